From an optimization exercise on the open Yosys and OpenROAD flow, aimed at small area; shortcuts taken in it are not production practice. RTL that was checked went through simulation tests only; none was proved equivalent to the original. Runs are listed by start time; runs that overlapped did not see each other's results, and the first one shown may already differ from the original design. Not every run is shown, and edits may drop behaviour that the tests do not exercise. No functional check of the RTL was part of runs 3 to 7, 14, 23, 25, 26 and 28. The clock cells of runs 22 to 30 come from the design's own scripts or RTL, not from TritonCTS. The clock port is modelled as an ideal driver, which makes a skipped or thinned clock tree look cheaper than it is; a real chip needs a root buffer or a tree.

$ cat design.v
package tspes_pkg;
    localparam int PACKET_BYTES  = 188;
    localparam int PAYLOAD_BYTES = 184;
    localparam int HDR_BYTES  = 6;
    localparam int HOLD_BYTES = HDR_BYTES - 1;
    localparam int POS_W   = 8;
    localparam int LEFT_W  = 17;
    localparam int TAKE_W  = 8;
    localparam int COUNT_W = 16;
    localparam int BYTE_W  = 8;
    localparam logic [POS_W-1:0] POS_HDR_FIRST  = POS_W'(4);
    localparam logic [POS_W-1:0] POS_START_LAST = POS_W'(6);
    localparam logic [POS_W-1:0] POS_LEN_LO     = POS_W'(9);
    localparam logic [POS_W-1:0] POS_PKT_LAST   = POS_W'(PACKET_BYTES - 1);
    localparam int HOLD_SC0     = 0;
    localparam int HOLD_SC1     = 1;
    localparam int HOLD_SID     = 3;
    localparam int HOLD_LEN_HI  = 4;
    localparam logic [BYTE_W-1:0] START_LAST_BYTE = 8'h01;
    localparam int FIFO_DEPTH = 32;
    localparam int FIFO_AW    = $clog2(FIFO_DEPTH);
    localparam int FIFO_CW    = $clog2(FIFO_DEPTH + 1);
    localparam int PUSH_W     = $clog2(HDR_BYTES + 1);
    typedef struct packed {
        logic [BYTE_W-1:0]  data;
        logic               last;
        logic [BYTE_W-1:0]  stream_id;
        logic [COUNT_W-1:0] total_length;
    } pes_beat_t;
    localparam int BEAT_W = 2 * BYTE_W + 1 + COUNT_W;
    typedef struct packed {
        logic [PUSH_W-1:0]               count;
        logic [HDR_BYTES*BEAT_W-1:0]     beats;    
    } tspes_push_t;
endpackage
import tspes_pkg::*;
module tspes_beat_fifo
(
    input  logic               clk,
    input  logic               rst_n,
    input  tspes_pkg::tspes_push_t push,
    input  logic               pop,
    output logic               not_empty,
    output tspes_pkg::pes_beat_t head,
    output logic [tspes_pkg::FIFO_CW-1:0] count
);
    logic [BEAT_W-1:0] mem_reg [0:FIFO_DEPTH-1];
    logic [FIFO_AW-1:0]   wr_ptr_reg;
    logic [FIFO_AW-1:0]   rd_ptr_reg;
    logic [FIFO_CW-1:0]   count_reg;
    logic                 do_pop;
    assign not_empty = (count_reg != '0);
    assign head      = mem_reg[rd_ptr_reg];
    assign count     = count_reg;
    assign do_pop    = pop && not_empty;
    always_ff @(posedge clk)
    begin
        for (int i = 0; i < HDR_BYTES; i++)
        begin
            if (PUSH_W'(i) < push.count)
                mem_reg[wr_ptr_reg + FIFO_AW'(i)] <= push.beats[i*BEAT_W +: BEAT_W];
        end
    end
    always_ff @(posedge clk or negedge rst_n)
    begin
        if (!rst_n)
        begin
            wr_ptr_reg <= '0;
            rd_ptr_reg <= '0;
            count_reg  <= '0;
        end
        else
        begin
            wr_ptr_reg <= wr_ptr_reg + FIFO_AW'(push.count);
            if (do_pop)
                rd_ptr_reg <= rd_ptr_reg + FIFO_AW'(1);
            count_reg <= count_reg + FIFO_CW'(push.count) - FIFO_CW'(do_pop);
        end
    end
endmodule
import tspes_pkg::*;
module ts_pes_reassembler_core
(
    input  logic                clk,
    input  logic                rst_n,
    input  logic                ts_valid,
    output logic                ts_stall,
    input  logic [7:0]   ts_byte,
    output logic                pes_valid,
    input  logic                pes_stall,
    output logic [7:0]   pes_byte,
    output logic                pes_end,
    output logic [7:0]   pes_stream_id,
    output logic [15:0]         pes_total_length
);
    logic                in_valid_reg;
    logic [7:0]   in_byte_reg;
    logic [POS_W-1:0]    pos_reg,      pos_next;
    logic [LEFT_W-1:0]   left_reg,     left_next;
    logic [TAKE_W-1:0]   take_reg,     take_next;
    logic                opening_reg,  opening_next;
    logic [7:0]   sid_reg,      sid_next;
    logic [COUNT_W-1:0]  count_reg,    count_next;
    logic [7:0]   hold_reg [0:HOLD_BYTES-1];
    logic [HOLD_BYTES-1:0] hold_we;
    logic [LEFT_W-1:0]   pes_len;
    logic [LEFT_W-1:0]   hdr_len;
    logic [TAKE_W-1:0]   take_left, take_hdr;
    tspes_pkg::tspes_push_t push;
    tspes_pkg::pes_beat_t head;
    logic [FIFO_CW-1:0]  fifo_count;
    logic                fifo_not_empty;
    logic                accept;
    assign ts_stall = (fifo_count > FIFO_CW'(FIFO_DEPTH - 2 * HDR_BYTES));
    assign accept   = ts_valid && !ts_stall;
    always_ff @(posedge clk or negedge rst_n)
    begin
        if (!rst_n)
            in_valid_reg <= 1'b0;
        else
            in_valid_reg <= accept;
    end
    always_ff @(posedge clk)
    begin
        if (accept)
            in_byte_reg <= ts_byte;
    end
    assign hdr_len   = {1'b0, hold_reg[HOLD_LEN_HI], in_byte_reg} + LEFT_W'(HDR_BYTES);
    assign take_left = (left_reg < LEFT_W'(PAYLOAD_BYTES)) ? left_reg[TAKE_W-1:0]
                                                           : TAKE_W'(PAYLOAD_BYTES);
    assign take_hdr  = (hdr_len < LEFT_W'(PAYLOAD_BYTES)) ? hdr_len[TAKE_W-1:0]
                                                          : TAKE_W'(PAYLOAD_BYTES);
    always_comb
    begin
        pos_next     = pos_reg;
        left_next    = left_reg;
        take_next    = take_reg;
        opening_next = opening_reg;
        sid_next     = sid_reg;
        count_next   = count_reg;
        hold_we      = '0;
        pes_len      = '0;
        push         = '0;
        if (in_valid_reg)
        begin
            if (pos_reg == '0)
            begin
                if (left_reg != '0)
                begin
                    opening_next = 1'b0;
                    take_next    = take_left;
                end
                else
                begin
                    opening_next = 1'b1;
                    take_next    = '0;
                end
            end
            if (opening_next)
            begin
                for (int i = 0; i < HOLD_BYTES; i++)
                begin
                    if (pos_reg == POS_HDR_FIRST + POS_W'(i))
                        hold_we[i] = 1'b1;
                end
                if (pos_reg == POS_START_LAST)
                begin
                    if (hold_reg[HOLD_SC0] != '0 || hold_reg[HOLD_SC1] != '0
                        || in_byte_reg != START_LAST_BYTE)
                        opening_next = 1'b0;
                end
                else if (pos_reg == POS_LEN_LO)
                begin
                    pes_len      = hdr_len;
                    opening_next = 1'b0;
                    left_next    = pes_len - LEFT_W'(HDR_BYTES);
                    sid_next     = hold_reg[HOLD_SID];
                    count_next   = COUNT_W'(HDR_BYTES);
                    take_next    = take_hdr - TAKE_W'(HDR_BYTES);
                    push.count = PUSH_W'(HDR_BYTES);
                    for (int i = 0; i < HOLD_BYTES; i++)
                        push.beats[i*BEAT_W +: BEAT_W] = {hold_reg[i], 1'b0, BYTE_W'(0), COUNT_W'(0)};
                    if (pes_len == LEFT_W'(HDR_BYTES))
                        push.beats[(HDR_BYTES-1)*BEAT_W +: BEAT_W] =
                            {in_byte_reg, 1'b1, hold_reg[HOLD_SID], COUNT_W'(HDR_BYTES)};
                    else
                        push.beats[(HDR_BYTES-1)*BEAT_W +: BEAT_W] =
                            {in_byte_reg, 1'b0, BYTE_W'(0), COUNT_W'(0)};
                end
            end
            else if (pos_reg >= POS_HDR_FIRST && take_next != '0 && left_reg != '0)
            begin
                take_next  = take_next - TAKE_W'(1);
                left_next  = left_reg - LEFT_W'(1);
                count_next = count_reg + COUNT_W'(1);
                push.count         = PUSH_W'(1);
                if (left_next == '0)
                    push.beats[0 +: BEAT_W] = {in_byte_reg, 1'b1, sid_reg, count_next};
                else
                    push.beats[0 +: BEAT_W] = {in_byte_reg, 1'b0, BYTE_W'(0), COUNT_W'(0)};
            end
            pos_next = (pos_reg == POS_PKT_LAST) ? '0 : pos_reg + POS_W'(1);
        end
    end
    always_ff @(posedge clk or negedge rst_n)
    begin
        if (!rst_n)
        begin
            pos_reg     <= '0;
            left_reg    <= '0;
            take_reg    <= '0;
            opening_reg <= 1'b0;
            sid_reg     <= '0;
            count_reg   <= '0;
        end
        else
        begin
            pos_reg     <= pos_next;
            left_reg    <= left_next;
            take_reg    <= take_next;
            opening_reg <= opening_next;
            sid_reg     <= sid_next;
            count_reg   <= count_next;
        end
    end
    always_ff @(posedge clk)
    begin
        for (int i = 0; i < HOLD_BYTES; i++)
        begin
            if (hold_we[i])
                hold_reg[i] <= in_byte_reg;
        end
    end
    tspes_beat_fifo u_fifo
    (
        .clk       (clk),
        .rst_n     (rst_n),
        .push      (push),
        .pop       (!pes_stall),
        .not_empty (fifo_not_empty),
        .head      (head),
        .count     (fifo_count)
    );
    assign pes_valid        = fifo_not_empty;
    assign pes_byte         = head.data;
    assign pes_end          = head.last;
    assign pes_stream_id    = head.stream_id;
    assign pes_total_length = head.total_length;
endmodule
$ cat run.sh
#!/bin/bash
# synth_recipe.tcl (not shown) runs the flow's synth.tcl, then flattens the netlist and writes it again
# the make line also repeats each setting of config.mk as NAME=value (left out here)
make -C /OpenROAD-flow-scripts/flow DESIGN_CONFIG=/design/flow/config.mk WORK_HOME=/design/flow/orfs CLKGATE_MAP_FILE= SYNTH_SCRIPT=/design/flow/synth_recipe.tcl finish
$ cat config.mk
export PLATFORM = sky130hd
export DESIGN_NAME = ts_pes_reassembler_core
export DESIGN_NICKNAME = ts_pes_reassembler_core
export VERILOG_FILES = /design/flow/design.v
export SDC_FILE = /design/flow/constraint.sdc
export NUM_CORES = 4
export LEC_CHECK = 0
export CAP_MARGIN = 20
export CELL_PAD_IN_SITES_DETAIL_PLACEMENT = 1
export CELL_PAD_IN_SITES_GLOBAL_PLACEMENT = 2
export CORE_MARGIN = 2
export CORE_UTILIZATION = 30
export PLACE_DENSITY = 0.5
export SLEW_MARGIN = 20
$ cat constraint.sdc
create_clock -name core_clock -period 6.5 [get_ports {clk}]
set_input_delay 1.3000 -clock core_clock [delete_from_list [all_inputs] [get_ports {clk}]]
set_output_delay 1.3000 -clock core_clock [all_outputs]
set_load 0.01 [all_outputs]
==> run_results.csv, run 1 <==
group,metric,value,unit
clock_network,post_cts_resized,0,
cells_and_area,design_area,77300,um^2
clock_network,cts_setup_buffers,0,
grt,antenna_found_initial,31,
sta,fmax,167,MHz
detailed_routing,drt_iter0_drc,8694,
detailed_routing,vias,63700,
yosys,ys_warn_count,3,
clock_network,cts_tree,"built",
die,ioPinCount,47,
cells_and_area,largest_register_ffs,1056,
die,die_x,476,um
flow_run,maxCapViolations,0,
sta,layout_setup_ws,523,ps
sta,drv_slew,0,
yosys,synthDominantCellAreaShare,29.5,%
clock_network,clockBufferDepth,3,
yosys,async_flop_share,6.36,%
placement,routabilityCongestion,1.00,
worst_setup_path,crit_arrival,6680,ps
yosys,netlist_instances,6186,
die,die_y,476,um
clock_network,numCtsBuffers,151,
sta,tightest_slew,1210,ps
clock_network,clkSinkCount,1179,
grt,overflow,0,
cells_and_area,layout_commonest_cell,"edfxtp_1",
grt,grt_pass1_vias,62600,
worst_setup_path,start_kind,"flip-flop",
sta,min_period,5980,ps
worst_setup_path,cp.required,7210,ps
clock_network,hold_buffers,0,
sta,fin_skew,50.8,ps
clock_network,cts.reportedPaths.clkPinSlew,60,ps
yosys,synth_seq_cells,1179,
grt,grt_pass1_wl,568,mm
yosys,synth_area_leaders,"edfxtp_1 (30%), dfxtp_1 (13%), mux4_2 (11%)",
placement,pre_cts_slack,624,ps
worst_setup_path,path_class,"flip-flop to flip-flop",
detailed_routing,routed_wl,420,mm
cells_and_area,fin_util,34.9,%
detailed_routing,avgRoutedWirePerCell,45.4,um
die,start_util,30.1,%
detailed_routing,first_pass_iters,10,
hold_path,min_path_type,"primary input to asynchronous set/reset pin",
worst_setup_path,crit_fanout,31,
placement,placement.io_buffers,46,
worst_setup_path,critPathCaptureType,"flip-flop",
detailed_routing,drt-vias-per-instance,6.90,
cells_and_area,nets,6164,
detailed_routing,final_antenna_net_count,0,
outcome,status,"complete, no violations",
cells_and_area,n_fill_cell,24100,
clock_network,root_buffer,"clkbuf_16",
die,core_area,222000,um^2
die,placementRows,173,
grt,grt.total_usage,36.3,%
sta,finalSetupViolations,0,
placement,place_hpwl,284,mm
yosys,synth_seq_area_share,45.8,%
cells_and_area,drive_gt1_share,21.0,%
die,dieArea,226000,um^2
yosys,synth_area,66700,um^2
yosys,yosysTopAreaCell,"edfxtp_1",
clock_network,htree_levels,4,
sta,rsz0062_at_grt,"false",
grt,grt_max_degree,85,
yosys,synth_flop_cell,"edfxtp_1",
placement,placed_cell_area,72200,um^2
yosys,avgSynthCellArea,10.8,um^2
cells_and_area,syn2layout_area_growth,15.9,%
yosys,synth_edf_count,656,
sta,max_slew_margin,18.7,%
yosys,synth.distinct_cells,108,
sta,setup_tns,0,ps
detailed_routing,drcViolationCount,0,
clock_network,clk_latency,820,ps
cells_and_area,layout_common_cells,"edfxtp_1 (656), buf_4 (467), dfxtp_1 (448)",
sta,period_share,92.0,%
sta,final-hold-violation-count,0,
[synth_stat cells, drive strengths merged (62+ instances only)]
cell type / instances
nand2: 336
o221ai: 74
a31oi: 72
a221oi: 84
nand4: 63
dfrtp: 75
nor3: 106
a21oi: 175
o211ai: 192
nor4: 62
nand3: 222
o311ai: 172
o22ai: 506
nor2: 305
inv: 71
mux4: 330
buf: 242
dfxtp: 448
clkbuf: 513
edfxtp: 656
o2bb2ai: 153
o21ai: 521
[worst max-delay path, stage by stage, from the launching register on]
cell	delay, ps
dfrtp_1	440
inv_1	110
ha_1	250
nor4b_4	490
nand4_1	210
nor4_1	300
or2_2	190
inv_1	50
ha_1	210
or3b_2	200
a21oi_1	30
a41oi_1	480
o41a_2	870
buf_4	390
buf_4	330
nand3_2	750
o21ai_0	490
[logic make-up after synthesis]
logic type               synth area share, %
AO/OA/AOI/OAI                           26.4
AND/OR/NAND/NOR                         9.38
flip-flops                              45.8
buffers and inverters                   5.21
multiplexers                            11.8
XOR/XNOR                               0.801
adder cells (fa/ha/maj)                0.623
[area by class of cell]
class	count	area (um^2)	area share, %
Clock inverter	65	786	1.02
Clock buffer	212	4290	5.55
Tap cell	2975	3720	4.81
Multi-Input combinational cell	4175	33200	43.0
Inverter	77	290	0.375
Timing Repair Buffer	536	4420	5.71
Antenna cell	13	32.5	0.0421
Sequential cell	1179	30600	39.5
[path summary, 6_finish.rpt]
path	start	to	slack [ps]	depth (start not counted)
worst max register to register	pos_reg[0]	u_fifo.mem_reg[13][3]	520	16
worst min-delay path	rst_n	u_fifo.wr_ptr_reg[0]	440	1
worst min register to register	u_fifo.mem_reg[27][10]	u_fifo.mem_reg[27][10]	460	1
worst max-delay path	pos_reg[0]	u_fifo.mem_reg[13][3]	520	16
max in group asynchronous	rst_n	u_fifo.rd_ptr_reg[1]	4810	2
min in group core_clock	u_fifo.mem_reg[27][10]	u_fifo.mem_reg[27][10]	460	1
[routing by layer]
layer | GRT usage (%) | up-vias | share of wire, %
met5 | 0.0640 | - | 0.031
met4 | 20.1 | 18 | 6.5
met3 | 7.90 | 1023 | 8.4
met2 | 55.0 | 3664 | 44
met1 | 48.0 | 33800 | 41
li1 | - | 25200 | -
[per-stage QoR]
step / hold WS, ps / std cells
after global placement: 438 / 8938
after CTS: 426 / 9216
final: 441 / 9232
after floorplan: 427 / 6186
after global routing: 441 / 9222
after detailed placement: 442 / 8939
Power of run 1 is not shown: the default activity estimate is doubtful for this run.
==> run 2, diff against run 1 <==
==> design.v (replaced) <==
package tspes_pkg;
    localparam int PACKET_BYTES = 188;
    localparam int FIFO_DEPTH   = 5;
endpackage
import tspes_pkg::*;
module tspes_beat_fifo
(
    input  logic        clk,
    input  logic        rst_n,
    input  logic        push,
    input  logic [7:0]  din,
    input  logic        pop,
    output logic [7:0]  head,
    output logic [2:0]  count
);
    logic [7:0] mem_reg [0:FIFO_DEPTH-1];
    logic [2:0] count_reg;
    assign count = count_reg;
    assign head  = mem_reg[count_reg - 3'd1];
    always_ff @(posedge clk)
    begin
        if (push)
        begin
            mem_reg[0] <= din;
            for (int i = 1; i < FIFO_DEPTH; i++)
                mem_reg[i] <= mem_reg[i-1];
        end
    end
    always_ff @(posedge clk or negedge rst_n)
    begin
        if (!rst_n)
            count_reg <= '0;
        else
            count_reg <= count_reg + 3'(push) - 3'(pop);
    end
endmodule
import tspes_pkg::*;
module ts_pes_reassembler_core
(
    input  logic                clk,
    input  logic                rst_n,
    input  logic                ts_valid,
    output logic                ts_stall,
    input  logic [7:0]   ts_byte,
    output logic                pes_valid,
    input  logic                pes_stall,
    output logic [7:0]   pes_byte,
    output logic                pes_end,
    output logic [7:0]   pes_stream_id,
    output logic [15:0]         pes_total_length
);
    logic [7:0]  pos_reg;       
    logic [15:0] left_reg;      
    logic        cand_reg;      
    logic        hold_reg;      
    logic [1:0]  pfx_reg;       
    logic        endp_reg;      
    logic [7:0]  sid_reg;
    logic [15:0] tot_reg;       
    logic        accept, open, push, pop, release_hdr;
    logic [7:0]  head;
    logic [2:0]  count;
    assign open = (left_reg != '0);
    assign ts_stall = ((count == 3'(FIFO_DEPTH)) && (pes_stall || pfx_reg != '0))
                   || ((pos_reg == 8'd7) && endp_reg);
    assign accept   = ts_valid && !ts_stall;
    assign push = accept && ((cand_reg && pos_reg >= 8'd7 && pos_reg <= 8'd9)
                             || (open && pos_reg >= 8'd4));
    assign release_hdr = hold_reg && ts_valid && (pos_reg == 8'd9);
    always_ff @(posedge clk)
    begin
        if (accept)
        begin
            if (pos_reg == 8'd4)
                cand_reg <= !open && (ts_byte == 8'h00);
            else if (pos_reg == 8'd5)
                cand_reg <= cand_reg && (ts_byte == 8'h00);
            else if (pos_reg == 8'd6)
                cand_reg <= cand_reg && (ts_byte == 8'h01);
            else if (pos_reg == 8'd9)
                cand_reg <= 1'b0;
            if (cand_reg && pos_reg == 8'd7)
                sid_reg <= ts_byte;
            if (cand_reg && pos_reg == 8'd8)
                tot_reg[15:8] <= ts_byte;
            if (cand_reg && pos_reg == 8'd9)
                tot_reg <= {tot_reg[15:8], ts_byte} + 16'd6;
        end
    end
    always_ff @(posedge clk or negedge rst_n)
    begin
        if (!rst_n)
        begin
            pos_reg  <= '0;
            left_reg <= '0;
            hold_reg <= 1'b0;
            pfx_reg  <= '0;
            endp_reg <= 1'b0;
        end
        else
        begin
            if (accept)
            begin
                pos_reg <= (pos_reg == 8'(PACKET_BYTES - 1)) ? '0 : pos_reg + 8'd1;
                if (cand_reg && pos_reg == 8'd7)
                    hold_reg <= 1'b1;
                if (cand_reg && pos_reg == 8'd9)
                begin
                    hold_reg <= 1'b0;
                    left_reg <= {tot_reg[15:8], ts_byte};
                    if ({tot_reg[15:8], ts_byte} == 16'd0)
                        endp_reg <= 1'b1;
                end
                else if (open && pos_reg >= 8'd4)
                begin
                    left_reg <= left_reg - 16'd1;
                    if (left_reg == 16'd1)
                        endp_reg <= 1'b1;
                end
            end
            if (release_hdr)
                pfx_reg <= pes_stall ? 2'd3 : 2'd2;
            else if (pfx_reg != '0 && !pes_stall)
                pfx_reg <= pfx_reg - 2'd1;
            if (pes_end && !pes_stall)
                endp_reg <= 1'b0;
        end
    end
    assign pop = !hold_reg && (pfx_reg == '0) && (count != '0) && !pes_stall;
    tspes_beat_fifo u_fifo
    (
        .clk   (clk),
        .rst_n (rst_n),
        .push  (push),
        .din   (ts_byte),
        .pop   (pop),
        .head  (head),
        .count (count)
    );
    assign pes_valid        = hold_reg ? release_hdr : ((pfx_reg != '0) || (count != '0));
    assign pes_byte         = (hold_reg || pfx_reg != '0) ? {7'd0, !hold_reg && pfx_reg == 2'd1}
                                                          : head;
    assign pes_end          = endp_reg && (count == 3'd1);
    assign pes_stream_id    = pes_end ? sid_reg : 8'd0;
    assign pes_total_length = pes_end ? tot_reg : 16'd0;
endmodule
==> run 2 against run 1 <==
Effect of this change:
- sequential cell count fell by 1083
- register-to-register slack gained 2400 ps
- critical path depth down 11
- non-clock buffer count down 481
- sequential share of layout area rose by 4.0 points
- global-route usage decreased by 18 points
- design area down 92%
- synthesized cell count shrank 92%
- worst hold slack improved by 13 ps
- worst setup slack better by 1700 ps
==> run_results.csv, run 2 <==
group,metric,value,unit
detailed_routing,avgRoutedWirePerCell,20.3,um
sta,finalSetupViolations,0,
yosys,synthDominantCellAreaShare,37.1,%
grt,grt_pass1_wl,24.9,mm
sta,fmax,236,MHz
yosys,synth_area,5260,um^2
hold_path,min_path_type,"flip-flop to flip-flop",
cells_and_area,layout_common_cells,"edfxtp_1 (65), nand2_1 (48), clkdlybuf4s50_1 (46)",
die,dieArea,18600,um^2
grt,antenna_found_initial,0,
yosys,yosysTopAreaCell,"edfxtp_1",
clock_network,clockBufferDepth,2,
cells_and_area,syn2layout_area_growth,19.1,%
die,placementRows,48,
yosys,avgSynthCellArea,10.5,um^2
die,core_area,17200,um^2
yosys,synth_common_cells,"edfxtp_1 (65), nand2_1 (48), nor2_1 (35)",
yosys,synth_seq_area_share,51.9,%
cells_and_area,antennaDiodeCount,0,
worst_setup_path,path_class,"primary input to primary output",
clock_network,cts.reportedPaths.clkPinSlew,70,ps
worst_setup_path,critPathCaptureType,"primary output",
sta,final-hold-violation-count,0,
die,ioPinCount,47,
sta,drv_slew,0,
sta,tightest_slew,906,ps
sta,rsz0062_at_grt,"false",
clock_network,clkSinkCount,96,
worst_setup_path,regToRegStartpoint,"left_reg[13]",
grt,grt_pass1_vias,4062,
outcome,status,"complete, no violations",
yosys,synth_edf_count,65,
yosys,netlist_instances,500,
detailed_routing,drcViolationCount,0,
grt,overflow,0,
clock_network,post_cts_resized,0,
yosys,synth_area_leaders,"edfxtp_1 (37%), dfrtp_1 (15%), mux2i_1 (3.6%)",
clock_network,clk_latency,350,ps
cells_and_area,drive_gt1_share,7.75,%
die,start_util,30.5,%
clock_network,htree_levels,3,
detailed_routing,final_antenna_net_count,0,
clock_network,cts_tree,"built",
cells_and_area,layout_commonest_cell,"edfxtp_1",
sta,max_slew_margin,39.6,%
sta,period_share,65.3,%
yosys,synth.distinct_cells,66,
detailed_routing,routed_wl,15.6,mm
clock_network,root_buffer,"clkbuf_16",
worst_setup_path,crit_arrival,2950,ps
yosys,post-synth-top-count-cell,"edfxtp_1",
cells_and_area,nets,563,
yosys,synth_seq_cells,96,
sta,setup_tns,0,ps
worst_setup_path,cp.required,5200,ps
cells_and_area,n_fill_cell,1902,
placement,placement.io_buffers,46,
yosys,synth_flop_cell,"edfxtp_1",
detailed_routing,vias,3986,
sta,min_period,4250,ps
yosys,ys_warn_count,3,
clock_network,hold_buffers,0,
worst_setup_path,crit_fanout,6,
sta,fin_skew,14.1,ps
clock_network,cts_setup_buffers,0,
worst_setup_path,start_kind,"primary input",
placement,place_hpwl,10.7,mm
detailed_routing,drt-vias-per-instance,5.20,
hold_path,min_from,"u_fifo.mem_reg[1][5]",
cells_and_area,largest_register_ffs,40,
worst_setup_path,cp-startpoint,"ts_valid",
grt,grt.total_usage,17.8,%
detailed_routing,first_pass_iters,4,
detailed_routing,drt_iter0_drc,246,
sta,fin_hold_ws,454,ps
placement,routabilityCongestion,0.797,
yosys,async_flop_share,32.3,%
flow_run,maxCapViolations,0,
clock_network,numCtsBuffers,9,
die,die_y,136,um
die,die_x,136,um
grt,grt_max_degree,41,
## run 2: per-layer routing
layer	routed length, um	vias up	track usage, %
met3	319	15	2.20
met5	0	-	0
met1	7700	1987	25.0
met4	233	0	5.32
li1	-	1939	-
met2	7310	45	28.8
## run 2: cells by family (layout without fill, tap and decap cells)
logic type               Yosys count  in the layout  share of synthesized area [%]
buffers and inverters             46             88                           3.85
XOR/XNOR                          15             15                           2.50
AO/OA/AOI/OAI                    105            105                           13.2
adder cells (fa/ha/maj)           14             14                           3.47
flip-flops                        96             96                           51.9
AND/OR/NAND/NOR                  204            204                           21.2
multiplexers                      20             20                           3.83
## run 2: final timing paths
path / to / slack [ps] / depth (start not counted)
setup / recovery: pes_valid / 2250 / 5
hold / removal: u_fifo.mem_reg[2][5] / 450 / 0
setup reg to reg: u_fifo.count_reg[2] / 2960 / 11
hold reg to reg: u_fifo.mem_reg[2][5] / 450 / 0
max in group asynchronous: left_reg[4] / 4780 / 2
min in group asynchronous: pos_reg[5] / 1370 / 2
## run 2: worst max-delay path, cell delays in order
cell and delay, ps:
clkdlybuf4s50_1 570, and2_1 160, nand4_1 220, nand2_1 150, clkdlybuf4s50_1 550
## run 2: through the flow
step                utilization, %  worst slack [ps]  std cells  cell area [um^2]
global placement              34.5              2310        751              5950
global route                  36.3              2160        767              6260
finish                        36.3              2250        767              6260
detailed placement            34.5              2260        751              5950
floorplan                        -              2030        500              5260
CTS                           36.3              2220        767              6250
## run 2: cell type report
class | instances | area, um^2 | share of cell area (%)
well taps | 225 | 282 | 4.50
clock inverters | 7 | 77.6 | 1.24
clock buffers | 9 | 225 | 3.60
flip-flops and latches | 96 | 2730 | 43.6
multi-input cells | 358 | 2360 | 37.6
repair buffers | 55 | 528 | 8.43
inverters | 17 | 63.8 | 1.02
Power of run 2 is not shown: the default activity estimate is doubtful for this run.
==> run 3, diff against run 2 <==
==> design.v (replaced) <==
package tspes_pkg;
    localparam int PACKET_BYTES = 188;
    localparam int FIFO_DEPTH   = 5;
endpackage
import tspes_pkg::*;
module tspes_beat_fifo
(
    input  logic        clk,
    input  logic        rst_n,
    input  logic        push,
    input  logic [7:0]  din,
    input  logic        pop,
    input  logic        show,
    output logic [7:0]  head,
    output logic [2:0]  count
);
    logic [7:0] mem_reg [1:FIFO_DEPTH];
    logic [2:0] count_reg;
    assign count = count_reg;
    always_comb
    begin
        head = '0;
        for (int i = 1; i <= FIFO_DEPTH; i++)
            head = head | ({8{show && count_reg == 3'(i)}} & mem_reg[i]);
    end
    always_ff @(posedge clk)
    begin
        if (push)
        begin
            mem_reg[1] <= din;
            for (int i = 2; i <= FIFO_DEPTH; i++)
                mem_reg[i] <= mem_reg[i-1];
        end
    end
    always_ff @(posedge clk or negedge rst_n)
    begin
        if (!rst_n)
            count_reg <= '0;
        else
            count_reg <= count_reg + 3'(push) - 3'(pop);
    end
endmodule
import tspes_pkg::*;
module ts_pes_reassembler_core
(
    input  logic                clk,
    input  logic                rst_n,
    input  logic                ts_valid,
    output logic                ts_stall,
    input  logic [7:0]   ts_byte,
    output logic                pes_valid,
    input  logic                pes_stall,
    output logic [7:0]   pes_byte,
    output logic                pes_end,
    output logic [7:0]   pes_stream_id,
    output logic [15:0]         pes_total_length
);
    logic [7:0]  pos_reg;       
    logic        open_reg;      
    logic [15:0] left_reg;      
    logic        cand_reg;      
    logic [1:0]  pfx_reg;       
    logic [7:0]  sid_reg;
    logic [15:0] tot_reg;
    logic        accept, taking, owed, hold, push, pop, show, deliver;
    logic [7:0]  head;
    logic [15:0] left_flip;
    logic        load_hi, load_lo;
    logic [2:0]  count;
    assign taking = open_reg && (left_reg != '0);
    assign owed   = open_reg && (left_reg == '0);
    assign hold   = cand_reg && (pos_reg == 8'd8 || (pos_reg == 8'd9 && !ts_valid));
    assign ts_stall = ((count == 3'(FIFO_DEPTH)) && (pes_stall || pfx_reg != '0))
                   || ((pos_reg == 8'd7) && owed);
    assign accept   = ts_valid && !ts_stall;
    assign push = accept && ((cand_reg && pos_reg >= 8'd7 && pos_reg <= 8'd9)
                             || (taking && pos_reg >= 8'd4));
    always_ff @(posedge clk)
    begin
        if (accept)
        begin
            if (pos_reg == 8'd4)
                cand_reg <= !taking && (ts_byte == 8'h00);
            else if (pos_reg == 8'd5)
                cand_reg <= cand_reg && (ts_byte == 8'h00);
            else if (pos_reg == 8'd6)
                cand_reg <= cand_reg && (ts_byte == 8'h01);
            else if (pos_reg == 8'd9)
                cand_reg <= 1'b0;
            if (cand_reg && pos_reg == 8'd7)
                sid_reg <= ts_byte;
            if (cand_reg && pos_reg == 8'd9)
                tot_reg <= {left_reg[15:8], ts_byte} + 16'd6;
        end
    end
    always_comb
    begin
        logic t;
        t = accept && taking && (pos_reg >= 8'd4);
        for (int i = 0; i < 16; i++)
        begin
            left_flip[i] = t;
            t = t && !left_reg[i];
        end
    end
    assign load_hi = accept && cand_reg && (pos_reg == 8'd8);
    assign load_lo = accept && cand_reg && (pos_reg == 8'd9);
    always_ff @(posedge clk)
    begin
        left_reg[15:8] <= load_hi ? ts_byte : (left_reg[15:8] ^ left_flip[15:8]);
        left_reg[7:0]  <= load_lo ? ts_byte : (left_reg[7:0] ^ left_flip[7:0]);
    end
    always_ff @(posedge clk or negedge rst_n)
    begin
        if (!rst_n)
        begin
            pos_reg  <= '0;
            open_reg <= 1'b0;
            pfx_reg  <= '0;
        end
        else
        begin
            if (accept)
                pos_reg <= (pos_reg == 8'(PACKET_BYTES - 1)) ? '0 : pos_reg + 8'd1;
            if (accept && cand_reg && pos_reg == 8'd9)
                open_reg <= 1'b1;
            else if (pes_end && !pes_stall)
                open_reg <= 1'b0;
            if (accept && cand_reg && pos_reg == 8'd7)
                pfx_reg <= 2'd3;
            else if (pfx_reg != '0 && deliver)
                pfx_reg <= pfx_reg - 2'd1;
        end
    end
    assign show    = (pfx_reg == '0);
    assign deliver = pes_valid && !pes_stall;
    assign pop     = show && (count != '0) && !pes_stall;
    tspes_beat_fifo u_fifo
    (
        .clk   (clk),
        .rst_n (rst_n),
        .push  (push),
        .din   (ts_byte),
        .pop   (pop),
        .show  (show),
        .head  (head),
        .count (count)
    );
    assign pes_valid        = show ? (count != '0) : !hold;
    assign pes_byte         = {head[7:1], head[0] || pfx_reg == 2'd1};
    assign pes_end          = owed && (count == 3'd1);
    assign pes_stream_id    = pes_end ? sid_reg : 8'd0;
    assign pes_total_length = pes_end ? tot_reg : 16'd0;
endmodule
==> run 3 against run 2 <==
Effect of this change:
- still clean on timing, DRC and antenna
- sequential cell count down 1
- clock skew shrank 6.5 ps
- design area is 9.8% lower
- via count down 22%
- critical endpoint is now left_reg[15]
- largest cell class unchanged
- highest routed layer unchanged
==> run_results.csv, run 3 <==
group,metric,value,unit
worst_setup_path,start_kind,"primary input",
detailed_routing,vias,3107,
hold_path,hold_end,"u_fifo.mem_reg[3][0]",
clock_network,clockBufferDepth,2,
worst_setup_path,r2r_end,"left_reg[15]",
cells_and_area,drive_gt1_share,7.66,%
sta,period_share,81.8,%
worst_setup_path,crit_fanout,7,
hold_path,min_from,"u_fifo.mem_reg[2][0]",
sta,rsz0062_at_grt,"false",
die,dieArea,16500,um^2
die,placementRows,45,
yosys,synth_seq_cells,95,
worst_setup_path,critPathCaptureType,"flip-flop",
sta,setup_tns,0,ps
cells_and_area,final_cell_count_no_fill,632,
yosys,synthSimpleGateAreaFrac,15.9,%
worst_setup_path,rr_worst_depth,20,
die,ioPinCount,47,
worst_setup_path,path_class,"primary input to flip-flop",
grt,antenna_found_initial,0,
grt,grt_pass1_vias,3246,
yosys,synth_area_leaders,"edfxtp_1 (42%), dfrtp_1 (7.5%), dfxtp_1 (6.9%)",
yosys,synth_seq_area_share,56.4,%
hold_path,min_path_type,"flip-flop to flip-flop",
clock_network,root_buffer,"clkbuf_16",
sta,fmax,188,MHz
worst_setup_path,cp_slowest_stage_delay,500,ps
sta,min_period,5320,ps
yosys,synthAdderAreaFrac,7.15,%
die,start_util,30.6,%
cells_and_area,antennaDiodeCount,0,
placement,dp.cells,616,
clock_network,cts_tree,"built",
yosys,synthDominantCellAreaShare,42.0,%
cells_and_area,largest_register_ffs,40,
sta,drv_slew,0,
yosys,yosysTopAreaCell,"edfxtp_1",
cells_and_area,nets,477,
yosys,async_flop_share,14.7,%
outcome,status,"complete, no violations",
detailed_routing,routed_wl,11.5,mm
detailed_routing,first_pass_iters,4,
clock_network,cts.reportedPaths.clkPinSlew,70,ps
yosys,synth_comb_area_leader,"simple AND/OR/NAND/NOR gates",
yosys,synth_flop_cell,"edfxtp_1",
clock_network,htree_levels,3,
yosys,synth_edf_count,65,
die,die_y,129,um
sta,final-hold-violation-count,0,
detailed_routing,avgRoutedWirePerCell,18.2,um
flow_run,maxCapViolations,0,
yosys,synth.distinct_cells,57,
yosys,avgSynthCellArea,12.0,um^2
grt,grt.total_usage,14.9,%
yosys,synth_common_cells,"edfxtp_1 (65), inv_1 (32), and2_1 (26)",
worst_setup_path,regToRegStartpoint,"pos_reg[6]",
sta,tightest_slew,861,ps
hold_path,min_delay_path_depth,0,
yosys,synth_compound_area_share,9.41,%
worst_setup_path,reg2reg_slack,1570,ps
yosys,synth_xor_area_share,3.20,%
sta,fin_skew,7.64,ps
worst_setup_path,crit_chain,"clkdlybuf4s50_1 -> and2b_1 -> o21ai_1 -> nor2_1 -> ha_1 -> ha_1 -> ha_1 -> ha_1 -> ha_1 -> ha_1 -> ha_1 -> ha_1 -> ha_1 -> ha_1 -> ha_1 -> ha_1 -> ha_1 -> ha_1 -> ha_1 -> xnor2_1 -> mux2i_1",
worst_setup_path,critical-path-slowest-cell,"clkdlybuf4s50_1",
clock_network,hold_buffers,0,
die,die_x,129,um
detailed_routing,drt-vias-per-instance,4.92,
die,core_area,15200,um^2
yosys,ys_warn_count,3,
cells_and_area,layout_common_cells,"edfxtp_1 (65), clkdlybuf4s50_1 (46), inv_1 (32)",
clock_network,cts_setup_buffers,0,
cells_and_area,syn2layout_area_growth,21.4,%
cells_and_area,layout_commonest_cell,"edfxtp_1",
sta,layout_setup_ws,1180,ps
worst_setup_path,crit_arrival,5540,ps
yosys,netlist_instances,389,
detailed_routing,final_antenna_net_count,0,
yosys,synth_area,4650,um^2
detailed_routing,drt_iter0_drc,122,
placement,pre_cts_slack,813,ps
clock_network,clkSinkCount,95,
clock_network,post_cts_resized,0,
clock_network,clk_latency,340,ps
sta,max_slew_margin,42.6,%
placement,place_hpwl,8.45,mm
grt,grt_pass1_wl,18.7,mm
placement,placement.io_buffers,46,
grt,grt_max_degree,41,
placement,routabilityCongestion,0.721,
clock_network,numCtsBuffers,9,
worst_setup_path,crit_top_cell,"ha_1",
worst_setup_path,cp.required,6720,ps
yosys,synth_mux_area_share,4.14,%
grt,overflow,0,
sta,finalSetupViolations,0,
yosys,post-synth-top-count-cell,"edfxtp_1",
detailed_routing,drcViolationCount,0,
## run 3: worst max-delay path by stage
stage | startpoint | end
after floorplan | pes_stall | left_reg[15]
after global placement | pes_stall | left_reg[15]
after detailed placement | pes_stall | left_reg[15]
after CTS | pes_stall | left_reg[15]
after global routing | pes_stall | left_reg[15]
final | pes_stall | left_reg[15]
## run 3: routing by layer
metal | GRT usage, % | routed length (um) | vias up
met3 | 2.41 | 376 | 10
met2 | 23.5 | 5340 | 41
met4 | 5.18 | 150 | 0
met1 | 20.9 | 5610 | 1531
met5 | 0 | 0 | -
li1 | - | - | 1525
## run 3: cells by family (layout without fill, tap and decap cells)
group | after synthesis | in the layout
XOR/XNOR | 17 | 17
multiplexers | 19 | 19
flip-flops | 95 | 95
buffers and inverters | 44 | 99
AND/OR/NAND/NOR | 126 | 126
AO/OA/AOI/OAI | 62 | 62
adder cells (fa/ha/maj) | 26 | 26
## run 3: area by class of cell
| type | count | area (um^2) |
|---|---|---|
| Multi-Input combinational cell | 250 | 1870 |
| Inverter | 32 | 120 |
| Fill cell | 1635 | 9560 |
| Tap cell | 188 | 235 |
| Clock inverter | 7 | 78.8 |
| Timing Repair Buffer | 51 | 498 |
| Sequential cell | 95 | 2620 |
| Clock buffer | 9 | 225 |
## run 3: metrics by stage
| stage | utilization [%] | cell area (um^2) | hold WS (ps) |
|---|---|---|---|
| 3_5_place_dp | 35.1 | 5340 | 436 |
| 5_1_grt | 37.1 | 5650 | 453 |
| 4_1_cts | 37.1 | 5650 | 453 |
| 2_1_floorplan | - | 4650 | 418 |
| 6_report | 37.1 | 5650 | 450 |
| 3_3_place_gp | 35.1 | 5340 | 428 |
## run 3: critical path: cells and delay by family
| kind | cells | cell delay [ps] |
|---|---|---|
| AOI/OAI and AO/OA | 1 | 370 |
| xor gates and xnor gates | 1 | 130 |
| adders and majority gates | 15 | 2790 |
| buffers and inverters | 1 | 500 |
| muxes | 1 | 80 |
| and+or+nand+nor | 2 | 360 |
Power of run 3 is not shown: the default activity estimate is doubtful for this run.
==> run 4, diff against run 3 <==
--- a/config.mk
+++ b/config.mk
@@ -11,4 +11,5 @@
 export CORE_MARGIN = 2
-export CORE_UTILIZATION = 30
-export PLACE_DENSITY = 0.5
+export CORE_UTILIZATION = 60
+export CTS_BUF_LIST = sky130_fd_sc_hd__clkbuf_4
+export PLACE_DENSITY = 0.7
 export SLEW_MARGIN = 20
==> run 4 against run 3 <==
Effect of this change:
- the flow now stops in global placement
- area after synthesis did not move
- synthesized cell count stayed put
==> run_results.csv, run 4 <==
group,metric,value,unit
yosys,synth_area_leaders,"edfxtp_1 (42%), dfrtp_1 (7.5%), dfxtp_1 (6.9%)",
yosys,yosysTopAreaCell,"edfxtp_1",
yosys,avgSynthCellArea,12.0,um^2
yosys,synth_flop_cell,"edfxtp_1",
yosys,async_flop_share,14.7,%
placement,placement.io_buffers,46,
yosys,synth.distinct_cells,57,
outcome,firstError,"[ERROR GPL-0301] Utilization 104.635 % exceeds 100%.",
yosys,synth_common_cells,"edfxtp_1 (65), inv_1 (32), and2_1 (26)",
yosys,synthDominantCellAreaShare,42.0,%
yosys,post-synth-top-count-cell,"edfxtp_1",
yosys,synth_seq_area_share,56.4,%
die,placementRows,32,
outcome,stop_stage,"global placement",
yosys,synth_seq_cells,95,
die,die_y,92.1,um
yosys,synth_area,4650,um^2
yosys,synth_edf_count,65,
yosys,netlist_instances,389,
yosys,ys_warn_count,3,
outcome,status,"did not finish",
die,ioPinCount,47,
die,start_util,61.2,%
die,die_x,92.1,um
==> run 4: cell counts after synthesis <==
No cell type changed its count.
==> run 4: logic make-up after synthesis <==
logic type / Yosys count / share of synthesized area (%)
AOI/OAI and AO/OA: 62 / 9.41
xor gates and xnor gates: 17 / 3.20
adders and majority gates: 26 / 7.15
buffers and inverters: 44 / 3.77
DFF: 95 / 56.4
muxes: 19 / 4.14
and+or+nand+nor: 126 / 15.9
==> run 5, diff against run 4 <==
--- a/config.mk
+++ b/config.mk
@@ -8,8 +8,8 @@
 export CAP_MARGIN = 20
-export CELL_PAD_IN_SITES_DETAIL_PLACEMENT = 1
-export CELL_PAD_IN_SITES_GLOBAL_PLACEMENT = 2
+export CELL_PAD_IN_SITES_DETAIL_PLACEMENT = 0
+export CELL_PAD_IN_SITES_GLOBAL_PLACEMENT = 0
 export CORE_MARGIN = 2
 export CORE_UTILIZATION = 60
-export CTS_BUF_LIST = sky130_fd_sc_hd__clkbuf_4
-export PLACE_DENSITY = 0.7
+export CTS_BUF_LIST = sky130_fd_sc_hd__clkbuf_8
+export PLACE_DENSITY = 0.75
 export SLEW_MARGIN = 20
==> run 5 against run 4 <==
Effect of this change:
- area after synthesis unchanged
- synthesized cell count unchanged
- now clean on timing, DRC and antenna
==> run_results.csv, run 5 <==
group,metric,value,unit
outcome,status,"complete, no violations",
hold_path,min_delay_path_depth,0,
flow_run,maxCapViolations,0,
clock_network,clk_latency,360,ps
sta,final-hold-violation-count,0,
clock_network,numCtsBuffers,9,
die,start_util,61.2,%
sta,period_share,81.6,%
worst_setup_path,critPathCaptureType,"flip-flop",
clock_network,clkSinkCount,95,
sta,tightest_slew,755,ps
worst_setup_path,reg2reg_slack,1540,ps
cells_and_area,nets,475,
detailed_routing,first_pass_iters,6,
yosys,synth_seq_cells,95,
sta,rsz0062_at_grt,"false",
grt,antenna_found_initial,0,
yosys,synth_area,4650,um^2
cells_and_area,drive_gt1_share,7.01,%
grt,overflow,0,
clock_network,post_cts_resized,0,
grt,grt_pass1_wl,14.9,mm
clock_network,cts_setup_buffers,0,
worst_setup_path,cp-startpoint,"pes_stall",
detailed_routing,drt_iter0_drc,167,
yosys,synth_area_leaders,"edfxtp_1 (42%), dfrtp_1 (7.5%), dfxtp_1 (6.9%)",
detailed_routing,drcViolationCount,0,
die,die_x,92.1,um
yosys,synth_common_cells,"edfxtp_1 (65), inv_1 (32), and2_1 (26)",
detailed_routing,avgRoutedWirePerCell,16.9,um
yosys,yosysTopAreaCell,"edfxtp_1",
clock_network,cts.reportedPaths.clkPinSlew,100,ps
cells_and_area,layout_common_cells,"edfxtp_1 (65), clkdlybuf4s50_1 (46), inv_1 (33)",
worst_setup_path,path_class,"primary input to flip-flop",
cells_and_area,antennaDiodeCount,0,
yosys,synthDominantCellAreaShare,42.0,%
sta,max_slew_margin,49.7,%
clock_network,htree_levels,3,
yosys,async_flop_share,14.7,%
worst_setup_path,crit_arrival,5550,ps
grt,grt.total_usage,22.8,%
worst_setup_path,start_kind,"primary input",
sta,fin_hold_ws,456,ps
worst_setup_path,crit_fanout,7,
clock_network,hold_buffers,0,
sta,fin_skew,13.4,ps
cells_and_area,largest_register_ffs,40,
worst_setup_path,crit_end,"left_reg[15]",
detailed_routing,final_antenna_net_count,0,
placement,routabilityCongestion,0.883,
yosys,netlist_instances,389,
sta,min_period,5310,ps
worst_setup_path,rr_worst_depth,20,
worst_setup_path,regToRegStartpoint,"pos_reg[6]",
yosys,synth_edf_count,65,
yosys,post-synth-top-count-cell,"edfxtp_1",
cells_and_area,n_fill_cell,562,
detailed_routing,drt-vias-per-instance,5.71,
die,die_y,92.1,um
sta,finalSetupViolations,0,
die,dieArea,8470,um^2
sta,setup_tns,0,ps
die,ioPinCount,47,
yosys,synth_flop_cell,"edfxtp_1",
detailed_routing,vias,3106,
yosys,ys_warn_count,3,
yosys,synth.distinct_cells,57,
hold_path,min_path_type,"flip-flop to flip-flop",
placement,place_hpwl,6.64,mm
yosys,synth_seq_area_share,56.4,%
worst_setup_path,r2r_end,"left_reg[15]",
cells_and_area,layout_commonest_cell,"edfxtp_1",
cells_and_area,syn2layout_area_growth,16.5,%
clock_network,cts_tree,"built",
yosys,avgSynthCellArea,12.0,um^2
die,core_area,7610,um^2
worst_setup_path,cp.required,6740,ps
placement,placement.io_buffers,46,
grt,grt_max_degree,41,
die,placementRows,32,
detailed_routing,routed_wl,9.18,mm
sta,drv_slew,0,
clock_network,root_buffer,"clkbuf_8",
sta,fmax,188,MHz
clock_network,clockBufferDepth,2,
grt,grt_pass1_vias,2969,
run 5: how the worst min path moves through the flow:
stage                         startpoint                   end  slack [ps]
floorplan           u_fifo.mem_reg[2][0]  u_fifo.mem_reg[3][0]         420
global placement    u_fifo.mem_reg[2][0]  u_fifo.mem_reg[3][0]         430
detailed placement  u_fifo.mem_reg[2][0]  u_fifo.mem_reg[3][0]         430
CTS                 u_fifo.mem_reg[2][0]  u_fifo.mem_reg[3][0]         450
global route        u_fifo.mem_reg[1][2]  u_fifo.mem_reg[2][2]         460
finish              u_fifo.mem_reg[2][0]  u_fifo.mem_reg[3][0]         460
run 5: per-layer routing:
layer	up-vias	share of wire [%]	global-route usage, %	routed length (um)
li1	1524	-	-	-
met5	-	0	0	0
met1	1504	46	32.1	4260
met2	64	49	36.6	4470
met4	0	1.4	8.83	133
met3	14	3.4	2.47	316
run 5: layout make-up:
class / count / area [um^2] / share of cell area [%]
repair buffers: 49 / 483 / 8.91
inverters: 32 / 120 / 2.22
clock buffers: 9 / 124 / 2.28
well taps: 102 / 128 / 2.35
clock inverters: 7 / 72.6 / 1.34
flip-flops and latches: 95 / 2620 / 48.4
multi-input cells: 250 / 1870 / 34.5
run 5: critical path, cell delays in order:
cell and delay [ps]:
clkdlybuf4s50_1 500, and2b_1 270, o21ai_1 360, nor2_1 80, ha_1 210, ha_1 190
ha_1 190, ha_1 180, ha_1 180, ha_1 180, ha_1 180, ha_1 190
ha_1 190, ha_1 190, ha_1 190, ha_1 180, ha_1 180, ha_1 180
ha_1 190, xnor2_1 150, mux2i_1 90
run 5: kinds of logic (layout without fill, tap and decap cells):
kind of cell	after synthesis	count (layout)	share of synthesized area, %
compound gates	62	62	9.41
xor+xnor	17	17	3.20
fa+ha+maj	26	26	7.15
buf+inv	44	97	3.77
flops	95	95	56.4
mux	19	19	4.14
simple gates	126	126	15.9
run 5: per-stage QoR:
step                      utilization (%)  cells  cell area, um^2  setup WS [ps]
after detailed placement             68.6    528             5220            835
after global placement               68.6    528             5220            967
after global routing                 71.3    544             5420           1010
final                                71.3    544             5420           1190
after floorplan                         -    389             4650           1730
after CTS                            71.2    544             5420           1200
Power of run 5 is not shown: the default activity estimate is doubtful for this run.
==> run 6, diff against run 5 <==
==> design.v (replaced) <==
package tspes_pkg;
    localparam int PACKET_BYTES = 188;
    localparam logic [7:0] POS_BASE = 8'(256 - PACKET_BYTES);
endpackage
module tspes_beat_fifo
(
    input  logic        clk,
    input  logic        rst_n,
    input  logic        push,
    input  logic [7:0]  din,
    input  logic        pop,
    input  logic        show,
    output logic [7:0]  head,
    output logic        not_empty,
    output logic        full,
    output logic        one
);
    logic [7:0] mem_reg [1:5];
    logic [2:0] count_reg;
    logic [5:1] at;
    assign at[1] = !count_reg[1] &&  count_reg[0];
    assign at[2] = !count_reg[2] &&  count_reg[1];
    assign at[3] =  count_reg[2] &&  count_reg[0];
    assign at[4] =  count_reg[1] && !count_reg[0];
    assign at[5] =  count_reg[2] && !count_reg[1];
    assign not_empty = count_reg[2] || count_reg[0];
    assign full      = at[5];
    assign one       = at[1];
    always_comb
    begin
        head = '0;
        for (int i = 1; i <= 5; i++)
            head = head | ({8{show && at[i]}} & mem_reg[i]);
    end
    always_ff @(posedge clk)
    begin
        if (push)
        begin
            mem_reg[1] <= din;
            for (int i = 2; i <= 5; i++)
                mem_reg[i] <= mem_reg[i-1];
        end
    end
    always_ff @(posedge clk or negedge rst_n)
    begin
        if (!rst_n)
            count_reg <= '0;
        else if (push && !pop)
            count_reg <= {count_reg[1:0], !count_reg[2]};
        else if (pop && !push)
            count_reg <= {!count_reg[0], count_reg[2:1]};
    end
endmodule
import tspes_pkg::*;
module ts_pes_reassembler_core
(
    input  logic                clk,
    input  logic                rst_n,
    input  logic                ts_valid,
    output logic                ts_stall,
    input  logic [7:0]   ts_byte,
    output logic                pes_valid,
    input  logic                pes_stall,
    output logic [7:0]   pes_byte,
    output logic                pes_end,
    output logic [7:0]   pes_stream_id,
    output logic [15:0]         pes_total_length
);
    logic [7:0]  pos_reg;       
    logic        open_reg;      
    logic [15:0] left_reg;      
    logic        cand_reg;      
    logic [1:0]  pfx_reg;       
    logic [7:0]  sid_reg;
    logic [15:0] tot_reg;       
    logic        accept, taking, owed, hold, push, pop, show, deliver;
    logic        at4, at5, at6, at7, at8, at9, past3, hdr_push;
    logic        q_not_empty, q_full, q_one;
    logic [7:0]  head;
    logic [7:0]  pos_flip;
    logic        pos_wrap;
    logic [15:0] left_flip, tot_flip;
    logic        load_hi, load_lo;
    assign at4   = (pos_reg == POS_BASE + 8'd4);
    assign at5   = (pos_reg == POS_BASE + 8'd5);
    assign at6   = (pos_reg == POS_BASE + 8'd6);
    assign at7   = (pos_reg == POS_BASE + 8'd7);
    assign at8   = (pos_reg == POS_BASE + 8'd8);
    assign at9   = (pos_reg == POS_BASE + 8'd9);
    assign past3 = (pos_reg >= POS_BASE + 8'd4);
    assign taking = open_reg && (left_reg != '0);
    assign owed   = open_reg && (left_reg == '0);
    assign hold   = cand_reg && (at8 || (at9 && !ts_valid));
    assign ts_stall = (q_full && (pes_stall || pfx_reg != '0)) || (at7 && owed);
    assign accept   = ts_valid && !ts_stall;
    assign hdr_push = cand_reg && (at7 || at8 || at9);
    assign push     = accept && (hdr_push || (taking && past3));
    assign load_hi  = accept && cand_reg && at8;
    assign load_lo  = accept && cand_reg && at9;
    always_comb
    begin
        logic t;
        t = accept;
        for (int i = 0; i < 8; i++)
        begin
            pos_flip[i] = t;
            t = t && pos_reg[i];
        end
        pos_wrap = t;
        t = accept && taking && past3;
        for (int i = 0; i < 16; i++)
        begin
            left_flip[i] = t;
            t = t && !left_reg[i];
        end
        t = push;
        for (int i = 0; i < 16; i++)
        begin
            tot_flip[i] = t;
            t = t && tot_reg[i];
        end
    end
    always_ff @(posedge clk)
    begin
        if (accept)
        begin
            if (at4)
                cand_reg <= !taking && (ts_byte == 8'h00);
            else if (at5)
                cand_reg <= cand_reg && (ts_byte == 8'h00);
            else if (at6)
                cand_reg <= cand_reg && (ts_byte == 8'h01);
            else if (at9)
                cand_reg <= 1'b0;
            if (cand_reg && at7)
                sid_reg <= ts_byte;
        end
        left_reg[15:8] <= load_hi ? ts_byte : (left_reg[15:8] ^ left_flip[15:8]);
        left_reg[7:0]  <= load_lo ? ts_byte : (left_reg[7:0] ^ left_flip[7:0]);
        tot_reg <= (accept && cand_reg && at7) ? 16'd4 : (tot_reg ^ tot_flip);
    end
    always_ff @(posedge clk or negedge rst_n)
    begin
        if (!rst_n)
        begin
            pos_reg  <= POS_BASE;
            open_reg <= 1'b0;
            pfx_reg  <= '0;
        end
        else
        begin
            pos_reg <= (pos_reg ^ pos_flip) | (POS_BASE & {8{pos_wrap}});
            if (load_lo)
                open_reg <= 1'b1;
            else if (pes_end && !pes_stall)
                open_reg <= 1'b0;
            if (accept && cand_reg && at7)
                pfx_reg <= 2'd3;
            else if (pfx_reg != '0 && deliver)
                pfx_reg <= pfx_reg - 2'd1;
        end
    end
    assign show    = (pfx_reg == '0);
    assign deliver = pes_valid && !pes_stall;
    assign pop     = show && q_not_empty && !pes_stall;
    tspes_beat_fifo u_fifo
    (
        .clk       (clk),
        .rst_n     (rst_n),
        .push      (push),
        .din       (ts_byte),
        .pop       (pop),
        .show      (show),
        .head      (head),
        .not_empty (q_not_empty),
        .full      (q_full),
        .one       (q_one)
    );
    assign pes_valid        = show ? q_not_empty : !hold;
    assign pes_byte         = {head[7:1], head[0] || pfx_reg == 2'd1};
    assign pes_end          = owed && q_one;
    assign pes_stream_id    = pes_end ? sid_reg : 8'd0;
    assign pes_total_length = pes_end ? tot_reg : 16'd0;
endmodule
==> flow/run.sh (new file) <==
#!/bin/bash
# The standard layout, with the ports buffered by the smallest buffer
# (sky130_fd_sc_hd__buf_1) instead of the one buffer_ports picks by itself.
set -euo pipefail
bash standard.sh "BUFFER_PORTS_ARGS=-buffer_cell sky130_fd_sc_hd__buf_1" finish > flow_make.log 2>&1
==> standard.sh (new file) <==
#!/bin/bash
# synth_recipe.tcl (not shown) runs the flow's synth.tcl, then flattens the netlist and writes it again
# the make line also repeats each setting of config.mk as NAME=value (left out here)
make -C /OpenROAD-flow-scripts/flow DESIGN_CONFIG=/design/flow/config.mk WORK_HOME=/design/flow/orfs CLKGATE_MAP_FILE= SYNTH_SCRIPT=/design/flow/synth_recipe.tcl "${@:-finish}"
removed: run.sh
==> run 6 against run 5 <==
Effect of this change:
- design area fell by 14%
- clock-buffer cell count stayed put
- area after synthesis is 9.9% lower
- die area is 9.5% lower
- fmax rose by 13%
- non-clock buffer count down 2
- sequential share of layout area grew 4.6 points
- clock skew shrank 2.9 ps
- cell count shrank 9.7%
- register-to-register slack improved by 310 ps
- routed wire length is 17% lower
- highest routed layer unchanged
==> run_results.csv, run 6 <==
group,metric,value,unit
outcome,status,"complete, no violations",
flow_run,maxCapViolations,0,
worst_setup_path,critPathCaptureType,"flip-flop",
grt,grt_max_degree,42,
placement,routabilityCongestion,0.827,
die,start_util,61.7,%
sta,setup_tns,0,ps
sta,min_period,4720,ps
sta,fmax,212,MHz
hold_path,min_delay_path_depth,0,
sta,tightest_slew,773,ps
yosys,synth_area_leaders,"edfxtp_1 (35%), dfxtp_1 (15%), ha_1 (12%)",
cells_and_area,syn2layout_area_growth,11.1,%
clock_network,cts_tree,"built",
worst_setup_path,cp_slowest_stage_delay,240,ps
die,dieArea,7670,um^2
cells_and_area,layout_common_cells,"edfxtp_1 (49), buf_1 (46), ha_1 (41)",
worst_setup_path,reg2reg_slack,1850,ps
cells_and_area,largest_register_ffs,40,
worst_setup_path,rr_worst_depth,22,
hold_path,hold_end,"u_fifo.mem_reg[4][6]",
yosys,ys_warn_count,3,
cells_and_area,n_fill_cell,522,
clock_network,clkSinkCount,95,
yosys,async_flop_share,14.7,%
yosys,synth_area,4190,um^2
yosys,post-synth-top-count-cell,"edfxtp_1",
cells_and_area,layout_commonest_cell,"edfxtp_1",
clock_network,root_buffer,"clkbuf_8",
worst_setup_path,regToRegStartpoint,"pos_reg[7]",
worst_setup_path,crit_top_cell,"ha_1",
die,placementRows,30,
grt,grt_pass1_vias,2629,
clock_network,clk_latency,360,ps
die,core_area,6790,um^2
placement,place_hpwl,5.56,mm
cells_and_area,regArea,2460,um^2
sta,fin_skew,10.4,ps
yosys,synth_common_cells,"edfxtp_1 (49), ha_1 (41), and2_1 (39)",
detailed_routing,drt_iter0_drc,174,
detailed_routing,vias,2676,
grt,antenna_found_initial,0,
die,die_y,87.6,um
cells_and_area,final_cell_count_no_fill,491,
cells_and_area,antennaDiodeCount,0,
worst_setup_path,crit_fanout,4,
yosys,synth_flop_cell,"edfxtp_1",
cells_and_area,nets,443,
hold_path,min_path_type,"flip-flop to flip-flop",
placement,dp.cells,475,
sta,max_slew_margin,48.5,%
worst_setup_path,crit_arrival,4970,ps
detailed_routing,final_antenna_net_count,0,
clock_network,numCtsBuffers,9,
yosys,synth_seq_cells,95,
detailed_routing,first_pass_iters,4,
yosys,yosysTopAreaCell,"edfxtp_1",
yosys,synth.distinct_cells,46,
detailed_routing,drcViolationCount,0,
sta,layout_setup_ws,1780,ps
detailed_routing,drt-vias-per-instance,5.45,
worst_setup_path,start_kind,"primary input",
grt,grt.total_usage,21.5,%
cells_and_area,multiInputGateArea,1610,um^2
worst_setup_path,cp.required,6750,ps
cells_and_area,drive_gt1_share,9.37,%
die,ioPinCount,47,
clock_network,cts.reportedPaths.clkPinSlew,90,ps
sta,drv_slew,0,
clock_network,hold_buffers,0,
clock_network,clockBufferDepth,2,
worst_setup_path,crit_chain,"buf_1 -> and2b_1 -> o21a_1 -> o2111a_1 -> ha_1 -> ha_1 -> ha_1 -> ha_1 -> ha_1 -> ha_1 -> ha_1 -> ha_1 -> ha_1 -> ha_1 -> ha_1 -> ha_1 -> ha_1 -> ha_1 -> ha_1 -> xnor2_1 -> a21oi_2",
clock_network,post_cts_resized,0,
yosys,synth_seq_area_share,58.8,%
worst_setup_path,cp_top_family,"adder cells",
yosys,avgSynthCellArea,12.4,um^2
worst_setup_path,r2r_end,"tot_reg[15]",
detailed_routing,avgRoutedWirePerCell,15.5,um
yosys,netlist_instances,338,
worst_setup_path,crit_buf_inv,1,
worst_setup_path,critical-path-slowest-cell,"and2b_1",
grt,grt_pass1_wl,12.5,mm
sta,rsz0062_at_grt,"false",
sta,final-hold-violation-count,0,
sta,period_share,72.6,%
clock_network,cts_setup_buffers,0,
placement,pre_cts_slack,1390,ps
detailed_routing,routed_wl,7.63,mm
hold_path,min_from,"u_fifo.mem_reg[3][6]",
placement,placement.io_buffers,46,
sta,finalSetupViolations,0,
yosys,synth_edf_count,49,
die,die_x,87.6,um
grt,overflow,0,
yosys,synthDominantCellAreaShare,35.1,%
cells_and_area,fin_util,68.5,%
clock_network,htree_levels,3,
worst_setup_path,path_class,"primary input to flip-flop",
run 6: worst reg2reg max path, cell delays in order (launching register included):
cell	delay [ps]
dfrtp_1	460
nor4b_4	350
and2_1	250
nand3_1	110
o221ai_1	310
a21oi_4	110
ha_1	200
ha_1	180
ha_1	170
ha_1	170
ha_1	180
ha_1	180
ha_1	180
ha_1	190
ha_1	180
ha_1	170
ha_1	180
ha_1	190
ha_1	190
ha_1	190
ha_1	200
xnor2_1	120
a31oi_1	130
run 6: worst max path at each step:
stage               start           end  slack (ps)  cells past startpoint
3_5_place_dp    pes_stall   tot_reg[15]        1390                     21
5_1_grt        pos_reg[7]   tot_reg[15]        1530                     22
6_report        pes_stall  left_reg[15]        1780                     21
3_3_place_gp    pes_stall  left_reg[15]        1450                     21
4_1_cts         pes_stall   tot_reg[15]        1770                     21
2_1_floorplan   pes_stall   tot_reg[14]         240                     19
run 6: through the flow:
stage | hold WS, ps | area [um^2]
final | 457 | 4660
after detailed placement | 436 | 4460
after global placement | 430 | 4460
after CTS | 457 | 4660
after floorplan | 426 | 4190
after global routing | 474 | 4660
run 6: kinds of logic after synthesis:
group / count (synthesis) / share of synthesized area (%)
AOI/OAI and AO/OA: 52 / 9.28
xor gates and xnor gates: 3 / 0.627
adders and majority gates: 41 / 12.2
buffers and inverters: 29 / 3.16
DFF: 95 / 58.8
muxes: 4 / 0.985
and+or+nand+nor: 114 / 14.9
run 6: layout make-up:
class / instances / area share, %
Sequential cell: 95 / 52.9
Inverter: 23 / 1.85
Clock buffer: 9 / 2.66
Tap cell: 96 / 2.58
Multi-Input combinational cell: 214 / 34.5
Timing Repair Buffer: 47 / 3.87
Clock inverter: 7 / 1.56
run 6: per-layer routing:
metal	GRT usage (%)	share of wire (%)	up-vias
met1	28.2	47	1285
met2	36.0	48	54
met3	4.05	3.3	13
met4	7.97	1.7	0
li1	-	-	1324
met5	0	0	-
Power of run 6 is not shown: the default activity estimate is doubtful for this run.
==> run 7, diff against run 6 <==
==> run.sh (new file) <==
#!/bin/bash
# synth_recipe.tcl (not shown) runs the flow's synth.tcl, then flattens the netlist and writes it again
# the make line also repeats each setting of config.mk as NAME=value (left out here)
make -C /OpenROAD-flow-scripts/flow DESIGN_CONFIG=/design/flow/config.mk WORK_HOME=/design/flow/orfs CLKGATE_MAP_FILE= SYNTH_SCRIPT=/design/flow/synth_recipe.tcl finish
removed: flow/run.sh
removed: standard.sh
==> run 7 against run 6 <==
Effect of this change:
- still clean on timing, DRC and antenna
- register-to-register slack is essentially flat
- worst setup slack got worse by 420 ps
- synthesized cell count did not move
- global-route usage down 0.53 points
- utilization increased by 4.3 points
- design area grew 6.3%
- non-clock buffer count up 1
==> run_results.csv, run 7 <==
group,metric,value,unit
grt,grt_pass1_vias,2614,
clock_network,post_cts_resized,0,
detailed_routing,final_antenna_net_count,0,
placement,routabilityCongestion,0.860,
detailed_routing,drt_iter0_drc,147,
cells_and_area,antennaDiodeCount,0,
worst_setup_path,critPathCaptureType,"flip-flop",
worst_setup_path,crit_arrival,5370,ps
worst_setup_path,regToRegStartpoint,"pos_reg[7]",
die,die_y,87.6,um
grt,overflow,0,
yosys,synth_area_leaders,"edfxtp_1 (35%), dfxtp_1 (15%), ha_1 (12%)",
die,core_area,6790,um^2
clock_network,cts.reportedPaths.clkPinSlew,90,ps
sta,min_period,5140,ps
die,dieArea,7670,um^2
yosys,synth.distinct_cells,46,
yosys,netlist_instances,338,
yosys,synthDominantCellAreaShare,35.1,%
die,ioPinCount,47,
worst_setup_path,rr_worst_depth,22,
cells_and_area,layout_commonest_cell,"edfxtp_1",
worst_setup_path,cp.required,6730,ps
yosys,async_flop_share,14.7,%
clock_network,clkSinkCount,95,
worst_setup_path,crit_end,"left_reg[15]",
detailed_routing,routed_wl,7.57,mm
clock_network,hold_buffers,0,
die,start_util,61.7,%
clock_network,cts_setup_buffers,0,
worst_setup_path,r2r_end,"tot_reg[15]",
hold_path,min_path_type,"flip-flop to flip-flop",
worst_setup_path,path_class,"primary input to flip-flop",
sta,setup_tns,0,ps
grt,antenna_found_initial,0,
grt,grt_max_degree,42,
sta,finalSetupViolations,0,
outcome,status,"complete, no violations",
cells_and_area,layout_common_cells,"edfxtp_1 (49), clkdlybuf4s50_1 (46), ha_1 (41)",
grt,met2_usage,34.6,%
clock_network,numCtsBuffers,9,
sta,drv_slew,0,
grt,grt.total_usage,21.0,%
sta,tightest_slew,653,ps
grt,met1_usage,28.9,%
cells_and_area,drive_gt1_share,9.34,%
clock_network,cts_tree,"built",
worst_setup_path,reg2reg_slack,1860,ps
detailed_routing,drt-vias-per-instance,5.34,
sta,max_slew_margin,56.3,%
yosys,synth_edf_count,49,
yosys,synth_seq_area_share,58.8,%
cells_and_area,largest_register_ffs,40,
die,placementRows,30,
sta,fmax,195,MHz
worst_setup_path,cp-startpoint,"pes_stall",
flow_run,maxCapViolations,0,
worst_setup_path,crit_fanout,4,
yosys,synth_common_cells,"edfxtp_1 (49), ha_1 (41), and2_1 (39)",
yosys,synth_flop_cell,"edfxtp_1",
yosys,synth_area,4190,um^2
cells_and_area,nets,444,
yosys,avgSynthCellArea,12.4,um^2
worst_setup_path,start_kind,"primary input",
grt,met3_usage,3.11,%
clock_network,clk_latency,350,ps
yosys,ys_warn_count,3,
yosys,synth_seq_cells,95,
grt,grt_pass1_wl,12.3,mm
clock_network,htree_levels,3,
sta,fin_skew,13.6,ps
sta,period_share,79.0,%
placement,placement.io_buffers,46,
detailed_routing,first_pass_iters,4,
sta,rsz0062_at_grt,"false",
detailed_routing,avgRoutedWirePerCell,15.4,um
detailed_routing,vias,2627,
sta,final-hold-violation-count,0,
cells_and_area,syn2layout_area_growth,18.1,%
placement,place_hpwl,5.67,mm
clock_network,clockBufferDepth,2,
yosys,yosysTopAreaCell,"edfxtp_1",
grt,busiest_layer,"met2",
detailed_routing,drcViolationCount,0,
yosys,post-synth-top-count-cell,"edfxtp_1",
clock_network,root_buffer,"clkbuf_8",
die,die_x,87.6,um
sta,fin_hold_ws,456,ps
==> run 7: through the flow <==
step	instance area (um^2)	instances	setup slack [ps]	utilization [%]
floorplan	4190	338	239	-
global placement	4750	476	1090	69.9
detailed placement	4750	476	988	69.9
CTS	4950	492	1360	72.8
global route	4950	492	1130	72.8
finish	4950	492	1360	72.8
==> run 7: final cells by class <==
cell class              instances  area, um^2
flip-flops and latches         95        2460
fillers                       489        1850
multi-input cells             214        1610
repair buffers                 48         475
clock buffers                   9         124
well taps                      96         120
inverters                      23        86.3
clock inverters                 7        72.6
==> run 7: how the worst min path moves through the flow <==
stage / start / end / slack, ps / cells after the start
floorplan: u_fifo.mem_reg[2][5] / u_fifo.mem_reg[3][5] / 430 / 0
global placement: u_fifo.mem_reg[4][2] / u_fifo.mem_reg[5][2] / 430 / 0
detailed placement: u_fifo.mem_reg[4][2] / u_fifo.mem_reg[5][2] / 440 / 0
CTS: u_fifo.mem_reg[4][2] / u_fifo.mem_reg[5][2] / 460 / 0
global route: u_fifo.mem_reg[4][3] / u_fifo.mem_reg[5][3] / 470 / 0
finish: u_fifo.mem_reg[3][6] / u_fifo.mem_reg[4][6] / 460 / 0
==> run 7: kinds of logic (layout without fill, tap and decap cells) <==
group,after synthesis,count (layout),share of synthesized area (%)
compound gates,52,52,9.28
xor+xnor,3,3,0.627
fa+ha+maj,41,41,12.2
buf+inv,29,87,3.16
flops,95,95,58.8
mux,4,4,0.985
simple gates,114,114,14.9
==> run 7: worst max-delay path, cell delays in order <==
cell	delay (ps)
clkdlybuf4s50_1	490
and2b_1	230
o21a_1	230
o2111a_1	150
ha_1	180
ha_1	180
ha_1	190
ha_1	180
ha_1	180
ha_1	180
ha_1	170
ha_1	180
ha_1	180
ha_1	180
ha_1	180
ha_1	170
ha_1	180
ha_1	180
ha_1	190
xnor2_1	180
a21oi_2	70
==> run 7: metal layers <==
metal,wire (um),vias to the layer above
li1,-,1326
met1,3430,1246
met2,3790,49
met3,268,6
met4,76,0
met5,0,-
Power of run 7 is not shown: the default activity estimate is doubtful for this run.
==> run 8, diff against run 7 <==
--- a/design.v
+++ b/design.v
@@ -11,3 +11,3 @@
     input  logic        pop,
-    input  logic        show,
+    input  logic        clear,
     output logic [7:0]  head,
@@ -32,3 +32,3 @@
         for (int i = 1; i <= 5; i++)
-            head = head | ({8{show && at[i]}} & mem_reg[i]);
+            head = head | ({8{at[i]}} & mem_reg[i]);
     end
@@ -46,2 +46,4 @@
         if (!rst_n)
+            count_reg <= '0;
+        else if (clear)
             count_reg <= '0;
@@ -72,9 +74,8 @@
     logic        cand_reg;      
-    logic [1:0]  pfx_reg;       
     logic [7:0]  sid_reg;
     logic [15:0] tot_reg;       
-    logic        accept, taking, owed, hold, push, pop, show, deliver;
-    logic        at4, at5, at6, at7, at8, at9, past3, hdr_push;
+    logic        accept, taking, owed, hold, push, pop, clear;
+    logic        at4, at5, at6, at7, at8, at9, past3, in_hdr;
+    logic        cand_next;
     logic        q_not_empty, q_full, q_one;
-    logic [7:0]  head;
     logic [7:0]  pos_flip;
@@ -83,18 +84,30 @@
     logic        load_hi, load_lo;
-    assign at4   = (pos_reg == POS_BASE + 8'd4);
-    assign at5   = (pos_reg == POS_BASE + 8'd5);
-    assign at6   = (pos_reg == POS_BASE + 8'd6);
-    assign at7   = (pos_reg == POS_BASE + 8'd7);
-    assign at8   = (pos_reg == POS_BASE + 8'd8);
-    assign at9   = (pos_reg == POS_BASE + 8'd9);
-    assign past3 = (pos_reg >= POS_BASE + 8'd4);
+    assign at4    = (pos_reg == POS_BASE + 8'd4);
+    assign at5    = (pos_reg == POS_BASE + 8'd5);
+    assign at6    = (pos_reg == POS_BASE + 8'd6);
+    assign at7    = (pos_reg == POS_BASE + 8'd7);
+    assign at8    = (pos_reg == POS_BASE + 8'd8);
+    assign at9    = (pos_reg == POS_BASE + 8'd9);
+    assign past3  = (pos_reg >= POS_BASE + 8'd4);
+    assign in_hdr = (pos_reg >= POS_BASE + 8'd5) && (pos_reg <= POS_BASE + 8'd9);
     assign taking = open_reg && (left_reg != '0);
     assign owed   = open_reg && (left_reg == '0);
-    assign hold   = cand_reg && (at8 || (at9 && !ts_valid));
-    assign ts_stall = (q_full && (pes_stall || pfx_reg != '0)) || (at7 && owed);
+    assign hold   = cand_reg && in_hdr && !(at9 && ts_valid);
+    assign ts_stall = (q_full && pes_stall) || (at4 && owed && (pes_stall || !q_one));
     assign accept   = ts_valid && !ts_stall;
-    assign hdr_push = cand_reg && (at7 || at8 || at9);
-    assign push     = accept && (hdr_push || (taking && past3));
-    assign load_hi  = accept && cand_reg && at8;
-    assign load_lo  = accept && cand_reg && at9;
+    always_comb
+    begin
+        if (at4)
+            cand_next = !taking && (ts_byte == 8'h00);
+        else if (at5)
+            cand_next = cand_reg && (ts_byte == 8'h00);
+        else if (at6)
+            cand_next = cand_reg && (ts_byte == 8'h01);
+        else
+            cand_next = cand_reg;
+    end
+    assign push    = accept && ((cand_next && (at4 || in_hdr)) || (taking && past3));
+    assign clear   = accept && cand_reg && (at5 || at6) && !cand_next;
+    assign load_hi = accept && cand_reg && at8;
+    assign load_lo = accept && cand_reg && at9;
     always_comb
@@ -126,10 +139,4 @@
         begin
-            if (at4)
-                cand_reg <= !taking && (ts_byte == 8'h00);
-            else if (at5)
-                cand_reg <= cand_reg && (ts_byte == 8'h00);
-            else if (at6)
-                cand_reg <= cand_reg && (ts_byte == 8'h01);
-            else if (at9)
-                cand_reg <= 1'b0;
+            if (at4 || at5 || at6)
+                cand_reg <= cand_next;
             if (cand_reg && at7)
@@ -147,3 +154,2 @@
             open_reg <= 1'b0;
-            pfx_reg  <= '0;
         end
@@ -156,11 +162,5 @@
                 open_reg <= 1'b0;
-            if (accept && cand_reg && at7)
-                pfx_reg <= 2'd3;
-            else if (pfx_reg != '0 && deliver)
-                pfx_reg <= pfx_reg - 2'd1;
         end
     end
-    assign show    = (pfx_reg == '0);
-    assign deliver = pes_valid && !pes_stall;
-    assign pop     = show && q_not_empty && !pes_stall;
+    assign pop = pes_valid && !pes_stall;
     tspes_beat_fifo u_fifo
@@ -172,4 +172,4 @@
         .pop       (pop),
-        .show      (show),
-        .head      (head),
+        .clear     (clear),
+        .head      (pes_byte),
         .not_empty (q_not_empty),
@@ -178,4 +178,3 @@
     );
-    assign pes_valid        = show ? q_not_empty : !hold;
-    assign pes_byte         = {head[7:1], head[0] || pfx_reg == 2'd1};
+    assign pes_valid        = q_not_empty && !hold;
     assign pes_end          = owed && q_one;
==> flow/run.sh (new file) <==
#!/bin/bash
# The standard layout, with the ports buffered by the smallest buffer
# (sky130_fd_sc_hd__buf_1) instead of the one buffer_ports picks by itself.
set -euo pipefail
bash standard.sh "BUFFER_PORTS_ARGS=-buffer_cell sky130_fd_sc_hd__buf_1" finish > flow_make.log 2>&1
==> standard.sh (new file) <==
#!/bin/bash
# synth_recipe.tcl (not shown) runs the flow's synth.tcl, then flattens the netlist and writes it again
# the make line also repeats each setting of config.mk as NAME=value (left out here)
make -C /OpenROAD-flow-scripts/flow DESIGN_CONFIG=/design/flow/config.mk WORK_HOME=/design/flow/orfs CLKGATE_MAP_FILE= SYNTH_SCRIPT=/design/flow/synth_recipe.tcl "${@:-finish}"
removed: run.sh
==> run 8 against run 7 <==
Effect of this change:
- critical endpoint is now tot_reg[14]
- global-route usage rose by 0.20 points
- synthesized cell count decreased by 1.2%
- register-to-register slack got worse by 220 ps
- critical path type unchanged
==> run_results.csv, run 8 <==
group,metric,value,unit
outcome,status,"complete, no violations",
clock_network,clockBufferDepth,2,
die,core_area,6720,um^2
yosys,synth_flop_cell,"edfxtp_1",
hold_path,hold_end,"u_fifo.mem_reg[3][4]",
worst_setup_path,r2r_end,"tot_reg[14]",
cells_and_area,layout_common_cells,"edfxtp_1 (49), buf_1 (46), and2_1 (40)",
worst_setup_path,rr_worst_depth,21,
clock_network,cts_setup_buffers,0,
worst_setup_path,critPathCaptureType,"flip-flop",
detailed_routing,final_antenna_net_count,0,
grt,grt_pass1_vias,2521,
die,ioPinCount,47,
sta,rsz0062_at_grt,"false",
worst_setup_path,critical-path-slowest-cell,"mux2_2",
cells_and_area,syn2layout_area_growth,10.6,%
clock_network,root_buffer,"clkbuf_8",
detailed_routing,drt_iter0_drc,158,
die,placementRows,30,
yosys,async_flop_share,12.9,%
detailed_routing,vias,2685,
grt,antenna_found_initial,0,
detailed_routing,drcViolationCount,0,
yosys,synth_area_leaders,"edfxtp_1 (36%), dfxtp_1 (16%), ha_1 (12%)",
cells_and_area,nets,430,
sta,drv_slew,0,
worst_setup_path,crit_arrival,5510,ps
placement,placed_cell_area,4370,um^2
yosys,synth_edf_count,49,
yosys,yosysTopAreaCell,"edfxtp_1",
sta,finalSetupViolations,0,
cells_and_area,fin_util,68.0,%
worst_setup_path,path_class,"primary input to flip-flop",
grt,overflow,0,
yosys,synth.distinct_cells,49,
placement,place_hpwl,5.23,mm
yosys,avgSynthCellArea,12.4,um^2
sta,period_share,80.9,%
cells_and_area,layout_commonest_cell,"edfxtp_1",
sta,final-hold-violation-count,0,
clock_network,htree_levels,3,
clock_network,cts_tree,"built",
worst_setup_path,regToRegStartpoint,"left_reg[12]",
detailed_routing,avgRoutedWirePerCell,16.1,um
detailed_routing,drt-vias-per-instance,5.77,
sta,tightest_slew,678,ps
die,die_x,87.0,um
worst_setup_path,crit_fanout,6,
sta,setup_tns,0,ps
die,die_y,87.0,um
worst_setup_path,reg2reg_slack,1640,ps
worst_setup_path,start_kind,"primary input",
clock_network,hold_buffers,0,
cells_and_area,design_area,4570,um^2
yosys,synth_common_cells,"edfxtp_1 (49), and2_1 (40), ha_1 (38)",
cells_and_area,largest_register_ffs,40,
sta,fmax,190,MHz
worst_setup_path,cp.required,6750,ps
clock_network,clk_latency,350,ps
detailed_routing,routed_wl,7.50,mm
flow_run,maxCapViolations,0,
hold_path,min_from,"u_fifo.mem_reg[2][4]",
clock_network,numCtsBuffers,9,
placement,routabilityCongestion,0.894,
yosys,netlist_instances,334,
detailed_routing,first_pass_iters,4,
grt,grt_max_degree,47,
sta,min_period,5260,ps
placement,placement.io_buffers,46,
yosys,synth_seq_area_share,58.5,%
clock_network,clkSinkCount,93,
yosys,synthDominantCellAreaShare,35.6,%
yosys,ys_warn_count,3,
die,dieArea,7560,um^2
hold_path,min_path_type,"flip-flop to flip-flop",
cells_and_area,n_fill_cell,504,
cells_and_area,antennaDiodeCount,0,
yosys,synth_area,4130,um^2
clock_network,post_cts_resized,0,
cells_and_area,drive_gt1_share,9.35,%
sta,fin_skew,11.7,ps
hold_path,min_delay_path_depth,0,
worst_setup_path,cp_slowest_stage_delay,370,ps
yosys,post-synth-top-count-cell,"edfxtp_1",
worst_setup_path,crit_chain,"buf_1 -> mux2_2 -> nand3_1 -> a41o_2 -> o41ai_2 -> a31o_2 -> ha_1 -> ha_1 -> ha_1 -> ha_1 -> ha_1 -> ha_1 -> ha_1 -> ha_1 -> ha_1 -> ha_1 -> ha_1 -> ha_1 -> ha_1 -> ha_1 -> ha_1 -> and2_1",
grt,grt_pass1_wl,12.1,mm
worst_setup_path,crit_top_cell,"ha_1",
die,start_util,61.5,%
sta,max_slew_margin,54.6,%
grt,grt.total_usage,21.2,%
yosys,synth_seq_cells,93,
clock_network,cts.reportedPaths.clkPinSlew,90,ps
run 8: changes by cell type after synthesis, moves of 3 or more:
cell	change
clkbuf_1	+9
a222oi_1	-6
inv_1	-3
a21oi_1	+9
a221oi_1	+16
o21ai_0	+3
ha_1	-3
nand2_1	-7
nand2b_1	-3
a22oi_1	-10
a21oi_2	-8
run 8: worst max path at each step:
stage	startpoint	end	slack, ps	cells past startpoint
6_report	ts_byte[0]	tot_reg[14]	1240	22
5_1_grt	ts_byte[0]	tot_reg[15]	1020	23
4_1_cts	ts_byte[0]	tot_reg[14]	1240	22
3_5_place_dp	ts_byte[0]	tot_reg[14]	870	22
3_3_place_gp	ts_byte[0]	tot_reg[14]	1010	22
2_1_floorplan	ts_byte[0]	tot_reg[14]	1180	22
run 8: final cells by class:
class | instances | area, um^2 | share of cell area, %
multi-input combinational | 205 | 1580 | 34.5
inverter | 22 | 82.6 | 1.81
tap | 80 | 100 | 2.19
clock inverter | 7 | 73.8 | 1.62
clock buffer | 9 | 124 | 2.71
timing repair buffer | 49 | 195 | 4.27
sequential | 93 | 2410 | 52.9
run 8: critical path: cells and delay by family:
kind | cells | cell delay [ps]
fa+ha+maj | 15 | 2740
compound gates | 3 | 600
simple gates | 2 | 220
buf+inv | 1 | 250
mux | 1 | 370
run 8: cell families after synthesis:
| family | Yosys count | share of synthesized area [%] |
|---|---|---|
| compound gates | 60 | 11.0 |
| xor+xnor | 3 | 0.636 |
| fa+ha+maj | 38 | 11.5 |
| buf+inv | 36 | 3.48 |
| flops | 93 | 58.5 |
| mux | 3 | 0.879 |
| simple gates | 101 | 14.0 |
run 8: per-layer routing:
layer  vias to the layer above  global-route usage (%)  part of all wire (%)
met4                         0                    9.52                   2.0
li1                       1308                       -                     -
met3                        15                    4.74                   4.5
met2                        73                    31.7                    47
met5                         -                       0                     0
met1                      1289                    29.7                    47
run 8: metrics by stage:
step	setup slack [ps]	instances	hold slack, ps
floorplan	1180	334	426
global placement	1010	449	429
detailed placement	872	449	437
CTS	1240	465	452
global route	1020	465	463
finish	1240	465	450
Power of run 8 is not shown: the default activity estimate is doubtful for this run.
==> run 9, diff against run 8 <==
--- a/config.mk
+++ b/config.mk
@@ -12,3 +12,3 @@
 export CORE_UTILIZATION = 60
-export CTS_BUF_LIST = sky130_fd_sc_hd__clkbuf_8
+export CTS_BUF_LIST = sky130_fd_sc_hd__clkbuf_4 sky130_fd_sc_hd__clkbuf_8
 export PLACE_DENSITY = 0.75
==> run 9 against run 8 <==
Effect of this change:
- still clean
- design area unchanged
- synthesized cell count unchanged
- critical path depth unchanged
- worst setup slack is the same
- critical path type unchanged
- highest routed layer unchanged
==> run_results.csv, run 9 <==
group,metric,value,unit
outcome,status,"complete, no violations",
cells_and_area,layout_commonest_cell,"edfxtp_1",
yosys,yosysTopAreaCell,"edfxtp_1",
cells_and_area,syn2layout_area_growth,10.6,%
die,start_util,61.5,%
clock_network,root_buffer,"clkbuf_8",
sta,final-hold-violation-count,0,
cells_and_area,nets,430,
yosys,synth_edf_count,49,
sta,drv_slew,0,
grt,overflow,0,
sta,fmax,190,MHz
yosys,synth_seq_area_share,58.5,%
sta,tightest_slew,678,ps
die,placementRows,30,
clock_network,clockBufferDepth,2,
clock_network,htree_levels,3,
worst_setup_path,rr_worst_depth,21,
worst_setup_path,critical-path-slowest-cell,"mux2_2",
sta,setup_tns,0,ps
yosys,synth.distinct_cells,49,
sta,min_period,5260,ps
hold_path,min_path_type,"flip-flop to flip-flop",
detailed_routing,routed_wl,7.50,mm
yosys,synthDominantCellAreaShare,35.6,%
die,die_x,87.0,um
detailed_routing,drcViolationCount,0,
placement,place_hpwl,5.23,mm
placement,routabilityCongestion,0.894,
worst_setup_path,crit_fanout,6,
sta,fin_skew,11.7,ps
grt,grt.total_usage,21.2,%
sta,max_slew_margin,54.6,%
yosys,synth_common_cells,"edfxtp_1 (49), and2_1 (40), ha_1 (38)",
yosys,async_flop_share,12.9,%
detailed_routing,first_pass_iters,4,
worst_setup_path,critPathCaptureType,"flip-flop",
clock_network,post_cts_resized,0,
cells_and_area,layout_common_cells,"edfxtp_1 (49), buf_1 (46), and2_1 (40)",
worst_setup_path,path_class,"primary input to flip-flop",
flow_run,maxCapViolations,0,
grt,grt_pass1_vias,2521,
clock_network,clkSinkCount,93,
sta,period_share,80.9,%
yosys,avgSynthCellArea,12.4,um^2
detailed_routing,vias,2685,
worst_setup_path,cp.required,6750,ps
sta,rsz0062_at_grt,"false",
clock_network,clk_latency,350,ps
yosys,synth_seq_cells,93,
yosys,ys_warn_count,3,
sta,fin_hold_ws,450,ps
detailed_routing,final_antenna_net_count,0,
cells_and_area,drive_gt1_share,9.35,%
worst_setup_path,cp_top_family,"adder cells",
placement,dp.cells,449,
worst_setup_path,crit_arrival,5510,ps
worst_setup_path,start_kind,"primary input",
die,die_y,87.0,um
worst_setup_path,cp.depth,22,
cells_and_area,antennaDiodeCount,0,
grt,antenna_found_initial,0,
worst_setup_path,crit_top_cell,"ha_1",
cells_and_area,final_cell_count_no_fill,465,
sta,finalSetupViolations,0,
yosys,post-synth-top-count-cell,"edfxtp_1",
worst_setup_path,cp_slowest_stage_delay,370,ps
cells_and_area,largest_register_ffs,40,
yosys,synth_flop_cell,"edfxtp_1",
grt,grt_max_degree,47,
detailed_routing,drt_iter0_drc,158,
yosys,synth_area_leaders,"edfxtp_1 (36%), dfxtp_1 (16%), ha_1 (12%)",
detailed_routing,avgRoutedWirePerCell,16.1,um
clock_network,cts_setup_buffers,0,
yosys,netlist_instances,334,
worst_setup_path,crit_chain,"buf_1 -> mux2_2 -> nand3_1 -> a41o_2 -> o41ai_2 -> a31o_2 -> ha_1 -> ha_1 -> ha_1 -> ha_1 -> ha_1 -> ha_1 -> ha_1 -> ha_1 -> ha_1 -> ha_1 -> ha_1 -> ha_1 -> ha_1 -> ha_1 -> ha_1 -> and2_1",
worst_setup_path,crit_buf_inv,1,
detailed_routing,drt-vias-per-instance,5.77,
die,core_area,6720,um^2
grt,grt_pass1_wl,12.1,mm
clock_network,cts.reportedPaths.clkPinSlew,90,ps
die,dieArea,7560,um^2
placement,placement.io_buffers,46,
clock_network,numCtsBuffers,9,
yosys,synth_area,4130,um^2
die,ioPinCount,47,
clock_network,hold_buffers,0,
hold_path,min_delay_path_depth,0,
clock_network,cts_tree,"built",
-- run 9: worst reg2reg max path, delay by kind of cell, from the launching register on --
family / cells / cell delay (ps)
fa+ha+maj: 15 / 2740
simple gates: 3 / 840
compound gates: 2 / 740
flops: 1 / 330
buf+inv: 1 / 100
-- run 9: cells by family (layout without fill, tap and decap cells) --
logic type / Yosys count / after routing / synth area share (%)
compound gates: 60 / 60 / 11.0
xor+xnor: 3 / 3 / 0.636
fa+ha+maj: 38 / 38 / 11.5
buf+inv: 36 / 87 / 3.48
flops: 93 / 93 / 58.5
mux: 3 / 3 / 0.879
simple gates: 101 / 101 / 14.0
-- run 9: path summary, 6_finish.rpt --
check | slack, ps | endpoint | start
worst max-delay path | 1240 | tot_reg[14] | ts_byte[0]
worst min-delay path | 450 | u_fifo.mem_reg[3][4] | u_fifo.mem_reg[2][4]
worst max register to register | 1640 | tot_reg[14] | left_reg[12]
worst min register to register | 450 | u_fifo.mem_reg[3][4] | u_fifo.mem_reg[2][4]
max in group asynchronous | 5130 | pos_reg[1] | rst_n
min in group asynchronous | 940 | pos_reg[5] | rst_n
-- run 9: metrics by stage --
stage	util (%)	setup WS [ps]	cell area, um^2
after global routing	68.0	1020	4570
after CTS	68.0	1240	4570
final	68.0	1240	4570
after global placement	65.0	1010	4370
after detailed placement	65.0	872	4370
after floorplan	-	1180	4130
-- run 9: cell type report --
cell class	instances	area, um^2
well taps	80	100
repair buffers	49	195
fillers	504	2150
multi-input cells	205	1580
clock buffers	9	124
clock inverters	7	73.8
inverters	22	82.6
flip-flops and latches	93	2410
-- run 9: routing by layer --
layer | part of all wire (%) | track usage, % | vias up
met5 | 0 | 0 | -
met4 | 2.0 | 9.52 | 0
met3 | 4.5 | 4.74 | 15
met2 | 47 | 31.7 | 73
met1 | 47 | 29.7 | 1289
li1 | - | - | 1308
Power of run 9 is not shown: the default activity estimate is doubtful for this run.
==> run 10, diff against run 9 <==
==> flow/run.sh (replaced) <==
#!/bin/bash
# The standard layout, with the ports buffered by the smallest buffer
# (sky130_fd_sc_hd__buf_1), synthesis buffers removed before placement and
# non-critical gates downsized after global routing.
set -euo pipefail
bash standard.sh "BUFFER_PORTS_ARGS=-buffer_cell sky130_fd_sc_hd__buf_1" \
    REMOVE_ABC_BUFFERS=1 RECOVER_POWER=100 finish > flow_make.log 2>&1
--- a/config.mk
+++ b/config.mk
@@ -12,3 +12,3 @@
 export CORE_UTILIZATION = 60
-export CTS_BUF_LIST = sky130_fd_sc_hd__clkbuf_4 sky130_fd_sc_hd__clkbuf_8
+export CTS_BUF_LIST = sky130_fd_sc_hd__clkbuf_8
 export PLACE_DENSITY = 0.75
==> run 10 against run 9 <==
Effect of this change:
- sequential share of layout area increased by 0.59 points
- largest cell class unchanged
- design area decreased by 1.1%
- global-route usage increased by 0.43 points
- clock skew decreased by 2.4 ps
- worst setup slack got worse by 6.8 ps
- non-clock buffer count decreased by 1
- routed wire length increased by 3.5%
- area after synthesis unchanged
- cell count decreased by 0.22%
- utilization decreased by 0.74 points
- the layout now fails its checks (capacitance limit, slew limit)
- synthesized cell count unchanged
==> run_results.csv, run 10 <==
group,metric,value,unit
outcome,status,"complete, but fails checks",
die,ioPinCount,47,
detailed_routing,vias,2680,
hold_path,min_path_type,"flip-flop to flip-flop",
worst_setup_path,crit_arrival,5520,ps
cells_and_area,final_cell_count_no_fill,464,
sta,finalSetupViolations,0,
sta,min_period,5270,ps
detailed_routing,avgRoutedWirePerCell,16.7,um
placement,dp.cells,448,
detailed_routing,drt-vias-per-instance,5.78,
worst_setup_path,start_kind,"primary input",
cells_and_area,drive_gt1_share,7.03,%
yosys,avgSynthCellArea,12.4,um^2
sta,fmax,190,MHz
placement,routabilityCongestion,0.945,
cells_and_area,multiInputGateArea,1550,um^2
grt,grt_max_degree,47,
outcome,so_faults,"capacitance limit, slew limit",
die,core_area,6720,um^2
placement,place_hpwl,5.33,mm
clock_network,post_cts_resized,0,
yosys,post-synth-top-count-cell,"edfxtp_1",
die,start_util,61.5,%
worst_setup_path,cp.required,6760,ps
yosys,synth_common_cells,"edfxtp_1 (49), and2_1 (40), ha_1 (38)",
sta,rsz0062_at_grt,"false",
yosys,yosysTopAreaCell,"edfxtp_1",
hold_path,min_from,"u_fifo.mem_reg[1][5]",
yosys,synth_seq_cells,93,
detailed_routing,drt_iter0_drc,141,
cells_and_area,largest_register_ffs,40,
clock_network,clkSinkCount,93,
worst_setup_path,cp-startpoint,"ts_byte[0]",
cells_and_area,nets,429,
yosys,synth_mux_area_share,0.879,%
yosys,synth_area,4130,um^2
cells_and_area,syn2layout_area_growth,9.39,%
sta,tightest_slew,2310,ps
grt,antenna_found_initial,0,
die,die_y,87.0,um
die,die_x,87.0,um
sta,fin_skew,9.30,ps
sta,final-hold-violation-count,0,
yosys,synth_comb_area_leader,"simple AND/OR/NAND/NOR gates",
worst_setup_path,regToRegStartpoint,"left_reg[2]",
yosys,synthSimpleGateAreaFrac,14.0,%
yosys,synth_area_leaders,"edfxtp_1 (36%), dfxtp_1 (16%), ha_1 (12%)",
yosys,synth_compound_area_share,11.0,%
cells_and_area,layout_commonest_cell,"edfxtp_1",
worst_setup_path,path_class,"primary input to flip-flop",
die,dieArea,7560,um^2
yosys,synth_edf_count,49,
yosys,netlist_instances,334,
clock_network,root_buffer,"clkbuf_8",
grt,grt_pass1_wl,12.3,mm
placement,placement.io_buffers,46,
detailed_routing,first_pass_iters,4,
grt,grt_pass1_vias,2553,
die,placementRows,30,
clock_network,clockBufferDepth,2,
yosys,synthDominantCellAreaShare,35.6,%
worst_setup_path,crit_fanout,6,
flow_run,maxCapViolations,1,
clock_network,cts_setup_buffers,0,
sta,max_slew_margin,-53.9,%
grt,overflow,0,
sta,drv_slew,47,
cells_and_area,antennaDiodeCount,0,
sta,setup_tns,0,ps
clock_network,clk_latency,360,ps
yosys,ys_warn_count,3,
sta,fin_hold_ws,455,ps
worst_setup_path,critPathCaptureType,"flip-flop",
detailed_routing,routed_wl,7.76,mm
cells_and_area,n_fill_cell,508,
cells_and_area,layout_common_cells,"edfxtp_1 (49), ha_1 (38), buf_1 (38)",
clock_network,cts.reportedPaths.clkPinSlew,90,ps
clock_network,htree_levels,3,
grt,grt.total_usage,21.6,%
yosys,synth_xor_area_share,0.636,%
clock_network,cts_tree,"built",
yosys,synth_flop_cell,"edfxtp_1",
clock_network,hold_buffers,0,
cells_and_area,regArea,2410,um^2
detailed_routing,final_antenna_net_count,0,
yosys,synth.distinct_cells,49,
detailed_routing,drcViolationCount,0,
sta,period_share,81.0,%
yosys,async_flop_share,12.9,%
yosys,synthAdderAreaFrac,11.5,%
clock_network,numCtsBuffers,9,
yosys,synth_seq_area_share,58.5,%
[run 10: worst paths after layout]
kind | cells past startpoint | to | slack (ps)
setup / recovery | 22 | tot_reg[14] | 1230
hold / removal | 0 | u_fifo.mem_reg[2][5] | 450
setup reg to reg | 21 | tot_reg[14] | 1460
hold reg to reg | 0 | u_fifo.mem_reg[2][5] | 450
max in group asynchronous | 1 | pos_reg[3] | 5070
min in group asynchronous | 1 | pos_reg[5] | 960
[run 10: worst max-delay path: stages]
cell      delay (ps)
clkbuf_1         240
mux2_2           370
nand3_1          100
a41o_2           240
o41ai_1          120
a31o_2           280
ha_1             180
ha_1             180
ha_1             180
ha_1             170
ha_1             170
ha_1             180
ha_1             170
ha_1             170
ha_1             180
ha_1             180
ha_1             180
ha_1             180
ha_1             180
ha_1             180
ha_1             260
and2_1           130
[run 10: cell type report]
type,instances,area share [%]
inverters,22,1.83
multi-input cells,205,34.2
flip-flops and latches,93,53.5
well taps,80,2.22
clock buffers,10,3.05
clock inverters,6,1.22
repair buffers,48,3.99
[run 10: cell families (layout without fill, tap and decap cells)]
family	count (synthesis)	count (layout)
AO/OA/AOI/OAI	60	60
XOR/XNOR	3	3
adder cells (fa/ha/maj)	38	38
buffers and inverters	36	86
flip-flops	93	93
multiplexers	3	3
AND/OR/NAND/NOR	101	101
[run 10: metrics by stage]
step | area (um^2) | setup WS, ps | utilization [%]
5_1_grt | 4520 | 1010 | 67.2
3_3_place_gp | 4360 | 991 | 64.9
4_1_cts | 4550 | 1260 | 67.8
6_report | 4520 | 1230 | 67.2
2_1_floorplan | 4070 | 667 | -
3_5_place_dp | 4360 | 870 | 64.9
[run 10: metal layers]
layer / part of all wire [%] / up-vias / GRT usage, %
met4: 1.6 / 0 / 7.10
met2: 48 / 88 / 34.5
met5: 0 / - / 0
li1: - / 1308 / -
met3: 5.6 / 13 / 6.07
met1: 45 / 1271 / 28.7
Power of run 10 is not shown: the default activity estimate is doubtful for this run.
==> run 11, diff against run 10 <==
==> flow/run.sh (replaced) <==
#!/bin/bash
# The standard layout, with two changes: after floorplan the combinational
# logic is re-mapped for area by OpenROAD's restructure, and the ports are
# buffered by the smallest buffer (sky130_fd_sc_hd__buf_1).
set -euo pipefail
here=$(pwd)
mkdir -p "$here/rsz"
python3 flow/liberty_keep.py "$FLOW_HOME/platforms/sky130hd/lib/sky130_fd_sc_hd__tt_025C_1v80.lib" \
    "$here/rsz/keep.lib" \
    "sky130_fd_sc_hd__probe_p_8 sky130_fd_sc_hd__probec_p_8 sky130_fd_sc_hd__lpflow_*" \
    > liberty_keep.log 2>&1
export RSZ_LIB="$here/rsz/keep.lib"
export RSZ_DIR="$here/rsz"
bash standard.sh "POST_FLOORPLAN_TCL=$here/flow/restructure.tcl" \
    "BUFFER_PORTS_ARGS=-buffer_cell sky130_fd_sc_hd__buf_1" finish > flow_make.log 2>&1
==> flow/liberty_keep.py (new file) <==
# Writes a copy of a liberty file without the cells the platform marks
# don't-use, for OpenROAD's restructure (its ABC run ignores set_dont_use).
# usage: python3 liberty_keep.py IN.lib OUT.lib "pattern pattern ..."
import fnmatch
import re
import sys

src, dst, pats = sys.argv[1], sys.argv[2], sys.argv[3].split()
text = open(src).read()
out = []
pos = 0
for m in re.finditer(r'\n(\s*)cell\s*\(\s*"?([\w]+)"?\s*\)\s*\{', text):
    if m.start() < pos:
        continue
    name = m.group(2)
    # find the end of this cell group by brace matching
    depth = 0
    i = m.end() - 1
    while True:
        c = text[i]
        if c == '{':
            depth += 1
        elif c == '}':
            depth -= 1
            if depth == 0:
                break
        i += 1
    if any(fnmatch.fnmatch(name, p) for p in pats):
        out.append(text[pos:m.start()])
        pos = i + 1
out.append(text[pos:])
open(dst, 'w').write(''.join(out))
==> flow/restructure.tcl (new file) <==
# Re-map the combinational logic for area with OpenROAD's restructure (ABC),
# after floorplan and before placement. Registers are left as they are.
restructure -target area \
    -liberty_file $::env(RSZ_LIB) \
    -tielo_port sky130_fd_sc_hd__conb_1/LO \
    -tiehi_port sky130_fd_sc_hd__conb_1/HI \
    -work_dir $::env(RSZ_DIR) \
    -abc_logfile $::env(RSZ_DIR)/abc.log
report_design_area
==> run 11 against run 10 <==
Effect of this change:
- now clean on timing, DRC and antenna
- routed wire length grew 8.6%
- via count grew 13%
- first-iteration DRC count grew 52%
==> run_results.csv, run 11 <==
group,metric,value,unit
cells_and_area,layout_common_cells,"clkinv_1 (69), edfxtp_1 (49), buf_1 (46)",
yosys,synth_flop_cell,"edfxtp_1",
worst_setup_path,path_class,"primary input to flip-flop",
yosys,netlist_instances,334,
yosys,synth_seq_area_share,58.5,%
yosys,yosysTopAreaCell,"edfxtp_1",
grt,grt_max_degree,45,
placement,pre_cts_slack,-456,ps
sta,max_slew_margin,52.1,%
flow_run,maxCapViolations,0,
clock_network,cts.reportedPaths.clkPinSlew,90,ps
die,dieArea,7560,um^2
detailed_routing,avgRoutedWirePerCell,15.8,um
yosys,synth_seq_cells,93,
placement,placement.io_buffers,46,
grt,grt.total_usage,23.3,%
yosys,synth.distinct_cells,49,
yosys,synth_comb_area_leader,"simple AND/OR/NAND/NOR gates",
outcome,status,"complete, no violations",
sta,finalSetupViolations,0,
worst_setup_path,crit_top_cell,"nor2_2",
yosys,synth_area,4130,um^2
sta,layout_setup_ws,360,ps
cells_and_area,largest_register_ffs,40,
sta,min_period,6140,ps
die,placementRows,30,
yosys,ys_warn_count,3,
sta,fmax,163,MHz
worst_setup_path,cp_top_family,"simple AND/OR/NAND/NOR gates",
yosys,synthDominantCellAreaShare,35.6,%
yosys,synth_edf_count,49,
die,ioPinCount,47,
worst_setup_path,crit_arrival,6440,ps
cells_and_area,antennaDiodeCount,0,
sta,final-hold-violation-count,0,
detailed_routing,final_antenna_net_count,0,
grt,antenna_found_initial,0,
sta,fin_skew,11.6,ps
yosys,synth_common_cells,"edfxtp_1 (49), and2_1 (40), ha_1 (38)",
clock_network,clkSinkCount,93,
die,start_util,61.5,%
yosys,synthSimpleGateAreaFrac,14.0,%
clock_network,numCtsBuffers,9,
yosys,synth_compound_area_share,11.0,%
cells_and_area,nets,460,
yosys,synth_xor_area_share,0.636,%
cells_and_area,syn2layout_area_growth,11.0,%
detailed_routing,drcViolationCount,0,
placement,routabilityCongestion,0.892,
worst_setup_path,start_kind,"primary input",
worst_setup_path,cp_slowest_stage_delay,550,ps
die,die_x,87.0,um
yosys,synth_mux_area_share,0.879,%
detailed_routing,drt_iter0_drc,214,
hold_path,min_path_type,"flip-flop to flip-flop",
yosys,synthAdderAreaFrac,11.5,%
detailed_routing,routed_wl,8.42,mm
clock_network,cts_tree,"built",
grt,grt_pass1_wl,13.4,mm
worst_setup_path,critical-path-slowest-cell,"or4_1",
yosys,post-synth-top-count-cell,"edfxtp_1",
clock_network,clockBufferDepth,2,
worst_setup_path,crit_fanout,3,
grt,grt_pass1_vias,2833,
yosys,async_flop_share,12.9,%
clock_network,htree_levels,3,
detailed_routing,drt-vias-per-instance,5.67,
worst_setup_path,crit_buf_inv,15,
cells_and_area,drive_gt1_share,12.6,%
placement,place_hpwl,5.78,mm
sta,tightest_slew,714,ps
worst_setup_path,cp.required,6800,ps
die,die_y,87.0,um
grt,overflow,0,
cells_and_area,layout_commonest_cell,"clkinv_1",
clock_network,clk_latency,360,ps
detailed_routing,first_pass_iters,5,
yosys,synth_area_leaders,"edfxtp_1 (36%), dfxtp_1 (16%), ha_1 (12%)",
clock_network,root_buffer,"clkbuf_8",
sta,period_share,94.5,%
worst_setup_path,critPathCaptureType,"flip-flop",
yosys,avgSynthCellArea,12.4,um^2
cells_and_area,fin_util,68.2,%
detailed_routing,vias,3023,
sta,drv_slew,0,
die,core_area,6720,um^2
## run 11: per-stage QoR
step                instances  hold slack (ps)  TNS (ps)  instance area (um^2)
global placement          515              430      -147                  4310
global route              533              475      -148                  4580
CTS                       531              445         0                  4540
finish                    533              456         0                  4580
floorplan                 334              426         0                  4130
detailed placement        515              437     -1010                  4310
## run 11: final timing paths
kind / from / end / slack, ps / depth (start not counted)
max: ts_byte[1] / tot_reg[15] / 360 / 38
min: u_fifo.mem_reg[2][3] / u_fifo.mem_reg[3][3] / 460 / 0
max reg2reg: pos_reg[6] / tot_reg[15] / 1290 / 36
min reg2reg: u_fifo.mem_reg[2][3] / u_fifo.mem_reg[3][3] / 460 / 0
max in group asynchronous: rst_n / open_reg / 5130 / 1
min in group asynchronous: rst_n / pos_reg[5] / 940 / 1
## run 11: repair_timing
item / in CTS / in global routing
pin swaps: 0 / 2
gates cloned: 0 / 0
setup buffers: 0 / 2
setup endpoints to repair: 2 / 5
gates resized for setup: 5 / 15
hold buffers: 0 / 0
## run 11: worst reg2reg max path, delay by kind of cell, from the launching register on
family	cells	cell delay (ps)
flops	1	540
compound gates	4	810
simple gates	18	2450
buf+inv	14	1360
## run 11: area by class of cell
cell class,count,area (um^2)
multi-input combinational,206,1260
timing repair buffer,67,330
sequential,93,2410
tap,80,100
fill,526,2130
clock buffer,9,124
clock inverter,7,90.1
inverter,71,267
## run 11: kinds of logic (layout without fill, tap and decap cells)
group | count (synthesis) | after routing
adders and majority gates | 38 | 0
AOI/OAI and AO/OA | 60 | 95
and+or+nand+nor | 101 | 111
muxes | 3 | 0
buffers and inverters | 36 | 154
xor gates and xnor gates | 3 | 0
DFF | 93 | 93
## run 11: layer usage
metal	wire, um	track usage (%)	vias up
met2	4200	37.2	77
met4	149	8.52	0
met1	3680	30.5	1437
met3	389	6.54	15
met5	0	0	-
li1	-	-	1494
Power of run 11 is not shown: the default activity estimate is doubtful for this run.
==> run 12, diff against run 11 <==
--- a/config.mk
+++ b/config.mk
@@ -7,3 +7,3 @@
 export LEC_CHECK = 0
-export CAP_MARGIN = 20
+export CAP_MARGIN = 0
 export CELL_PAD_IN_SITES_DETAIL_PLACEMENT = 0
@@ -13,3 +13,4 @@
 export CTS_BUF_LIST = sky130_fd_sc_hd__clkbuf_8
+export GPL_TIMING_DRIVEN = 0
 export PLACE_DENSITY = 0.75
-export SLEW_MARGIN = 20
+export SLEW_MARGIN = 0
==> run 12 against run 11 <==
Effect of this change:
- still clean
- first-iteration DRC count grew 6.5%
- global-route usage shrank 1.0 points
- utilization shrank 1.9 points
- critical path depth is the same
- worst hold slack lost 3.9 ps
- cell count shrank 3.2%
- sequential share of layout area grew 1.5 points
- worst setup slack gained 150 ps
- register-to-register slack lost 230 ps
- area after synthesis is the same
- synthesized cell count is the same
- critical endpoint unchanged
==> run_results.csv, run 12 <==
group,metric,value,unit
sta,drv_slew,0,
hold_path,min_path_type,"flip-flop to flip-flop",
sta,min_period,5990,ps
sta,fmax,167,MHz
worst_setup_path,regToRegStartpoint,"u_fifo.count_reg[1]",
grt,antenna_found_initial,0,
grt,overflow,0,
detailed_routing,vias,2939,
detailed_routing,wl_met1,3.57,mm
sta,period_share,92.1,%
clock_network,clk_latency,360,ps
cells_and_area,antennaDiodeCount,0,
cells_and_area,drive_gt1_share,9.17,%
cells_and_area,layout_commonest_cell,"clkinv_1",
detailed_routing,first_pass_iters,5,
cells_and_area,layout_common_cells,"clkinv_1 (66), edfxtp_1 (49), nor2_1 (48)",
cells_and_area,multiInputGateArea,1270,um^2
detailed_routing,routed_wl,7.90,mm
detailed_routing,dr.max_layer_used,"met4",
yosys,post-synth-top-count-cell,"edfxtp_1",
hold_path,min_from,"tot_reg[15]",
die,die_x,87.0,um
detailed_routing,drt-vias-per-instance,5.70,
worst_setup_path,crit_arrival,6280,ps
clock_network,clockBufferDepth,2,
placement,routabilityCongestion,0.813,
clock_network,numCtsBuffers,9,
placement,place_hpwl,5.41,mm
die,placementRows,30,
yosys,synthDominantCellAreaShare,35.6,%
detailed_routing,drcViolationCount,0,
detailed_routing,wl_met3,411,um
worst_setup_path,critPathCaptureType,"flip-flop",
outcome,status,"complete, no violations",
worst_setup_path,rr_worst_depth,36,
worst_setup_path,cp-startpoint,"ts_byte[1]",
yosys,synth_seq_cells,93,
placement,placed_cell_area,4200,um^2
cells_and_area,largest_register_ffs,40,
cells_and_area,design_area,4460,um^2
grt,grt_max_degree,25,
worst_setup_path,reg2reg_slack,1060,ps
grt,grt_pass1_vias,2717,
yosys,synth_edf_count,49,
yosys,synth_area,4130,um^2
clock_network,root_buffer,"clkbuf_8",
cells_and_area,regArea,2410,um^2
detailed_routing,route.met2.wl,3.83,mm
yosys,synth_seq_area_share,58.5,%
worst_setup_path,critical-path-slowest-cell,"or4_1",
worst_setup_path,start_kind,"primary input",
yosys,netlist_instances,334,
grt,grt_pass1_wl,12.9,mm
yosys,synth_flop_cell,"edfxtp_1",
sta,fin_skew,9.84,ps
die,core_area,6720,um^2
worst_setup_path,crit_fanout,5,
flow_run,maxCapViolations,0,
yosys,async_flop_share,12.9,%
worst_setup_path,cp.required,6790,ps
clock_network,cts.reportedPaths.clkPinSlew,80,ps
clock_network,cts_tree,"built",
detailed_routing,drt_iter0_drc,228,
die,dieArea,7560,um^2
hold_path,hold_end,"tot_reg[15]",
sta,tightest_slew,1000,ps
worst_setup_path,r2r_end,"tot_reg[15]",
yosys,synth_area_leaders,"edfxtp_1 (36%), dfxtp_1 (16%), ha_1 (12%)",
die,die_y,87.0,um
die,start_util,61.5,%
cells_and_area,syn2layout_area_growth,8.00,%
clock_network,htree_levels,3,
sta,final-hold-violation-count,0,
worst_setup_path,path_class,"primary input to flip-flop",
yosys,avgSynthCellArea,12.4,um^2
detailed_routing,avgRoutedWirePerCell,15.3,um
sta,max_slew_margin,32.5,%
yosys,synth_common_cells,"edfxtp_1 (49), and2_1 (40), ha_1 (38)",
yosys,yosysTopAreaCell,"edfxtp_1",
worst_setup_path,cp_slowest_stage_delay,540,ps
cells_and_area,n_fill_cell,538,
cells_and_area,nets,443,
placement,placement.io_buffers,46,
grt,grt.total_usage,22.3,%
detailed_routing,final_antenna_net_count,0,
clock_network,clkSinkCount,93,
cells_and_area,fin_util,66.4,%
yosys,synth.distinct_cells,49,
yosys,ys_warn_count,3,
die,ioPinCount,47,
hold_path,min_delay_path_depth,1,
sta,finalSetupViolations,0,
## run 12: area by class of cell
class	instances	area share (%)
clock buffers	9	2.78
clock inverters	7	1.52
inverters	71	6.00
multi-input cells	206	28.4
flip-flops and latches	93	54.2
well taps	80	2.24
repair buffers	50	4.88
## run 12: per-stage QoR
stage / hold slack, ps / std cells / setup slack [ps] / setup TNS, ps
after floorplan: 426 / 334 / 1180 / 0
after detailed placement: 437 / 498 / -1570 / -6940
after global placement: 429 / 496 / -6010 / -136030
after global routing: 469 / 516 / -89.6 / -145
final: 452 / 516 / 512 / 0
after CTS: 449 / 516 / 23.5 / 0
## run 12: repair_timing
item	4_1_cts	5_1_grt
gates resized for setup	9	13
setup buffers	2	0
cloned	0	0
hold buffers	0	0
pin swaps	1	1
endpoints found under the setup margin	6	4
endpoints found under the hold margin	0	0
## run 12: worst max-delay path by stage
stage | depth (start not counted) | to | slack, ps
final | 38 | tot_reg[15] | 510
after global routing | 38 | tot_reg[15] | -90
after CTS | 38 | tot_reg[15] | 20
after detailed placement | 38 | tot_reg[15] | -1570
after global placement | 38 | tot_reg[15] | -6010
after floorplan | 22 | tot_reg[14] | 1180
## run 12: metal layers
metal	up-vias	GRT usage, %
li1	1452	-
met1	1382	30.4
met2	97	35.5
met3	8	4.83
met4	0	7.39
met5	-	0
## run 12: worst max-delay path: cells and delay by family
family                 cells  cell delay (ps)
AND/OR/NAND/NOR           17             2710
buffers and inverters     15             1400
AO/OA/AOI/OAI              6              840
## run 12: cell families (layout without fill, tap and decap cells)
| kind of cell | Yosys count | after routing | share of synthesized area (%) |
|---|---|---|---|
| compound gates | 60 | 95 | 11.0 |
| mux | 3 | 0 | 0.879 |
| simple gates | 101 | 111 | 14.0 |
| flops | 93 | 93 | 58.5 |
| xor+xnor | 3 | 0 | 0.636 |
| buf+inv | 36 | 137 | 3.48 |
| fa+ha+maj | 38 | 0 | 11.5 |
Power of run 12 is not shown: the default activity estimate is doubtful for this run.
==> run 13, diff against run 12 <==
==> flow/run.sh (replaced) <==
#!/bin/bash
# The standard layout, with the ports buffered by the smallest buffer
# (sky130_fd_sc_hd__buf_1) instead of the one buffer_ports picks by itself.
set -euo pipefail
bash standard.sh "BUFFER_PORTS_ARGS=-buffer_cell sky130_fd_sc_hd__buf_1" finish > flow_make.log 2>&1
removed: flow/liberty_keep.py
removed: flow/restructure.tcl
==> run 13 against run 12 <==
Effect of this change:
- still clean on timing, DRC and antenna
- utilization grew 2.0 points
- routed wire length shrank 4.4%
- first-iteration DRC count shrank 39%
- via count shrank 8.8%
- critical path depth shrank 14
- non-clock buffer count grew 10
- global-route usage shrank 1.5 points
- register-to-register slack gained 290 ps
- clock-buffer cell count is the same
- worst setup slack gained 350 ps
- highest routed layer unchanged
==> run_results.csv, run 13 <==
group,metric,value,unit
outcome,status,"complete, no violations",
grt,grt_pass1_vias,2489,
worst_setup_path,crit_chain,"buf_1 -> mux2_2 -> nand3_1 -> a41o_2 -> o41ai_2 -> a31o_1 -> buf_6 -> ha_1 -> ha_1 -> ha_1 -> ha_1 -> ha_1 -> ha_1 -> ha_1 -> ha_1 -> ha_1 -> ha_1 -> ha_1 -> ha_1 -> ha_1 -> ha_1 -> ha_1 -> xnor2_1 -> nor2_1",
clock_network,hold_buffers,0,
placement,placed_cell_area,4400,um^2
clock_network,clockBufferDepth,2,
yosys,synth_edf_count,49,
hold_path,min_delay_path_depth,0,
cells_and_area,fin_util,68.3,%
grt,grt.total_usage,20.8,%
die,die_x,87.0,um
yosys,synth_seq_area_share,58.5,%
worst_setup_path,path_class,"primary input to flip-flop",
grt,antenna_found_initial,0,
grt,overflow,0,
worst_setup_path,r2r_end,"tot_reg[15]",
cells_and_area,largest_register_ffs,40,
worst_setup_path,start_kind,"primary input",
hold_path,min_from,"u_fifo.mem_reg[2][6]",
sta,drv_slew,0,
detailed_routing,drcViolationCount,0,
die,dieArea,7560,um^2
worst_setup_path,crit_top_cell,"ha_1",
cells_and_area,antennaDiodeCount,0,
sta,finalSetupViolations,0,
detailed_routing,avgRoutedWirePerCell,15.9,um
grt,grt_pass1_wl,11.9,mm
sta,period_share,86.7,%
clock_network,clk_latency,360,ps
hold_path,min_path_type,"flip-flop to flip-flop",
yosys,post-synth-top-count-cell,"edfxtp_1",
sta,rsz0062_at_grt,"false",
clock_network,htree_levels,3,
sta,fin_skew,7.66,ps
yosys,async_flop_share,12.9,%
worst_setup_path,reg2reg_slack,1350,ps
worst_setup_path,crit_fanout,47,
flow_run,maxCapViolations,0,
yosys,synth_area,4130,um^2
detailed_routing,drt_iter0_drc,139,
cells_and_area,n_fill_cell,513,
yosys,synth_area_leaders,"edfxtp_1 (36%), dfxtp_1 (16%), ha_1 (12%)",
placement,placement.io_buffers,46,
cells_and_area,drive_gt1_share,7.83,%
detailed_routing,routed_wl,7.55,mm
die,ioPinCount,47,
sta,layout_setup_ws,863,ps
cells_and_area,nets,441,
yosys,synth_common_cells,"edfxtp_1 (49), and2_1 (40), ha_1 (38)",
worst_setup_path,critPathCaptureType,"flip-flop",
yosys,yosysTopAreaCell,"edfxtp_1",
worst_setup_path,rr_worst_depth,23,
hold_path,hold_end,"u_fifo.mem_reg[3][6]",
clock_network,cts_setup_buffers,0,
grt,grt_max_degree,48,
worst_setup_path,regToRegStartpoint,"pos_reg[7]",
worst_setup_path,crit_buf_inv,2,
clock_network,cts.reportedPaths.clkPinSlew,90,ps
detailed_routing,final_antenna_net_count,0,
worst_setup_path,cp_slowest_stage_delay,380,ps
worst_setup_path,crit_arrival,5880,ps
cells_and_area,layout_common_cells,"edfxtp_1 (49), buf_1 (46), and2_1 (40)",
detailed_routing,vias,2680,
yosys,synthDominantCellAreaShare,35.6,%
die,die_y,87.0,um
yosys,synth.distinct_cells,49,
die,placementRows,30,
clock_network,cts_tree,"built",
cells_and_area,regArea,2410,um^2
clock_network,root_buffer,"clkbuf_8",
yosys,synth_flop_cell,"edfxtp_1",
worst_setup_path,cp.required,6740,ps
yosys,netlist_instances,334,
placement,pre_cts_slack,462,ps
clock_network,post_cts_resized,0,
detailed_routing,drt-vias-per-instance,5.63,
cells_and_area,layout_commonest_cell,"edfxtp_1",
sta,final-hold-violation-count,0,
worst_setup_path,cp_top_family,"adder cells",
cells_and_area,design_area,4590,um^2
die,core_area,6720,um^2
clock_network,numCtsBuffers,9,
detailed_routing,first_pass_iters,5,
cells_and_area,syn2layout_area_growth,11.2,%
sta,max_slew_margin,34.3,%
sta,min_period,5640,ps
sta,tightest_slew,977,ps
placement,place_hpwl,5.31,mm
die,start_util,61.5,%
yosys,avgSynthCellArea,12.4,um^2
sta,setup_tns,0,ps
worst_setup_path,critical-path-slowest-cell,"mux2_2",
yosys,ys_warn_count,3,
yosys,synth_seq_cells,93,
placement,routabilityCongestion,0.875,
clock_network,clkSinkCount,93,
sta,fmax,177,MHz
cells_and_area,multiInputGateArea,1570,um^2
run 13: cell counts after synthesis:
No cell type changed its count.
run 13: layout make-up:
type	instances	share of cell area, %
Clock inverter	7	1.42
Sequential cell	93	52.6
Clock buffer	9	2.70
Tap cell	80	2.18
Buffer	14	1.34
Timing Repair Buffer	46	3.76
Inverter	22	1.80
Multi-Input combinational cell	205	34.2
run 13: cell families (layout without fill, tap and decap cells):
logic type,count (synthesis),in the layout,share of synthesized area [%]
fa+ha+maj,38,38,11.5
xor+xnor,3,3,0.636
flops,93,93,58.5
buf+inv,36,98,3.48
compound gates,60,60,11.0
simple gates,101,101,14.0
mux,3,3,0.879
run 13: worst max-delay path by stage:
stage,cells after the start,startpoint,to
floorplan,22,ts_byte[0],tot_reg[14]
global placement,24,ts_byte[0],tot_reg[15]
detailed placement,24,ts_byte[0],tot_reg[15]
CTS,24,ts_byte[0],tot_reg[15]
global route,24,ts_byte[0],tot_reg[15]
finish,24,ts_byte[0],tot_reg[15]
run 13: routing by layer:
layer  share of wire, %  vias to the layer above  track usage, %  wire length, um
met1                 46                     1286            27.6             3470
li1                   -                     1330               -                -
met4                1.2                        0            5.97               93
met2                 49                       53            33.4             3680
met3                4.1                       11            5.97              306
met5                  0                        -               0                0
run 13: through the flow:
step                      hold slack (ps)  instances
final                                 450        476
after global routing                  465        476
after CTS                             449        476
after detailed placement              433        460
after global placement                428        460
after floorplan                       426        334
run 13: worst register-to-register path, delay by kind of cell (launching register included):
| family | cells | cell delay [ps] |
|---|---|---|
| AOI/OAI and AO/OA | 2 | 580 |
| xor gates and xnor gates | 1 | 140 |
| adders and majority gates | 15 | 2810 |
| buffers and inverters | 2 | 320 |
| DFF | 1 | 470 |
| and+or+nand+nor | 3 | 720 |
Power of run 13 is not shown: the default activity estimate is doubtful for this run.
==> run 14, diff against run 13 <==
--- a/design.v
+++ b/design.v
@@ -123,3 +123,9 @@
         t = accept && taking && past3;
-        for (int i = 0; i < 16; i++)
+        for (int i = 0; i < 8; i++)
+        begin
+            left_flip[i] = t;
+            t = t && !left_reg[i];
+        end
+        t = accept && taking && past3 && (left_reg[7:0] == 8'd0);
+        for (int i = 8; i < 16; i++)
         begin
@@ -129,3 +135,9 @@
         t = push;
-        for (int i = 0; i < 16; i++)
+        for (int i = 0; i < 8; i++)
+        begin
+            tot_flip[i] = t;
+            t = t && tot_reg[i];
+        end
+        t = push && (tot_reg[7:0] == 8'hff);
+        for (int i = 8; i < 16; i++)
         begin
==> flow/run.sh (replaced) <==
#!/bin/bash
# The standard layout, with two changes: after floorplan the combinational
# logic is re-mapped for area by OpenROAD's restructure, and the ports are
# buffered by the smallest buffer (sky130_fd_sc_hd__buf_1).
set -euo pipefail
here=$(pwd)
mkdir -p "$here/rsz"
python3 flow/liberty_keep.py "$FLOW_HOME/platforms/sky130hd/lib/sky130_fd_sc_hd__tt_025C_1v80.lib" \
    "$here/rsz/keep.lib" \
    "sky130_fd_sc_hd__probe_p_8 sky130_fd_sc_hd__probec_p_8 sky130_fd_sc_hd__lpflow_*" \
    > liberty_keep.log 2>&1
export RSZ_LIB="$here/rsz/keep.lib"
export RSZ_DIR="$here/rsz"
bash standard.sh "POST_FLOORPLAN_TCL=$here/flow/restructure.tcl" \
    "BUFFER_PORTS_ARGS=-buffer_cell sky130_fd_sc_hd__buf_1" finish > flow_make.log 2>&1
==> flow/liberty_keep.py (new file) <==
# Writes a copy of a liberty file without the cells the platform marks
# don't-use, for OpenROAD's restructure (its ABC run ignores set_dont_use).
# usage: python3 liberty_keep.py IN.lib OUT.lib "pattern pattern ..."
import fnmatch
import re
import sys

src, dst, pats = sys.argv[1], sys.argv[2], sys.argv[3].split()
text = open(src).read()
out = []
pos = 0
for m in re.finditer(r'\n(\s*)cell\s*\(\s*"?([\w]+)"?\s*\)\s*\{', text):
    if m.start() < pos:
        continue
    name = m.group(2)
    # find the end of this cell group by brace matching
    depth = 0
    i = m.end() - 1
    while True:
        c = text[i]
        if c == '{':
            depth += 1
        elif c == '}':
            depth -= 1
            if depth == 0:
                break
        i += 1
    if any(fnmatch.fnmatch(name, p) for p in pats):
        out.append(text[pos:m.start()])
        pos = i + 1
out.append(text[pos:])
open(dst, 'w').write(''.join(out))
==> flow/restructure.tcl (new file) <==
# Re-map the combinational logic for area with OpenROAD's restructure (ABC),
# after floorplan and before placement. Registers are left as they are.
restructure -target area \
    -liberty_file $::env(RSZ_LIB) \
    -tielo_port sky130_fd_sc_hd__conb_1/LO \
    -tiehi_port sky130_fd_sc_hd__conb_1/HI \
    -work_dir $::env(RSZ_DIR) \
    -abc_logfile $::env(RSZ_DIR)/abc.log
report_design_area
==> run 14 against run 13 <==
Effect of this change:
- still clean on timing, DRC and antenna
- cell count up 10%
- area after synthesis up 2.5%
- register-to-register slack better by 100 ps
- clock-buffer cell count up 1
- first-iteration DRC count up 110%
- routed wire length up 7.0%
- worst hold slack better by 3.3 ps
==> run_results.csv, run 14 <==
group,metric,value,unit
yosys,synth_mux_area_share,0,%
hold_path,min_path_type,"flip-flop to flip-flop",
die,start_util,62.3,%
sta,setup_tns,0,ps
worst_setup_path,reg2reg_slack,1450,ps
yosys,post-synth-top-count-cell,"edfxtp_1",
die,dieArea,7740,um^2
die,placementRows,30,
clock_network,cts.reportedPaths.clkPinSlew,90,ps
sta,fmax,166,MHz
cells_and_area,syn2layout_area_growth,4.67,%
worst_setup_path,crit_arrival,6310,ps
cells_and_area,n_fill_cell,573,
detailed_routing,vias,2987,
die,ioPinCount,47,
yosys,synthSimpleGateAreaFrac,16.6,%
worst_setup_path,crit_fanout,16,
cells_and_area,largest_register_ffs,40,
yosys,synth_compound_area_share,10.3,%
yosys,synth_area_leaders,"edfxtp_1 (35%), dfxtp_1 (15%), ha_1 (11%)",
yosys,avgSynthCellArea,12.1,um^2
worst_setup_path,cp.required,6790,ps
cells_and_area,drive_gt1_share,6.54,%
yosys,yosysTopAreaCell,"edfxtp_1",
detailed_routing,routed_wl,8.08,mm
worst_setup_path,regToRegStartpoint,"pos_reg[6]",
worst_setup_path,rr_worst_depth,28,
yosys,synth_seq_cells,93,
die,core_area,6790,um^2
cells_and_area,layout_common_cells,"clkinv_1 (56), nor2_1 (54), edfxtp_1 (49)",
placement,placement.io_buffers,46,
worst_setup_path,critPathCaptureType,"flip-flop",
clock_network,clk_latency,350,ps
cells_and_area,antennaDiodeCount,0,
sta,period_share,92.5,%
sta,max_slew_margin,18.6,%
sta,drv_slew,0,
yosys,synth_area,4230,um^2
yosys,async_flop_share,12.9,%
yosys,synth.distinct_cells,50,
yosys,synth_common_cells,"edfxtp_1 (49), ha_1 (36), dfxtp_1 (32)",
cells_and_area,regArea,2410,um^2
worst_setup_path,path_class,"primary input to flip-flop",
flow_run,maxCapViolations,0,
hold_path,min_from,"u_fifo.mem_reg[2][1]",
clock_network,root_buffer,"clkbuf_8",
yosys,synthDominantCellAreaShare,34.8,%
sta,tightest_slew,1210,ps
worst_setup_path,start_kind,"primary input",
yosys,synthAdderAreaFrac,10.6,%
grt,grt_pass1_wl,12.7,mm
die,die_y,88.0,um
detailed_routing,first_pass_iters,5,
yosys,ys_warn_count,3,
yosys,synth_flop_cell,"edfxtp_1",
yosys,netlist_instances,349,
sta,min_period,6010,ps
yosys,synth_seq_area_share,57.1,%
hold_path,min_delay_path_depth,0,
clock_network,clkSinkCount,93,
placement,place_hpwl,5.60,mm
detailed_routing,drt-vias-per-instance,5.70,
detailed_routing,drcViolationCount,0,
detailed_routing,final_antenna_net_count,0,
worst_setup_path,r2r_end,"tot_reg[15]",
detailed_routing,drt_iter0_drc,290,
sta,fin_skew,11.2,ps
sta,final-hold-violation-count,0,
grt,grt_pass1_vias,2694,
detailed_routing,avgRoutedWirePerCell,15.4,um
grt,grt.total_usage,21.3,%
grt,antenna_found_initial,0,
clock_network,numCtsBuffers,9,
cells_and_area,nets,435,
yosys,synth_edf_count,49,
grt,overflow,0,
clock_network,htree_levels,3,
yosys,synth_comb_area_leader,"simple AND/OR/NAND/NOR gates",
sta,finalSetupViolations,0,
clock_network,cts_tree,"built",
cells_and_area,multiInputGateArea,1270,um^2
outcome,status,"complete, no violations",
hold_path,hold_end,"u_fifo.mem_reg[3][1]",
die,die_x,88.0,um
clock_network,clockBufferDepth,2,
cells_and_area,layout_commonest_cell,"clkinv_1",
grt,grt_max_degree,25,
placement,routabilityCongestion,0.864,
yosys,synth_xor_area_share,1.42,%
==> run 14: timing repair <==
item	CTS	global route
endpoints found under the setup margin	2	2
setup buffers	1	0
gates resized for setup	0	5
hold buffers	0	0
pin swaps	1	0
==> run 14: logic make-up after synthesis <==
logic type	Yosys count
AND/OR/NAND/NOR	115
flip-flops	93
AO/OA/AOI/OAI	62
buffers and inverters	37
adder cells (fa/ha/maj)	36
XOR/XNOR	6
==> run 14: worst max-delay path: stages <==
cell and delay [ps]:
buf_1 150, or4_1 530, or4_1 480, or4_1 560, o221ai_2 130, inv_2 80
o31ai_4 230, buf_8 210, clkinv_1 150, nor2_1 170, clkinv_1 140, nor3_2 230
nand2_1 190, nor3_4 190, nand2_1 120, nor2_1 170, clkinv_1 110, nor2_1 160
nand2_1 100, nor2_1 160, clkinv_1 100, nor2_1 140, clkinv_1 100, nor2_1 180
o21ai_0 120, a21oi_1 110
==> run 14: worst max-delay path by stage <==
stage / from / endpoint / slack [ps] / depth (start not counted)
2_1_floorplan: ts_byte[4] / tot_reg[14] / 2300 / 16
3_3_place_gp: ts_byte[1] / tot_reg[14] / -4930 / 24
3_5_place_dp: ts_byte[1] / tot_reg[15] / -700 / 26
4_1_cts: ts_byte[1] / tot_reg[15] / 200 / 26
5_1_grt: ts_byte[1] / tot_reg[15] / -60 / 26
6_report: ts_byte[1] / tot_reg[15] / 490 / 26
==> run 14: metrics by stage <==
step	hold WS [ps]	cells	worst slack (ps)	util (%)	cell area, um^2
2_1_floorplan	426	349	2300	-	4230
3_3_place_gp	431	503	-4930	61.1	4150
3_5_place_dp	441	507	-704	62.2	4220
4_1_cts	459	524	205	64.9	4410
5_1_grt	471	524	-57.9	65.2	4430
6_report	453	524	485	65.2	4430
==> run 14: cell type report <==
| class | instances | share of cell area, % |
|---|---|---|
| well taps | 96 | 2.71 |
| flip-flops and latches | 93 | 54.5 |
| clock buffers | 10 | 3.11 |
| multi-input cells | 211 | 28.7 |
| repair buffers | 51 | 5.25 |
| clock inverters | 6 | 0.847 |
| inverters | 57 | 4.83 |
==> run 14: metal layers <==
metal / wire [um] / track usage [%] / vias to the layer above
met5: 0 / 0 / -
met4: 85 / 7.55 / 0
met3: 344 / 3.20 / 9
met2: 3820 / 32.4 / 83
met1: 3830 / 31.4 / 1449
li1: - / - / 1446
Power of run 14 is not shown: the default activity estimate is doubtful for this run.
==> run 15, diff against run 14 <==
--- a/design.v
+++ b/design.v
@@ -73,3 +73,2 @@
     logic [15:0] left_reg;      
-    logic        cand_reg;      
     logic [7:0]  sid_reg;
@@ -78,3 +77,3 @@
     logic        at4, at5, at6, at7, at8, at9, past3, in_hdr;
-    logic        cand_next;
+    logic        cand, cand_next;
     logic        q_not_empty, q_full, q_one;
@@ -93,4 +92,5 @@
     assign taking = open_reg && (left_reg != '0);
+    assign cand   = !open_reg && q_not_empty;
     assign owed   = open_reg && (left_reg == '0);
-    assign hold   = cand_reg && in_hdr && !(at9 && ts_valid);
+    assign hold   = cand && in_hdr && !(at9 && ts_valid);
     assign ts_stall = (q_full && pes_stall) || (at4 && owed && (pes_stall || !q_one));
@@ -102,12 +102,12 @@
         else if (at5)
-            cand_next = cand_reg && (ts_byte == 8'h00);
+            cand_next = cand && (ts_byte == 8'h00);
         else if (at6)
-            cand_next = cand_reg && (ts_byte == 8'h01);
+            cand_next = cand && (ts_byte == 8'h01);
         else
-            cand_next = cand_reg;
+            cand_next = cand;
     end
     assign push    = accept && ((cand_next && (at4 || in_hdr)) || (taking && past3));
-    assign clear   = accept && cand_reg && (at5 || at6) && !cand_next;
-    assign load_hi = accept && cand_reg && at8;
-    assign load_lo = accept && cand_reg && at9;
+    assign clear   = accept && cand && (at5 || at6) && !cand_next;
+    assign load_hi = accept && cand && at8;
+    assign load_lo = accept && cand && at9;
     always_comb
@@ -151,5 +151,3 @@
         begin
-            if (at4 || at5 || at6)
-                cand_reg <= cand_next;
-            if (cand_reg && at7)
+            if (cand && at7)
                 sid_reg <= ts_byte;
@@ -158,3 +156,3 @@
         left_reg[7:0]  <= load_lo ? ts_byte : (left_reg[7:0] ^ left_flip[7:0]);
-        tot_reg <= (accept && cand_reg && at7) ? 16'd4 : (tot_reg ^ tot_flip);
+        tot_reg <= (accept && cand && at7) ? 16'd4 : (tot_reg ^ tot_flip);
     end
--- a/flow/run.sh
+++ b/flow/run.sh
@@ -14,2 +14,3 @@
 bash standard.sh "POST_FLOORPLAN_TCL=$here/flow/restructure.tcl" \
-    "BUFFER_PORTS_ARGS=-buffer_cell sky130_fd_sc_hd__buf_1" finish > flow_make.log 2>&1
+    "BUFFER_PORTS_ARGS=-buffer_cell sky130_fd_sc_hd__buf_1" \
+    "CTS_ARGS=-sink_clustering_enable -repair_clock_nets -buf_list sky130_fd_sc_hd__clkbuf_8 -sink_clustering_size 30 -sink_clustering_max_diameter 100 -dont_use_dummy_load" finish > flow_make.log 2>&1
==> run 15 against run 14 <==
Effect of this change:
- fmax grew 11%
- utilization shrank 1.9 points
- design area down 3.9%
- via count decreased by 2.8%
- first-iteration DRC count decreased by 20%
- cell count fell by 5.3%
- sequential cell count down 1
- worst hold slack lost 16 ps
- sequential share of layout area grew 1.5 points
- global-route usage increased by 0.75 points
- area after synthesis decreased by 2.3%
- critical endpoint unchanged
==> run_results.csv, run 15 <==
group,metric,value,unit
clock_network,cts.reportedPaths.clkPinSlew,90,ps
worst_setup_path,cp-startpoint,"ts_byte[3]",
cells_and_area,drive_gt1_share,3.37,%
worst_setup_path,path_class,"primary input to flip-flop",
yosys,synth_comb_area_leader,"simple AND/OR/NAND/NOR gates",
worst_setup_path,r2r_end,"tot_reg[15]",
detailed_routing,final_antenna_net_count,0,
detailed_routing,avgRoutedWirePerCell,16.0,um
worst_setup_path,crit_arrival,5690,ps
die,die_y,87.0,um
worst_setup_path,cp.required,6770,ps
die,start_util,61.5,%
sta,max_slew_margin,22.3,%
yosys,synth_common_cells,"edfxtp_1 (48), ha_1 (36), inv_1 (34)",
placement,placed_cell_area,4130,um^2
yosys,synth_compound_area_share,10.8,%
detailed_routing,drt-vias-per-instance,5.85,
yosys,synth_area,4140,um^2
clock_network,root_buffer,"clkbuf_8",
yosys,ys_warn_count,3,
sta,drv_slew,0,
yosys,async_flop_share,13.0,%
grt,antenna_found_initial,0,
clock_network,post_cts_resized,0,
sta,tightest_slew,1150,ps
sta,min_period,5410,ps
worst_setup_path,crit_chain,"buf_1 -> or4_1 -> nor4_1 -> o221ai_1 -> a41oi_1 -> clkinv_1 -> o22ai_1 -> o21ai_0 -> nor4_1 -> clkinv_1 -> nor2_1 -> clkinv_1 -> nor2_1 -> clkinv_1 -> nor2_1 -> nand2_1 -> nor2_1 -> clkinv_1 -> nor2_1 -> clkinv_1 -> nor2_1 -> nor2_1 -> a211oi_1",
yosys,synth.distinct_cells,47,
sta,rsz0062_at_grt,"false",
sta,period_share,83.3,%
yosys,synth_xor_area_share,1.06,%
detailed_routing,routed_wl,7.95,mm
yosys,synth_area_leaders,"edfxtp_1 (35%), dfxtp_1 (15%), ha_1 (11%)",
flow_run,maxCapViolations,0,
yosys,synthSimpleGateAreaFrac,15.2,%
yosys,netlist_instances,347,
grt,grt_pass1_wl,12.8,mm
hold_path,min_path_type,"flip-flop to flip-flop",
worst_setup_path,cp_slowest_stage_delay,520,ps
cells_and_area,antennaDiodeCount,0,
worst_setup_path,crit_fanout,5,
die,core_area,6720,um^2
detailed_routing,first_pass_iters,4,
worst_setup_path,crit_end,"tot_reg[15]",
clock_network,clk_latency,350,ps
clock_network,clockBufferDepth,2,
clock_network,numCtsBuffers,9,
cells_and_area,syn2layout_area_growth,2.90,%
placement,place_hpwl,5.40,mm
cells_and_area,layout_commonest_cell,"clkinv_1",
detailed_routing,drt_iter0_drc,231,
die,ioPinCount,47,
sta,fmax,185,MHz
yosys,synthAdderAreaFrac,10.9,%
cells_and_area,fin_util,63.3,%
yosys,synth_edf_count,48,
clock_network,cts_tree,"built",
grt,grt.total_usage,22.1,%
clock_network,hold_buffers,0,
clock_network,cts_setup_buffers,0,
yosys,avgSynthCellArea,11.9,um^2
sta,fin_skew,28.6,ps
cells_and_area,design_area,4260,um^2
sta,setup_tns,0,ps
yosys,synth_mux_area_share,0,%
worst_setup_path,critical-path-slowest-cell,"or4_1",
worst_setup_path,crit_top_cell,"nor2_1",
placement,pre_cts_slack,745,ps
yosys,synth_flop_cell,"edfxtp_1",
detailed_routing,vias,2904,
cells_and_area,nets,430,
worst_setup_path,start_kind,"primary input",
grt,grt_max_degree,42,
placement,routabilityCongestion,0.859,
die,dieArea,7570,um^2
cells_and_area,layout_common_cells,"clkinv_1 (69), nor2_1 (55), edfxtp_1 (48)",
sta,final-hold-violation-count,0,
placement,placement.io_buffers,46,
clock_network,htree_levels,3,
cells_and_area,largest_register_ffs,40,
worst_setup_path,rr_worst_depth,20,
grt,grt_pass1_vias,2718,
worst_setup_path,critPathCaptureType,"flip-flop",
sta,finalSetupViolations,0,
yosys,post-synth-top-count-cell,"edfxtp_1",
yosys,yosysTopAreaCell,"edfxtp_1",
worst_setup_path,reg2reg_slack,2140,ps
sta,layout_setup_ws,1090,ps
grt,overflow,0,
die,placementRows,30,
yosys,synth_seq_area_share,57.7,%
outcome,status,"complete, no violations",
clock_network,clkSinkCount,92,
worst_setup_path,regToRegStartpoint,"left_reg[1]",
hold_path,min_delay_path_depth,0,
die,die_x,87.0,um
yosys,synthDominantCellAreaShare,34.9,%
yosys,synth_seq_cells,92,
detailed_routing,drcViolationCount,0,
## run 15: worst max-delay path: cells and delay by family
family | cells | cell delay, ps
buffers and inverters | 7 | 870
AND/OR/NAND/NOR | 11 | 2450
AO/OA/AOI/OAI | 5 | 1080
## run 15: layer usage
metal,vias up,wire length (um),GRT usage [%]
met3,6,443,6.26
met4,0,65,7.10
met1,1383,3620,30.3
met2,91,3810,34.1
li1,1424,-,-
met5,-,0,0
## run 15: worst min-delay path by stage
stage                                end                 start
finish              u_fifo.mem_reg[2][1]  u_fifo.mem_reg[1][1]
global route        u_fifo.mem_reg[3][2]  u_fifo.mem_reg[2][2]
CTS                 u_fifo.mem_reg[4][4]  u_fifo.mem_reg[3][4]
detailed placement  u_fifo.mem_reg[5][0]  u_fifo.mem_reg[4][0]
global placement    u_fifo.mem_reg[4][3]  u_fifo.mem_reg[3][3]
floorplan           u_fifo.mem_reg[3][0]  u_fifo.mem_reg[2][0]
## run 15: area by class of cell
| cell class | count | area (um^2) |
|---|---|---|
| Fill cell | 541 | 2460 |
| Sequential cell | 92 | 2380 |
| Multi-Input combinational cell | 198 | 1200 |
| Inverter | 70 | 263 |
| Timing Repair Buffer | 47 | 188 |
| Clock buffer | 9 | 124 |
| Tap cell | 80 | 100 |
## run 15: per-stage QoR
stage,hold WS [ps],cells
final,437,496
after global routing,456,496
after CTS,442,496
after detailed placement,437,487
after global placement,430,486
after floorplan,426,347
## run 15: logic make-up after synthesis
kind of cell,Yosys count
AO/OA/AOI/OAI,56
XOR/XNOR,5
adder cells (fa/ha/maj),36
buffers and inverters,47
flip-flops,92
AND/OR/NAND/NOR,111
Power of run 15 is not shown: the default activity estimate is doubtful for this run.
==> run 16, diff against run 15 <==
--- a/flow/run.sh
+++ b/flow/run.sh
@@ -14,3 +14,2 @@
 bash standard.sh "POST_FLOORPLAN_TCL=$here/flow/restructure.tcl" \
-    "BUFFER_PORTS_ARGS=-buffer_cell sky130_fd_sc_hd__buf_1" \
-    "CTS_ARGS=-sink_clustering_enable -repair_clock_nets -buf_list sky130_fd_sc_hd__clkbuf_8 -sink_clustering_size 30 -sink_clustering_max_diameter 100 -dont_use_dummy_load" finish > flow_make.log 2>&1
+    "BUFFER_PORTS_ARGS=-buffer_cell sky130_fd_sc_hd__buf_1" finish > flow_make.log 2>&1
==> run 16 against run 15 <==
Effect of this change:
- synthesized cell count unchanged
- routed wire length up 0.28%
- clock-buffer cell count unchanged
- register-to-register slack worse by 40 ps
- cell count up 1.4%
- worst setup slack worse by 7.8 ps
- non-clock buffer count unchanged
- global-route usage up 0.20 points
- critical path depth unchanged
- sequential cell count unchanged
- sequential share of layout area down 0.86 points
==> run_results.csv, run 16 <==
group,metric,value,unit
outcome,status,"complete, no violations",
cells_and_area,drive_gt1_share,4.49,%
worst_setup_path,start_kind,"primary input",
clock_network,htree_levels,3,
cells_and_area,layout_commonest_cell,"clkinv_1",
sta,rsz0062_at_grt,"false",
grt,grt_pass1_wl,12.9,mm
clock_network,root_buffer,"clkbuf_8",
cells_and_area,largest_register_ffs,40,
die,die_x,87.0,um
grt,grt.total_usage,22.3,%
sta,final-hold-violation-count,0,
placement,placement.io_buffers,46,
die,placementRows,30,
yosys,post-synth-top-count-cell,"edfxtp_1",
worst_setup_path,cp.required,6770,ps
detailed_routing,routed_wl,7.97,mm
worst_setup_path,reg2reg_slack,2100,ps
clock_network,cts_setup_buffers,0,
grt,grt_pass1_vias,2737,
yosys,synth_area,4140,um^2
die,start_util,61.5,%
sta,max_slew_margin,23.7,%
yosys,netlist_instances,347,
placement,place_hpwl,5.40,mm
hold_path,min_path_type,"flip-flop to flip-flop",
clock_network,clk_latency,350,ps
flow_run,maxCapViolations,0,
hold_path,min_delay_path_depth,0,
clock_network,clockBufferDepth,2,
cells_and_area,fin_util,64.3,%
yosys,avgSynthCellArea,11.9,um^2
yosys,synth.distinct_cells,47,
yosys,synthDominantCellAreaShare,34.9,%
detailed_routing,drcViolationCount,0,
sta,period_share,83.4,%
cells_and_area,nets,430,
cells_and_area,layout_common_cells,"clkinv_1 (70), nor2_1 (55), edfxtp_1 (48)",
yosys,synth_flop_cell,"edfxtp_1",
detailed_routing,vias,2897,
hold_path,hold_end,"u_fifo.mem_reg[2][1]",
die,ioPinCount,47,
worst_setup_path,regToRegStartpoint,"left_reg[1]",
clock_network,hold_buffers,0,
cells_and_area,multiInputGateArea,1200,um^2
worst_setup_path,r2r_end,"tot_reg[15]",
clock_network,numCtsBuffers,9,
cells_and_area,antennaDiodeCount,0,
cells_and_area,syn2layout_area_growth,4.51,%
cells_and_area,regArea,2380,um^2
placement,routabilityCongestion,0.859,
die,dieArea,7570,um^2
clock_network,cts_tree,"built",
yosys,synth_seq_cells,92,
hold_path,min_from,"u_fifo.mem_reg[1][1]",
sta,min_period,5420,ps
yosys,synth_common_cells,"edfxtp_1 (48), ha_1 (36), inv_1 (34)",
grt,overflow,0,
clock_network,post_cts_resized,0,
worst_setup_path,cp-startpoint,"ts_byte[3]",
yosys,yosysTopAreaCell,"edfxtp_1",
yosys,ys_warn_count,3,
yosys,synth_edf_count,48,
worst_setup_path,critPathCaptureType,"flip-flop",
die,core_area,6720,um^2
detailed_routing,drt_iter0_drc,292,
clock_network,clkSinkCount,92,
worst_setup_path,path_class,"primary input to flip-flop",
sta,setup_tns,0,ps
sta,drv_slew,0,
worst_setup_path,rr_worst_depth,20,
sta,finalSetupViolations,0,
yosys,synth_area_leaders,"edfxtp_1 (35%), dfxtp_1 (15%), ha_1 (11%)",
detailed_routing,drt-vias-per-instance,5.76,
detailed_routing,avgRoutedWirePerCell,15.8,um
yosys,synth_seq_area_share,57.7,%
clock_network,cts.reportedPaths.clkPinSlew,90,ps
sta,fin_skew,10.3,ps
grt,antenna_found_initial,0,
detailed_routing,final_antenna_net_count,0,
sta,fmax,184,MHz
sta,tightest_slew,1130,ps
die,die_y,87.0,um
grt,grt_max_degree,42,
worst_setup_path,crit_fanout,5,
worst_setup_path,crit_arrival,5690,ps
detailed_routing,first_pass_iters,5,
yosys,async_flop_share,13.0,%
cells_and_area,n_fill_cell,539,
run 16: worst max-delay path by stage:
stage / endpoint / slack [ps] / depth (start not counted)
global route: tot_reg[15] / 470 / 23
CTS: u_fifo.count_reg[1] / 1150 / 12
global placement: u_fifo.count_reg[1] / 890 / 12
finish: tot_reg[15] / 1080 / 23
detailed placement: u_fifo.count_reg[1] / 740 / 12
floorplan: tot_reg[6] / 1620 / 14
run 16: area by class of cell:
type | instances | area share, %
sequential | 92 | 55.2
multi-input combinational | 198 | 27.7
inverter | 70 | 6.08
timing repair buffer | 47 | 4.34
clock buffer | 9 | 2.87
tap | 80 | 2.32
clock inverter | 7 | 1.53
run 16: cells by family (layout without fill, tap and decap cells):
logic type | after synthesis | in the layout | synth area share, %
buf+inv | 47 | 133 | 4.30
xor+xnor | 5 | 0 | 1.06
fa+ha+maj | 36 | 0 | 10.9
compound gates | 56 | 86 | 10.8
simple gates | 111 | 112 | 15.2
flops | 92 | 92 | 57.7
run 16: through the flow:
stage,setup slack (ps),hold slack [ps],std cells,area [um^2]
floorplan,1620,426,347,4140
CTS,1150,459,503,4320
global route,474,469,503,4320
global placement,887,430,486,4110
detailed placement,745,437,487,4130
finish,1080,457,503,4320
run 16: per-layer routing:
layer,global-route usage (%),vias to the layer above,share of wire [%]
li1,-,1429,-
met1,31.0,1369,45
met2,33.9,88,48
met3,6.45,11,5.8
met4,6.96,0,1.1
met5,0,-,0
run 16: worst max-delay path, stage by stage:
cell      delay (ps)
buf_1            180
or4_1            520
nor4_1           300
o221ai_1         190
a41oi_1          320
clkinv_1         100
o22ai_1          140
o21ai_0          280
nor4_1           500
clkinv_1         150
nor2_1           160
clkinv_1         110
nor2_1           150
clkinv_1         100
nor2_1           160
nand2_1          110
nor2_1           140
clkinv_1         100
nor2_1           140
clkinv_1         110
nor2_1           190
nor2_1            70
a211oi_1         160
Power of run 16 is not shown: the default activity estimate is doubtful for this run.
==> run 17, diff against run 16 <==
--- a/flow/run.sh
+++ b/flow/run.sh
@@ -14,2 +14,3 @@
 bash standard.sh "POST_FLOORPLAN_TCL=$here/flow/restructure.tcl" \
-    "BUFFER_PORTS_ARGS=-buffer_cell sky130_fd_sc_hd__buf_1" finish > flow_make.log 2>&1
+    "BUFFER_PORTS_ARGS=-buffer_cell sky130_fd_sc_hd__buf_1" \
+    "CTS_ARGS=-sink_clustering_enable -repair_clock_nets -buf_list sky130_fd_sc_hd__clkbuf_8 -sink_clustering_size 50 -sink_clustering_max_diameter 200 -dont_use_dummy_load" finish > flow_make.log 2>&1
==> run 17 against run 16 <==
Effect of this change:
- still clean on timing, DRC and antenna
- clock skew rose by 18 ps
- design area fell by 1.5%
- routed wire length fell by 0.28%
- global-route usage fell by 0.20 points
- utilization fell by 0.99 points
- sequential cell count did not move
- fmax rose by 0.15%
- cell count fell by 1.4%
- area after synthesis did not move
- critical path type unchanged
- critical endpoint unchanged
- highest routed layer unchanged
==> run_results.csv, run 17 <==
group,metric,value,unit
yosys,synthDominantCellAreaShare,34.9,%
detailed_routing,final_antenna_net_count,0,
worst_setup_path,cp.required,6770,ps
detailed_routing,drcViolationCount,0,
die,placementRows,30,
cells_and_area,syn2layout_area_growth,2.90,%
yosys,synth_mux_area_share,0,%
die,die_x,87.0,um
yosys,synth_common_cells,"edfxtp_1 (48), ha_1 (36), inv_1 (34)",
flow_run,maxCapViolations,0,
die,core_area,6720,um^2
yosys,ys_warn_count,3,
yosys,netlist_instances,347,
yosys,synthSimpleGateAreaFrac,15.2,%
placement,placed_cell_area,4130,um^2
grt,overflow,0,
grt,grt_pass1_wl,12.8,mm
worst_setup_path,crit_fanout,5,
detailed_routing,wl_met1,3.62,mm
worst_setup_path,cp_slowest_stage_delay,520,ps
cells_and_area,n_fill_cell,541,
clock_network,htree_levels,3,
cells_and_area,largest_register_ffs,40,
sta,setup_tns,0,ps
cells_and_area,layout_commonest_cell,"clkinv_1",
clock_network,numCtsBuffers,9,
yosys,synth_area,4140,um^2
worst_setup_path,cp_top_family,"simple AND/OR/NAND/NOR gates",
sta,tightest_slew,1150,ps
die,dieArea,7570,um^2
yosys,synthAdderAreaFrac,10.9,%
cells_and_area,fin_util,63.3,%
die,ioPinCount,47,
die,die_y,87.0,um
clock_network,clkSinkCount,92,
sta,finalSetupViolations,0,
detailed_routing,drt-vias-per-instance,5.85,
placement,dp.cells,487,
worst_setup_path,crit_top_cell,"nor2_1",
cells_and_area,layout_common_cells,"clkinv_1 (69), nor2_1 (55), edfxtp_1 (48)",
hold_path,min_path_type,"flip-flop to flip-flop",
sta,final-hold-violation-count,0,
detailed_routing,dr.max_layer_used,"met4",
yosys,synth_seq_area_share,57.7,%
sta,drv_slew,0,
sta,fmax,185,MHz
detailed_routing,vias,2904,
sta,min_period,5410,ps
yosys,async_flop_share,13.0,%
placement,placement.io_buffers,46,
yosys,synth_comb_area_leader,"simple AND/OR/NAND/NOR gates",
cells_and_area,design_area,4260,um^2
yosys,synth_flop_cell,"edfxtp_1",
cells_and_area,final_cell_count_no_fill,496,
cells_and_area,nets,430,
yosys,synth_edf_count,48,
grt,grt.total_usage,22.1,%
yosys,synth_area_leaders,"edfxtp_1 (35%), dfxtp_1 (15%), ha_1 (11%)",
detailed_routing,avgRoutedWirePerCell,16.0,um
placement,place_hpwl,5.40,mm
grt,grt_pass1_vias,2718,
clock_network,clk_latency,350,ps
worst_setup_path,crit_arrival,5690,ps
sta,max_slew_margin,22.3,%
sta,period_share,83.3,%
clock_network,cts.reportedPaths.clkPinSlew,90,ps
grt,antenna_found_initial,0,
die,start_util,61.5,%
worst_setup_path,crit_chain,"buf_1 -> or4_1 -> nor4_1 -> o221ai_1 -> a41oi_1 -> clkinv_1 -> o22ai_1 -> o21ai_0 -> nor4_1 -> clkinv_1 -> nor2_1 -> clkinv_1 -> nor2_1 -> clkinv_1 -> nor2_1 -> nand2_1 -> nor2_1 -> clkinv_1 -> nor2_1 -> clkinv_1 -> nor2_1 -> nor2_1 -> a211oi_1",
yosys,synth_xor_area_share,1.06,%
yosys,yosysTopAreaCell,"edfxtp_1",
worst_setup_path,critical-path-slowest-cell,"or4_1",
cells_and_area,drive_gt1_share,3.37,%
clock_network,root_buffer,"clkbuf_8",
detailed_routing,drt_iter0_drc,231,
clock_network,hold_buffers,0,
detailed_routing,wl_met3,443,um
yosys,avgSynthCellArea,11.9,um^2
worst_setup_path,path_class,"primary input to flip-flop",
yosys,synth.distinct_cells,47,
yosys,synth_compound_area_share,10.8,%
worst_setup_path,start_kind,"primary input",
sta,fin_skew,28.6,ps
clock_network,clockBufferDepth,2,
detailed_routing,routed_wl,7.95,mm
clock_network,cts_tree,"built",
worst_setup_path,critPathCaptureType,"flip-flop",
clock_network,post_cts_resized,0,
yosys,post-synth-top-count-cell,"edfxtp_1",
yosys,synth_seq_cells,92,
detailed_routing,first_pass_iters,4,
grt,grt_max_degree,42,
clock_network,cts_setup_buffers,0,
worst_setup_path,crit_buf_inv,7,
sta,rsz0062_at_grt,"false",
placement,routabilityCongestion,0.859,
detailed_routing,route.met2.wl,3.81,mm
cells_and_area,antennaDiodeCount,0,
outcome,status,"complete, no violations",
[run 17: cell counts after synthesis]
No cell type changed its count.
[run 17: logic make-up (layout without fill, tap and decap cells)]
logic type | after synthesis | after routing
buf+inv | 47 | 126
compound gates | 56 | 86
simple gates | 111 | 112
fa+ha+maj | 36 | 0
xor+xnor | 5 | 0
flops | 92 | 92
[run 17: per-stage QoR]
step	setup slack (ps)	hold slack, ps
floorplan	1620	426
detailed placement	745	437
CTS	1140	442
global route	473	456
finish	1090	437
global placement	887	430
[run 17: cell type report]
class | instances | area (um^2) | area share (%)
multi-input cells | 198 | 1200 | 28.1
clock buffers | 9 | 124 | 2.91
inverters | 70 | 263 | 6.17
flip-flops and latches | 92 | 2380 | 56.0
well taps | 80 | 100 | 2.35
repair buffers | 47 | 188 | 4.41
[run 17: worst paths after layout]
check | startpoint | endpoint | slack (ps) | cells after the start
setup / recovery | ts_byte[3] | tot_reg[15] | 1090 | 23
hold / removal | u_fifo.mem_reg[1][1] | u_fifo.mem_reg[2][1] | 440 | 0
setup reg to reg | left_reg[1] | tot_reg[15] | 2140 | 20
hold reg to reg | u_fifo.mem_reg[1][1] | u_fifo.mem_reg[2][1] | 440 | 0
max in group asynchronous | rst_n | open_reg | 5100 | 1
min in group asynchronous | rst_n | u_fifo.count_reg[0] | 960 | 1
[run 17: metal layers]
layer	vias up	global-route usage (%)
met5	-	0
met4	0	7.10
met3	6	6.26
met2	91	34.1
met1	1383	30.3
li1	1424	-
Power of run 17 is not shown: the default activity estimate is doubtful for this run.
==> run 18, diff against run 17 <==
--- a/flow/run.sh
+++ b/flow/run.sh
@@ -15,2 +15,2 @@
     "BUFFER_PORTS_ARGS=-buffer_cell sky130_fd_sc_hd__buf_1" \
-    "CTS_ARGS=-sink_clustering_enable -repair_clock_nets -buf_list sky130_fd_sc_hd__clkbuf_8 -sink_clustering_size 50 -sink_clustering_max_diameter 200 -dont_use_dummy_load" finish > flow_make.log 2>&1
+    "CTS_ARGS=-sink_clustering_enable -repair_clock_nets -buf_list sky130_fd_sc_hd__clkbuf_16 -root_buf sky130_fd_sc_hd__clkbuf_16 -sink_clustering_size 100 -sink_clustering_max_diameter 500 -sink_buffer_max_cap_derate 1.0 -dont_use_dummy_load" finish > flow_make.log 2>&1
==> run 18 against run 17 <==
Effect of this change:
- still clean on timing, DRC and antenna
- worst setup slack lost 120 ps
- utilization increased by 1.5 points
- sequential share of layout area down 1.3 points
- clock skew is 13 ps lower
- highest routed layer unchanged
==> run_results.csv, run 18 <==
group,metric,value,unit
yosys,synth_area_leaders,"edfxtp_1 (35%), dfxtp_1 (15%), ha_1 (11%)",
worst_setup_path,crit_chain,"buf_1 -> or4_1 -> nor4_1 -> o221ai_1 -> a41oi_1 -> clkinv_1 -> o22ai_1 -> o21ai_0 -> nor4_1 -> clkinv_1 -> nor2_1 -> clkinv_1 -> nor2_1 -> clkinv_1 -> nor2_1 -> nand2_1 -> nor2_1 -> clkinv_1 -> nor2_1 -> clkinv_1 -> nor2_1 -> nor2_1 -> a211oi_1",
yosys,synth.distinct_cells,47,
die,die_x,87.0,um
cells_and_area,syn2layout_area_growth,5.36,%
placement,placement.io_buffers,46,
worst_setup_path,cp.required,6750,ps
placement,routabilityCongestion,0.859,
die,dieArea,7570,um^2
clock_network,cts.reportedPaths.clkPinSlew,60,ps
worst_setup_path,crit_top_cell,"nor2_1",
worst_setup_path,crit_buf_inv,7,
worst_setup_path,cp_top_family,"simple AND/OR/NAND/NOR gates",
clock_network,cts_tree,"built",
detailed_routing,first_pass_iters,5,
yosys,netlist_instances,347,
hold_path,min_path_type,"flip-flop to flip-flop",
clock_network,clkSinkCount,92,
cells_and_area,n_fill_cell,521,
cells_and_area,layout_common_cells,"clkinv_1 (69), nor2_1 (55), edfxtp_1 (48)",
cells_and_area,final_cell_count_no_fill,496,
grt,grt.total_usage,22.4,%
sta,min_period,5540,ps
clock_network,clockBufferDepth,2,
yosys,synth_flop_cell,"edfxtp_1",
worst_setup_path,reg2reg_slack,2040,ps
flow_run,maxCapViolations,0,
cells_and_area,drive_gt1_share,3.37,%
placement,dp.cells,487,
die,placementRows,30,
grt,overflow,0,
yosys,yosysTopAreaCell,"edfxtp_1",
worst_setup_path,critical-path-slowest-cell,"or4_1",
sta,max_slew_margin,21.8,%
sta,rsz0062_at_grt,"false",
yosys,synth_seq_cells,92,
die,die_y,87.0,um
yosys,synth_edf_count,48,
worst_setup_path,cp_slowest_stage_delay,550,ps
detailed_routing,drcViolationCount,0,
clock_network,htree_levels,3,
clock_network,numCtsBuffers,9,
sta,fmax,181,MHz
grt,grt_max_degree,42,
sta,fin_skew,15.8,ps
die,core_area,6720,um^2
detailed_routing,avgRoutedWirePerCell,16.2,um
detailed_routing,drt_iter0_drc,270,
yosys,synth_area,4140,um^2
yosys,synth_common_cells,"edfxtp_1 (48), ha_1 (36), inv_1 (34)",
sta,finalSetupViolations,0,
cells_and_area,antennaDiodeCount,0,
clock_network,cts_setup_buffers,0,
worst_setup_path,crit_fanout,5,
clock_network,root_buffer,"clkbuf_16",
grt,grt_pass1_wl,12.9,mm
yosys,ys_warn_count,3,
cells_and_area,layout_commonest_cell,"clkinv_1",
clock_network,hold_buffers,0,
sta,setup_tns,0,ps
yosys,avgSynthCellArea,11.9,um^2
detailed_routing,drt-vias-per-instance,5.91,
yosys,synth_seq_area_share,57.7,%
worst_setup_path,crit_arrival,5780,ps
sta,layout_setup_ws,964,ps
cells_and_area,fin_util,64.8,%
detailed_routing,routed_wl,8.05,mm
detailed_routing,final_antenna_net_count,0,
placement,place_hpwl,5.40,mm
clock_network,post_cts_resized,0,
worst_setup_path,critPathCaptureType,"flip-flop",
outcome,status,"complete, no violations",
grt,grt_pass1_vias,2665,
placement,pre_cts_slack,745,ps
worst_setup_path,start_kind,"primary input",
yosys,post-synth-top-count-cell,"edfxtp_1",
sta,final-hold-violation-count,0,
die,start_util,61.5,%
yosys,synthDominantCellAreaShare,34.9,%
sta,drv_slew,0,
clock_network,clk_latency,330,ps
sta,period_share,85.2,%
detailed_routing,vias,2929,
grt,antenna_found_initial,0,
cells_and_area,largest_register_ffs,40,
yosys,async_flop_share,13.0,%
cells_and_area,nets,430,
die,ioPinCount,47,
worst_setup_path,path_class,"primary input to flip-flop",
sta,tightest_slew,1160,ps
run 18: final timing paths:
kind | startpoint | to | cells past startpoint
hold / removal | u_fifo.mem_reg[1][1] | u_fifo.mem_reg[2][1] | 0
setup reg to reg | left_reg[1] | tot_reg[15] | 20
min in group asynchronous | rst_n | u_fifo.count_reg[0] | 1
hold reg to reg | u_fifo.mem_reg[1][1] | u_fifo.mem_reg[2][1] | 0
setup / recovery | ts_byte[1] | tot_reg[15] | 23
max in group asynchronous | rst_n | open_reg | 1
run 18: cells by family (layout without fill, tap and decap cells):
kind of cell / after synthesis / count (layout) / share of synthesized area, %
AO/OA/AOI/OAI: 56 / 86 / 10.8
adder cells (fa/ha/maj): 36 / 0 / 10.9
AND/OR/NAND/NOR: 111 / 112 / 15.2
buffers and inverters: 47 / 126 / 4.30
XOR/XNOR: 5 / 0 / 1.06
flip-flops: 92 / 92 / 57.7
run 18: worst register-to-register path, cell delays in order (launching register included):
cell,delay [ps]
dfxtp_1,330
or4_1,500
nor4_1,530
nor2_1,160
o22ai_1,150
o21ai_0,290
nor4_1,520
clkinv_1,160
nor2_1,200
clkinv_1,110
nor2_1,170
clkinv_1,110
nor2_1,160
nand2_1,110
nor2_1,140
clkinv_1,100
nor2_1,140
clkinv_1,110
nor2_1,180
nor2_1,60
a211oi_1,160
run 18: area by class of cell:
cell class                 instances  area, um^2  share of cell area, %
tap                               80         100                   2.30
inverter                          70         263                   6.03
multi-input combinational        198        1200                   27.5
clock buffer                       9         225                   5.17
timing repair buffer              47         188                   4.31
sequential                        92        2380                   54.7
run 18: per-layer routing:
layer	vias to the layer above	part of all wire (%)	GRT usage, %
li1	1424	-	-
met1	1407	45	31.5
met2	88	48	34.1
met3	10	5.7	5.88
met4	0	0.87	7.39
met5	-	0	0
run 18: through the flow:
step                      area (um^2)  hold slack, ps
after CTS                        4360             444
final                            4360             444
after detailed placement         4130             437
after floorplan                  4140             426
after global routing             4360             459
after global placement           4110             430
Power of run 18 is not shown: the default activity estimate is doubtful for this run.
==> run 19, diff against run 18 <==
--- a/flow/run.sh
+++ b/flow/run.sh
@@ -15,2 +15,2 @@
     "BUFFER_PORTS_ARGS=-buffer_cell sky130_fd_sc_hd__buf_1" \
-    "CTS_ARGS=-sink_clustering_enable -repair_clock_nets -buf_list sky130_fd_sc_hd__clkbuf_16 -root_buf sky130_fd_sc_hd__clkbuf_16 -sink_clustering_size 100 -sink_clustering_max_diameter 500 -sink_buffer_max_cap_derate 1.0 -dont_use_dummy_load" finish > flow_make.log 2>&1
+    "CTS_ARGS=-repair_clock_nets -buf_list sky130_fd_sc_hd__clkbuf_8 -dont_use_dummy_load" finish > flow_make.log 2>&1
==> run 19 against run 18 <==
Effect of this change:
- clock skew is 13 ps higher
- sequential cell count unchanged
- worst hold slack worse by 7.0 ps
- clock-buffer cell count unchanged
- register-to-register slack improved by 100 ps
- area after synthesis unchanged
- routed wire length is 1.3% lower
- utilization fell by 1.5 points
- die area unchanged
==> run_results.csv, run 19 <==
group,metric,value,unit
outcome,status,"complete, no violations",
clock_network,post_cts_resized,0,
clock_network,hold_buffers,0,
worst_setup_path,crit_fanout,5,
yosys,async_flop_share,13.0,%
yosys,synth_seq_cells,92,
yosys,synth_flop_cell,"edfxtp_1",
cells_and_area,largest_register_ffs,40,
die,dieArea,7570,um^2
placement,pre_cts_slack,745,ps
cells_and_area,antennaDiodeCount,0,
worst_setup_path,cp.required,6770,ps
placement,routabilityCongestion,0.859,
grt,grt.total_usage,22.1,%
worst_setup_path,cp_top_family,"simple AND/OR/NAND/NOR gates",
cells_and_area,layout_commonest_cell,"clkinv_1",
worst_setup_path,reg2reg_slack,2140,ps
yosys,synth_seq_area_share,57.7,%
yosys,synth_area,4140,um^2
yosys,post-synth-top-count-cell,"edfxtp_1",
sta,finalSetupViolations,0,
placement,dp.cells,487,
grt,grt_pass1_wl,12.8,mm
grt,grt_pass1_vias,2718,
detailed_routing,drt_iter0_drc,231,
worst_setup_path,critical-path-slowest-cell,"or4_1",
worst_setup_path,crit_top_cell,"nor2_1",
grt,grt_max_degree,42,
cells_and_area,layout_common_cells,"clkinv_1 (69), nor2_1 (55), edfxtp_1 (48)",
sta,tightest_slew,1150,ps
worst_setup_path,critPathCaptureType,"flip-flop",
sta,period_share,83.3,%
grt,antenna_found_initial,0,
detailed_routing,drcViolationCount,0,
hold_path,min_path_type,"flip-flop to flip-flop",
yosys,synthDominantCellAreaShare,34.9,%
detailed_routing,avgRoutedWirePerCell,16.0,um
yosys,synth_edf_count,48,
die,placementRows,30,
worst_setup_path,path_class,"primary input to flip-flop",
die,die_x,87.0,um
clock_network,numCtsBuffers,9,
detailed_routing,first_pass_iters,4,
clock_network,root_buffer,"clkbuf_8",
detailed_routing,routed_wl,7.95,mm
sta,max_slew_margin,22.3,%
clock_network,clockBufferDepth,2,
cells_and_area,drive_gt1_share,3.37,%
detailed_routing,vias,2904,
sta,layout_setup_ws,1090,ps
detailed_routing,final_antenna_net_count,0,
worst_setup_path,crit_buf_inv,7,
placement,place_hpwl,5.40,mm
yosys,netlist_instances,347,
worst_setup_path,cp_slowest_stage_delay,520,ps
yosys,synth.distinct_cells,47,
sta,rsz0062_at_grt,"false",
clock_network,clkSinkCount,92,
yosys,avgSynthCellArea,11.9,um^2
cells_and_area,nets,430,
grt,overflow,0,
detailed_routing,drt-vias-per-instance,5.85,
sta,setup_tns,0,ps
worst_setup_path,start_kind,"primary input",
sta,final-hold-violation-count,0,
clock_network,cts_tree,"built",
yosys,synth_area_leaders,"edfxtp_1 (35%), dfxtp_1 (15%), ha_1 (11%)",
flow_run,maxCapViolations,0,
cells_and_area,final_cell_count_no_fill,496,
cells_and_area,syn2layout_area_growth,2.90,%
die,start_util,61.5,%
worst_setup_path,crit_chain,"buf_1 -> or4_1 -> nor4_1 -> o221ai_1 -> a41oi_1 -> clkinv_1 -> o22ai_1 -> o21ai_0 -> nor4_1 -> clkinv_1 -> nor2_1 -> clkinv_1 -> nor2_1 -> clkinv_1 -> nor2_1 -> nand2_1 -> nor2_1 -> clkinv_1 -> nor2_1 -> clkinv_1 -> nor2_1 -> nor2_1 -> a211oi_1",
die,ioPinCount,47,
clock_network,cts_setup_buffers,0,
sta,fmax,185,MHz
yosys,yosysTopAreaCell,"edfxtp_1",
clock_network,clk_latency,350,ps
placement,placement.io_buffers,46,
clock_network,cts.reportedPaths.clkPinSlew,90,ps
yosys,ys_warn_count,3,
sta,fin_skew,28.6,ps
yosys,synth_common_cells,"edfxtp_1 (48), ha_1 (36), inv_1 (34)",
sta,drv_slew,0,
worst_setup_path,crit_arrival,5690,ps
die,die_y,87.0,um
sta,min_period,5410,ps
clock_network,htree_levels,3,
die,core_area,6720,um^2
-- run 19: metal layers --
| layer | up-vias | global-route usage (%) | wire length, um |
|---|---|---|---|
| met4 | 0 | 7.10 | 65 |
| met2 | 91 | 34.1 | 3810 |
| met1 | 1383 | 30.3 | 3620 |
| met5 | - | 0 | 0 |
| li1 | 1424 | - | - |
| met3 | 6 | 6.26 | 443 |
-- run 19: cell families (layout without fill, tap and decap cells) --
| family | Yosys count | in the layout | synth area share (%) |
|---|---|---|---|
| buffers and inverters | 47 | 126 | 4.30 |
| xor gates and xnor gates | 5 | 0 | 1.06 |
| and+or+nand+nor | 111 | 112 | 15.2 |
| DFF | 92 | 92 | 57.7 |
| AOI/OAI and AO/OA | 56 | 86 | 10.8 |
| adders and majority gates | 36 | 0 | 10.9 |
-- run 19: worst reg2reg max path: stages (launching register included) --
cell	delay [ps]
dfxtp_1	330
or4_1	510
nor4_1	540
nor2_1	150
o22ai_1	140
o21ai_0	280
nor4_1	510
clkinv_1	160
nor2_1	170
clkinv_1	110
nor2_1	150
clkinv_1	100
nor2_1	160
nand2_1	110
nor2_1	140
clkinv_1	100
nor2_1	140
clkinv_1	110
nor2_1	180
nor2_1	60
a211oi_1	160
-- run 19: area by class of cell --
cell class	count	area (um^2)
clock buffer	9	124
fill	541	2460
inverter	70	263
multi-input combinational	198	1200
sequential	92	2380
tap	80	100
timing repair buffer	47	188
-- run 19: through the flow --
stage          hold WS [ps]  instance area (um^2)  utilization (%)
2_1_floorplan           426                  4140                -
3_3_place_gp            430                  4110             61.2
3_5_place_dp            437                  4130             61.5
4_1_cts                 442                  4260             63.3
5_1_grt                 456                  4260             63.3
6_report                437                  4260             63.3
-- run 19: worst paths after layout --
check / end / cells after the start / start
max in group asynchronous: open_reg / 1 / rst_n
setup reg to reg: tot_reg[15] / 20 / left_reg[1]
min in group asynchronous: u_fifo.count_reg[0] / 1 / rst_n
hold reg to reg: u_fifo.mem_reg[2][1] / 0 / u_fifo.mem_reg[1][1]
hold / removal: u_fifo.mem_reg[2][1] / 0 / u_fifo.mem_reg[1][1]
setup / recovery: tot_reg[15] / 23 / ts_byte[3]
Power of run 19 is not shown: the default activity estimate is doubtful for this run.
==> run 20, diff against run 19 <==
--- a/flow/run.sh
+++ b/flow/run.sh
@@ -15,2 +15,2 @@
     "BUFFER_PORTS_ARGS=-buffer_cell sky130_fd_sc_hd__buf_1" \
-    "CTS_ARGS=-repair_clock_nets -buf_list sky130_fd_sc_hd__clkbuf_8 -dont_use_dummy_load" finish > flow_make.log 2>&1
+    "CTS_ARGS=-sink_clustering_enable -repair_clock_nets -root_buf sky130_fd_sc_hd__clkbuf_8 -buf_list sky130_fd_sc_hd__clkbuf_4 -dont_use_dummy_load" finish > flow_make.log 2>&1
==> run 20 against run 19 <==
Effect of this change:
- still clean on timing, DRC and antenna
- clock skew did not move
- critical path depth unchanged
- clock-buffer cell count stayed put
- fmax unchanged
- cell count did not move
- non-clock buffer count is the same
- global-route usage did not move
- routed wire length stayed put
- critical path type unchanged
- critical endpoint unchanged
==> run_results.csv, run 20 <==
group,metric,value,unit
worst_setup_path,critical-path-slowest-cell,"or4_1",
die,ioPinCount,47,
detailed_routing,vias,2904,
hold_path,min_path_type,"flip-flop to flip-flop",
cells_and_area,nets,430,
clock_network,root_buffer,"clkbuf_8",
sta,fin_skew,28.6,ps
outcome,status,"complete, no violations",
cells_and_area,largest_register_ffs,40,
clock_network,hold_buffers,0,
grt,grt_pass1_vias,2718,
worst_setup_path,crit_top_cell,"nor2_1",
worst_setup_path,critPathCaptureType,"flip-flop",
die,die_y,87.0,um
detailed_routing,drt_iter0_drc,231,
yosys,netlist_instances,347,
yosys,yosysTopAreaCell,"edfxtp_1",
cells_and_area,drive_gt1_share,3.37,%
cells_and_area,layout_commonest_cell,"clkinv_1",
detailed_routing,drt-vias-per-instance,5.85,
placement,place_hpwl,5.40,mm
detailed_routing,routed_wl,7.95,mm
worst_setup_path,cp_slowest_stage_delay,520,ps
yosys,avgSynthCellArea,11.9,um^2
clock_network,numCtsBuffers,9,
grt,overflow,0,
clock_network,cts.reportedPaths.clkPinSlew,90,ps
detailed_routing,first_pass_iters,4,
cells_and_area,layout_common_cells,"clkinv_1 (69), nor2_1 (55), edfxtp_1 (48)",
clock_network,htree_levels,3,
worst_setup_path,path_class,"primary input to flip-flop",
sta,tightest_slew,1150,ps
yosys,synth_area,4140,um^2
worst_setup_path,cp_top_family,"simple AND/OR/NAND/NOR gates",
sta,drv_slew,0,
yosys,synth.distinct_cells,47,
sta,period_share,83.3,%
cells_and_area,n_fill_cell,541,
worst_setup_path,start_kind,"primary input",
cells_and_area,antennaDiodeCount,0,
sta,min_period,5410,ps
grt,antenna_found_initial,0,
clock_network,cts_setup_buffers,0,
cells_and_area,final_cell_count_no_fill,496,
yosys,synthDominantCellAreaShare,34.9,%
sta,finalSetupViolations,0,
grt,grt_pass1_wl,12.8,mm
clock_network,cts_tree,"built",
clock_network,clockBufferDepth,2,
yosys,synth_flop_cell,"edfxtp_1",
detailed_routing,final_antenna_net_count,0,
yosys,synth_area_leaders,"edfxtp_1 (35%), dfxtp_1 (15%), ha_1 (11%)",
sta,fmax,185,MHz
sta,final-hold-violation-count,0,
yosys,async_flop_share,13.0,%
clock_network,clk_latency,350,ps
flow_run,maxCapViolations,0,
sta,setup_tns,0,ps
clock_network,post_cts_resized,0,
clock_network,clkSinkCount,92,
grt,grt.total_usage,22.1,%
grt,grt_max_degree,42,
yosys,ys_warn_count,3,
die,start_util,61.5,%
worst_setup_path,crit_fanout,5,
placement,routabilityCongestion,0.859,
sta,max_slew_margin,22.3,%
placement,placement.io_buffers,46,
worst_setup_path,crit_chain,"buf_1 -> or4_1 -> nor4_1 -> o221ai_1 -> a41oi_1 -> clkinv_1 -> o22ai_1 -> o21ai_0 -> nor4_1 -> clkinv_1 -> nor2_1 -> clkinv_1 -> nor2_1 -> clkinv_1 -> nor2_1 -> nand2_1 -> nor2_1 -> clkinv_1 -> nor2_1 -> clkinv_1 -> nor2_1 -> nor2_1 -> a211oi_1",
sta,rsz0062_at_grt,"false",
yosys,synth_seq_cells,92,
die,dieArea,7570,um^2
worst_setup_path,crit_arrival,5690,ps
worst_setup_path,crit_buf_inv,7,
detailed_routing,drcViolationCount,0,
worst_setup_path,reg2reg_slack,2140,ps
yosys,synth_seq_area_share,57.7,%
yosys,synth_edf_count,48,
yosys,post-synth-top-count-cell,"edfxtp_1",
die,core_area,6720,um^2
die,placementRows,30,
detailed_routing,avgRoutedWirePerCell,16.0,um
yosys,synth_common_cells,"edfxtp_1 (48), ha_1 (36), inv_1 (34)",
placement,dp.cells,487,
worst_setup_path,cp.required,6770,ps
die,die_x,87.0,um
cells_and_area,syn2layout_area_growth,2.90,%
-- run 20: layer usage --
layer	vias up	part of all wire, %	global-route usage (%)	wire length (um)
met5	-	0	0	0
met2	91	48	34.1	3810
met4	0	0.82	7.10	65
met3	6	5.6	6.26	443
li1	1424	-	-	-
met1	1383	46	30.3	3620
-- run 20: layout make-up --
class	count	area, um^2	area share (%)
clock buffer	9	124	2.91
inverter	70	263	6.17
multi-input combinational	198	1200	28.1
sequential	92	2380	56.0
tap	80	100	2.35
timing repair buffer	47	188	4.41
-- run 20: worst paths after layout --
check,to,cells past startpoint,startpoint
worst max-delay path,tot_reg[15],23,ts_byte[3]
worst min-delay path,u_fifo.mem_reg[2][1],0,u_fifo.mem_reg[1][1]
worst max register to register,tot_reg[15],20,left_reg[1]
worst min register to register,u_fifo.mem_reg[2][1],0,u_fifo.mem_reg[1][1]
max in group asynchronous,open_reg,1,rst_n
min in group asynchronous,u_fifo.count_reg[0],1,rst_n
-- run 20: per-stage QoR --
step | utilization [%] | setup slack (ps) | area (um^2) | hold slack [ps]
finish | 63.3 | 1090 | 4260 | 437
global route | 63.3 | 473 | 4260 | 456
CTS | 63.3 | 1140 | 4260 | 442
detailed placement | 61.5 | 745 | 4130 | 437
global placement | 61.2 | 887 | 4110 | 430
floorplan | - | 1620 | 4140 | 426
-- run 20: cells by family after synthesis --
| kind of cell | share of synthesized area (%) |
|---|---|
| fa+ha+maj | 10.9 |
| compound gates | 10.8 |
| xor+xnor | 1.06 |
| buf+inv | 4.30 |
| flops | 57.7 |
| simple gates | 15.2 |
-- run 20: worst reg2reg max path, cell delays in order, from the launching register on --
cell      delay, ps
dfxtp_1         330
or4_1           510
nor4_1          540
nor2_1          150
o22ai_1         140
o21ai_0         280
nor4_1          510
clkinv_1        160
nor2_1          170
clkinv_1        110
nor2_1          150
clkinv_1        100
nor2_1          160
nand2_1         110
nor2_1          140
clkinv_1        100
nor2_1          140
clkinv_1        110
nor2_1          180
nor2_1           60
a211oi_1        160
Power of run 20 is not shown: the default activity estimate is doubtful for this run.
==> run 21, diff against run 20 <==
--- a/flow/run.sh
+++ b/flow/run.sh
@@ -3,3 +3,4 @@
 # logic is re-mapped for area by OpenROAD's restructure, and the ports are
-# buffered by the smallest buffer (sky130_fd_sc_hd__buf_1).
+# buffered by the smallest buffer (sky130_fd_sc_hd__buf_1). TritonCTS runs
+# without dummy loads.
 set -euo pipefail
@@ -15,2 +16,2 @@
     "BUFFER_PORTS_ARGS=-buffer_cell sky130_fd_sc_hd__buf_1" \
-    "CTS_ARGS=-sink_clustering_enable -repair_clock_nets -root_buf sky130_fd_sc_hd__clkbuf_8 -buf_list sky130_fd_sc_hd__clkbuf_4 -dont_use_dummy_load" finish > flow_make.log 2>&1
+    "CTS_ARGS=-sink_clustering_enable -repair_clock_nets -buf_list sky130_fd_sc_hd__clkbuf_8 -dont_use_dummy_load" finish > flow_make.log 2>&1
==> run 21 against run 20 <==
Effect of this change:
- still clean on timing, DRC and antenna
- area after synthesis unchanged
- critical path depth unchanged
- fmax unchanged
- sequential share of layout area unchanged
- global-route usage unchanged
- worst hold slack unchanged
- via count unchanged
- sequential cell count unchanged
- clock skew unchanged
- clock-buffer cell count unchanged
- utilization unchanged
- critical path type unchanged
- highest routed layer unchanged
==> run_results.csv, run 21 <==
group,metric,value,unit
yosys,ys_warn_count,3,
detailed_routing,first_pass_iters,4,
yosys,synth_area,4140,um^2
hold_path,min_path_type,"flip-flop to flip-flop",
yosys,async_flop_share,13.0,%
cells_and_area,nets,430,
die,ioPinCount,47,
worst_setup_path,crit_top_cell,"nor2_1",
hold_path,hold_end,"u_fifo.mem_reg[2][1]",
worst_setup_path,cp.required,6770,ps
yosys,synth.distinct_cells,47,
worst_setup_path,crit_buf_inv,7,
clock_network,root_buffer,"clkbuf_8",
sta,finalSetupViolations,0,
clock_network,cts_tree,"built",
worst_setup_path,path_class,"primary input to flip-flop",
yosys,yosysTopAreaCell,"edfxtp_1",
sta,setup_tns,0,ps
worst_setup_path,rr_worst_depth,20,
worst_setup_path,critical-path-slowest-cell,"or4_1",
worst_setup_path,cp_slowest_stage_delay,520,ps
flow_run,maxCapViolations,0,
sta,max_slew_margin,22.3,%
clock_network,cts_setup_buffers,0,
sta,final-hold-violation-count,0,
worst_setup_path,r2r_end,"tot_reg[15]",
yosys,avgSynthCellArea,11.9,um^2
sta,fin_skew,28.6,ps
placement,placement.io_buffers,46,
sta,tightest_slew,1150,ps
yosys,synth_mux_area_share,0,%
outcome,status,"complete, no violations",
sta,period_share,83.3,%
sta,rsz0062_at_grt,"false",
yosys,synthSimpleGateAreaFrac,15.2,%
die,dieArea,7570,um^2
worst_setup_path,cp_top_family,"simple AND/OR/NAND/NOR gates",
placement,place_hpwl,5.40,mm
grt,grt.total_usage,22.1,%
sta,drv_slew,0,
detailed_routing,routed_wl,7.95,mm
detailed_routing,final_antenna_net_count,0,
yosys,synth_compound_area_share,10.8,%
yosys,synth_common_cells,"edfxtp_1 (48), ha_1 (36), inv_1 (34)",
cells_and_area,antennaDiodeCount,0,
detailed_routing,drt_iter0_drc,231,
sta,min_period,5410,ps
cells_and_area,layout_common_cells,"clkinv_1 (69), nor2_1 (55), edfxtp_1 (48)",
clock_network,numCtsBuffers,9,
detailed_routing,drcViolationCount,0,
die,placementRows,30,
die,core_area,6720,um^2
detailed_routing,vias,2904,
grt,grt_max_degree,42,
die,start_util,61.5,%
clock_network,clockBufferDepth,2,
sta,fmax,185,MHz
yosys,synth_seq_cells,92,
detailed_routing,drt-vias-per-instance,5.85,
yosys,synth_edf_count,48,
yosys,synth_comb_area_leader,"simple AND/OR/NAND/NOR gates",
grt,antenna_found_initial,0,
grt,grt_pass1_vias,2718,
cells_and_area,layout_commonest_cell,"clkinv_1",
clock_network,post_cts_resized,0,
cells_and_area,fin_util,63.3,%
placement,routabilityCongestion,0.859,
yosys,synth_area_leaders,"edfxtp_1 (35%), dfxtp_1 (15%), ha_1 (11%)",
clock_network,clk_latency,350,ps
clock_network,cts.reportedPaths.clkPinSlew,90,ps
cells_and_area,syn2layout_area_growth,2.90,%
detailed_routing,avgRoutedWirePerCell,16.0,um
grt,overflow,0,
worst_setup_path,start_kind,"primary input",
worst_setup_path,reg2reg_slack,2140,ps
clock_network,htree_levels,3,
worst_setup_path,regToRegStartpoint,"left_reg[1]",
yosys,synthAdderAreaFrac,10.9,%
clock_network,clkSinkCount,92,
cells_and_area,largest_register_ffs,40,
worst_setup_path,crit_arrival,5690,ps
hold_path,min_from,"u_fifo.mem_reg[1][1]",
sta,fin_hold_ws,437,ps
grt,grt_pass1_wl,12.8,mm
worst_setup_path,crit_chain,"buf_1 -> or4_1 -> nor4_1 -> o221ai_1 -> a41oi_1 -> clkinv_1 -> o22ai_1 -> o21ai_0 -> nor4_1 -> clkinv_1 -> nor2_1 -> clkinv_1 -> nor2_1 -> clkinv_1 -> nor2_1 -> nand2_1 -> nor2_1 -> clkinv_1 -> nor2_1 -> clkinv_1 -> nor2_1 -> nor2_1 -> a211oi_1",
clock_network,hold_buffers,0,
die,die_y,87.0,um
yosys,synth_seq_area_share,57.7,%
hold_path,min_delay_path_depth,0,
cells_and_area,drive_gt1_share,3.37,%
worst_setup_path,crit_fanout,5,
die,die_x,87.0,um
yosys,post-synth-top-count-cell,"edfxtp_1",
worst_setup_path,critPathCaptureType,"flip-flop",
yosys,synth_xor_area_share,1.06,%
yosys,synth_flop_cell,"edfxtp_1",
yosys,synthDominantCellAreaShare,34.9,%
yosys,netlist_instances,347,
## run 21: worst max path at each step
stage	startpoint	endpoint	slack [ps]	cells past startpoint
after global placement	ts_byte[0]	u_fifo.count_reg[1]	890	12
after global routing	ts_byte[1]	tot_reg[15]	470	23
after CTS	ts_byte[0]	u_fifo.count_reg[1]	1140	12
after floorplan	ts_byte[4]	tot_reg[6]	1620	14
final	ts_byte[3]	tot_reg[15]	1090	23
after detailed placement	ts_byte[0]	u_fifo.count_reg[1]	740	12
## run 21: cells by family (layout without fill, tap and decap cells)
family / after synthesis / after routing
and+or+nand+nor: 111 / 112
adders and majority gates: 36 / 0
DFF: 92 / 92
xor gates and xnor gates: 5 / 0
AOI/OAI and AO/OA: 56 / 86
buffers and inverters: 47 / 126
## run 21: routing by layer
layer	global-route usage, %	vias to the layer above	part of all wire (%)
met4	7.10	0	0.82
met2	34.1	91	48
met1	30.3	1383	46
met5	0	-	0
li1	-	1424	-
met3	6.26	6	5.6
## run 21: layout make-up
cell class / count / area (um^2)
repair buffers: 47 / 188
flip-flops and latches: 92 / 2380
multi-input cells: 198 / 1200
fillers: 541 / 2460
inverters: 70 / 263
well taps: 80 / 100
clock buffers: 9 / 124
## run 21: metrics by stage
step / std cells / setup WS [ps] / area (um^2)
after floorplan: 347 / 1620 / 4140
after global placement: 486 / 887 / 4110
after detailed placement: 487 / 745 / 4130
after CTS: 496 / 1140 / 4260
after global routing: 496 / 473 / 4260
final: 496 / 1090 / 4260
Power of run 21 is not shown: the default activity estimate is doubtful for this run.
==> run 22, diff against run 21 <==
==> flow/run.sh (replaced) <==
#!/bin/bash
# The standard layout, with three changes: after floorplan the combinational
# logic is re-mapped for area by OpenROAD's restructure; the ports are
# buffered by the smallest buffer (sky130_fd_sc_hd__buf_1); and the clock
# port drives a few clock buffers directly, one per group of registers
# (flow/clock_groups.tcl), instead of TritonCTS's two-level tree.
set -euo pipefail
here=$(pwd)
mkdir -p "$here/rsz"
python3 flow/liberty_keep.py "$FLOW_HOME/platforms/sky130hd/lib/sky130_fd_sc_hd__tt_025C_1v80.lib" \
    "$here/rsz/keep.lib" \
    "sky130_fd_sc_hd__probe_p_8 sky130_fd_sc_hd__probec_p_8 sky130_fd_sc_hd__lpflow_*" \
    > liberty_keep.log 2>&1
export RSZ_LIB="$here/rsz/keep.lib"
export RSZ_DIR="$here/rsz"
bash standard.sh "POST_FLOORPLAN_TCL=$here/flow/restructure.tcl" \
    "BUFFER_PORTS_ARGS=-buffer_cell sky130_fd_sc_hd__buf_1" \
    "PRE_CTS_TCL=$here/flow/clock_groups.tcl" finish > flow_make.log 2>&1
==> flow/clock_groups.tcl (new file) <==
# Sourced before CTS (PRE_CTS_TCL). Replaces TritonCTS with a one-level
# clock distribution: the registers are split into $::mcts_nbuf compact
# groups (each time halving the longer side of a group's bounding box) and
# the clock port drives one clock buffer per group, placed at the group's
# centre. The groups are the same size, so the registers' clock arrivals
# stay balanced; detailed placement in the CTS step legalizes the buffers.
set ::mcts_nbuf 3
set ::mcts_cell sky130_fd_sc_hd__clkbuf_16

proc mcts_split {items n} {
  if {$n <= 1} { return [list $items] }
  set xs {}
  set ys {}
  foreach s $items {
    lappend xs [lindex $s 0]
    lappend ys [lindex $s 1]
  }
  set xs [lsort -integer $xs]
  set ys [lsort -integer $ys]
  set w [expr {[lindex $xs end] - [lindex $xs 0]}]
  set h [expr {[lindex $ys end] - [lindex $ys 0]}]
  set k [expr {$w >= $h ? 0 : 1}]
  set items [lsort -integer -index $k $items]
  set n1 [expr {$n / 2}]
  set cut [expr {[llength $items] * $n1 / $n}]
  return [concat [mcts_split [lrange $items 0 [expr {$cut - 1}]] $n1] \
                 [mcts_split [lrange $items $cut end] [expr {$n - $n1}]]]
}

proc clock_tree_synthesis {args} {
  set db [ord::get_db]
  set block [ord::get_db_block]
  set master [$db findMaster $::mcts_cell]
  set clk [$block findNet clk]
  set sinks {}
  foreach it [$clk getITerms] {
    set bb [[$it getInst] getBBox]
    set x [expr {([$bb xMin] + [$bb xMax]) / 2}]
    set y [expr {([$bb yMin] + [$bb yMax]) / 2}]
    lappend sinks [list $x $y $it]
  }
  set g 0
  foreach group [mcts_split $sinks $::mcts_nbuf] {
    set net [odb::dbNet_create $block "clknet_grp_$g"]
    $net setSigType CLOCK
    set sx 0
    set sy 0
    foreach s $group {
      lassign $s x y it
      set sx [expr {$sx + $x}]
      set sy [expr {$sy + $y}]
      $it disconnect
      $it connect $net
    }
    set cnt [llength $group]
    set buf [odb::dbInst_create $block $master "clkbuf_grp_$g"]
    $buf setLocation [expr {$sx / $cnt}] [expr {$sy / $cnt}]
    $buf setPlacementStatus PLACED
    [$buf findITerm A] connect $clk
    [$buf findITerm X] connect $net
    puts "clock group $g: $cnt registers, buffer $::mcts_cell"
    incr g
  }
  set_propagated_clock [all_clocks]
}
==> run 22 against run 21 <==
Effect of this change:
- worst setup slack got worse by 210 ps
- sequential cell count stayed put
- design area is 1.1% lower
- via count decreased by 1.7%
- first-iteration DRC count rose by 21%
- area after synthesis is the same
- global-route usage down 1.6 points
- synthesized cell count is the same
- die area stayed put
- sequential share of layout area is 0.65 points higher
- critical path depth unchanged
- cell count decreased by 1.2%
==> run_results.csv, run 22 <==
group,metric,value,unit
outcome,status,"complete, no violations",
sta,drv_slew,0,
cells_and_area,largest_register_ffs,40,
detailed_routing,drt_iter0_drc,279,
cells_and_area,n_fill_cell,538,
worst_setup_path,crit_arrival,5720,ps
sta,finalSetupViolations,0,
cells_and_area,regArea,2380,um^2
detailed_routing,first_pass_iters,5,
yosys,synth_area_leaders,"edfxtp_1 (35%), dfxtp_1 (15%), ha_1 (11%)",
detailed_routing,final_antenna_net_count,0,
yosys,synth_seq_area_share,57.7,%
yosys,synth_area,4140,um^2
worst_setup_path,cp.required,6600,ps
worst_setup_path,rr_worst_depth,20,
clock_network,cts_setup_buffers,0,
worst_setup_path,regToRegStartpoint,"left_reg[1]",
die,core_area,6720,um^2
detailed_routing,avgRoutedWirePerCell,16.0,um
yosys,synth.distinct_cells,47,
worst_setup_path,crit_fanout,5,
worst_setup_path,path_class,"primary input to flip-flop",
placement,pre_cts_slack,745,ps
yosys,synthDominantCellAreaShare,34.9,%
cells_and_area,nets,424,
worst_setup_path,reg2reg_slack,2090,ps
sta,fmax,178,MHz
cells_and_area,layout_commonest_cell,"clkinv_1",
die,placementRows,30,
yosys,ys_warn_count,3,
cells_and_area,syn2layout_area_growth,1.72,%
sta,setup_tns,0,ps
sta,min_period,5630,ps
detailed_routing,routed_wl,7.83,mm
hold_path,min_path_type,"flip-flop to flip-flop",
grt,overflow,0,
yosys,avgSynthCellArea,11.9,um^2
grt,grt_max_degree,42,
detailed_routing,drcViolationCount,0,
yosys,yosysTopAreaCell,"edfxtp_1",
sta,period_share,86.6,%
sta,fin_skew,7.49,ps
clock_network,cts.reportedPaths.clkPinSlew,110,ps
sta,final-hold-violation-count,0,
grt,antenna_found_initial,0,
sta,max_slew_margin,20.6,%
die,start_util,61.5,%
die,dieArea,7570,um^2
worst_setup_path,r2r_end,"tot_reg[15]",
die,die_y,87.0,um
die,die_x,87.0,um
yosys,netlist_instances,347,
hold_path,min_delay_path_depth,0,
clock_network,clk_latency,170,ps
detailed_routing,vias,2854,
detailed_routing,drt-vias-per-instance,5.82,
yosys,async_flop_share,13.0,%
placement,placement.io_buffers,46,
worst_setup_path,critPathCaptureType,"flip-flop",
grt,grt_pass1_vias,2619,
hold_path,min_from,"u_fifo.mem_reg[3][2]",
yosys,synth_common_cells,"edfxtp_1 (48), ha_1 (36), inv_1 (34)",
cells_and_area,final_cell_count_no_fill,490,
flow_run,maxCapViolations,0,
placement,dp.cells,487,
cells_and_area,multiInputGateArea,1200,um^2
grt,grt_pass1_wl,12.6,mm
yosys,synth_seq_cells,92,
clock_network,hold_buffers,0,
sta,layout_setup_ws,874,ps
grt,grt.total_usage,20.5,%
sta,rsz0062_at_grt,"false",
cells_and_area,drive_gt1_share,1.95,%
cells_and_area,layout_common_cells,"clkinv_1 (69), nor2_1 (55), edfxtp_1 (48)",
placement,routabilityCongestion,0.859,
yosys,synth_edf_count,48,
yosys,post-synth-top-count-cell,"edfxtp_1",
die,ioPinCount,47,
placement,place_hpwl,5.40,mm
sta,tightest_slew,1170,ps
hold_path,hold_end,"u_fifo.mem_reg[4][2]",
cells_and_area,antennaDiodeCount,0,
worst_setup_path,start_kind,"primary input",
yosys,synth_flop_cell,"edfxtp_1",
clock_network,post_cts_resized,0,
==> run 22: cell counts after synthesis <==
Identical to the previous run, type by type.
==> run 22: cell type report <==
| cell class | instances | area share [%] |
|---|---|---|
| flip-flops and latches | 92 | 56.7 |
| multi-input cells | 198 | 28.4 |
| inverters | 70 | 6.25 |
| repair buffers | 47 | 4.46 |
| well taps | 80 | 2.38 |
| plain buffers | 3 | 1.78 |
==> run 22: critical path, cell delays in order <==
cell and delay [ps]:
buf_1 190, or4_1 520, nor4_1 310, o221ai_1 200, a41oi_1 320, clkinv_1 100
o22ai_1 140, o21ai_0 280, nor4_1 520, clkinv_1 160, nor2_1 170, clkinv_1 100
nor2_1 150, clkinv_1 100, nor2_1 160, nand2_1 110, nor2_1 140, clkinv_1 100
nor2_1 140, clkinv_1 100, nor2_1 180, nor2_1 60, a211oi_1 160
==> run 22: kinds of logic (layout without fill, tap and decap cells) <==
kind of cell	count (synthesis)	after routing	share of synthesized area (%)
simple gates	111	112	15.2
flops	92	92	57.7
compound gates	56	86	10.8
buf+inv	47	120	4.30
fa+ha+maj	36	0	10.9
xor+xnor	5	0	1.06
==> run 22: worst max path at each step <==
| stage | to | from | slack [ps] | cells past startpoint |
|---|---|---|---|---|
| after floorplan | tot_reg[6] | ts_byte[4] | 1620 | 14 |
| final | tot_reg[15] | ts_byte[3] | 870 | 23 |
| after global routing | tot_reg[15] | ts_byte[1] | 280 | 23 |
| after CTS | u_fifo.count_reg[1] | ts_byte[0] | 970 | 12 |
| after global placement | u_fifo.count_reg[1] | ts_byte[0] | 890 | 12 |
| after detailed placement | u_fifo.count_reg[1] | ts_byte[0] | 740 | 12 |
==> run 22: metrics by stage <==
stage	instance area (um^2)	hold slack (ps)	utilization, %
floorplan	4140	426	-
global placement	4110	430	61.2
detailed placement	4130	437	61.5
CTS	4210	467	62.6
global route	4210	478	62.6
finish	4210	468	62.6
==> run 22: routing by layer <==
layer	vias up	GRT usage [%]	wire length, um
li1	1407	-	-
met1	1381	31.8	3680
met2	55	32.1	3740
met3	11	1.42	303
met4	0	4.12	102
met5	-	0	0
Power of run 22 is not shown: the default activity estimate is doubtful for this run.
==> run 23, diff against run 22 <==
--- a/design.v
+++ b/design.v
@@ -94,3 +94,3 @@
     assign owed   = open_reg && (left_reg == '0);
-    assign hold   = cand && in_hdr && !(at9 && ts_valid);
+    assign hold   = cand && !(at9 && ts_valid);
     assign ts_stall = (q_full && pes_stall) || (at4 && owed && (pes_stall || !q_one));
@@ -108,3 +108,3 @@
     end
-    assign push    = accept && ((cand_next && (at4 || in_hdr)) || (taking && past3));
+    assign push    = accept && (cand_next || (taking && past3));
     assign clear   = accept && cand && (at5 || at6) && !cand_next;
==> run 23 against run 22 <==
Effect of this change:
- still clean on timing, DRC and antenna
- register-to-register slack lost 1000 ps
- worst hold slack got worse by 3.7 ps
- design area rose by 1.5%
- die area fell by 1.1%
- first-iteration DRC count down 5.7%
- routed wire length grew 5.1%
- sequential share of layout area is 0.83 points lower
- via count rose by 0.74%
- synthesized cell count down 4.6%
- global-route usage rose by 0.52 points
- critical path depth increased by 3
- largest cell class unchanged
- highest routed layer unchanged
==> run_results.csv, run 23 <==
group,metric,value,unit
outcome,status,"complete, no violations",
yosys,synth_area_leaders,"edfxtp_1 (35%), dfxtp_1 (16%), ha_1 (11%)",
yosys,synth_area,4090,um^2
die,die_x,86.5,um
yosys,synth_seq_cells,92,
yosys,synth_seq_area_share,58.3,%
grt,grt_pass1_wl,12.7,mm
hold_path,min_delay_path_depth,0,
die,placementRows,30,
worst_setup_path,crit_arrival,6090,ps
die,ioPinCount,47,
yosys,synth.distinct_cells,50,
worst_setup_path,reg2reg_slack,1090,ps
hold_path,hold_end,"u_fifo.mem_reg[3][6]",
sta,fmax,167,MHz
detailed_routing,avgRoutedWirePerCell,16.6,um
cells_and_area,n_fill_cell,548,
cells_and_area,design_area,4270,um^2
hold_path,min_from,"u_fifo.mem_reg[2][6]",
worst_setup_path,cp.required,6610,ps
placement,placement.io_buffers,46,
worst_setup_path,cp-startpoint,"ts_byte[1]",
detailed_routing,first_pass_iters,5,
sta,min_period,5980,ps
die,start_util,61.2,%
yosys,synth_common_cells,"edfxtp_1 (48), ha_1 (36), dfxtp_1 (32)",
cells_and_area,nets,429,
sta,final-hold-violation-count,0,
worst_setup_path,regToRegStartpoint,"left_reg[4]",
cells_and_area,layout_commonest_cell,"clkinv_1",
detailed_routing,final_antenna_net_count,0,
clock_network,hold_buffers,0,
worst_setup_path,rr_worst_depth,26,
cells_and_area,largest_register_ffs,40,
worst_setup_path,path_class,"primary input to flip-flop",
sta,drv_slew,0,
yosys,synthDominantCellAreaShare,35.3,%
grt,antenna_found_initial,0,
sta,period_share,92.0,%
grt,grt_pass1_vias,2672,
flow_run,maxCapViolations,0,
detailed_routing,routed_wl,8.23,mm
sta,finalSetupViolations,0,
clock_network,cts.reportedPaths.clkPinSlew,110,ps
worst_setup_path,critPathCaptureType,"flip-flop",
grt,grt.total_usage,21.0,%
yosys,ys_warn_count,3,
detailed_routing,vias,2875,
yosys,netlist_instances,331,
die,dieArea,7490,um^2
die,die_y,86.5,um
yosys,synth_edf_count,48,
cells_and_area,syn2layout_area_growth,4.44,%
placement,placed_cell_area,4140,um^2
cells_and_area,antennaDiodeCount,0,
yosys,yosysTopAreaCell,"edfxtp_1",
grt,grt_max_degree,32,
detailed_routing,drcViolationCount,0,
cells_and_area,drive_gt1_share,3.61,%
yosys,avgSynthCellArea,12.3,um^2
sta,tightest_slew,923,ps
yosys,async_flop_share,13.0,%
worst_setup_path,start_kind,"primary input",
sta,max_slew_margin,37.9,%
yosys,synth_flop_cell,"edfxtp_1",
yosys,post-synth-top-count-cell,"edfxtp_1",
worst_setup_path,crit_fanout,16,
cells_and_area,layout_common_cells,"clkinv_1 (75), nor2_1 (59), edfxtp_1 (48)",
placement,routabilityCongestion,0.814,
worst_setup_path,r2r_end,"tot_reg[15]",
sta,fin_skew,7.66,ps
clock_network,clk_latency,170,ps
placement,place_hpwl,5.68,mm
grt,overflow,0,
detailed_routing,drt_iter0_drc,263,
die,core_area,6680,um^2
detailed_routing,drt-vias-per-instance,5.81,
hold_path,min_path_type,"flip-flop to flip-flop",
==> run 23: cell count changes after synthesis, sizes merged, moves of 8 or more <==
cell / delta
a21oi: -8
a221o: -11
a221oi: +16
a22o: -8
inv: -8
nand2: +9
nor2: -9
o21ai: +9
==> run 23: worst max-delay path by stage <==
stage                     slack [ps]           to
after global placement         -3030  tot_reg[15]
final                            520  tot_reg[15]
after detailed placement        -420  tot_reg[15]
after global routing              -6  tot_reg[15]
after CTS                        240  tot_reg[15]
after floorplan                 1520  tot_reg[14]
==> run 23: repair_timing <==
action,in CTS,in global routing
setup buffers,1,0
endpoints found under the setup margin,2,3
pin swaps,1,0
gates cloned,1,0
resized for setup,0,6
==> run 23: layout make-up <==
cell class / count / area (um^2) / share of cell area (%)
plain buffers: 3 / 75.1 / 1.76
flip-flops and latches: 92 / 2380 / 55.9
repair buffers: 48 / 195 / 4.57
multi-input cells: 197 / 1230 / 28.9
well taps: 80 / 100 / 2.34
inverters: 75 / 282 / 6.59
==> run 23: per-stage QoR <==
step | TNS, ps | cells | setup slack, ps | hold slack [ps] | utilization [%]
final | 0 | 495 | 518 | 464 | 63.9
after global routing | -6.08 | 495 | -6.08 | 481 | 63.9
after CTS | 0 | 495 | 243 | 463 | 63.3
after detailed placement | -814 | 490 | -418 | 436 | 61.9
after global placement | -32100 | 489 | -3030 | 430 | 61.5
after floorplan | 0 | 331 | 1520 | 426 | -
==> run 23: cells by family (layout without fill, tap and decap cells) <==
| family | after synthesis | after routing | synth area share [%] |
|---|---|---|---|
| AOI/OAI and AO/OA | 46 | 85 | 8.05 |
| xor gates and xnor gates | 5 | 0 | 1.07 |
| adders and majority gates | 36 | 0 | 11.0 |
| buffers and inverters | 38 | 126 | 3.92 |
| DFF | 92 | 92 | 58.3 |
| muxes | 7 | 0 | 1.71 |
| and+or+nand+nor | 107 | 112 | 15.9 |
==> run 23: layer usage <==
metal	share of wire [%]	global-route usage (%)	vias to the layer above
met5	0	0	-
met1	45	30.7	1385
met3	4.0	1.05	8
met2	50	36.1	73
met4	0.91	2.98	0
li1	-	-	1409
==> run 23: critical path, stage by stage <==
cell	delay, ps
buf_1	160
or4_1	610
nor4_4	220
or4b_4	550
a31oi_4	220
buf_8	190
clkinv_1	170
nor2_2	140
clkinv_1	130
nor3_2	230
nand2_1	170
nor3_2	190
nand2_1	110
nor2_1	150
clkinv_1	100
nor2_1	150
clkinv_1	100
nor2_1	140
clkinv_1	100
nor2_1	170
clkinv_1	110
nor2_1	150
clkinv_1	110
nor2_1	150
o21ai_0	100
a21oi_1	140
Power of run 23 is not shown: the default activity estimate is doubtful for this run.
==> run 24, diff against run 23 <==
--- a/design.v
+++ b/design.v
@@ -94,3 +94,3 @@
     assign owed   = open_reg && (left_reg == '0);
-    assign hold   = cand && !(at9 && ts_valid);
+    assign hold   = cand && in_hdr && !(at9 && ts_valid);
     assign ts_stall = (q_full && pes_stall) || (at4 && owed && (pes_stall || !q_one));
@@ -108,3 +108,3 @@
     end
-    assign push    = accept && (cand_next || (taking && past3));
+    assign push    = accept && ((cand_next && (at4 || in_hdr)) || (taking && past3));
     assign clear   = accept && cand && (at5 || at6) && !cand_next;
--- a/config.mk
+++ b/config.mk
@@ -11,6 +11,6 @@
 export CORE_MARGIN = 2
-export CORE_UTILIZATION = 60
+export CORE_UTILIZATION = 75
 export CTS_BUF_LIST = sky130_fd_sc_hd__clkbuf_8
 export GPL_TIMING_DRIVEN = 0
-export PLACE_DENSITY = 0.75
+export PLACE_DENSITY = 0.85
 export SLEW_MARGIN = 0
==> run 24 against run 23 <==
Effect of this change:
- still clean
- area after synthesis up 1.2%
- worst setup slack gained 420 ps
- sequential cell count is the same
- design area down 1.7%
- via count increased by 1.9%
- critical path depth shrank 3
- synthesized cell count rose by 4.8%
- critical path type unchanged
- critical endpoint unchanged
==> run_results.csv, run 24 <==
group,metric,value,unit
die,dieArea,6120,um^2
cells_and_area,syn2layout_area_growth,1.48,%
placement,routabilityCongestion,0.872,
die,die_y,78.3,um
yosys,synth_area_leaders,"edfxtp_1 (35%), dfxtp_1 (15%), ha_1 (11%)",
yosys,synth_common_cells,"edfxtp_1 (48), ha_1 (36), inv_1 (34)",
yosys,synthAdderAreaFrac,10.9,%
clock_network,hold_buffers,0,
cells_and_area,largest_register_ffs,40,
yosys,synth_comb_area_leader,"simple AND/OR/NAND/NOR gates",
sta,drv_slew,0,
placement,placement.io_buffers,46,
worst_setup_path,path_class,"primary input to flip-flop",
grt,met1_usage,34.8,%
clock_network,cts_setup_buffers,0,
detailed_routing,drcViolationCount,0,
cells_and_area,design_area,4200,um^2
yosys,post-synth-top-count-cell,"edfxtp_1",
grt,grt_pass1_vias,2827,
yosys,avgSynthCellArea,11.9,um^2
grt,grt_pass1_wl,12.8,mm
sta,fin_hold_ws,457,ps
detailed_routing,drt-vias-per-instance,6.08,
yosys,synthDominantCellAreaShare,34.9,%
die,placementRows,27,
grt,met2_usage,45.6,%
yosys,synth.distinct_cells,47,
hold_path,min_from,"u_fifo.mem_reg[2][4]",
yosys,netlist_instances,347,
yosys,synth_xor_area_share,1.06,%
detailed_routing,routed_wl,7.85,mm
detailed_routing,vias,2931,
worst_setup_path,regToRegStartpoint,"left_reg[1]",
yosys,synth_flop_cell,"edfxtp_1",
detailed_routing,avgRoutedWirePerCell,16.3,um
cells_and_area,drive_gt1_share,1.95,%
worst_setup_path,crit_end,"tot_reg[15]",
grt,overflow,0,
cells_and_area,antennaDiodeCount,0,
worst_setup_path,cp-startpoint,"ts_byte[3]",
worst_setup_path,critPathCaptureType,"flip-flop",
sta,setup_tns,0,ps
grt,met3_usage,1.95,%
placement,placed_cell_area,4120,um^2
hold_path,min_path_type,"flip-flop to flip-flop",
clock_network,clk_latency,170,ps
sta,rsz0062_at_grt,"false",
cells_and_area,nets,424,
yosys,synth_compound_area_share,10.8,%
worst_setup_path,reg2reg_slack,2140,ps
clock_network,cts.reportedPaths.clkPinSlew,110,ps
yosys,synthSimpleGateAreaFrac,15.2,%
sta,period_share,85.6,%
grt,busiest_layer,"met2",
worst_setup_path,crit_arrival,5650,ps
sta,fin_skew,8.91,ps
worst_setup_path,r2r_end,"tot_reg[15]",
die,ioPinCount,47,
detailed_routing,final_antenna_net_count,0,
cells_and_area,layout_common_cells,"clkinv_1 (69), nor2_1 (55), edfxtp_1 (48)",
sta,max_slew_margin,17.4,%
yosys,synth_seq_cells,92,
placement,place_hpwl,5.66,mm
grt,grt_max_degree,42,
yosys,synth_seq_area_share,57.7,%
yosys,ys_warn_count,3,
outcome,status,"complete, no violations",
grt,antenna_found_initial,0,
yosys,synth_mux_area_share,0,%
detailed_routing,first_pass_iters,7,
sta,tightest_slew,1220,ps
die,start_util,76.5,%
sta,final-hold-violation-count,0,
worst_setup_path,start_kind,"primary input",
sta,finalSetupViolations,0,
sta,fmax,180,MHz
die,die_x,78.3,um
yosys,synth_area,4140,um^2
die,core_area,5410,um^2
worst_setup_path,cp.required,6590,ps
grt,grt.total_usage,25.8,%
yosys,yosysTopAreaCell,"edfxtp_1",
sta,min_period,5560,ps
detailed_routing,drt_iter0_drc,297,
yosys,async_flop_share,13.0,%
worst_setup_path,crit_fanout,5,
yosys,synth_edf_count,48,
cells_and_area,layout_commonest_cell,"clkinv_1",
clock_network,post_cts_resized,0,
flow_run,maxCapViolations,0,
worst_setup_path,rr_worst_depth,20,
-- run 24: cell count changes after synthesis, sizes merged, moves of 8 or more --
cell | before | now
a221o | 0 | 11
a22o | 0 | 8
nor2 | 18 | 27
a21oi | 8 | 16
o21ai | 10 | 1
a221oi | 16 | 0
nand2 | 15 | 6
inv | 26 | 34
-- run 24: layer usage --
layer / share of wire (%) / wire [um] / vias up
li1: - / - / 1418
met1: 41 / 3190 / 1383
met2: 51 / 3990 / 110
met3: 6.1 / 479 / 20
met4: 2.3 / 184 / 0
met5: 0 / 0 / -
-- run 24: critical path, cell delays in order --
cell and delay (ps):
buf_1 170, or4_1 510, nor4_1 290, o221ai_1 200, a41oi_1 330, clkinv_1 100, o22ai_1 150, o21ai_0 270
nor4_1 440, clkinv_1 160, nor2_1 170, clkinv_1 100, nor2_1 140, clkinv_1 110, nor2_1 190, nand2_1 130
nor2_1 140, clkinv_1 90, nor2_1 140, clkinv_1 100, nor2_1 200, nor2_1 70, a211oi_1 160
-- run 24: worst min-delay path by stage --
| stage | endpoint | slack, ps | cells past startpoint |
|---|---|---|---|
| 6_report | u_fifo.mem_reg[3][4] | 460 | 0 |
| 5_1_grt | u_fifo.mem_reg[3][4] | 460 | 0 |
| 4_1_cts | u_fifo.mem_reg[3][4] | 460 | 0 |
| 3_5_place_dp | u_fifo.mem_reg[3][3] | 440 | 0 |
| 3_3_place_gp | u_fifo.mem_reg[4][7] | 430 | 0 |
| 2_1_floorplan | u_fifo.mem_reg[3][0] | 430 | 0 |
-- run 24: final cells by class --
type	count	area [um^2]
flip-flops and latches	92	2380
fillers	374	1210
multi-input cells	198	1200
inverters	70	263
repair buffers	47	188
well taps	72	90.1
plain buffers	3	75.1
-- run 24: through the flow --
stage                     cells  setup slack (ps)  util [%]
after global routing        482               409      77.6
after global placement      478               969      75.9
after floorplan             347              1620         -
after CTS                   482               985      77.6
final                       482               938      77.6
after detailed placement    479               856      76.3
-- run 24: cell families after synthesis --
kind of cell,after synthesis
compound gates,56
xor+xnor,5
fa+ha+maj,36
buf+inv,47
flops,92
simple gates,111
Power of run 24 is not shown: the default activity estimate is doubtful for this run.
==> run 25, diff against run 24 <==
--- a/design.v
+++ b/design.v
@@ -19,11 +19,5 @@
     logic [2:0] count_reg;
-    logic [5:1] at;
-    assign at[1] = !count_reg[1] &&  count_reg[0];
-    assign at[2] = !count_reg[2] &&  count_reg[1];
-    assign at[3] =  count_reg[2] &&  count_reg[0];
-    assign at[4] =  count_reg[1] && !count_reg[0];
-    assign at[5] =  count_reg[2] && !count_reg[1];
-    assign not_empty = count_reg[2] || count_reg[0];
-    assign full      = at[5];
-    assign one       = at[1];
+    assign not_empty = (count_reg != 3'd0);
+    assign full      = (count_reg == 3'd5);
+    assign one       = (count_reg == 3'd1);
     always_comb
@@ -32,3 +26,3 @@
         for (int i = 1; i <= 5; i++)
-            head = head | ({8{at[i]}} & mem_reg[i]);
+            head = head | ({8{count_reg == 3'(i)}} & mem_reg[i]);
     end
@@ -50,5 +44,5 @@
         else if (push && !pop)
-            count_reg <= {count_reg[1:0], !count_reg[2]};
+            count_reg <= count_reg + 3'd1;
         else if (pop && !push)
-            count_reg <= {!count_reg[0], count_reg[2:1]};
+            count_reg <= count_reg - 3'd1;
     end
--- a/config.mk
+++ b/config.mk
@@ -11,6 +11,6 @@
 export CORE_MARGIN = 2
-export CORE_UTILIZATION = 75
+export CORE_UTILIZATION = 60
 export CTS_BUF_LIST = sky130_fd_sc_hd__clkbuf_8
 export GPL_TIMING_DRIVEN = 0
-export PLACE_DENSITY = 0.85
+export PLACE_DENSITY = 0.75
 export SLEW_MARGIN = 0
==> run 25 against run 24 <==
Effect of this change:
- still clean
- die area grew 26%
- fmax shrank 8.9%
- critical path depth grew 13
- synthesized cell count grew 2.3%
- clock skew grew 0.95 ps
- first-iteration DRC count shrank 25%
- cell count grew 9.3%
- worst setup slack lost 550 ps
==> run_results.csv, run 25 <==
group,metric,value,unit
placement,pre_cts_slack,-1200,ps
clock_network,clk_latency,170,ps
grt,met3_usage,1.60,%
die,start_util,62.3,%
sta,drv_slew,0,
sta,max_slew_margin,33.2,%
yosys,synthDominantCellAreaShare,34.1,%
grt,busiest_layer,"met2",
cells_and_area,n_fill_cell,565,
die,die_x,88.0,um
worst_setup_path,cp-startpoint,"ts_byte[4]",
worst_setup_path,r2r_end,"tot_reg[15]",
yosys,synth_flop_cell,"edfxtp_1",
cells_and_area,syn2layout_area_growth,3.55,%
worst_setup_path,cp.required,6590,ps
worst_setup_path,cp_slowest_stage_delay,570,ps
worst_setup_path,critical-path-slowest-cell,"or4_4",
sta,min_period,6110,ps
grt,met1_usage,29.0,%
worst_setup_path,regToRegStartpoint,"pos_reg[6]",
placement,routabilityCongestion,0.824,
detailed_routing,drt-vias-per-instance,5.66,
cells_and_area,layout_common_cells,"clkinv_1 (57), edfxtp_1 (48), buf_1 (47), nor2_1 (47), dfxtp_1 (32)",
worst_setup_path,crit_end,"tot_reg[15]",
worst_setup_path,crit_top_cell,"nor2_2",
yosys,synth_area,4230,um^2
die,ioPinCount,47,
detailed_routing,final_antenna_net_count,0,
cells_and_area,multiInputGateArea,1290,um^2
grt,grt_pass1_wl,12.7,mm
grt,overflow,0,
sta,fmax,164,MHz
grt,grt.total_usage,20.3,%
cells_and_area,largest_register_ffs,40,
detailed_routing,drcViolationCount,0,
die,core_area,6790,um^2
grt,grt_max_degree,32,
yosys,synth_area_leaders,"edfxtp_1 (34%), dfxtp_1 (15%), ha_1 (12%)",
detailed_routing,routed_wl,7.98,mm
die,dieArea,7740,um^2
detailed_routing,drt_iter0_drc,224,
yosys,avgSynthCellArea,11.9,um^2
placement,place_hpwl,5.74,mm
grt,met2_usage,34.7,%
sta,layout_setup_ws,393,ps
sta,fin_skew,9.85,ps
worst_setup_path,crit_fanout,7,
sta,finalSetupViolations,0,
yosys,netlist_instances,355,
detailed_routing,vias,2982,
worst_setup_path,critPathCaptureType,"flip-flop",
hold_path,min_path_type,"flip-flop to flip-flop",
sta,period_share,94.0,%
clock_network,cts.reportedPaths.clkPinSlew,110,ps
detailed_routing,avgRoutedWirePerCell,15.1,um
grt,antenna_found_initial,0,
cells_and_area,layout_commonest_cell,"clkinv_1",
worst_setup_path,rr_worst_depth,38,
die,placementRows,30,
yosys,post-synth-top-count-cell,"edfxtp_1",
sta,final-hold-violation-count,0,
cells_and_area,antennaDiodeCount,0,
yosys,async_flop_share,13.0,%
placement,placement.io_buffers,46,
cells_and_area,regArea,2380,um^2
yosys,synth_common_cells,"edfxtp_1 (48), ha_1 (42), dfxtp_1 (32)",
yosys,synth_seq_area_share,56.4,%
worst_setup_path,crit_arrival,6200,ps
yosys,ys_warn_count,3,
detailed_routing,first_pass_iters,7,
cells_and_area,nets,445,
worst_setup_path,start_kind,"primary input",
yosys,synth_edf_count,48,
die,die_y,88.0,um
outcome,status,"complete, no violations",
yosys,yosysTopAreaCell,"edfxtp_1",
worst_setup_path,reg2reg_slack,1130,ps
cells_and_area,drive_gt1_share,9.74,%
yosys,synth_seq_cells,92,
sta,tightest_slew,997,ps
grt,grt_pass1_vias,2707,
yosys,synth.distinct_cells,48,
worst_setup_path,path_class,"primary input to flip-flop",
flow_run,maxCapViolations,0,
[run 25: layout make-up]
class | instances | share of cell area (%)
flip-flops and latches | 92 | 54.4
multi-input cells | 214 | 29.5
repair buffers | 57 | 6.03
inverters | 63 | 5.45
well taps | 96 | 2.74
plain buffers | 5 | 1.88
[run 25: stage by stage]
stage          hold WS [ps]  utilization (%)  std cells  instance area (um^2)  TNS, ps
2_1_floorplan           426                -        355                  4230        0
3_3_place_gp            427             60.6        513                  4120  -240020
3_5_place_dp            435             61.5        519                  4180    -4330
4_1_cts                 462             63.5        525                  4310        0
5_1_grt                 474             64.5        527                  4380    -23.8
6_report                466             64.5        527                  4380        0
[run 25: logic make-up after synthesis]
logic type | Yosys count | synth area share [%]
buf+inv | 33 | 3.07
simple gates | 126 | 17.5
flops | 92 | 56.4
compound gates | 54 | 8.90
fa+ha+maj | 42 | 12.4
mux | 2 | 0.503
xor+xnor | 6 | 1.24
[run 25: worst min path at each step]
stage / start / end / slack, ps / cells after the start
after global routing: u_fifo.mem_reg[3][2] / u_fifo.mem_reg[4][2] / 470 / 0
final: u_fifo.mem_reg[3][2] / u_fifo.mem_reg[4][2] / 470 / 0
after global placement: u_fifo.mem_reg[2][5] / u_fifo.mem_reg[3][5] / 430 / 0
after CTS: u_fifo.mem_reg[2][4] / u_fifo.mem_reg[3][4] / 460 / 0
after detailed placement: u_fifo.mem_reg[2][4] / u_fifo.mem_reg[3][4] / 440 / 0
after floorplan: u_fifo.mem_reg[3][0] / u_fifo.mem_reg[4][0] / 430 / 0
[run 25: metal layers]
layer / part of all wire (%) / wire (um)
met1: 44 / 3530
met2: 49 / 3930
met3: 4.8 / 385
met4: 1.7 / 132
met5: 0 / 0
[run 25: repair_timing]
item	4_1_cts	5_1_grt
endpoints found under the hold margin	0	0
setup buffers	3	2
pin swaps	2	2
hold buffers	0	0
gates resized for setup	11	20
setup endpoints to repair	6	4
[run 25: critical path, delay by kind of cell]
family	cells	cell delay (ps)
AO/OA/AOI/OAI	4	830
buffers and inverters	14	1320
AND/OR/NAND/NOR	18	2740
Power of run 25 is not shown: the default activity estimate is doubtful for this run.
==> run 26, diff against run 25 <==
--- a/design.v
+++ b/design.v
@@ -19,5 +19,11 @@
     logic [2:0] count_reg;
-    assign not_empty = (count_reg != 3'd0);
-    assign full      = (count_reg == 3'd5);
-    assign one       = (count_reg == 3'd1);
+    logic [5:1] at;
+    assign at[1] = !count_reg[1] &&  count_reg[0];
+    assign at[2] = !count_reg[2] &&  count_reg[1];
+    assign at[3] =  count_reg[2] &&  count_reg[0];
+    assign at[4] =  count_reg[1] && !count_reg[0];
+    assign at[5] =  count_reg[2] && !count_reg[1];
+    assign not_empty = count_reg[2] || count_reg[0];
+    assign full      = at[5];
+    assign one       = at[1];
     always_comb
@@ -26,3 +32,3 @@
         for (int i = 1; i <= 5; i++)
-            head = head | ({8{count_reg == 3'(i)}} & mem_reg[i]);
+            head = head | ({8{at[i]}} & mem_reg[i]);
     end
@@ -44,5 +50,5 @@
         else if (push && !pop)
-            count_reg <= count_reg + 3'd1;
+            count_reg <= {count_reg[1:0], !count_reg[2]};
         else if (pop && !push)
-            count_reg <= count_reg - 3'd1;
+            count_reg <= {!count_reg[0], count_reg[2:1]};
     end
@@ -69,2 +75,3 @@
     logic [15:0] tot_reg;       
+    logic        push_reg;      
     logic        accept, taking, owed, hold, push, pop, clear;
@@ -128,3 +135,3 @@
         end
-        t = push;
+        t = push_reg;
         for (int i = 0; i < 8; i++)
@@ -134,3 +141,3 @@
         end
-        t = push && (tot_reg[7:0] == 8'hff);
+        t = push_reg && (tot_reg[7:0] == 8'hff);
         for (int i = 8; i < 16; i++)
@@ -150,3 +157,4 @@
         left_reg[7:0]  <= load_lo ? ts_byte : (left_reg[7:0] ^ left_flip[7:0]);
-        tot_reg <= (accept && cand && at7) ? 16'd4 : (tot_reg ^ tot_flip);
+        push_reg <= push;
+        tot_reg  <= (accept && cand && at7) ? 16'd3 : (tot_reg ^ tot_flip);
     end
@@ -164,3 +172,3 @@
                 open_reg <= 1'b1;
-            else if (pes_end && !pes_stall)
+            else if (pes_end && pop)
                 open_reg <= 1'b0;
@@ -182,3 +190,3 @@
     );
-    assign pes_valid        = q_not_empty && !hold;
+    assign pes_valid        = q_not_empty && !hold && !(owed && q_one && push_reg);
     assign pes_end          = owed && q_one;
==> run 26 against run 25 <==
Effect of this change:
- synthesized cell count fell by 0.28%
- routed wire length is 6.0% lower
- utilization down 2.0 points
- clock skew increased by 3.8 ps
- die area rose by 0.48%
- sequential cell count rose by 1
- global-route usage down 0.83 points
- worst hold slack lost 3.3 ps
- critical path type is now flip-flop to primary output
==> run_results.csv, run 26 <==
group,metric,value,unit
detailed_routing,final_antenna_net_count,0,
sta,min_period,4580,ps
detailed_routing,vias,2806,
cells_and_area,drive_gt1_share,1.71,%
worst_setup_path,critPathCaptureType,"primary output",
die,dieArea,7780,um^2
yosys,netlist_instances,354,
die,die_x,88.2,um
yosys,post-synth-top-count-cell,"edfxtp_1",
detailed_routing,drt_iter0_drc,152,
detailed_routing,drcViolationCount,0,
detailed_routing,routed_wl,7.51,mm
cells_and_area,antennaDiodeCount,0,
yosys,synth_area,4250,um^2
placement,routabilityCongestion,0.823,
grt,grt_pass1_vias,2612,
worst_setup_path,rr_worst_depth,18,
worst_setup_path,cp.required,5200,ps
sta,fmax,218,MHz
sta,drv_slew,0,
yosys,ys_warn_count,3,
grt,antenna_found_initial,0,
sta,final-hold-violation-count,0,
detailed_routing,avgRoutedWirePerCell,14.8,um
yosys,async_flop_share,12.9,%
yosys,synth_flop_cell,"edfxtp_1",
cells_and_area,nets,424,
sta,fin_skew,13.6,ps
yosys,synth_seq_cells,93,
worst_setup_path,start_kind,"flip-flop",
yosys,avgSynthCellArea,12.0,um^2
yosys,synth.distinct_cells,52,
cells_and_area,largest_register_ffs,40,
yosys,yosysTopAreaCell,"edfxtp_1",
clock_network,hold_buffers,0,
grt,grt_pass1_wl,12.3,mm
worst_setup_path,crit_fanout,25,
yosys,synth_area_leaders,"edfxtp_1 (34%), dfxtp_1 (16%), ha_1 (11%)",
clock_network,cts.reportedPaths.clkPinSlew,110,ps
hold_path,min_path_type,"flip-flop to flip-flop",
die,placementRows,30,
sta,fin_hold_ws,463,ps
cells_and_area,syn2layout_area_growth,0.353,%
placement,placement.io_buffers,46,
cells_and_area,layout_commonest_cell,"clkinv_1",
cells_and_area,n_fill_cell,578,
die,start_util,62.3,%
sta,setup_tns,0,ps
yosys,synth_seq_area_share,56.5,%
die,core_area,6830,um^2
flow_run,maxCapViolations,0,
die,die_y,88.2,um
grt,grt_max_degree,32,
yosys,synthDominantCellAreaShare,33.9,%
detailed_routing,first_pass_iters,5,
hold_path,min_delay_path_depth,1,
sta,max_slew_margin,36.2,%
clock_network,post_cts_resized,0,
yosys,synth_common_cells,"edfxtp_1 (48), inv_1 (39), ha_1 (36)",
sta,tightest_slew,949,ps
worst_setup_path,crit_arrival,3280,ps
sta,finalSetupViolations,0,
cells_and_area,layout_common_cells,"clkinv_1 (67), nor2_1 (58), edfxtp_1 (48)",
placement,place_hpwl,5.45,mm
sta,period_share,70.5,%
die,ioPinCount,47,
outcome,status,"complete, no violations",
yosys,synth_edf_count,48,
sta,rsz0062_at_grt,"false",
grt,grt.total_usage,19.5,%
worst_setup_path,path_class,"flip-flop to primary output",
detailed_routing,drt-vias-per-instance,5.55,
clock_network,clk_latency,170,ps
grt,overflow,0,
clock_network,cts_setup_buffers,0,
[run 26: cell families (layout without fill, tap and decap cells)]
family	Yosys count	in the layout	synth area share, %
flip-flops	93	93	56.5
multiplexers	9	0	2.15
AND/OR/NAND/NOR	103	111	14.0
buffers and inverters	53	117	4.94
XOR/XNOR	5	1	1.03
adder cells (fa/ha/maj)	36	0	10.6
AO/OA/AOI/OAI	55	88	10.7
[run 26: area by class of cell]
type,count,area [um^2],area share [%]
well taps,96,120,2.81
repair buffers,47,200,4.69
plain buffers,3,75.1,1.76
inverters,67,251,5.89
flip-flops and latches,93,2400,56.3
multi-input cells,200,1220,28.5
[run 26: critical path, cell delays in order, from the launching register on]
cell      delay (ps)
dfxtp_1          350
or4_1            600
nor4_1           460
nand2_1          170
nor3_1           330
clkinv_1         680
nor2b_1          340
buf_1            170
[run 26: per-stage QoR]
step                utilization (%)  area [um^2]  std cells  setup WS, ps
floorplan                         -         4250        354          2580
global route                   62.5         4270        506          1730
finish                         62.5         4270        506          1920
CTS                            62.5         4270        506          1890
global placement               60.8         4150        502          -557
detailed placement             61.4         4190        503          1990
[run 26: routing by layer]
layer  track usage (%)  share of wire (%)
met1              28.5                 46
met2              33.2                 48
met4              2.89                1.5
met3              1.04                4.9
met5                 0                  0
[run 26: final timing paths]
kind / endpoint / slack [ps] / startpoint
max: pes_stream_id[1] / 1920 / left_reg[11]
min: tot_reg[15] / 460 / tot_reg[15]
max reg2reg: left_reg[13] / 2420 / u_fifo.count_reg[1]
min reg2reg: tot_reg[15] / 460 / tot_reg[15]
max in group asynchronous: u_fifo.count_reg[2] / 4900 / rst_n
min in group asynchronous: pos_reg[4] / 1140 / rst_n
Power of run 26 is not shown: the default activity estimate is doubtful for this run.
==> run 27, diff against run 26 <==
--- a/design.v
+++ b/design.v
@@ -75,3 +75,2 @@
     logic [15:0] tot_reg;       
-    logic        push_reg;      
     logic        accept, taking, owed, hold, push, pop, clear;
@@ -135,3 +134,3 @@
         end
-        t = push_reg;
+        t = push;
         for (int i = 0; i < 8; i++)
@@ -141,3 +140,3 @@
         end
-        t = push_reg && (tot_reg[7:0] == 8'hff);
+        t = push && (tot_reg[7:0] == 8'hff);
         for (int i = 8; i < 16; i++)
@@ -157,4 +156,3 @@
         left_reg[7:0]  <= load_lo ? ts_byte : (left_reg[7:0] ^ left_flip[7:0]);
-        push_reg <= push;
-        tot_reg  <= (accept && cand && at7) ? 16'd3 : (tot_reg ^ tot_flip);
+        tot_reg <= (accept && cand && at7) ? 16'd4 : (tot_reg ^ tot_flip);
     end
@@ -172,3 +170,3 @@
                 open_reg <= 1'b1;
-            else if (pes_end && pop)
+            else if (pes_end && !pes_stall)
                 open_reg <= 1'b0;
@@ -190,3 +188,3 @@
     );
-    assign pes_valid        = q_not_empty && !hold && !(owed && q_one && push_reg);
+    assign pes_valid        = q_not_empty && !hold;
     assign pes_end          = owed && q_one;
--- a/flow/clock_groups.tcl
+++ b/flow/clock_groups.tcl
@@ -7,3 +7,3 @@
 set ::mcts_nbuf 3
-set ::mcts_cell sky130_fd_sc_hd__clkbuf_16
+set ::mcts_cell sky130_fd_sc_hd__buf_12
 
==> run 27 against run 26 <==
Effect of this change:
- clock skew shrank 3.2 ps
- worst setup slack worse by 1000 ps
- via count is 1.4% higher
- register-to-register slack got worse by 380 ps
- worst hold slack better by 4.8 ps
- design area down 1.8%
- largest cell class unchanged
- highest routed layer unchanged
==> run_results.csv, run 27 <==
group,metric,value,unit
yosys,synthDominantCellAreaShare,34.9,%
placement,dp.cells,487,
yosys,synth_flop_cell,"edfxtp_1",
hold_path,min_delay_path_depth,1,
sta,tightest_slew,1150,ps
detailed_routing,drcViolationCount,0,
sta,min_period,5620,ps
cells_and_area,fin_util,62.4,%
clock_network,cts.reportedPaths.clkPinSlew,110,ps
yosys,avgSynthCellArea,11.9,um^2
clock_network,cts_setup_buffers,0,
grt,grt_pass1_vias,2622,
cells_and_area,layout_commonest_cell,"clkinv_1",
grt,overflow,0,
yosys,post-synth-top-count-cell,"edfxtp_1",
yosys,synth_seq_cells,92,
grt,grt_max_degree,42,
hold_path,min_from,"tot_reg[15]",
cells_and_area,final_cell_count_no_fill,490,
die,dieArea,7570,um^2
cells_and_area,syn2layout_area_growth,1.36,%
placement,placement.io_buffers,46,
yosys,ys_warn_count,3,
worst_setup_path,start_kind,"primary input",
worst_setup_path,cp.required,6570,ps
die,core_area,6720,um^2
outcome,status,"complete, no violations",
detailed_routing,drt-vias-per-instance,5.81,
cells_and_area,largest_register_ffs,40,
cells_and_area,drive_gt1_share,1.95,%
yosys,synth_seq_area_share,57.7,%
sta,layout_setup_ws,883,ps
cells_and_area,antennaDiodeCount,0,
sta,fin_skew,10.4,ps
placement,routabilityCongestion,0.859,
yosys,synth_area,4140,um^2
detailed_routing,final_antenna_net_count,0,
cells_and_area,n_fill_cell,541,
die,die_y,87.0,um
grt,grt.total_usage,20.5,%
hold_path,hold_end,"tot_reg[15]",
sta,final-hold-violation-count,0,
worst_setup_path,reg2reg_slack,2040,ps
sta,drv_slew,0,
worst_setup_path,path_class,"primary input to flip-flop",
cells_and_area,nets,424,
grt,antenna_found_initial,0,
sta,period_share,86.4,%
sta,max_slew_margin,22.0,%
worst_setup_path,critPathCaptureType,"flip-flop",
yosys,async_flop_share,13.0,%
yosys,synth.distinct_cells,47,
sta,setup_tns,0,ps
detailed_routing,vias,2845,
detailed_routing,drt_iter0_drc,251,
sta,rsz0062_at_grt,"false",
worst_setup_path,regToRegStartpoint,"left_reg[1]",
placement,place_hpwl,5.40,mm
die,placementRows,30,
die,start_util,61.5,%
die,die_x,87.0,um
sta,finalSetupViolations,0,
clock_network,clk_latency,150,ps
clock_network,post_cts_resized,0,
clock_network,hold_buffers,0,
worst_setup_path,r2r_end,"tot_reg[15]",
yosys,netlist_instances,347,
hold_path,min_path_type,"flip-flop to flip-flop",
flow_run,maxCapViolations,0,
detailed_routing,first_pass_iters,6,
yosys,synth_edf_count,48,
placement,pre_cts_slack,745,ps
detailed_routing,routed_wl,7.76,mm
worst_setup_path,crit_fanout,5,
yosys,yosysTopAreaCell,"edfxtp_1",
sta,fmax,178,MHz
die,ioPinCount,47,
worst_setup_path,crit_arrival,5690,ps
grt,grt_pass1_wl,12.6,mm
yosys,synth_area_leaders,"edfxtp_1 (35%), dfxtp_1 (15%), ha_1 (11%)",
detailed_routing,avgRoutedWirePerCell,15.8,um
worst_setup_path,rr_worst_depth,20,
yosys,synth_common_cells,"edfxtp_1 (48), ha_1 (36), inv_1 (34)",
cells_and_area,layout_common_cells,"clkinv_1 (69), nor2_1 (55), edfxtp_1 (48)",
run 27: cell type report:
type,instances,area (um^2),area share [%]
Tap cell,80,100,2.39
Inverter,70,263,6.27
Timing Repair Buffer,47,188,4.48
Sequential cell,92,2380,56.9
Buffer,3,60.1,1.43
Multi-Input combinational cell,198,1200,28.5
run 27: per-stage QoR:
step | area (um^2) | hold slack (ps)
final | 4190 | 467
after global routing | 4190 | 480
after CTS | 4190 | 468
after detailed placement | 4130 | 437
after global placement | 4110 | 430
after floorplan | 4140 | 426
run 27: how the worst max path moves through the flow:
stage,from,endpoint,slack (ps)
2_1_floorplan,ts_byte[4],tot_reg[6],1620
3_3_place_gp,ts_byte[0],u_fifo.count_reg[1],890
3_5_place_dp,ts_byte[0],u_fifo.count_reg[1],740
4_1_cts,ts_byte[0],u_fifo.count_reg[1],940
5_1_grt,ts_byte[1],tot_reg[15],260
6_report,ts_byte[1],tot_reg[15],880
run 27: cells by family (layout without fill, tap and decap cells):
kind of cell	count (synthesis)	after routing	synth area share, %
simple gates	111	112	15.2
xor+xnor	5	0	1.06
compound gates	56	86	10.8
flops	92	92	57.7
fa+ha+maj	36	0	10.9
buf+inv	47	120	4.30
run 27: worst max-delay path, stage by stage:
cell      delay [ps]
buf_1            140
or4_1            550
nor4_1           300
o221ai_1         200
a41oi_1          300
clkinv_1          90
o22ai_1          140
o21ai_0          290
nor4_1           520
clkinv_1         160
nor2_1           170
clkinv_1         110
nor2_1           160
clkinv_1         100
nor2_1           160
nand2_1          110
nor2_1           140
clkinv_1         100
nor2_1           140
clkinv_1         110
nor2_1           180
nor2_1            60
a211oi_1         160
run 27: metal layers:
layer	track usage, %	up-vias	part of all wire, %
li1	-	1410	-
met1	31.6	1358	46
met2	32.2	69	48
met3	1.23	8	4.5
met4	4.26	0	1.2
met5	0	-	0
Power of run 27 is not shown: the default activity estimate is doubtful for this run.
==> run 28, diff against run 27 <==
--- a/design.v
+++ b/design.v
@@ -156,3 +156,3 @@
         left_reg[7:0]  <= load_lo ? ts_byte : (left_reg[7:0] ^ left_flip[7:0]);
-        tot_reg <= (accept && cand && at7) ? 16'd4 : (tot_reg ^ tot_flip);
+        tot_reg <= (accept && cand && at6) ? 16'd3 : (tot_reg ^ tot_flip);
     end
==> run 28 against run 27 <==
Effect of this change:
- critical path depth grew 1
- worst hold slack lost 2.5 ps
- utilization grew 0.33 points
- area after synthesis shrank 1.5%
- worst setup slack lost 53 ps
- die area shrank 1.5%
- still clean on timing, DRC and antenna
- register-to-register slack lost 880 ps
- critical path type unchanged
- global-route usage shrank 0.18 points
- clock skew shrank 4.5 ps
- sequential cell count is the same
==> run_results.csv, run 28 <==
group,metric,value,unit
outcome,status,"complete, no violations",
yosys,yosysTopAreaCell,"edfxtp_1",
clock_network,cts.reportedPaths.clkPinSlew,110,ps
sta,rsz0062_at_grt,"false",
yosys,async_flop_share,13.0,%
die,ioPinCount,47,
yosys,netlist_instances,340,
flow_run,maxCapViolations,0,
cells_and_area,syn2layout_area_growth,2.89,%
grt,grt.total_usage,20.3,%
worst_setup_path,start_kind,"primary input",
yosys,synth_seq_area_share,58.6,%
yosys,synth_common_cells,"edfxtp_1 (48), ha_1 (36), dfxtp_1 (32)",
sta,period_share,87.2,%
worst_setup_path,regToRegStartpoint,"u_fifo.count_reg[0]",
clock_network,hold_buffers,0,
die,start_util,61.0,%
worst_setup_path,crit_fanout,43,
yosys,synth.distinct_cells,41,
yosys,post-synth-top-count-cell,"edfxtp_1",
detailed_routing,routed_wl,7.75,mm
placement,placement.io_buffers,46,
sta,final-hold-violation-count,0,
cells_and_area,fin_util,62.7,%
yosys,synth_flop_cell,"edfxtp_1",
cells_and_area,nets,429,
yosys,synth_area,4070,um^2
sta,drv_slew,0,
detailed_routing,vias,2912,
yosys,avgSynthCellArea,12.0,um^2
placement,dp.cells,492,
hold_path,min_path_type,"flip-flop to flip-flop",
clock_network,clk_latency,140,ps
grt,overflow,0,
grt,grt_max_degree,44,
detailed_routing,drt-vias-per-instance,5.88,
yosys,synthDominantCellAreaShare,35.4,%
grt,grt_pass1_wl,12.5,mm
worst_setup_path,cp.required,6580,ps
cells_and_area,antennaDiodeCount,0,
yosys,synth_seq_cells,92,
die,die_x,86.4,um
worst_setup_path,critPathCaptureType,"flip-flop",
die,dieArea,7460,um^2
yosys,synth_area_leaders,"edfxtp_1 (35%), dfxtp_1 (16%), ha_1 (11%)",
die,core_area,6680,um^2
placement,routabilityCongestion,0.901,
sta,max_slew_margin,33.7,%
die,placementRows,30,
grt,grt_pass1_vias,2742,
yosys,ys_warn_count,3,
sta,setup_tns,0,ps
sta,finalSetupViolations,0,
grt,antenna_found_initial,0,
die,die_y,86.4,um
cells_and_area,n_fill_cell,547,
sta,fin_skew,5.89,ps
placement,place_hpwl,5.55,mm
detailed_routing,avgRoutedWirePerCell,15.7,um
cells_and_area,final_cell_count_no_fill,495,
detailed_routing,drcViolationCount,0,
cells_and_area,largest_register_ffs,40,
worst_setup_path,path_class,"primary input to flip-flop",
worst_setup_path,cp-startpoint,"ts_byte[5]",
cells_and_area,layout_common_cells,"nor2_1 (61), clkinv_1 (60), edfxtp_1 (48)",
yosys,synth_edf_count,48,
cells_and_area,drive_gt1_share,1.45,%
detailed_routing,final_antenna_net_count,0,
hold_path,min_from,"u_fifo.mem_reg[2][5]",
detailed_routing,first_pass_iters,5,
sta,fmax,176,MHz
sta,tightest_slew,991,ps
cells_and_area,layout_commonest_cell,"nor2_1",
detailed_routing,drt_iter0_drc,205,
worst_setup_path,crit_arrival,5750,ps
sta,min_period,5670,ps
## run 28: cell types whose count changed after synthesis, moves of 3 or more
cell,before,now
nand3_1,3,6
a22o_1,8,0
nand2_1,6,13
inv_1,34,21
a221oi_1,0,16
o31ai_1,3,0
o221a_1,0,3
o21ai_0,1,12
buf_2,0,5
clkbuf_1,11,7
a221o_1,11,0
o221ai_1,8,0
## run 28: layout make-up
class	instances	area, um^2	area share (%)
well taps	80	100	2.39
plain buffers	3	60.1	1.43
flip-flops and latches	92	2380	56.9
multi-input cells	214	1250	29.8
repair buffers	46	173	4.12
inverters	60	225	5.37
## run 28: kinds of logic (layout without fill, tap and decap cells)
logic type,count (synthesis),after routing,share of synthesized area (%)
AOI/OAI and AO/OA,57,83,9.74
xor gates and xnor gates,6,0,1.29
adders and majority gates,36,0,11.1
buffers and inverters,34,109,3.29
DFF,92,92,58.6
and+or+nand+nor,115,131,16.1
## run 28: final timing paths
check | end | slack, ps | cells after the start
max | tot_reg[15] | 830 | 24
min | u_fifo.mem_reg[3][5] | 460 | 0
max reg2reg | tot_reg[15] | 1160 | 23
min reg2reg | u_fifo.mem_reg[3][5] | 460 | 0
max in group asynchronous | u_fifo.count_reg[1] | 4920 | 1
min in group asynchronous | pos_reg[7] | 1150 | 1
## run 28: stage by stage
| stage | setup slack [ps] | instance area, um^2 | hold WS, ps |
|---|---|---|---|
| finish | 831 | 4190 | 465 |
| global route | 218 | 4190 | 477 |
| CTS | 483 | 4190 | 462 |
| detailed placement | 336 | 4130 | 435 |
| global placement | -98.5 | 4120 | 430 |
| floorplan | 2010 | 4070 | 426 |
## run 28: routing by layer
| metal | share of wire, % | up-vias | GRT usage [%] | wire length (um) |
|---|---|---|---|---|
| met5 | 0 | - | 0 | 0 |
| met4 | 0.68 | 0 | 2.41 | 53 |
| met3 | 5.1 | 4 | 1.05 | 396 |
| met2 | 50 | 84 | 36.8 | 3860 |
| met1 | 44 | 1403 | 28.0 | 3440 |
| li1 | - | 1421 | - | - |
## run 28: critical path, cell delays in order
cell and delay [ps]:
buf_1 170, or4_1 570, nor3_1 230, nor2_1 60, nor2_1 170, a41o_1 130, nand3_1 120, nand2_4 450
clkinv_1 300, nor4_1 440, clkinv_1 160, nor2_1 160, clkinv_1 100, nor2_1 130, clkinv_1 100, nor2_1 160
nand2_1 110, nor2_1 140, clkinv_1 100, nor2_1 150, clkinv_1 100, nor2_1 160, o21ai_0 100, a21oi_1 130
## run 28: what timing repair did
action | CTS | global route
setup buffers | 0 | 0
endpoints found under the setup margin | 0 | 2
resized for setup | 0 | 1
Power of run 28 is not shown: the default activity estimate is doubtful for this run.
==> run 29, diff against run 28 <==
--- a/design.v
+++ b/design.v
@@ -32,3 +32,3 @@
         for (int i = 1; i <= 5; i++)
-            head = head | ({8{at[i]}} & mem_reg[i]);
+            head = head | ({8{at[i]}} & ~mem_reg[i]);
     end
@@ -38,3 +38,3 @@
         begin
-            mem_reg[1] <= din;
+            mem_reg[1] <= ~din;
             for (int i = 2; i <= 5; i++)
@@ -91,5 +91,5 @@
     assign in_hdr = (pos_reg >= POS_BASE + 8'd5) && (pos_reg <= POS_BASE + 8'd9);
-    assign taking = open_reg && (left_reg != '0);
+    assign taking = open_reg && (left_reg != 16'hffff);
     assign cand   = !open_reg && q_not_empty;
-    assign owed   = open_reg && (left_reg == '0);
+    assign owed   = open_reg && (left_reg == 16'hffff);
     assign hold   = cand && in_hdr && !(at9 && ts_valid);
@@ -126,5 +126,5 @@
             left_flip[i] = t;
-            t = t && !left_reg[i];
+            t = t && left_reg[i];
         end
-        t = accept && taking && past3 && (left_reg[7:0] == 8'd0);
+        t = accept && taking && past3 && (left_reg[7:0] == 8'hff);
         for (int i = 8; i < 16; i++)
@@ -132,3 +132,3 @@
             left_flip[i] = t;
-            t = t && !left_reg[i];
+            t = t && left_reg[i];
         end
@@ -154,5 +154,5 @@
         end
-        left_reg[15:8] <= load_hi ? ts_byte : (left_reg[15:8] ^ left_flip[15:8]);
-        left_reg[7:0]  <= load_lo ? ts_byte : (left_reg[7:0] ^ left_flip[7:0]);
-        tot_reg <= (accept && cand && at6) ? 16'd3 : (tot_reg ^ tot_flip);
+        left_reg[15:8] <= load_hi ? ~ts_byte : (left_reg[15:8] ^ left_flip[15:8]);
+        left_reg[7:0]  <= load_lo ? ~ts_byte : (left_reg[7:0] ^ left_flip[7:0]);
+        tot_reg <= (accept && cand && at7) ? 16'd4 : (tot_reg ^ tot_flip);
     end
==> run 29 against run 28 <==
Effect of this change:
- worst setup slack lost 270 ps
- clock skew grew 2.3 ps
- cell count shrank 1.6%
- fmax shrank 4.5%
- via count shrank 1.1%
- still clean
==> run_results.csv, run 29 <==
group,metric,value,unit
grt,grt_pass1_wl,12.2,mm
yosys,avgSynthCellArea,12.2,um^2
detailed_routing,vias,2880,
hold_path,min_from,"tot_reg[15]",
sta,period_share,91.4,%
hold_path,min_path_type,"flip-flop to flip-flop",
worst_setup_path,rr_worst_depth,28,
worst_setup_path,critical-path-slowest-cell,"or4_1",
worst_setup_path,crit_fanout,24,
cells_and_area,antennaDiodeCount,0,
die,ioPinCount,47,
cells_and_area,nets,421,
cells_and_area,syn2layout_area_growth,2.02,%
cells_and_area,layout_commonest_cell,"clkinv_1",
detailed_routing,drt-vias-per-instance,5.91,
worst_setup_path,crit_arrival,6020,ps
yosys,synthDominantCellAreaShare,35.3,%
grt,grt_pass1_vias,2556,
worst_setup_path,crit_top_cell,"clkinv_1",
worst_setup_path,crit_buf_inv,10,
yosys,post-synth-top-count-cell,"edfxtp_1",
detailed_routing,avgRoutedWirePerCell,15.5,um
die,dieArea,7480,um^2
flow_run,maxCapViolations,0,
yosys,synth_flop_cell,"edfxtp_1",
detailed_routing,first_pass_iters,5,
worst_setup_path,cp_top_family,"simple AND/OR/NAND/NOR gates",
placement,routabilityCongestion,0.835,
sta,tightest_slew,664,ps
sta,fmax,168,MHz
sta,rsz0062_at_grt,"false",
worst_setup_path,start_kind,"primary input",
cells_and_area,layout_common_cells,"clkinv_1 (54), edfxtp_1 (48), buf_1 (45)",
cells_and_area,drive_gt1_share,3.69,%
cells_and_area,largest_register_ffs,40,
worst_setup_path,critPathCaptureType,"flip-flop",
yosys,ys_warn_count,3,
yosys,netlist_instances,335,
yosys,synth_edf_count,48,
worst_setup_path,reg2reg_slack,1020,ps
sta,drv_slew,0,
outcome,status,"complete, no violations",
sta,max_slew_margin,55.4,%
sta,setup_tns,0,ps
die,placementRows,30,
worst_setup_path,r2r_end,"tot_reg[15]",
cells_and_area,design_area,4170,um^2
clock_network,cts.reportedPaths.clkPinSlew,110,ps
placement,placement.io_buffers,46,
die,start_util,61.1,%
worst_setup_path,cp_slowest_stage_delay,560,ps
yosys,synth.distinct_cells,48,
detailed_routing,drcViolationCount,0,
grt,overflow,0,
sta,min_period,5940,ps
yosys,synth_seq_cells,92,
sta,fin_skew,8.20,ps
die,die_y,86.5,um
detailed_routing,routed_wl,7.53,mm
yosys,synth_common_cells,"edfxtp_1 (48), and2_1 (37), ha_1 (36)",
worst_setup_path,path_class,"primary input to flip-flop",
sta,finalSetupViolations,0,
detailed_routing,drt_iter0_drc,185,
clock_network,hold_buffers,0,
worst_setup_path,cp.required,6580,ps
worst_setup_path,regToRegStartpoint,"pos_reg[6]",
hold_path,hold_end,"tot_reg[15]",
die,core_area,6680,um^2
detailed_routing,final_antenna_net_count,0,
yosys,synth_area,4080,um^2
grt,grt_max_degree,32,
yosys,synth_seq_area_share,58.4,%
yosys,yosysTopAreaCell,"edfxtp_1",
sta,final-hold-violation-count,0,
die,die_x,86.5,um
grt,grt.total_usage,19.7,%
placement,place_hpwl,5.49,mm
grt,antenna_found_initial,0,
placement,placed_cell_area,4080,um^2
hold_path,min_delay_path_depth,1,
yosys,synth_area_leaders,"edfxtp_1 (35%), dfxtp_1 (16%), ha_1 (11%)",
yosys,async_flop_share,13.0,%
clock_network,clk_latency,150,ps
run 29: cell type report:
cell class	instances	area (um^2)
fillers	563	2510
flip-flops and latches	92	2380
multi-input cells	209	1200
inverters	55	210
repair buffers	48	209
well taps	80	100
plain buffers	3	60.1
run 29: worst max-delay path by stage:
stage	start	to	slack, ps	cells past startpoint
2_1_floorplan	ts_byte[4]	tot_reg[6]	2390	14
3_3_place_gp	ts_byte[3]	tot_reg[15]	-3200	26
3_5_place_dp	ts_byte[0]	tot_reg[15]	-230	28
4_1_cts	ts_byte[0]	tot_reg[15]	340	28
5_1_grt	ts_byte[3]	tot_reg[15]	40	29
6_report	ts_byte[3]	tot_reg[15]	560	27
run 29: timing repair:
action,CTS,global route
resized for setup,0,7
pin swaps,1,1
endpoints found under the setup margin,2,2
setup buffers,1,0
run 29: through the flow:
stage | util, % | setup WS [ps] | cells | hold WS (ps)
floorplan | - | 2390 | 335 | 421
global route | 62.4 | 42.8 | 487 | 472
global placement | 60.4 | -3200 | 482 | 429
finish | 62.4 | 561 | 487 | 446
detailed placement | 61.0 | -228 | 483 | 435
CTS | 62.0 | 345 | 487 | 453
run 29: cell families after synthesis:
kind of cell	Yosys count	share of synthesized area [%]
simple gates	114	16.5
flops	92	58.4
compound gates	62	9.77
fa+ha+maj	36	11.0
buf+inv	22	2.24
xor+xnor	5	1.07
mux	4	0.980
run 29: worst register-to-register path: cells and delay by family, from the launching register on:
family	cells	cell delay, ps
AOI/OAI and AO/OA	3	480
DFF	1	540
buffers and inverters	11	1430
and+or+nand+nor	14	2940
run 29: routing by layer:
layer / global-route usage, % / share of wire [%] / routed length, um
met3: 1.24 / 4.3 / 327
met1: 28.6 / 46 / 3430
met5: 0 / 0 / 0
met4: 2.13 / 0.90 / 68
met2: 34.0 / 49 / 3700
Power of run 29 is not shown: the default activity estimate is doubtful for this run.
==> run 30, diff against run 29 <==
--- a/design.v
+++ b/design.v
@@ -138,5 +138,5 @@
             tot_flip[i] = t;
-            t = t && tot_reg[i];
+            t = t && !tot_reg[i];
         end
-        t = push && (tot_reg[7:0] == 8'hff);
+        t = push && (tot_reg[7:0] == 8'h00);
         for (int i = 8; i < 16; i++)
@@ -144,3 +144,3 @@
             tot_flip[i] = t;
-            t = t && tot_reg[i];
+            t = t && !tot_reg[i];
         end
@@ -156,3 +156,3 @@
         left_reg[7:0]  <= load_lo ? ~ts_byte : (left_reg[7:0] ^ left_flip[7:0]);
-        tot_reg <= (accept && cand && at7) ? 16'd4 : (tot_reg ^ tot_flip);
+        tot_reg <= (accept && cand && at7) ? ~16'd4 : (tot_reg ^ tot_flip);
     end
@@ -191,3 +191,3 @@
     assign pes_stream_id    = pes_end ? sid_reg : 8'd0;
-    assign pes_total_length = pes_end ? tot_reg : 16'd0;
+    assign pes_total_length = pes_end ? ~tot_reg : 16'd0;
 endmodule
==> run 30 against run 29 <==
Effect of this change:
- still clean on timing, DRC and antenna
- critical path depth fell by 9
- register-to-register slack worse by 260 ps
- worst hold slack improved by 17 ps
- fmax decreased by 1.7%
- cell count fell by 1.4%
- sequential cell count is the same
- die area shrank 1.2%
- synthesized cell count rose by 3.9%
- clock skew is 4.7 ps lower
- global-route usage up 0.68 points
- via count fell by 0.45%
- critical path type unchanged
- largest cell class unchanged
==> run_results.csv, run 30 <==
group,metric,value,unit
clock_network,cts.reportedPaths.clkPinSlew,110,ps
outcome,status,"complete, no violations",
hold_path,min_from,"u_fifo.mem_reg[2][4]",
worst_setup_path,rr_worst_depth,18,
cells_and_area,nets,417,
sta,finalSetupViolations,0,
yosys,synth.distinct_cells,44,
yosys,synth_edf_count,48,
cells_and_area,layout_commonest_cell,"edfxtp_1",
sta,drv_slew,0,
detailed_routing,drt-vias-per-instance,5.97,
yosys,synthDominantCellAreaShare,35.7,%
grt,grt_pass1_vias,2658,
worst_setup_path,cp.required,6560,ps
cells_and_area,fin_util,64.4,%
sta,final-hold-violation-count,0,
detailed_routing,avgRoutedWirePerCell,16.0,um
yosys,post-synth-top-count-cell,"edfxtp_1",
sta,max_slew_margin,50.4,%
die,ioPinCount,47,
placement,routabilityCongestion,0.914,
grt,grt.total_usage,20.4,%
die,core_area,6420,um^2
worst_setup_path,crit_arrival,6100,ps
sta,rsz0062_at_grt,"false",
cells_and_area,antennaDiodeCount,0,
grt,antenna_found_initial,0,
grt,overflow,0,
yosys,synth_area,4030,um^2
yosys,avgSynthCellArea,11.6,um^2
yosys,synth_seq_cells,92,
hold_path,min_path_type,"flip-flop to flip-flop",
hold_path,min_delay_path_depth,0,
yosys,netlist_instances,348,
yosys,synth_seq_area_share,59.1,%
clock_network,hold_buffers,0,
worst_setup_path,start_kind,"primary input",
worst_setup_path,critPathCaptureType,"flip-flop",
sta,tightest_slew,734,ps
die,dieArea,7390,um^2
cells_and_area,drive_gt1_share,2.48,%
die,die_x,86.0,um
detailed_routing,routed_wl,7.66,mm
detailed_routing,vias,2867,
detailed_routing,final_antenna_net_count,0,
yosys,synth_area_leaders,"edfxtp_1 (36%), dfxtp_1 (16%), ha_1 (11%)",
detailed_routing,first_pass_iters,4,
sta,fin_skew,3.49,ps
sta,fmax,166,MHz
cells_and_area,layout_common_cells,"edfxtp_1 (48), buf_1 (46), nor2_1 (41)",
cells_and_area,syn2layout_area_growth,2.64,%
yosys,synth_common_cells,"edfxtp_1 (48), nand2_1 (40), ha_1 (36)",
yosys,async_flop_share,13.0,%
sta,period_share,92.9,%
clock_network,clk_latency,140,ps
detailed_routing,drcViolationCount,0,
sta,min_period,6040,ps
hold_path,hold_end,"u_fifo.mem_reg[3][4]",
grt,grt_pass1_wl,12.5,mm
placement,place_hpwl,5.38,mm
yosys,synth_flop_cell,"edfxtp_1",
die,die_y,86.0,um
worst_setup_path,crit_fanout,6,
worst_setup_path,reg2reg_slack,760,ps
detailed_routing,drt_iter0_drc,198,
worst_setup_path,path_class,"primary input to flip-flop",
flow_run,maxCapViolations,0,
worst_setup_path,regToRegStartpoint,"u_fifo.count_reg[0]",
placement,placement.io_buffers,46,
yosys,yosysTopAreaCell,"edfxtp_1",
yosys,ys_warn_count,3,
die,start_util,62.8,%
worst_setup_path,r2r_end,"tot_reg[15]",
die,placementRows,29,
grt,grt_max_degree,32,
cells_and_area,largest_register_ffs,40,
run 30: changes by cell type after synthesis, moves of 3 or more:
cell,previous run,this run
nand2_1,24,40
a2bb2oi_1,3,0
and2_1,37,9
clkbuf_1,4,11
or4_1,0,3
nor2_1,12,25
inv_1,9,25
buf_2,7,0
nor3_1,7,2
nor4_1,1,4
o21ai_0,27,34
run 30: per-layer routing:
layer	track usage (%)	part of all wire, %
met1	29.3	45
met3	1.73	5.5
met4	5.05	2.2
met2	33.8	47
met5	0	0
run 30: worst max-delay path by stage:
stage	to	cells past startpoint	from	slack [ps]
after floorplan	tot_reg[7]	15	ts_byte[5]	1760
after global placement	tot_reg[15]	18	ts_byte[0]	-3450
after detailed placement	tot_reg[15]	18	ts_byte[0]	-290
after CTS	tot_reg[15]	18	ts_byte[0]	270
after global routing	tot_reg[15]	21	ts_byte[2]	50
final	tot_reg[15]	18	ts_byte[0]	460
run 30: what timing repair did:
action | in CTS | in global routing
pin swaps | 1 | 0
gates resized for setup | 0 | 2
setup buffers | 1 | 0
setup endpoints to repair | 2 | 2
run 30: critical path, stage by stage:
cell	delay (ps)
buf_1	340
nand3_1	130
o311ai_0	470
o2111ai_1	260
a31oi_4	260
clkinv_1	180
or2_0	310
nor3_2	270
clkinv_1	170
nor3_2	220
nand2_1	140
or3_1	410
or3_1	410
or3_1	420
or3_1	410
nor2_1	150
clkinv_1	100
o221ai_1	130
run 30: kinds of logic (layout without fill, tap and decap cells):
group                    count (synthesis)  count (layout)  synth area share (%)
AO/OA/AOI/OAI                           64              87                  10.1
XOR/XNOR                                 4               0                 0.869
adder cells (fa/ha/maj)                 36               0                  11.2
buffers and inverters                   38              91                  3.54
flip-flops                              92              92                  59.1
multiplexers                             5               0                  1.24
AND/OR/NAND/NOR                        109             133                  14.0
run 30: final cells by class:
class,instances,area (um^2)
plain buffers,3,60.1
fillers,514,2280
inverters,40,150
multi-input cells,220,1250
flip-flops and latches,92,2380
well taps,77,96.3
repair buffers,48,200
run 30: metrics by stage:
| stage | instances | instance area, um^2 | setup WS, ps | setup TNS [ps] | hold slack, ps |
|---|---|---|---|---|---|
| after global routing | 480 | 4140 | 54.1 | 0 | 471 |
| after floorplan | 348 | 4030 | 1760 | 0 | 421 |
| after detailed placement | 476 | 4060 | -292 | -516 | 435 |
| final | 480 | 4140 | 461 | 0 | 463 |
| after global placement | 475 | 4030 | -3450 | -34210 | 429 |
| after CTS | 480 | 4130 | 269 | 0 | 462 |
Power of run 30 is not shown: the default activity estimate is doubtful for this run.

[static timing again, ports no longer ideal]
The flow's constraints put no driver on any port. The routed layouts listed below were extracted and timed again, unchanged, in two steps.
Step 1 (the two cells are an assumption about what drives the block):
set clk [get_ports {clk}]
set_driving_cell -lib_cell sky130_fd_sc_hd__clkbuf_16 $clk
set_driving_cell -lib_cell sky130_fd_sc_hd__buf_2 [delete_from_list [all_inputs] $clk]
Step 2 also shifts input and output timing later by t, the mid clock arrival at the registers, as if the neighbouring blocks saw the same clock.
Slacks: ideal / step 1 / step 2; pairs: ideal / step 1.
run | shift t [ns] | setup WS [ns] | latest minus earliest clock arrival (ns) | worst data-port slew with drivers (ns) | cell pins on the clock port's net
run 1 | 0.899 | 0.523 / 0.511 / 0.523 | 0.055 / 0.055 | 0.03 | 1
run 2 | 0.387 | 2.255 / 2.232 / 2.232 | 0.014 / 0.014 | 0.05 | 1
run 3 | 0.380 | 1.181 / 1.195 / 0.815 | 0.008 / 0.008 | 0.03 | 1
run 5 | 0.390 | 1.194 / 1.203 / 0.813 | 0.013 / 0.013 | 0.03 | 1
run 6 | 0.382 | 1.784 / 1.790 / 1.409 | 0.010 / 0.011 | 0.03 | 1
run 7 | 0.369 | 1.363 / 1.370 / 1.001 | 0.013 / 0.014 | 0.03 | 1
run 8 | 0.378 | 1.240 / 1.247 / 0.869 | 0.013 / 0.012 | 0.03 | 1
run 9 | 0.378 | 1.240 / 1.247 / 0.869 | 0.013 / 0.012 | 0.03 | 1
run 10 | 0.386 | 1.233 / 1.237 / 0.851 | 0.010 / 0.010 | 0.03 | 1
run 11 | 0.390 | 0.360 / 0.370 / -0.020 | 0.011 / 0.011 | 0.04 | 1
run 12 | 0.382 | 0.512 / 0.522 / 0.140 | 0.010 / 0.010 | 0.03 | 1
run 13 | 0.388 | 0.863 / 0.874 / 0.487 | 0.008 / 0.007 | 0.03 | 1
run 14 | 0.373 | 0.485 / 0.495 / 0.122 | 0.012 / 0.011 | 0.03 | 1
run 15 | 0.365 | 1.086 / 1.091 / 0.725 | 0.029 / 0.029 | 0.03 | 1
run 16 | 0.370 | 1.078 / 1.082 / 0.712 | 0.011 / 0.011 | 0.03 | 1
run 17 | 0.365 | 1.086 / 1.091 / 0.725 | 0.029 / 0.029 | 0.03 | 1
run 18 | 0.355 | 0.964 / 0.968 / 0.613 | 0.016 / 0.016 | 0.04 | 1
run 19 | 0.365 | 1.086 / 1.091 / 0.725 | 0.029 / 0.029 | 0.03 | 1
run 20 | 0.365 | 1.086 / 1.091 / 0.725 | 0.029 / 0.029 | 0.03 | 1
run 21 | 0.365 | 1.086 / 1.091 / 0.725 | 0.029 / 0.029 | 0.03 | 1
run 22 | 0.235 | 0.874 / 0.920 / 0.685 | 0.008 / 0.008 | 0.04 | 3
run 23 | 0.232 | 0.518 / 0.563 / 0.330 | 0.007 / 0.007 | 0.04 | 3
run 24 | 0.226 | 0.938 / 0.976 / 0.750 | 0.010 / 0.010 | 0.04 | 3
run 25 | 0.233 | 0.393 / 0.437 / 0.204 | 0.010 / 0.010 | 0.04 | 3
run 26 | 0.232 | 1.920 / 1.855 / 1.937 | 0.013 / 0.014 | 0.03 | 3
run 27 | 0.212 | 0.883 / 0.924 / 0.711 | 0.011 / 0.011 | 0.03 | 3
run 28 | 0.205 | 0.831 / 0.875 / 0.670 | 0.006 / 0.006 | 0.03 | 3
run 29 | 0.207 | 0.561 / 0.603 / 0.396 | 0.009 / 0.008 | 0.03 | 3
run 30 | 0.212 | 0.461 / 0.509 / 0.297 | 0.003 / 0.003 | 0.03 | 3
Met with ideal ports but missed after step 2: setup timing in run 11. For run 10, which loses most, drivers alone change the setup slack by +0.004 ns; drivers and shift together by -0.382 ns.
